This is an optimization exercise on Yosys and OpenROAD, whose aim is small area, not a production implementation.
RTL that was checked went through simulation tests only; none was proved equivalent to the original.
Runs are listed by start time; runs that overlapped did not see each other's results, and the first one shown may already differ from the original design.
The series may have gaps, and a smaller design here may also do less where the tests do not look.
Function not checked in runs 3, 4, 10, 11 and 18: the RTL went through the layout flow alone.

## flow/run.sh

```bash
#!/bin/bash
# synth_recipe.tcl (not shown) runs the flow's synth.tcl, then flattens the netlist and writes it again
# the make line also repeats each setting of config.mk as NAME=value (left out here)
make -C /OpenROAD-flow-scripts/flow DESIGN_CONFIG=/design/flow/config.mk WORK_HOME=/design/flow/orfs CLKGATE_MAP_FILE= SYNTH_SCRIPT=/design/flow/synth_recipe.tcl finish
```

## flow/config.mk

```make
export PLATFORM = sky130hd
export DESIGN_NAME = callout_timer_wheel
export DESIGN_NICKNAME = callout_timer_wheel
export VERILOG_FILES = /design/flow/design.v
export SDC_FILE = /design/flow/constraint.sdc
export NUM_CORES = 4
export LEC_CHECK = 0
export CAP_MARGIN = 20
export CORE_MARGIN = 2
export CORE_UTILIZATION = 40
export SLEW_MARGIN = 20
```

## flow/constraint.sdc

```tcl
create_clock -name core_clock -period 5.0 [get_ports {clk}]
set_input_delay 1.0000 -clock core_clock [delete_from_list [all_inputs] [get_ports {clk}]]
set_output_delay 1.0000 -clock core_clock [all_outputs]
set_load 0.01 [all_outputs]
```

## flow/design.v

```verilog
package ctw_pkg;
	localparam int TIMER_COUNT = 16;
	localparam int TIME_BITS   = 32;
	localparam int ORDER_BITS  = 32;
	localparam int ID_W        = $clog2(TIMER_COUNT);
	localparam int CNT_W       = $clog2(TIMER_COUNT + 1);
	typedef logic [ID_W-1:0]       tid_t;
	typedef logic [TIME_BITS-1:0]  time_t;
	typedef logic [ORDER_BITS-1:0] order_t;
	typedef struct packed {
		order_t order;
		time_t  expiry;
	} entry_t;
	typedef struct packed {
		logic   wr_en;
		tid_t   wr_addr;
		entry_t wr_data;
		logic   rd_en;
		tid_t   rd_addr;
	} mem_req_t;
	typedef enum logic [1:0] {
		OP_SCHED = 2'd0,
		OP_STOP  = 2'd1,
		OP_TICK  = 2'd2,
		OP_NONE  = 2'd3
	} op_t;
	typedef enum logic [1:0] {
		KIND_SCHED      = 2'd0,
		KIND_STOP       = 2'd1,
		KIND_FIRED      = 2'd2,
		KIND_IDLE_TICK  = 2'd3
	} kind_t;
	typedef enum logic [1:0] {
		ST_IDLE,
		ST_SCAN,
		ST_EMIT
	} state_t;
endpackage
module ctw_mem (
	input  logic              clk,
	input  ctw_pkg::mem_req_t req,
	output ctw_pkg::entry_t   rd_data
);
	logic [ctw_pkg::ORDER_BITS+ctw_pkg::TIME_BITS-1:0] mem [0:ctw_pkg::TIMER_COUNT-1];
	ctw_pkg::entry_t rd_data_q;
	always_ff @(posedge clk) begin
		if (req.wr_en) begin
			mem[req.wr_addr] <= req.wr_data;
		end
	end
	always_ff @(posedge clk) begin
		if (req.rd_en) begin
			rd_data_q <= mem[req.rd_addr];
		end
	end
	assign rd_data = rd_data_q;
endmodule
module callout_timer_wheel (
	input  logic        clk,
	input  logic        arst_n,
	input  logic        s_axis_tvalid,
	output logic        s_axis_tready,
	input  logic [23:0] s_axis_tdata,   
	input  logic [1:0]  s_axis_tuser,   
	output logic        m_axis_tvalid,
	input  logic        m_axis_tready,
	output logic [39:0] m_axis_tdata,   
	output logic [1:0]  m_axis_tuser,   
	output logic        m_axis_tlast
);
	ctw_pkg::state_t   state_q, state_d;
	ctw_pkg::op_t      in_op;
	ctw_pkg::mem_req_t mem_req;
	ctw_pkg::entry_t   rd_data;
	logic [3:0]                   in_id;
	logic [15:0]                  in_delay;
	logic [15:0]                  delay_eff;
	logic                         in_bank;
	ctw_pkg::tid_t                in_idx;
	ctw_pkg::time_t               sched_exp;
	ctw_pkg::time_t               time_q;
	ctw_pkg::order_t              order_q;
	logic [ctw_pkg::TIMER_COUNT-1:0] pending_q;
	logic [ctw_pkg::CNT_W-1:0]    cnt_q;
	logic                         rd_vld_s1;
	ctw_pkg::tid_t                idx_s1;
	logic                         found_q;
	logic                         multi_q;
	ctw_pkg::tid_t                best_id_q;
	ctw_pkg::order_t              best_age_q;
	ctw_pkg::order_t              age;
	logic                         match;
	logic                         accept;
	logic                         out_free;
	logic                         rd_en;
	logic                         load;
	ctw_pkg::kind_t               ld_kind;
	logic [3:0]                   ld_id;
	logic                         ld_pend;
	logic [31:0]                  ld_exp;
	logic                         ld_last;
	logic                         out_valid_q;
	ctw_pkg::kind_t               out_kind_q;
	logic [3:0]                   out_id_q;
	logic                         out_pend_q;
	logic [31:0]                  out_exp_q;
	logic                         out_last_q;
	assign in_op     = ctw_pkg::op_t'(s_axis_tuser);
	assign in_id     = s_axis_tdata[3:0];
	assign in_delay  = s_axis_tdata[19:4];
	assign delay_eff = (in_delay == 16'd0) ? 16'd1 : in_delay;
	assign in_bank   = {28'd0, in_id} < ctw_pkg::TIMER_COUNT;
	assign in_idx    = ctw_pkg::ID_W'(in_id);
	assign sched_exp = time_q + ctw_pkg::TIME_BITS'(delay_eff);
	assign out_free  = !out_valid_q || m_axis_tready;
	assign accept    = s_axis_tvalid && s_axis_tready;
	assign rd_en     = (state_q == ctw_pkg::ST_SCAN) &&
		(cnt_q < ctw_pkg::CNT_W'(ctw_pkg::TIMER_COUNT));
	assign age   = order_q - rd_data.order;
	assign match = rd_vld_s1 && pending_q[idx_s1] && (rd_data.expiry == time_q);
	always_comb begin
		mem_req.wr_en   = accept && (in_op == ctw_pkg::OP_SCHED) && in_bank;
		mem_req.wr_addr = in_idx;
		mem_req.wr_data = {order_q, sched_exp};
		mem_req.rd_en   = rd_en;
		mem_req.rd_addr = cnt_q[ctw_pkg::ID_W-1:0];
	end
	ctw_mem u_mem (
		.clk     (clk),
		.req     (mem_req),
		.rd_data (rd_data)
	);
	always_ff @(posedge clk or negedge arst_n) begin
		if (!arst_n) begin
			state_q <= ctw_pkg::ST_IDLE;
		end else begin
			state_q <= state_d;
		end
	end
	always_comb begin
		state_d       = state_q;
		s_axis_tready = 1'b0;
		load          = 1'b0;
		ld_kind       = ctw_pkg::KIND_SCHED;
		ld_id         = 4'd0;
		ld_pend       = 1'b0;
		ld_exp        = 32'd0;
		ld_last       = 1'b1;
		case (state_q)
			ctw_pkg::ST_IDLE: begin
				s_axis_tready = out_free;
				if (s_axis_tvalid && out_free) begin
					case (in_op)
						ctw_pkg::OP_SCHED: begin
							load    = 1'b1;
							ld_kind = ctw_pkg::KIND_SCHED;
							ld_id   = in_id;
							ld_pend = in_bank && pending_q[in_idx];
							ld_exp  = 32'(sched_exp);
						end
						ctw_pkg::OP_STOP: begin
							load    = 1'b1;
							ld_kind = ctw_pkg::KIND_STOP;
							ld_id   = in_id;
							ld_pend = in_bank && pending_q[in_idx];
						end
						ctw_pkg::OP_TICK: begin
							state_d = ctw_pkg::ST_SCAN;
						end
						default: ;
					endcase
				end
			end
			ctw_pkg::ST_SCAN: begin
				if (!rd_en && !rd_vld_s1) begin
					state_d = ctw_pkg::ST_EMIT;
				end
			end
			ctw_pkg::ST_EMIT: begin
				if (out_free) begin
					load = 1'b1;
					if (found_q) begin
						ld_kind = ctw_pkg::KIND_FIRED;
						ld_id   = 4'(best_id_q);
						ld_exp  = 32'(time_q);
						ld_last = !multi_q;
						state_d = multi_q ? ctw_pkg::ST_SCAN : ctw_pkg::ST_IDLE;
					end else begin
						ld_kind = ctw_pkg::KIND_IDLE_TICK;
						state_d = ctw_pkg::ST_IDLE;
					end
				end
			end
			default: begin
				state_d = ctw_pkg::ST_IDLE;
			end
		endcase
	end
	always_ff @(posedge clk or negedge arst_n) begin
		if (!arst_n) begin
			time_q    <= '0;
			order_q   <= '0;
			pending_q <= '0;
			cnt_q     <= '0;
			rd_vld_s1 <= 1'b0;
			found_q   <= 1'b0;
			multi_q   <= 1'b0;
		end else begin
			rd_vld_s1 <= rd_en;
			if (rd_en) begin
				cnt_q <= cnt_q + ctw_pkg::CNT_W'(1);
			end
			if (accept) begin
				case (in_op)
					ctw_pkg::OP_SCHED: begin
						if (in_bank) begin
							pending_q[in_idx] <= 1'b1;
							order_q           <= order_q + ctw_pkg::ORDER_BITS'(1);
						end
					end
					ctw_pkg::OP_STOP: begin
						if (in_bank) begin
							pending_q[in_idx] <= 1'b0;
						end
					end
					ctw_pkg::OP_TICK: begin
						time_q  <= time_q + ctw_pkg::TIME_BITS'(1);
						cnt_q   <= '0;
						found_q <= 1'b0;
						multi_q <= 1'b0;
					end
					default: ;
				endcase
			end
			if (match) begin
				found_q <= 1'b1;
				if (found_q) begin
					multi_q <= 1'b1;
				end
			end
			if ((state_q == ctw_pkg::ST_EMIT) && load && found_q) begin
				pending_q[best_id_q] <= 1'b0;
				if (multi_q) begin
					cnt_q   <= '0;
					found_q <= 1'b0;
					multi_q <= 1'b0;
				end
			end
		end
	end
	always_ff @(posedge clk) begin
		idx_s1 <= cnt_q[ctw_pkg::ID_W-1:0];
		if (match && (!found_q || (age > best_age_q))) begin
			best_id_q  <= idx_s1;
			best_age_q <= age;
		end
	end
	always_ff @(posedge clk or negedge arst_n) begin
		if (!arst_n) begin
			out_valid_q <= 1'b0;
		end else if (load) begin
			out_valid_q <= 1'b1;
		end else if (m_axis_tready) begin
			out_valid_q <= 1'b0;
		end
	end
	always_ff @(posedge clk) begin
		if (load) begin
			out_kind_q <= ld_kind;
			out_id_q   <= ld_id;
			out_pend_q <= ld_pend;
			out_exp_q  <= ld_exp;
			out_last_q <= ld_last;
		end
	end
	assign m_axis_tvalid = out_valid_q;
	assign m_axis_tdata  = {3'b000, out_exp_q, out_pend_q, out_id_q};
	assign m_axis_tuser  = out_kind_q;
	assign m_axis_tlast  = out_last_q;
endmodule
```

==> run summary, run 1 <==
* Post-CTS Repair Setup Buffers at 0
* Worst skew pair latency at 0.76 ns
* # H-tree levels at 4
* Post-CTS sizing at 0
* Initial DRC count at ~2700
* Ys async rst share at approximately 7.2%
* GRT Overall Usage at approximately a fifth
* CTS hold repair buffers at 0
* Max-slew headroom at the worst pin at 26.5%
* WL/cell at 25.9 µm
* DRC at 0
* Hold Slack at about 0.31 ns
* Overflow after GRT at 0
* Warnings from Yosys at 2
* Syn Inst Count at 2731
* HPWL Detailed at 72100 µm
* Unrepaired setup endpoints after global routing: no
* CP peak stage delay at approximately 0.43 ns
* Main synth FF type: edfxtp_1
* Die height at about 360 µm
* Mean Syn Cell Area at 19.1 µm²
* TritonCTS clock tree: done
* Iteration count of the initial detailed-routing pass at 5
* CP Capture Type: register
* Reg clk slew, reported paths at 0.06 ns
* Netlist cell types at 86
* Vias in the first global route at 27664
* Global-route wire length before repair at between 150000 and 200000 µm
* Diode count at 0
* Area grow syn2layout at 15.7%
* Worst setup path category: reg -> reg
* CP Max Fanout at 21
* Max-cap violations at 0
* Die Area at 133000 µm²
* CP arrival at 5.07 ns
* Fin crit share at 92.5%
* GP Congestion at 0.831
* Worst hold path type: in -> async
* Final Hold Fails at 0
* Clock Skew at 0.0263 ns
* Fmax achieved at between 200 and 250 MHz
* Register area share after synthesis at 71.6%
* Ratio of cells with drive above 1 in the final layout at 23.1%
* Mapped cell area at 52100 µm²
* Total Nets Final at around 3000
* Worst Path Required at 5.45 ns
* Via/cell ratio at 5.55
* Root Driver: clkbuf_16
* Post-synth EDFFs at approximately 1200
* Remaining antenna violation count at 0
* Total CTS buffers at approximately 130
* Least-Margin Pin Slew at 1.10 ns
* Final TNS setup at 0 ns
* # port buffers at 67
* Post-Route WL at 124000 µm
* Largest net degree at the start of global routing at 86
* Status: no timing/DRC/antenna violations
* Setup-failing EPs final at 0
* Critical-path cell list: inv_1, ha_1, fa_1, nor2b_1, o31a_1, o311ai_1, a211oi_1, buf_4, o21ai_0, nor2b_1, mux2i_1, ha_1, nand4_1, nor3_1, nor3b_1, o211ai_1, mux2_2, nand2_1, a31oi_4, buf_12
* # rows at 132
* Starting Density at 40.3%
* Most frequent cells in the layout: edfxtp_1 (1164), mux4_2 (329), clkbuf_16 (135)
* Commonest non-fill, non-tap cell in the layout: edfxtp_1
* IO Count at 75
* Final Max Slew Viols at 0
* Placeable Area at around 130000 µm²
* Via count at 26488
* Clk buf depth at 3
* Clock sink count at around 1300
* Final min period at 4.62 ns
* Crit-path slowest cell: a211oi_1
* Critical path launch point type: register
* #FFs+latches synth at 1259
* Initial antenna violation count at 2
* Die width at 365 µm
## state kept, by name (all words and copies together), names as in the netlist, 2 cells and up
signal           cells
u_mem.mem         1024
u_mem.rd_data_q     64
best_age_q          32
order_q             32
out_exp_q           32
time_q              32
pending_q           16
cnt_q                5
best_id_q            4
idx_s1               4
out_id_q             4
out_kind_q           2
state_q              2
## area by class of cell
cell class	instances	area, µm²
multi-input cells	1248	14100
well taps	1742	2180
clock inverters	70	611
inverters	91	342
flip-flops and latches	1259	37300
fillers	10791	69000
clock buffers	171	3610
repair buffers	189	2100
## logic make-up (layout without fill, tap and decap cells)
| family | Yosys count | count (layout) | share of synthesized area (%) |
|---|---|---|---|
| muxes | 350 | 350 | 14.6 |
| DFF | 1259 | 1259 | 71.6 |
| buffers and inverters | 226 | 521 | 1.77 |
| adders and majority gates | 93 | 93 | 2.26 |
| AOI/OAI and AO/OA | 243 | 243 | 3.16 |
| other | 1 | 3 | 0.00720 |
| and+or+nand+nor | 408 | 408 | 3.99 |
| xor gates and xnor gates | 151 | 151 | 2.54 |
## metal layers
layer	track usage (%)	vias up	part of all wire (%)	routed length, µm
met1	25.4	14118	43	53100
met3	3.60	186	5.4	6730
met5	0	-	0.011	13
met2	31.2	790	50	61300
met4	5.21	2	2.0	2510
li1	-	11392	-	-
## path summary, 6_finish.rpt
| kind | from | end | slack [ns] | depth (start not counted) |
|---|---|---|---|---|
| max | order_q[0]$_DFFE_PN0P_ | best_age_q[1]$_DFFE_PP_ | 0.38 | 20 |
| min | arst_n | order_q[31]$_DFFE_PN0P_ | 0.31 | 1 |
| max reg2reg | order_q[0]$_DFFE_PN0P_ | best_age_q[1]$_DFFE_PP_ | 0.38 | 20 |
| min reg2reg | idx_s1[3]$_DFF_P_ | best_id_q[3]$_DFFE_PP_ | 0.46 | 0 |
| max in group asynchronous | arst_n | time_q[11]$_DFFE_PN0P_ | 3.77 | 2 |
| min in group core_clock | idx_s1[3]$_DFF_P_ | best_id_q[3]$_DFFE_PP_ | 0.46 | 0 |
## synth_stat cells, types with 30 or more instances
master	number	area, µm²
nor3_1	30	150
edfxtp_1	1164	35000
ha_1	91	1140
dfrtp_1	91	2280
nor2_1	86	323
buf_2	36	180
nand3_1	40	200
a21oi_1	63	315
o21ai_0	37	185
xor2_1	47	412
a21o_1	34	255
mux4_2	329	7410
inv_1	90	338
nand2_1	106	398
clkbuf_1	83	312
xnor2_1	104	911
## metrics by stage
| step | cell area (µm²) | util [%] | worst slack [ns] | instances |
|---|---|---|---|---|
| after CTS | 60200 | 46.5 | 0.401 | 4770 |
| after global placement | 56000 | 43.3 | -0.156 | 4529 |
| after floorplan | 52200 | - | -1.80 | 2733 |
| after detailed placement | 56000 | 43.3 | -0.0695 | 4529 |
| after global routing | 60300 | 46.6 | 0.0830 | 4770 |
| final | 60300 | 46.6 | 0.377 | 4770 |
## worst max-delay path: cells and delay by family, from the launching register on
family / cells / cell delay (ns)
compound gates: 6 / 1.32
fa+ha+maj: 3 / 0.94
buf+inv: 3 / 0.49
flops: 1 / 0.35
mux: 2 / 0.36
simple gates: 6 / 0.87
Power of run 1 is not shown: the default activity estimate is doubtful for this run.
==> inputs of run 2 (changes only) <==
==> flow/design.v (replaced) <==
package ctw_pkg;
	localparam int TIMER_COUNT = 16;
	localparam int EXP_W       = 16;   
	localparam int RANK_W      = 4;    
	localparam int ENT_W       = 1 + RANK_W + EXP_W;
	typedef enum logic [1:0] {
		OP_SCHED = 2'd0,
		OP_STOP  = 2'd1,
		OP_TICK  = 2'd2,
		OP_NONE  = 2'd3
	} op_t;
	typedef enum logic [1:0] {
		KIND_SCHED      = 2'd0,
		KIND_STOP       = 2'd1,
		KIND_FIRED      = 2'd2,
		KIND_IDLE_TICK  = 2'd3
	} kind_t;
	typedef enum logic [1:0] {
		ST_CLR,
		ST_IDLE,
		ST_SCAN,
		ST_EMIT
	} state_t;
endpackage
module ctw_mem (
	input  logic                      clk,
	input  logic [ctw_pkg::ENT_W-1:0] wr_data,
	output logic [ctw_pkg::ENT_W-1:0] rd_data
);
	logic [ctw_pkg::ENT_W*ctw_pkg::TIMER_COUNT-1:0] ring_q;
	always_ff @(posedge clk) begin
		ring_q <= {wr_data, ring_q[ctw_pkg::ENT_W*ctw_pkg::TIMER_COUNT-1:ctw_pkg::ENT_W]};
	end
	assign rd_data = ring_q[ctw_pkg::ENT_W-1:0];
endmodule
module callout_timer_wheel (
	input  logic        clk,
	input  logic        arst_n,
	input  logic        s_axis_tvalid,
	output logic        s_axis_tready,
	input  logic [23:0] s_axis_tdata,   
	input  logic [1:0]  s_axis_tuser,   
	output logic        m_axis_tvalid,
	input  logic        m_axis_tready,
	output logic [39:0] m_axis_tdata,   
	output logic [1:0]  m_axis_tuser,   
	output logic        m_axis_tlast
);
	localparam int EW = ctw_pkg::EXP_W;
	localparam int RW = ctw_pkg::RANK_W;
	ctw_pkg::state_t state_q, state_d;
	logic [3:0]      cnt_q;
	logic            ph_q;            
	logic            wp_q;            
	logic [RW-1:0]   r0_q;            
	logic [31:0]     time_q;
	logic            found_q, multi_q;
	logic [3:0]      best_id_q;
	logic [RW-1:0]   best_rank_q;
	logic            clr_v_q;
	logic [3:0]      clr_id_q;
	logic [ctw_pkg::ENT_W-1:0] rd_ent, wr_ent;
	logic            t_pend;
	logic [RW-1:0]   t_rank;
	logic [EW-1:0]   t_exp;
	logic            w_pend;
	logic [RW-1:0]   w_rank;
	logic [EW-1:0]   w_exp;
	logic [1:0]      in_op;
	logic [3:0]      in_id;
	logic [15:0]     in_delay;
	logic [15:0]     delay_eff;
	logic            at_id;
	logic            clr_hit;
	logic            pend;
	logic            match;
	logic [31:0]     add_b;
	logic [31:0]     sum;
	logic            out_free;
	logic            accept;
	logic            tick_acc;
	logic            load;
	logic [1:0]      ld_kind;
	logic [3:0]      ld_id;
	logic            ld_pend;
	logic [31:0]     ld_time;
	logic            ld_last;
	logic            out_valid_q;
	logic [1:0]      out_kind_q;
	logic [3:0]      out_id_q;
	logic            out_pend_q;
	logic [31:0]     out_time_q;
	logic            out_last_q;
	assign in_op     = s_axis_tuser;
	assign in_id     = s_axis_tdata[3:0];
	assign in_delay  = s_axis_tdata[19:4];
	assign delay_eff = {in_delay[15:1], in_delay[0] | (in_delay == 16'd0)};
	ctw_mem u_mem (
		.clk     (clk),
		.wr_data (wr_ent),
		.rd_data (rd_ent)
	);
	assign {t_pend, t_rank, t_exp} = rd_ent;
	assign wr_ent = {w_pend, w_rank, w_exp};
	assign at_id    = (cnt_q == in_id);
	assign clr_hit  = clr_v_q && (cnt_q == clr_id_q);
	assign pend     = t_pend && !clr_hit;
	assign match    = pend && (t_exp == time_q[EW-1:0]);
	assign out_free = !out_valid_q || m_axis_tready;
	assign tick_acc = (state_q == ctw_pkg::ST_IDLE) && s_axis_tvalid &&
		(in_op == ctw_pkg::OP_TICK) && (cnt_q == 4'd15);
	assign add_b    = (in_op == ctw_pkg::OP_TICK) ? 32'd1 : {16'd0, delay_eff};
	assign sum      = time_q + add_b;
	assign accept   = s_axis_tvalid && s_axis_tready;
	always_comb begin
		state_d       = state_q;
		s_axis_tready = 1'b0;
		w_pend        = pend;
		w_rank        = t_rank;
		w_exp         = t_exp;
		load          = 1'b0;
		ld_kind       = ctw_pkg::KIND_SCHED;
		ld_id         = in_id;
		ld_pend       = pend;
		ld_time       = 32'd0;
		ld_last       = 1'b1;
		case (state_q)
			ctw_pkg::ST_CLR: begin
				w_pend = 1'b0;
				w_rank = cnt_q;
				if (cnt_q == 4'd15) state_d = ctw_pkg::ST_IDLE;
			end
			ctw_pkg::ST_IDLE: begin
				if (s_axis_tvalid) begin
					case (in_op)
						ctw_pkg::OP_SCHED: begin
							if (!ph_q) begin
								if (at_id && !out_valid_q) begin
									w_pend = 1'b1;
									w_rank = {RW{1'b1}};
									w_exp  = sum[EW-1:0];
								end
							end else if (at_id) begin
								s_axis_tready = 1'b1;
								load          = 1'b1;
								ld_pend       = wp_q;
								ld_time       = sum;
							end else if (t_rank > r0_q) begin
								w_rank = t_rank - 1'b1;
							end
						end
						ctw_pkg::OP_STOP: begin
							if (at_id && out_free) begin
								s_axis_tready = 1'b1;
								load          = 1'b1;
								ld_kind       = ctw_pkg::KIND_STOP;
								w_pend        = 1'b0;
							end
						end
						ctw_pkg::OP_TICK: begin
							if (cnt_q == 4'd15) begin
								s_axis_tready = 1'b1;
								state_d       = ctw_pkg::ST_SCAN;
							end
						end
						default: s_axis_tready = 1'b1;
					endcase
				end
			end
			ctw_pkg::ST_SCAN: begin
				if (cnt_q == 4'd15) state_d = ctw_pkg::ST_EMIT;
			end
			default: begin  
				if (out_free && (cnt_q == 4'd15)) begin
					load    = 1'b1;
					ld_id   = best_id_q;
					ld_pend = 1'b0;
					if (found_q) begin
						ld_kind = ctw_pkg::KIND_FIRED;
						ld_time = time_q;
						ld_last = !multi_q;
						state_d = multi_q ? ctw_pkg::ST_SCAN : ctw_pkg::ST_IDLE;
					end else begin
						ld_kind = ctw_pkg::KIND_IDLE_TICK;
						ld_id   = 4'd0;
						state_d = ctw_pkg::ST_IDLE;
					end
				end
			end
		endcase
	end
	always_ff @(posedge clk or negedge arst_n) begin
		if (!arst_n) begin
			state_q <= ctw_pkg::ST_CLR;
			cnt_q   <= 4'd0;
			ph_q    <= 1'b0;
			clr_v_q <= 1'b0;
		end else begin
			state_q <= state_d;
			cnt_q   <= cnt_q + 4'd1;
			if ((state_q == ctw_pkg::ST_IDLE) && s_axis_tvalid &&
				(in_op == ctw_pkg::OP_SCHED) && at_id) begin
				if (!ph_q && !out_valid_q) ph_q <= 1'b1;
				else if (ph_q) ph_q <= 1'b0;
			end
			if (clr_hit) clr_v_q <= 1'b0;
			if (load && found_q && (state_q == ctw_pkg::ST_EMIT)) clr_v_q <= 1'b1;
		end
	end
	always_ff @(posedge clk) begin
		if (state_q == ctw_pkg::ST_CLR) begin
			time_q <= 32'd0;
		end else if (tick_acc) begin
			time_q <= sum;
		end
		if (!ph_q) begin
			wp_q <= pend;
			r0_q <= t_rank;
		end
		if (tick_acc || (load && (state_q == ctw_pkg::ST_EMIT))) begin
			found_q <= 1'b0;
			multi_q <= 1'b0;
		end else if ((state_q == ctw_pkg::ST_SCAN) && match) begin
			found_q <= 1'b1;
			if (found_q) multi_q <= 1'b1;
			if (!found_q || (t_rank < best_rank_q)) begin
				best_id_q   <= cnt_q;
				best_rank_q <= t_rank;
			end
		end
		if (load && found_q && (state_q == ctw_pkg::ST_EMIT)) clr_id_q <= best_id_q;
	end
	always_ff @(posedge clk or negedge arst_n) begin
		if (!arst_n) begin
			out_valid_q <= 1'b0;
		end else if (load) begin
			out_valid_q <= 1'b1;
		end else if (m_axis_tready) begin
			out_valid_q <= 1'b0;
		end
	end
	always_ff @(posedge clk) begin
		if (load) begin
			out_kind_q <= ld_kind;
			out_id_q   <= ld_id;
			out_pend_q <= ld_pend;
			out_time_q <= ld_time;
			out_last_q <= ld_last;
		end
	end
	assign m_axis_tvalid = out_valid_q;
	assign m_axis_tdata  = {3'b000, out_time_q, out_pend_q, out_id_q};
	assign m_axis_tuser  = out_kind_q;
	assign m_axis_tlast  = out_last_q;
endmodule
==> run 2 against run 1 <==
Net effect: sequential share of layout area down 1.0 points; register-to-register slack improved by 1.3 ns; final cell count down 68%; highest routed layer is now met4; synthesized cell count decreased by 64%; critical path depth decreased by 7; routed wire length down 81%; still clean.
==> run summary, run 2 <==
* Post-CTS sizing at 0 (unchanged)
* Reg-to-reg slack, setup at 1.64 ns (+1.26 ns)
* Reg clk slew, reported paths at 0.06 ns (about the same)
* WL/cell at 15.5 µm (-40%)
* Register area at 9340 µm² (-75%)
* Total Nets Final at 1136 (-63%)
* HPWL Detailed at 15400 µm (-79%)
* Final Cell Area at 15300 µm² (-75%)
* Vias in the first global route at 6836 (-75%)
* CTS hold repair buffers at 0 (unchanged)
* R2r startpoint: state_q[1]$_DFFE_PN0P_
* Multi-input gate area at 3270 µm² (-77%)
* Diode count at 0 (unchanged)
* #FFs+latches synth at 436 (-65%)
* Least-Margin Pin Slew at 0.980 ns (-0.120 ns)
* # port buffers at 67 (unchanged)
* Post-CTS Repair Setup Buffers at 0 (unchanged)
* GP Congestion at 0.845 (+1.7%)
* Worst skew pair latency at 0.53 ns (-0.23 ns)
* Worst setup path category: in -> reg
* Mapped cell area at 12800 µm² (-75%)
* Share of the synthesized area in the top cell type at 57.7% (-9.4 points)
* Biggest regs: u_mem.ring_q x336, out_time_q x32, time_q x32
* Initial antenna violation count at 0 (-2)
* Overflow after GRT at 0 (unchanged)
* Register area share after synthesis at 72.7% (+1.1 points)
* GRT Overall Usage at 14.0% (-4.8 points)
* Worst Hold End: u_mem.ring_q[123]$_DFF_P_
* CP Max Fanout at 14 (-33%)
* Simple-Gate Fraction of Synth Area at 9.16% (+5.2 points)
* Commonest non-fill, non-tap cell in the layout: dfxtp_1
* Final min period at 4.40 ns (-0.219 ns)
* TritonCTS clock tree: done
* Most common cell in the synthesized netlist: dfxtp_1
* Max-slew headroom at the worst pin at 34.3% (+7.8 points)
* Compound-cell area share of the yosys netlist at 8.24% (+5.1 points)
* Final TNS setup at 0 ns (unchanged)
* Via count at 7242 (-73%)
* Syn Inst Count at 991 (-64%)
* Hold wc startpoint: u_mem.ring_q[144]$_DFF_P_
* Max FFs per register at 336 (-67%)
* Clock sink count at 436 (-65%)
* Layout Cells excl Fill at 1509 (-68%)
* Largest net degree at the start of global routing at 40 (-53%)
* CP Capture Type: register
* Fin crit share at 88.1% (-4.4 points)
* Iteration count of the initial detailed-routing pass at 5 (unchanged)
* Pre-CTS setup slack at 0.102 ns (+0.171 ns)
* Die Area at 33600 µm² (-75%)
* Critical path launch point type: input port
* Warnings from Yosys at 2 (unchanged)
* Synthesized-area fraction occupied by adder cells at 3.08% (+0.81 points)
* Initial DRC count at 353 (-87%)
* Placeable Area at 31600 µm² (-76%)
* Die height at 183 µm (-50%)
* Number of fill cells at 2789 (-74%)
* Hold Path Stages at 0
* CP arrival at 4.73 ns (-0.34 ns)
* Ratio of cells with drive above 1 in the final layout at 9.21% (-14 points)
* Fmax achieved at 227 MHz (+5.0%)
* Max-cap violations at 0 (unchanged)
* Unrepaired setup endpoints after global routing: no
* Starting Density at 40.7% (+0.43 points)
* Via/cell ratio at 4.80 (-14%)
* Most frequent cells in the layout: dfxtp_1 (370), nand2_1 (82), clkdlybuf4s50_1 (67)
* Root Driver: clkbuf_16
* # H-tree levels at 2 (-2)
* Clk buf depth at 3 (unchanged)
* Clock Skew at 0.0269 ns (+0.000568 ns)
* DRC at 0 (unchanged)
* Main synth FF type: dfxtp_1
* Status: no timing/DRC/antenna violations
* IO Count at 75 (unchanged)
* Post-synth EDFFs at 57 (-95%)
* Main combinational cell family by area after synthesis: simple AND/OR/NAND/NOR gates
* Yosys top cell by area: dfxtp_1
* Die width at 183 µm (-50%)
* Area grow syn2layout at 19.4%
* Ys async rst share at 2.06% (-5.2 points)
* # rows at 65 (-51%)
* R2r endpoint: out_time_q[19]$_DFFE_PP_
* Final Max Slew Viols at 0 (unchanged)
* Placed Cells at 1434 (-68%)
* Worst hold path type: reg -> reg
* Setup-failing EPs final at 0 (unchanged)
* Total CTS buffers at 41 (-69%)
* Post-synthesis mux area share at 1.31% (-13 points)
* Remaining antenna violation count at 0 (unchanged)
* Final Hold Fails at 0 (unchanged)
* XOR/XNOR Fraction of Synth Area at 3.32% (+0.78 points)
* Global-route wire length before repair at 36900 µm (-80%)
* Most flop-heavy register: u_mem.ring_q
* PnR worst setup slack at 0.595 ns (+0.219 ns)
* Worst-case reg-to-reg path depth at 6 (-70%)
* Largest cells by area after synthesis: dfxtp_1 (58%), edfxtp_1 (13%), ha_1 (2.9%), nand2_1 (2.4%), xnor2_1 (1.8%)
* Placed Area at 14000 µm² (-75%)
* Netlist cell types at 61 (-29%)
* Post-Route WL at 23400 µm (-81%)
* Post-synth top cells: dfxtp_1 (370), nand2_1 (82), edfxtp_1 (57)
* Worst Path Required at 5.32 ns (-0.13 ns)
* Mean Syn Cell Area at 13.0 µm² (-32%)
## run 2: how the worst max path moves through the flow
| stage | from | endpoint | slack, ns | depth (start not counted) |
|---|---|---|---|---|
| 6_report | s_axis_tuser[1] | out_time_q[18]$_DFFE_PP_ | 0.60 | 13 |
| 5_1_grt | s_axis_tuser[1] | out_time_q[18]$_DFFE_PP_ | 0.36 | 13 |
| 4_1_cts | s_axis_tuser[1] | out_time_q[18]$_DFFE_PP_ | 0.60 | 13 |
| 3_5_place_dp | s_axis_tuser[1] | out_time_q[18]$_DFFE_PP_ | 0.10 | 13 |
| 3_3_place_gp | s_axis_tuser[1] | time_q[26]$_SDFFE_PP0P_ | -0.01 | 11 |
| 2_1_floorplan | s_axis_tdata[0] | best_id_q[0]$_DFFE_PP_ | 0.37 | 7 |
## run 2: final cells by class
cell class              count  area share, %
clock buffers              62           8.01
clock inverters            13          0.914
inverters                  26          0.636
multi-input cells         493           21.3
flip-flops and latches    436           60.9
well taps                 402           3.28
repair buffers             77           4.94
## run 2: cell families after synthesis
family / after synthesis
simple gates: 231
xor+xnor: 47
mux: 15
fa+ha+maj: 31
compound gates: 166
other cells: 1
flops: 436
buf+inv: 64
## run 2: routing by layer
layer	vias up	part of all wire, %	global-route usage [%]
li1	3615	-	-
met5	-	0	0
met4	0	2.4	4.96
met1	3437	52	20.6
met2	150	42	20.7
met3	40	4.0	2.56
## run 2: critical path: stages
cell and delay, ns:
clkdlybuf4s50_1 0.55, nand2b_1 0.47, nand3b_1 0.15, ha_1 0.24, fa_1 0.42, a21o_1 0.23
a311o_1 0.38, a221oi_1 0.46, buf_4 0.21, o211ai_1 0.16, nand2b_1 0.11, a21oi_1 0.06
o21ai_0 0.28
## run 2: per-stage QoR
stage          hold WS (ns)  utilization [%]
4_1_cts               0.302             48.6
6_report              0.301             48.6
3_3_place_gp          0.310             44.3
5_1_grt               0.312             48.6
3_5_place_dp          0.312             44.3
2_1_floorplan         0.310                -
Power of run 2 is not shown: the default activity estimate is doubtful for this run.
==> inputs of run 3 (changes only) <==
--- a/flow/design.v
+++ b/flow/design.v
@@ -75,6 +75,9 @@
 	logic            pend;
 	logic            match;
-	logic [31:0]     add_b;
-	logic [31:0]     sum;
+	logic [15:0]     add_b;
+	logic [15:0]     sum_lo;
+	logic            c16;
+	logic            hi_cin;
+	logic [15:0]     hi_inc;
 	logic            out_free;
 	logic            accept;
@@ -84,5 +87,4 @@
 	logic [3:0]      ld_id;
 	logic            ld_pend;
-	logic [31:0]     ld_time;
 	logic            ld_last;
 	logic            out_valid_q;
@@ -90,5 +92,6 @@
 	logic [3:0]      out_id_q;
 	logic            out_pend_q;
-	logic [31:0]     out_time_q;
+	logic [15:0]     out_lo_q;
+	logic            out_c_q;
 	logic            out_last_q;
 	assign in_op     = s_axis_tuser;
@@ -109,7 +112,10 @@
 	assign out_free = !out_valid_q || m_axis_tready;
 	assign tick_acc = (state_q == ctw_pkg::ST_IDLE) && s_axis_tvalid &&
-		(in_op == ctw_pkg::OP_TICK) && (cnt_q == 4'd15);
-	assign add_b    = (in_op == ctw_pkg::OP_TICK) ? 32'd1 : {16'd0, delay_eff};
-	assign sum      = time_q + add_b;
+		(in_op == ctw_pkg::OP_TICK) && (cnt_q == 4'd15) && !out_valid_q;
+	assign add_b    = (state_q != ctw_pkg::ST_IDLE) ? 16'd0 :
+		(in_op == ctw_pkg::OP_TICK) ? 16'd1 : delay_eff;
+	assign {c16, sum_lo} = {1'b0, time_q[15:0]} + {1'b0, add_b};
+	assign hi_cin   = out_valid_q ? out_c_q : c16;
+	assign hi_inc   = time_q[31:16] + {15'd0, hi_cin};
 	assign accept   = s_axis_tvalid && s_axis_tready;
 	always_comb begin
@@ -123,5 +129,4 @@
 		ld_id         = in_id;
 		ld_pend       = pend;
-		ld_time       = 32'd0;
 		ld_last       = 1'b1;
 		case (state_q)
@@ -139,5 +144,5 @@
 									w_pend = 1'b1;
 									w_rank = {RW{1'b1}};
-									w_exp  = sum[EW-1:0];
+									w_exp  = sum_lo;
 								end
 							end else if (at_id) begin
@@ -145,5 +150,4 @@
 								load          = 1'b1;
 								ld_pend       = wp_q;
-								ld_time       = sum;
 							end else if (t_rank > r0_q) begin
 								w_rank = t_rank - 1'b1;
@@ -159,5 +163,5 @@
 						end
 						ctw_pkg::OP_TICK: begin
-							if (cnt_q == 4'd15) begin
+							if ((cnt_q == 4'd15) && !out_valid_q) begin
 								s_axis_tready = 1'b1;
 								state_d       = ctw_pkg::ST_SCAN;
@@ -178,5 +182,4 @@
 					if (found_q) begin
 						ld_kind = ctw_pkg::KIND_FIRED;
-						ld_time = time_q;
 						ld_last = !multi_q;
 						state_d = multi_q ? ctw_pkg::ST_SCAN : ctw_pkg::ST_IDLE;
@@ -212,5 +215,5 @@
 			time_q <= 32'd0;
 		end else if (tick_acc) begin
-			time_q <= sum;
+			time_q <= {hi_inc, sum_lo};
 		end
 		if (!ph_q) begin
@@ -245,10 +248,11 @@
 			out_id_q   <= ld_id;
 			out_pend_q <= ld_pend;
-			out_time_q <= ld_time;
+			out_lo_q   <= sum_lo;
+			out_c_q    <= c16;
 			out_last_q <= ld_last;
 		end
 	end
 	assign m_axis_tvalid = out_valid_q;
-	assign m_axis_tdata  = {3'b000, out_time_q, out_pend_q, out_id_q};
+	assign m_axis_tdata  = {3'b000, {hi_inc, out_lo_q} & {32{!out_kind_q[0]}}, out_pend_q, out_id_q};
 	assign m_axis_tuser  = out_kind_q;
 	assign m_axis_tlast  = out_last_q;
--- a/flow/config.mk
+++ b/flow/config.mk
@@ -6,4 +6,5 @@
 export NUM_CORES = 4
 export LEC_CHECK = 0
+export ABC_AREA = 1
 export CAP_MARGIN = 20
 export CORE_MARGIN = 2
==> run 3 against run 2 <==
Net effect: first-iteration DRC count rose by 38%; sequential cell count fell by 15; sequential share of layout area is 4.9 points lower; fmax decreased by 17%; critical endpoint is now m_axis_tdata[29]; routed wire length up 7.9%; via count grew 9.0%; the layout now fails its checks (negative setup slack).
==> run summary, run 3 <==
* Status: failed layout checks
* Failing layout criteria: negative setup slack
* Global-route wire length before repair at 40300 µm (+9.3%)
* CP arrival at 4.32 ns (-0.41 ns)
* #FFs+latches synth at 421 (-3.4%)
* Final Max Slew Viols at 0 (unchanged)
* WL/cell at 14.3 µm (-8.0%)
* Number of fill cells at 2743 (-1.6%)
* Max-cap violations at 0 (unchanged)
* Total CTS buffers at 41 (unchanged)
* Warnings from Yosys at 2 (unchanged)
* Overflow after GRT at 0 (unchanged)
* Crit-path slowest cell: ha_1
* Fmax achieved at 188 MHz (-17%)
* Main synth FF type: dfxtp_1
* Initial antenna violation count at 0 (unchanged)
* Worst setup path category: in -> out
* PnR worst setup slack at -0.323 ns (-0.919 ns)
* Area grow syn2layout at 26.7%
* Largest cells by area after synthesis: dfxtp_1 (59%), edfxtp_1 (10%), nand2_1 (5.4%), inv_1 (4.4%), ha_1 (3.2%)
* Mean Syn Cell Area at 10.8 µm² (-16%)
* IO Count at 75 (unchanged)
* Mapped cell area at 12500 µm² (-2.4%)
* # rows at 64 (-1.5%)
* Post-synth EDFFs at 42 (-26%)
* Final TNS setup at -2.26 ns (-2.26 ns)
* Clk buf depth at 3 (unchanged)
* Worst hold path type: reg -> reg
* Max FFs per register at 336 (unchanged)
* Share of the synthesized area in the top cell type at 59.1% (+1.4 points)
* Die height at 181 µm (-1.2%)
* Largest net degree at the start of global routing at 40 (unchanged)
* Placeable Area at 30700 µm² (-2.6%)
* Unrepaired setup endpoints after global routing: yes
* # port buffers at 67 (unchanged)
* Netlist cell types at 41 (-33%)
* Clock Skew at 0.0208 ns (-0.00604 ns)
* Crit path max-delay family: simple AND/OR/NAND/NOR gates
* Die width at 181 µm (-1.2%)
* Worst skew pair latency at 0.53 ns (about the same)
* Reg clk slew, reported paths at 0.07 ns (about the same)
* Vias in the first global route at 7838 (+15%)
* Final Hold Fails at 0 (unchanged)
* DRC at 0 (unchanged)
* Via count at 7895 (+9.0%)
* Post-Route WL at 25300 µm (+7.9%)
* CTS hold repair buffers at 0 (unchanged)
* Initial DRC count at 488 (+38%)
* Register area share after synthesis at 70.9% (-1.8 points)
* Clock sink count at 421 (-3.4%)
* Worst Path Required at 4.00 ns (-1.32 ns)
* Iteration count of the initial detailed-routing pass at 4 (-1)
* Max-slew headroom at the worst pin at 44.8% (+10 points)
* CP Max Fanout at 7 (-7)
* CP Capture Type: output port
* CP peak stage delay at 0.30 ns (-0.25 ns)
* Fin crit share at 106% (+18 points)
* Setup-failing EPs final at 12 (+12)
* Total Nets Final at 1403 (+24%)
* Most flop-heavy register: u_mem.ring_q
* Biggest regs: u_mem.ring_q x336, time_q x32, out_lo_q x16
* Remaining antenna violation count at 0 (unchanged)
* Most frequent cells in the layout: dfxtp_1 (370), nand2_1 (172), inv_1 (146)
* Yosys top cell by area: dfxtp_1
* Root Driver: clkbuf_16
* Syn Inst Count at 1157 (+17%)
* Final min period at 5.32 ns (+0.919 ns)
* Die Area at 32800 µm² (-2.3%)
* Starting Density at 40.8% (+0.074 points)
* GP Congestion at 0.845 (about the same)
* HPWL Detailed at 17000 µm (+11%)
* Multi-input gate area at 3190 µm² (-2.3%)
* Critical path launch point type: input port
* Ys async rst share at 2.14% (+0.074 points)
* # H-tree levels at 2 (unchanged)
* Post-synth top cells: dfxtp_1 (370), nand2_1 (180), inv_1 (148)
* Ratio of cells with drive above 1 in the final layout at 18.1% (+8.9 points)
* GRT Overall Usage at 15.6% (+1.5 points)
* Pre-CTS setup slack at -1.29 ns (-1.39 ns)
* Buf/Inv on CP at 7 (+5)
* Commonest non-fill, non-tap cell in the layout: dfxtp_1
* Most common cell in the synthesized netlist: dfxtp_1
* Via/cell ratio at 4.46 (-7.1%)
* TritonCTS clock tree: done
* Least-Margin Pin Slew at 0.828 ns (-0.152 ns)
* Register area at 8890 µm² (-4.8%)
* Hold Slack at 0.308 ns (+0.00787 ns)
-- run 3: cell types whose count changed in the layout (fill, tap and decap cells not counted), moves of 14 or more --
cell             before  now
nor2_1               30   98
xnor2_1              27    5
nand3_1              22   42
edfxtp_1             57   42
mux2_2               14    0
inv_1                26  146
buf_2                 0   15
nand2_1              82  172
buf_4                 9   89
clkdlybuf4s50_1      67   35
and2_1               17    1
-- run 3: kinds of logic after synthesis --
family                     after synthesis  share of synthesized area [%]
AOI/OAI and AO/OA                      137                           5.93
xor gates and xnor gates                24                           1.74
adders and majority gates               33                           3.35
buffers and inverters                  173                           5.63
DFF                                    421                           70.9
other                                    1                         0.0299
and+or+nand+nor                        368                           12.4
-- run 3: timing repair --
item	4_1_cts	5_1_grt
endpoints found under the setup margin	16	15
resized for setup	163	19
setup buffers	7	6
pin swaps	29	22
cloned	1	0
-- run 3: cell type report --
type                            count  area share (%)
Sequential cell                   421            56.0
Multi-Input combinational cell    565            20.1
Timing Repair Buffer              160            8.29
Clock buffer                       57            7.54
Inverter                          151            3.58
Tap cell                          396            3.12
Clock inverter                     19            1.39
Antenna cell                        1          0.0157
-- run 3: worst paths after layout --
check | startpoint | to | slack, ns | depth (start not counted)
setup / recovery | s_axis_tuser[1] | m_axis_tdata[29] | -0.32 | 25
hold / removal | u_mem.ring_q[247]$_DFF_P_ | u_mem.ring_q[226]$_DFF_P_ | 0.31 | 0
setup reg to reg | state_q[0]$_DFFE_PN0P_ | time_q[30]$_SDFFE_PP0P_ | 1.18 | 26
hold reg to reg | u_mem.ring_q[247]$_DFF_P_ | u_mem.ring_q[226]$_DFF_P_ | 0.31 | 0
max in group asynchronous | arst_n | cnt_q[3]$_DFF_PN0_ | 3.79 | 1
min in group asynchronous | arst_n | cnt_q[1]$_DFF_PN0_ | 0.83 | 1
-- run 3: metrics by stage --
stage          cells  cell area [µm²]  utilization [%]
2_1_floorplan   1159            12500                -
3_3_place_gp    1679            14200             46.1
4_1_cts         1763            15800             51.3
3_5_place_dp    1679            14200             46.1
5_1_grt         1769            15900             51.7
6_report        1770            15900             51.7
-- run 3: metal layers --
metal  share of wire [%]  track usage (%)
met1                  48             20.8
met2                  45             25.3
met3                 4.4             3.18
met4                 2.8             5.27
met5                   0                0
Power of run 3 is not shown: the default activity estimate is doubtful for this run.
==> inputs of run 4 (changes only) <==
--- a/flow/config.mk
+++ b/flow/config.mk
@@ -10,3 +10,5 @@
 export CORE_MARGIN = 2
 export CORE_UTILIZATION = 40
+export CTS_BUF_LIST = sky130_fd_sc_hd__clkbuf_2 sky130_fd_sc_hd__clkbuf_4
+export CTS_CLUSTER_SIZE = 30
 export SLEW_MARGIN = 20
==> run 4 against run 3 <==
Net effect: the layout still fails its checks (negative setup slack); global-route usage is 0.54 points higher; area after synthesis stayed put; routed wire length is 2.0% higher; first-iteration DRC count is 25% lower; synthesized cell count stayed put; via count is 4.6% higher; critical path depth is 1 higher; sequential cell count stayed put; non-clock buffer count is 3 higher; critical path type unchanged.
==> run summary, run 4 <==
* GRT Overall Usage at 16.1% (+0.54 points)
* CP Max Fanout at 3 (-4)
* Vias in the first global route at 8341 (+6.4%)
* Syn Inst Count at 1157 (unchanged)
* Worst hold path type: reg -> reg
* Register area share after synthesis at 70.9% (unchanged)
* HPWL Detailed at 17000 µm (unchanged)
* CP Capture Type: output port
* Global-route wire length before repair at 41400 µm (+2.7%)
* Most common cell in the synthesized netlist: dfxtp_1
* Die Area at 32800 µm² (unchanged)
* Overflow after GRT at 0 (unchanged)
* Initial DRC count at 367 (-25%)
* Fin crit share at 104% (-2.3 points)
* Max-slew headroom at the worst pin at 42.5% (-2.3 points)
* Root Driver: clkbuf_4
* Largest net degree at the start of global routing at 40 (unchanged)
* Mean Syn Cell Area at 10.8 µm² (unchanged)
* Remaining antenna violation count at 0 (unchanged)
* Largest cells by area after synthesis: dfxtp_1 (59%), edfxtp_1 (10%), nand2_1 (5.4%), inv_1 (4.4%), ha_1 (3.2%)
* Post-synth top cells: dfxtp_1 (370), nand2_1 (180), inv_1 (148)
* WL/cell at 13.8 µm (-3.6%)
* Warnings from Yosys at 2 (unchanged)
* Final min period at 5.21 ns (-0.117 ns)
* Worst-case reg-to-reg path depth at 27 (+3.8%)
* Share of the synthesized area in the top cell type at 59.1% (unchanged)
* Final Max Slew Viols at 0 (unchanged)
* # port buffers at 67 (unchanged)
* # rows at 64 (unchanged)
* Unrepaired setup endpoints after global routing: yes
* Clock sink count at 421 (unchanged)
* CP peak stage delay at 0.26 ns (-0.04 ns)
* IO Count at 75 (unchanged)
* CP arrival at 4.21 ns (-0.11 ns)
* CTS hold repair buffers at 0 (unchanged)
* Via/cell ratio at 4.41 (-1.1%)
* Number of fill cells at 2806 (+2.3%)
* Critical path depth at 26 (+4.0%)
* #FFs+latches synth at 421 (unchanged)
* Crit-path slowest cell: nor4_2
* Critical path launch point type: input port
* Failing layout criteria: negative setup slack
* Crit path max-delay family: simple AND/OR/NAND/NOR gates
* Setup-failing EPs final at 11 (-1)
* PnR worst setup slack at -0.207 ns (+0.117 ns)
* Clk buf depth at 3 (unchanged)
* Worst Path Required at 4.00 ns (about the same)
* Max-cap violations at 0 (unchanged)
* Die height at 181 µm (unchanged)
* Max FFs per register at 336 (unchanged)
* Total Nets Final at 1464 (+4.3%)
* Hold Path Stages at 0 (unchanged)
* Post-Route WL at 25800 µm (+2.0%)
* Ys async rst share at 2.14% (unchanged)
* Reg clk slew, reported paths at 0.06 ns (about the same)
* Cell with the most instances on the worst path: nand2_2
* Least-Margin Pin Slew at 0.861 ns (+0.0337 ns)
* Final TNS setup at -1.39 ns (+0.869 ns)
* Biggest regs: u_mem.ring_q x336, time_q x32, out_lo_q x16
* Total CTS buffers at 99 (+140%)
* Status: failed layout checks
* Netlist cell types at 41 (unchanged)
* Commonest non-fill, non-tap cell in the layout: dfxtp_1
* Most flop-heavy register: u_mem.ring_q
* GP Congestion at 0.845 (unchanged)
* TritonCTS clock tree: done
* Yosys top cell by area: dfxtp_1
* Buf/Inv on CP at 6 (-1)
* Via count at 8259 (+4.6%)
* Die width at 181 µm (unchanged)
* Main synth FF type: dfxtp_1
* Fmax achieved at 192 MHz (+2.2%)
* # H-tree levels at 3 (+1)
* Worst skew pair latency at 0.75 ns (+0.22 ns)
* Post-synth EDFFs at 42 (unchanged)
* Area grow syn2layout at 25.9%
* Initial antenna violation count at 2 (+2)
* Placeable Area at 30700 µm² (unchanged)
* Final Hold Fails at 0 (unchanged)
* Clock Skew at 0.0902 ns (+0.0694 ns)
* DRC at 0 (unchanged)
* Starting Density at 40.8% (unchanged)
* Mapped cell area at 12500 µm² (unchanged)
* Iteration count of the initial detailed-routing pass at 7 (+3)
* Ratio of cells with drive above 1 in the final layout at 23.3% (+5.1 points)
* Worst setup path category: in -> out
* Fin util at 51.3% (-0.34 points)
* Most frequent cells in the layout: dfxtp_1 (370), nand2_1 (171), inv_1 (145)
[run 4: cell count changes in the layout (fill, tap and decap cells not counted), sizes merged, moves of 2 or more]
| cell | change |
|---|---|
| buf | +4 |
| inv | -2 |
| clkinv | +20 |
| clkbuf | +83 |
| bufinv | -2 |
[run 4: per-stage QoR]
| step | cells | setup WS (ns) | hold slack, ns | instance area (µm²) |
|---|---|---|---|---|
| after floorplan | 1159 | 0.0308 | 0.310 | 12500 |
| after global placement | 1679 | -1.18 | 0.310 | 14200 |
| after detailed placement | 1679 | -1.29 | 0.312 | 14200 |
| after CTS | 1863 | -0.304 | 0.249 | 15700 |
| after global routing | 1873 | -0.473 | 0.265 | 15800 |
| final | 1873 | -0.207 | 0.243 | 15800 |
[run 4: final cells by class]
| cell class | count | area [µm²] | share of cell area [%] |
|---|---|---|---|
| antenna | 2 | 5.00 | 0.0317 |
| tap | 396 | 495 | 3.14 |
| inverter | 151 | 569 | 3.61 |
| sequential | 421 | 8890 | 56.3 |
| clock buffer | 141 | 1060 | 6.71 |
| clock inverter | 34 | 214 | 1.36 |
| multi-input combinational | 565 | 3210 | 20.3 |
| timing repair buffer | 163 | 1340 | 8.49 |
[run 4: what timing repair did]
item | CTS | global route
pin swaps | 28 | 20
gates cloned | 1 | 0
gates resized for setup | 167 | 22
setup buffers | 8 | 8
setup endpoints to repair | 16 | 16
[run 4: logic make-up (layout without fill, tap and decap cells)]
family                   count (synthesis)  count (layout)  synth area share, %
buffers and inverters                  173             489                 5.63
AO/OA/AOI/OAI                          137             137                 5.93
flip-flops                             421             421                 70.9
AND/OR/NAND/NOR                        368             368                 12.4
other                                    1               5               0.0299
adder cells (fa/ha/maj)                 33              33                 3.35
XOR/XNOR                                24              24                 1.74
[run 4: path summary, 6_finish.rpt]
check                                          startpoint                  endpoint  slack [ns]
worst min-delay path            u_mem.ring_q[103]$_DFF_P_  u_mem.ring_q[82]$_DFF_P_        0.24
worst max-delay path                      s_axis_tdata[9]          m_axis_tdata[35]       -0.21
max in group asynchronous                          arst_n    state_q[0]$_DFFE_PN0P_        3.96
worst max register to register     state_q[1]$_DFFE_PN0P_   time_q[28]$_SDFFE_PP0P_        1.34
worst min register to register  u_mem.ring_q[103]$_DFF_P_  u_mem.ring_q[82]$_DFF_P_        0.24
min in group asynchronous                          arst_n        cnt_q[3]$_DFF_PN0_        0.63
[run 4: worst register-to-register path: stages (launching register included)]
cell	delay [ns]
dfrtp_1	0.36
inv_2	0.06
ha_4	0.17
o21ai_4	0.09
buf_6	0.17
buf_4	0.13
nor2_2	0.03
ha_1	0.36
nand2_1	0.12
nor2_2	0.15
nand3_2	0.11
nand2_2	0.09
nand2_2	0.07
a31oi_4	0.17
ha_4	0.17
ha_4	0.14
nand2_4	0.05
nor2_4	0.11
nand2_4	0.07
nor2_4	0.11
nand2_2	0.09
nor2_4	0.11
xor2_2	0.08
buf_4	0.13
buf_4	0.12
buf_4	0.12
o21bai_1	0.12
inv_1	0.05
[run 4: metal layers]
| metal | GRT usage (%) | vias up | part of all wire [%] | wire length, µm |
|---|---|---|---|---|
| met5 | 0 | - | 0 | 0 |
| met4 | 6.63 | 0 | 2.3 | 584 |
| met3 | 4.58 | 43 | 5.5 | 1420 |
| met2 | 26.0 | 187 | 46 | 11800 |
| met1 | 20.4 | 3816 | 46 | 12000 |
| li1 | - | 4213 | - | - |
Power of run 4 is not shown: the default activity estimate is doubtful for this run.
==> inputs of run 5 (changes only) <==
==> flow/design.v (replaced) <==
package ctw_pkg;
	localparam int TIMER_COUNT = 16;
	localparam int REM_W       = 16;   
	localparam int ENT_W       = 4 + REM_W;
	typedef enum logic [1:0] {
		OP_SCHED = 2'd0,
		OP_STOP  = 2'd1,
		OP_TICK  = 2'd2,
		OP_NONE  = 2'd3
	} op_t;
	typedef enum logic [1:0] {
		KIND_SCHED      = 2'd0,
		KIND_STOP       = 2'd1,
		KIND_FIRED      = 2'd2,
		KIND_IDLE_TICK  = 2'd3
	} kind_t;
	typedef enum logic [2:0] {
		ST_CLR,
		ST_IDLE,
		ST_SCHP,
		ST_SCANW,
		ST_SCAN,
		ST_EMIT,
		ST_DEC
	} state_t;
endpackage
module ctw_mem (
	input  logic                      clk,
	input  logic [ctw_pkg::ENT_W-1:0] wr_data,
	output logic [ctw_pkg::ENT_W-1:0] rd_data,
	output logic [ctw_pkg::ENT_W-1:0] rd_next
);
	localparam int W = ctw_pkg::ENT_W;
	localparam int N = ctw_pkg::TIMER_COUNT;
	logic [W*N-1:0] ring_q;
	always_ff @(posedge clk) begin
		ring_q <= {wr_data, ring_q[W*N-1:W]};
	end
	assign rd_data = ring_q[W-1:0];
	assign rd_next = ring_q[2*W-1:W];
endmodule
module callout_timer_wheel (
	input  logic        clk,
	input  logic        arst_n,
	input  logic        s_axis_tvalid,
	output logic        s_axis_tready,
	input  logic [23:0] s_axis_tdata,   
	input  logic [1:0]  s_axis_tuser,   
	output logic        m_axis_tvalid,
	input  logic        m_axis_tready,
	output logic [39:0] m_axis_tdata,   
	output logic [1:0]  m_axis_tuser,   
	output logic        m_axis_tlast
);
	localparam int RW = ctw_pkg::REM_W;
	ctw_pkg::state_t state_q, state_d;
	logic [3:0]      cnt_q;
	logic            sh_q;            
	logic [31:0]     time_q;
	logic            found_q, multi_q;
	logic [ctw_pkg::ENT_W-1:0] rd_ent, rd_nxt, wr_ent;
	logic [3:0]      t_id;
	logic [RW-1:0]   t_rem;
	logic [3:0]      w_id;
	logic [RW-1:0]   w_rem;
	logic [1:0]      in_op;
	logic [3:0]      in_id;
	logic [15:0]     in_delay;
	logic [15:0]     delay_eff;
	logic            hit;             
	logic            pend;
	logic            due;
	logic            last_pos;
	logic [15:0]     add_b;
	logic [15:0]     sum_lo;
	logic            c16;
	logic            hi_cin;
	logic [15:0]     hi_inc;
	logic            out_free;
	logic            tick_acc;
	logic            load;            
	logic [1:0]      ld_kind;
	logic            capture;         
	logic            out_valid_q;
	logic [1:0]      out_kind_q;
	logic [3:0]      out_id_q;
	logic            out_pend_q;
	logic [15:0]     out_lo_q;
	logic            out_c_q;
	assign in_op     = s_axis_tuser;
	assign in_id     = s_axis_tdata[3:0];
	assign in_delay  = s_axis_tdata[19:4];
	assign delay_eff = {in_delay[15:1], in_delay[0] | (in_delay == 16'd0)};
	ctw_mem u_mem (
		.clk     (clk),
		.wr_data (wr_ent),
		.rd_data (rd_ent),
		.rd_next (rd_nxt)
	);
	assign {t_id, t_rem} = rd_ent;
	assign wr_ent        = {w_id, w_rem};
	assign hit      = (t_id == in_id);
	assign pend     = (t_rem != '0);
	assign due      = (t_rem == RW'(1));
	assign last_pos = (cnt_q == 4'd15);
	assign out_free = !out_valid_q || m_axis_tready;
	assign tick_acc = (state_q == ctw_pkg::ST_IDLE) && s_axis_tvalid &&
		(in_op == ctw_pkg::OP_TICK) && last_pos && !out_valid_q;
	always_comb begin
		add_b = 16'd0;
		if ((state_q == ctw_pkg::ST_IDLE) || (state_q == ctw_pkg::ST_SCHP)) begin
			if (in_op == ctw_pkg::OP_SCHED) add_b = delay_eff;
			else if (in_op == ctw_pkg::OP_TICK) add_b = 16'd1;
		end
	end
	assign {c16, sum_lo} = {1'b0, time_q[15:0]} + {1'b0, add_b};
	assign hi_cin = out_valid_q ? out_c_q : (&time_q[15:0]);
	assign hi_inc = time_q[31:16] + {15'd0, hi_cin};
	always_comb begin
		state_d       = state_q;
		s_axis_tready = 1'b0;
		w_id          = t_id;
		w_rem         = t_rem;
		load          = 1'b0;
		ld_kind       = ctw_pkg::KIND_SCHED;
		capture       = 1'b0;
		case (state_q)
			ctw_pkg::ST_CLR: begin
				w_id  = cnt_q;
				w_rem = '0;
				if (last_pos) state_d = ctw_pkg::ST_IDLE;
			end
			ctw_pkg::ST_IDLE: begin
				if (s_axis_tvalid) begin
					case (in_op)
						ctw_pkg::OP_SCHED: begin
							if (last_pos && !out_valid_q) state_d = ctw_pkg::ST_SCHP;
						end
						ctw_pkg::OP_STOP: begin
							if (hit && out_free) begin
								s_axis_tready = 1'b1;
								load          = 1'b1;
								ld_kind       = ctw_pkg::KIND_STOP;
								capture       = 1'b1;
								w_rem         = '0;
							end
						end
						ctw_pkg::OP_TICK: begin
							if (last_pos && !out_valid_q) begin
								s_axis_tready = 1'b1;
								state_d       = ctw_pkg::ST_SCAN;
							end
						end
						default: s_axis_tready = 1'b1;
					endcase
				end
			end
			ctw_pkg::ST_SCHP: begin
				if (!sh_q && hit) capture = 1'b1;
				if (last_pos) begin
					w_id          = in_id;
					w_rem         = delay_eff;
					s_axis_tready = 1'b1;
					load          = 1'b1;
					state_d       = ctw_pkg::ST_IDLE;
				end else if (sh_q || hit) begin
					{w_id, w_rem} = rd_nxt;
				end
			end
			ctw_pkg::ST_SCANW: begin
				if (last_pos && !out_valid_q) state_d = ctw_pkg::ST_SCAN;
			end
			ctw_pkg::ST_SCAN: begin
				if (due && !found_q) begin
					capture = 1'b1;
					w_rem   = '0;
				end
				if (last_pos) state_d = ctw_pkg::ST_EMIT;
			end
			ctw_pkg::ST_EMIT: begin
				load    = 1'b1;
				ld_kind = found_q ? ctw_pkg::KIND_FIRED : ctw_pkg::KIND_IDLE_TICK;
				if (found_q && multi_q) begin
					state_d = ctw_pkg::ST_SCANW;
				end else begin
					state_d = ctw_pkg::ST_DEC;
					if (pend) w_rem = t_rem - RW'(1);
				end
			end
			default: begin  
				if (pend) w_rem = t_rem - RW'(1);
				if (last_pos) state_d = ctw_pkg::ST_IDLE;
			end
		endcase
	end
	always_ff @(posedge clk or negedge arst_n) begin
		if (!arst_n) begin
			state_q <= ctw_pkg::ST_CLR;
			cnt_q   <= 4'd0;
			sh_q    <= 1'b0;
		end else begin
			state_q <= state_d;
			cnt_q   <= cnt_q + 4'd1;
			if (state_q == ctw_pkg::ST_SCHP) sh_q <= !last_pos && (sh_q || hit);
		end
	end
	always_ff @(posedge clk) begin
		if (state_q == ctw_pkg::ST_CLR) begin
			time_q <= 32'd0;
		end else if (tick_acc) begin
			time_q <= {hi_inc, sum_lo};
		end
		if (state_d == ctw_pkg::ST_SCAN && state_q != ctw_pkg::ST_SCAN) begin
			found_q <= 1'b0;
			multi_q <= 1'b0;
		end else if ((state_q == ctw_pkg::ST_SCAN) && due) begin
			found_q <= 1'b1;
			if (found_q) multi_q <= 1'b1;
		end
	end
	always_ff @(posedge clk or negedge arst_n) begin
		if (!arst_n) begin
			out_valid_q <= 1'b0;
		end else if (load) begin
			out_valid_q <= 1'b1;
		end else if (m_axis_tready) begin
			out_valid_q <= 1'b0;
		end
	end
	always_ff @(posedge clk) begin
		if (load) out_kind_q <= ld_kind;
		if (capture) begin
			out_id_q   <= t_id;
			out_pend_q <= pend;
			out_lo_q   <= sum_lo;
			out_c_q    <= c16;
		end
	end
	assign m_axis_tvalid = out_valid_q;
	assign m_axis_tdata  = {3'b000,
		{hi_inc, out_lo_q} & {32{!out_kind_q[0]}},
		out_pend_q & !out_kind_q[1],
		out_id_q & {4{!(&out_kind_q)}}};
	assign m_axis_tuser  = out_kind_q;
	assign m_axis_tlast  = !((out_kind_q == ctw_pkg::KIND_FIRED) && multi_q);
endmodule
--- a/flow/config.mk
+++ b/flow/config.mk
@@ -10,5 +10,3 @@
 export CORE_MARGIN = 2
 export CORE_UTILIZATION = 40
-export CTS_BUF_LIST = sky130_fd_sc_hd__clkbuf_2 sky130_fd_sc_hd__clkbuf_4
-export CTS_CLUSTER_SIZE = 30
 export SLEW_MARGIN = 20
==> run 5 against run 4 <==
Net effect: the run now finishes clean; worst setup slack gained 0.69 ns; register-to-register slack improved by 0.46 ns; final cell count shrank 10%; critical endpoint is now m_axis_tdata[33].
==> run summary, run 5 <==
* Status: no timing/DRC/antenna violations
* Max layer used: met4
* Critical path launch point type: register
* Fin crit share at 90.3% (-14 points)
* Worst skew pair latency at 0.52 ns (-0.23 ns)
* # H-tree levels at 2 (-1)
* Largest net degree at the start of global routing at 53 (+33%)
* Crit-path slowest cell: o41ai_1
* Via count at 7705 (-6.7%)
* Final Hold Fails at 0 (unchanged)
* Warnings from Yosys at 2 (unchanged)
* Worst hold path type: reg -> reg
* Least-Margin Pin Slew at 1.02 ns (+0.160 ns)
* WL met2 at 10100 µm (-15%)
* Buf/Inv on CP at 2 (-4)
* Reg clk slew, reported paths at 0.06 ns (about the same)
* Register area at 8030 µm² (-9.7%)
* Mean Syn Cell Area at 10.1 µm² (-6.6%)
* Setup-failing EPs final at 0 (-11)
* # rows at 63 (-1.6%)
* GP Congestion at 0.877 (+3.8%)
* Remaining antenna violation count at 0 (unchanged)
* Ys async rst share at 2.33% (+0.19 points)
* Starting Density at 40.3% (-0.45 points)
* Post-Route WL at 22900 µm (-11%)
* HPWL Detailed at 16100 µm (-5.5%)
* # port buffers at 67 (unchanged)
* Placeable Area at 29500 µm² (-4.1%)
* Clock sink count at 387 (-8.1%)
* Worst Path Required at 4.00 ns (about the same)
* Most frequent cells in the layout: dfxtp_1 (354), nand2_1 (173), inv_1 (147)
* Via/cell ratio at 4.59 (+4.1%)
* DRC at 0 (unchanged)
* Die Area at 31100 µm² (-5.1%)
* Most common cell in the synthesized netlist: dfxtp_1
* Biggest regs: u_mem.ring_q x320, time_q x32, out_lo_q x16
* Post-CTS Repair Setup Buffers at 0 (-8)
* Most flop-heavy register: u_mem.ring_q
* Worst setup path category: reg -> out
* Met3 wire len at 1300 µm (-8.7%)
* Total CTS buffers at 37 (-63%)
* Yosys top cell by area: dfxtp_1
* Netlist cell types at 43 (+4.9%)
* CP peak stage delay at 0.55 ns (+0.29 ns)
* Unrepaired setup endpoints after global routing: no
* Overflow after GRT at 0 (unchanged)
* Post-Route M1 WL at 10900 µm (-9.1%)
* Main synth FF type: dfxtp_1
* WL/cell at 13.6 µm (-1.1%)
* Total Nets Final at 1314 (-10%)
* CP Max Fanout at 5 (+2)
* Largest cells by area after synthesis: dfxtp_1 (60%), edfxtp_1 (6.1%), nand2_1 (5.5%), inv_1 (4.6%), nand3_1 (4.0%)
* Multi-input gate area at 3150 µm² (-1.7%)
* CP arrival at 3.51 ns (-0.70 ns)
* Iteration count of the initial detailed-routing pass at 5 (-2)
* Final min period at 4.51 ns (-0.694 ns)
* Share of the synthesized area in the top cell type at 59.6% (+0.53 points)
* Commonest non-fill, non-tap cell in the layout: dfxtp_1
* Critical-path cell list: inv_1, nand3_1, o41ai_1, ha_1, ha_1, nand2_1, nor2_1, nand3_1, xor2_1, nor2_1, clkdlybuf4s50_1
* CP Capture Type: output port
* Area grow syn2layout at 19.5%
* Syn Inst Count at 1175 (+1.6%)
* Die height at 176 µm (-2.6%)
* Register area share after synthesis at 67.6% (-3.4 points)
* Initial antenna violation count at 1 (-1)
* Max-slew headroom at the worst pin at 31.8% (-11 points)
* Mapped cell area at 11900 µm² (-5.2%)
* Post-synth top cells: dfxtp_1 (354), nand2_1 (173), inv_1 (147)
* #FFs+latches synth at 387 (-8.1%)
* Initial DRC count at 519 (+41%)
* CTS hold repair buffers at 0 (unchanged)
* Global-route wire length before repair at 36700 µm (-11%)
* Post-synth EDFFs at 24 (-43%)
* Clk buf depth at 3 (unchanged)
* Max-cap violations at 0 (unchanged)
* TritonCTS clock tree: done
* GRT Overall Usage at 14.8% (-1.3 points)
* Crit path max-delay family: buffers and inverters
* Fmax achieved at 222 MHz (+15%)
* Ratio of cells with drive above 1 in the final layout at 7.07% (-16 points)
* Root Driver: clkbuf_16
* Final Max Slew Viols at 0 (unchanged)
* Die width at 176 µm (-2.6%)
* Final TNS setup at 0 ns (+1.39 ns)
* Clock Skew at 0.0184 ns (-0.0718 ns)
* Vias in the first global route at 7311 (-12%)
* IO Count at 75 (unchanged)
* Number of fill cells at 2690 (-4.1%)
* Post-CTS sizing at 0 (-100%)
* Max FFs per register at 320 (-4.8%)
[run 5: changes by cell type after synthesis, moves of 10 or more]
| cell | previous run | this run |
|---|---|---|
| nor2_1 | 105 | 121 |
| nand4_1 | 8 | 21 |
| ha_1 | 32 | 22 |
| dfxtp_1 | 370 | 354 |
| nand3_1 | 45 | 94 |
| nor3_1 | 12 | 27 |
| o21ai_0 | 63 | 42 |
| edfxtp_1 | 42 | 24 |
| a21oi_1 | 46 | 30 |
[run 5: cell type report]
type	count	share of cell area (%)
inverter	151	4.00
multi-input combinational	613	22.2
clock buffer	48	7.60
timing repair buffer	71	4.93
sequential	387	56.5
antenna	1	0.0176
clock inverter	17	1.29
tap	390	3.43
[run 5: cell families (layout without fill, tap and decap cells)]
| family | Yosys count | in the layout | share of synthesized area (%) |
|---|---|---|---|
| AND/OR/NAND/NOR | 456 | 456 | 16.9 |
| flip-flops | 387 | 387 | 67.6 |
| buffers and inverters | 177 | 287 | 5.99 |
| AO/OA/AOI/OAI | 105 | 105 | 5.15 |
| XOR/XNOR | 26 | 26 | 1.91 |
| adder cells (fa/ha/maj) | 23 | 23 | 2.48 |
| other | 1 | 4 | 0.0315 |
[run 5: path summary, 6_finish.rpt]
kind / startpoint / end / slack, ns / depth (start not counted)
min in group asynchronous: arst_n / state_q[1]$_DFF_PN0_ / 0.84 / 1
min reg2reg: u_mem.ring_q[45]$_DFF_P_ / u_mem.ring_q[25]$_DFF_P_ / 0.31 / 0
max in group asynchronous: arst_n / cnt_q[2]$_DFF_PN0_ / 3.81 / 1
max: out_valid_q$_DFFE_PN0P_ / m_axis_tdata[33] / 0.49 / 11
max reg2reg: state_q[0]$_DFF_PN0_ / out_c_q$_DFFE_PP_ / 1.80 / 14
min: u_mem.ring_q[45]$_DFF_P_ / u_mem.ring_q[25]$_DFF_P_ / 0.31 / 0
[run 5: layer usage]
metal	vias to the layer above	GRT usage, %
met5	-	0
met4	0	5.37
met3	47	3.49
met2	177	23.8
met1	3558	19.5
li1	3923	-
[run 5: stage by stage]
stage               instance area (µm²)  std cells  setup WS (ns)  hold slack (ns)  utilization (%)
finish                            14200       1678          0.487            0.311             48.2
global route                      14200       1677          0.228            0.322             48.2
CTS                               14200       1677          0.399            0.316             48.2
detailed placement                12900       1612          0.962            0.312             43.9
global placement                  12900       1612           1.01            0.310             43.9
floorplan                         11900       1177           1.98            0.310                -
[run 5: worst reg2reg max path, stage by stage, from the launching register on]
cell,delay (ns)
dfrtp_1,0.52
nand2_1,0.14
nor2_1,0.23
inv_1,0.09
nand2_1,0.11
inv_1,0.21
nor3_1,0.31
ha_1,0.35
a21oi_1,0.19
o21ai_0,0.10
buf_4,0.15
nand3_1,0.10
nand3_1,0.12
nand2_1,0.07
o311ai_0,0.20
Power of run 5 is not shown: the default activity estimate is doubtful for this run.
==> inputs of run 6 (changes only) <==
--- a/flow/config.mk
+++ b/flow/config.mk
@@ -6,5 +6,4 @@
 export NUM_CORES = 4
 export LEC_CHECK = 0
-export ABC_AREA = 1
 export CAP_MARGIN = 20
 export CORE_MARGIN = 2
==> run 6 against run 5 <==
Net effect: first-iteration DRC count is 41% lower; register-to-register slack worse by 0.68 ns; sequential share of layout area is 2.4 points higher; core utilization is 0.91 points higher; non-clock buffer count is 14 higher; worst setup slack better by 0.059 ns; area after synthesis is 5.0% lower; final area is 4.0% lower; routed wire length is 8.6% lower; die area is 4.9% lower; fmax is 1.3% higher; final cell count is 15% lower; highest routed layer is now met5.
==> run summary, run 6 <==
* Unrepaired setup endpoints after global routing: no
* Remaining antenna violation count at 0 (unchanged)
* Global-route wire length before repair at 33300 µm (-9.2%)
* Max-cap violations at 0 (unchanged)
* Final TNS setup at 0 ns (unchanged)
* Most flop-heavy register: u_mem.ring_q
* Fin crit share at 89.1% (-1.2 points)
* #FFs+latches synth at 387 (unchanged)
* Area grow syn2layout at 20.8%
* # port buffers at 67 (unchanged)
* Total Nets Final at 1067 (-19%)
* Final Hold Fails at 0 (unchanged)
* Share of the synthesized area in the top cell type at 62.7% (+3.1 points)
* Layout Cells excl Fill at 1420 (-15%)
* Worst skew pair latency at 0.52 ns (about the same)
* Initial antenna violation count at 2 (+1)
* # rows at 61 (-3.2%)
* CP peak stage delay at 0.54 ns (about the same)
* Largest net degree at the start of global routing at 36 (-32%)
* Clock Skew at 0.0128 ns (-0.00569 ns)
* Critical path launch point type: register
* Final Cell Area at 13600 µm² (-4.0%)
* Largest cells by area after synthesis: dfxtp_1 (63%), edfxtp_1 (6.4%), ha_1 (2.4%), nand2_1 (2.1%), dfrtp_1 (2.0%)
* CP Max Fanout at 6 (+1)
* HPWL Detailed at 14000 µm (-13%)
* Ratio of cells with drive above 1 in the final layout at 8.36% (+1.3 points)
* Fmax achieved at 225 MHz (+1.3%)
* CP arrival at 3.45 ns (-0.06 ns)
* Starting Density at 40.7% (+0.32 points)
* Placed Area at 12400 µm² (-3.9%)
* Least-Margin Pin Slew at 0.817 ns (-0.205 ns)
* Reg-to-reg slack, setup at 1.12 ns (-0.68 ns)
* Total CTS buffers at 36 (-2.7%)
* Mapped cell area at 11300 µm² (-5.0%)
* CTS hold repair buffers at 0 (unchanged)
* Syn Inst Count at 924 (-21%)
* Warnings from Yosys at 2 (unchanged)
* Worst setup path category: reg -> out
* Setup-failing EPs final at 0 (unchanged)
* Post-synth top cells: dfxtp_1 (354), nand2_1 (64), nor2_1 (50)
* Biggest regs: u_mem.ring_q x320, time_q x32, out_lo_q x16
* Worst hold path type: reg -> reg
* Final Max Slew Viols at 0 (unchanged)
* Netlist cell types at 57 (+33%)
* Worst Path Required at 4.00 ns (about the same)
* Die Area at 29600 µm² (-4.9%)
* Max FFs per register at 320 (unchanged)
* IO Count at 75 (unchanged)
* Vias in the first global route at 6341 (-13%)
* Most common cell in the synthesized netlist: dfxtp_1
* Post-synth EDFFs at 24 (unchanged)
* Register area share after synthesis at 71.1% (+3.6 points)
* DRC at 0 (unchanged)
* Fin util at 49.1% (+0.91 points)
* GP Congestion at 0.850 (-3.1%)
* # H-tree levels at 2 (unchanged)
* Via/cell ratio at 4.75 (+3.4%)
* Via count at 6745 (-12%)
* Overflow after GRT at 0 (unchanged)
* Main synth FF type: dfxtp_1
* Reg clk slew, reported paths at 0.07 ns (about the same)
* Placed Cells at 1353 (-16%)
* Placeable Area at 27800 µm² (-5.8%)
* Clk buf depth at 3 (unchanged)
* GRT Overall Usage at 14.4% (-0.44 points)
* Max-slew headroom at the worst pin at 45.5% (+14 points)
* Final min period at 4.45 ns (-0.0595 ns)
* Status: no timing/DRC/antenna violations
* Commonest non-fill, non-tap cell in the layout: dfxtp_1
* Clock sink count at 387 (unchanged)
* Initial DRC count at 304 (-41%)
* WL/cell at 14.7 µm (+8.0%)
* Post-Route WL at 20900 µm (-8.6%)
* Critical-path cell list: nand4b_1, nor4_4, nand4_1, nand2_1, ha_1, ha_2, nand3_1, nor4_2, buf_4, nand3_2, xor2_1, nor2_1, clkdlybuf4s50_1
* TritonCTS clock tree: done
* Die height at 172 µm (-2.5%)
* Iteration count of the initial detailed-routing pass at 5 (unchanged)
* Crit-path slowest cell: clkdlybuf4s50_1
* Yosys top cell by area: dfxtp_1
* Most frequent cells in the layout: dfxtp_1 (353), clkdlybuf4s50_1 (66), nand2_1 (64)
* Root Driver: clkbuf_16
* Die width at 172 µm (-2.5%)
* Ys async rst share at 2.33% (unchanged)
* CP Capture Type: output port
* Mean Syn Cell Area at 12.2 µm² (+21%)
-- run 6: cell types whose count changed in the layout (fill, tap and decap cells not counted), sizes merged, moves of 9 or more --
cell,previous run,this run
and3,0,9
xnor2,4,20
nor4,0,9
nor2,128,50
nand3,96,27
inv,155,13
and2,0,21
buf,4,18
nand2,175,64
nand4,22,11
or3,0,9
nor2b,0,25
a21oi,30,41
a22oi,0,13
-- run 6: timing repair --
action	4_1_cts	5_1_grt
endpoints found under the setup margin	1	1
pin swaps	0	1
gates cloned	0	0
resized for setup	1	6
setup buffers	0	0
-- run 6: through the flow --
stage	hold WS, ns	setup slack (ns)
3_3_place_gp	0.310	0.150
5_1_grt	0.322	0.195
4_1_cts	0.319	0.0200
2_1_floorplan	0.310	1.14
3_5_place_dp	0.312	0.131
6_report	0.315	0.546
-- run 6: critical path, delay by kind of cell (launching register included) --
family / cells / cell delay (ns)
AND/OR/NAND/NOR: 8 / 1.27
buffers and inverters: 2 / 0.70
flip-flops: 1 / 0.41
adder cells (fa/ha/maj): 2 / 0.40
XOR/XNOR: 1 / 0.16
-- run 6: cells by family (layout without fill, tap and decap cells) --
group | after synthesis | count (layout) | synth area share, %
AO/OA/AOI/OAI | 159 | 159 | 9.24
XOR/XNOR | 43 | 43 | 3.33
adder cells (fa/ha/maj) | 23 | 23 | 2.61
buffers and inverters | 48 | 163 | 1.74
flip-flops | 387 | 387 | 71.1
multiplexers | 1 | 1 | 0.0886
other | 1 | 4 | 0.0332
AND/OR/NAND/NOR | 262 | 262 | 11.8
-- run 6: per-layer routing --
| layer | track usage (%) | vias to the layer above | wire length (µm) |
|---|---|---|---|
| met5 | 0 | - | 14 |
| li1 | - | 3380 | - |
| met4 | 5.88 | 2 | 607 |
| met2 | 21.6 | 158 | 9020 |
| met1 | 20.0 | 3155 | 9910 |
| met3 | 3.39 | 50 | 1330 |
-- run 6: final cells by class --
type	count	area [µm²]
inverters	13	48.8
well taps	378	473
diodes	1	2.50
flip-flops and latches	387	8030
repair buffers	85	816
clock buffers	52	1060
multi-input cells	491	3110
fillers	2491	14100
clock inverters	13	91.3
-- run 6: worst paths after layout --
kind                                           start                         to  depth (start not counted)
max                          out_valid_q$_DFFE_PN0P_           m_axis_tdata[33]                         13
min                        u_mem.ring_q[214]$_DFF_P_  u_mem.ring_q[194]$_DFF_P_                          0
max reg2reg                     state_q[1]$_DFF_PN0_     out_lo_q[15]$_DFFE_PP_                         12
min reg2reg                u_mem.ring_q[214]$_DFF_P_  u_mem.ring_q[194]$_DFF_P_                          0
max in group asynchronous                     arst_n         cnt_q[0]$_DFF_PN0_                          1
min in group asynchronous                     arst_n    out_valid_q$_DFFE_PN0P_                          1
Power of run 6 is not shown: the default activity estimate is doubtful for this run.
==> inputs of run 7 (changes only) <==
==> flow/flow/run.sh (new file) <==
#!/bin/bash
# Layout with the standard flow (standard.sh), changing only how ports are
# buffered (the smallest buffer) and how the clock tree is built (no dummy
# loads). Each tool's output is in orfs/logs/; make's own output in flow.log.
set -euo pipefail
export BUFFER_PORTS_ARGS="-buffer_cell sky130_fd_sc_hd__buf_1"
export CTS_ARGS="-sink_clustering_enable -repair_clock_nets -dont_use_dummy_load"
bash standard.sh finish > flow.log 2>&1
==> flow/standard.sh (new file) <==
#!/bin/bash
# synth_recipe.tcl (not shown) runs the flow's synth.tcl, then flattens the netlist and writes it again
# the make line also repeats each setting of config.mk as NAME=value (left out here)
make -C /OpenROAD-flow-scripts/flow DESIGN_CONFIG=/design/flow/config.mk WORK_HOME=/design/flow/orfs CLKGATE_MAP_FILE= SYNTH_SCRIPT=/design/flow/synth_recipe.tcl "${@:-finish}"
removed: flow/run.sh
==> run 7 against run 6 <==
Net effect: still clean; core utilization shrank 2.6 points; global-route usage shrank 0.34 points; final area down 5.3%; critical path depth decreased by 1; first-iteration DRC count is 5.3% higher; hold slack worse by 0.025 ns; non-clock buffer count shrank 8; routed wire length is 1.8% lower; critical path type unchanged; highest routed layer unchanged.
==> run summary, run 7 <==
* Starting Density at 40.7% (unchanged)
* CP arrival at 3.61 ns (+0.16 ns)
* Worst Path Required at 4.00 ns (about the same)
* Post-synth top cells: dfxtp_1 (354), nand2_1 (64), nor2_1 (50)
* Die height at 172 µm (unchanged)
* Ratio of cells with drive above 1 in the final layout at 5.57% (-2.8 points)
* #FFs+latches synth at 387 (unchanged)
* CTS hold repair buffers at 0 (unchanged)
* Initial DRC count at 320 (+5.3%)
* CP Max Fanout at 6 (unchanged)
* Root Driver: clkbuf_16
* Compound-cell area share of the yosys netlist at 9.24% (unchanged)
* Unrepaired setup endpoints after global routing: no
* Worst skew pair latency at 0.52 ns (about the same)
* Pre-CTS setup slack at 0.605 ns (+0.473 ns)
* Via count at 6697 (-0.71%)
* Main combinational cell family by area after synthesis: simple AND/OR/NAND/NOR gates
* Main synth FF type: dfxtp_1
* Synthesized-area fraction occupied by adder cells at 2.61% (unchanged)
* Yosys top cell by area: dfxtp_1
* Most common cell in the synthesized netlist: dfxtp_1
* # H-tree levels at 2 (unchanged)
* Vias in the first global route at 6157 (-2.9%)
* Status: no timing/DRC/antenna violations
* Overflow after GRT at 0 (unchanged)
* Post-synthesis mux area share at 0.0886% (unchanged)
* GP Congestion at 0.875 (+3.0%)
* DRC at 0 (unchanged)
* Critical path launch point type: register
* Netlist cell types at 57 (unchanged)
* Die Area at 29600 µm² (unchanged)
* Worst-case reg-to-reg path depth at 12 (unchanged)
* CP Capture Type: output port
* Via/cell ratio at 4.84 (+1.9%)
* Total Nets Final at 1060 (-0.66%)
* Iteration count of the initial detailed-routing pass at 6 (+1)
* # port buffers at 67 (unchanged)
* Max-slew headroom at the worst pin at 43.0% (-2.5 points)
* Post-synth EDFFs at 24 (unchanged)
* Fin crit share at 92.2% (+3.1 points)
* Post-Route WL at 20500 µm (-1.8%)
* Largest cells by area after synthesis: dfxtp_1 (63%), edfxtp_1 (6.4%), ha_1 (2.4%), nand2_1 (2.1%), dfrtp_1 (2.0%)
* Total CTS buffers at 37 (+2.8%)
* Die width at 172 µm (unchanged)
* Clk buf depth at 3 (unchanged)
* Biggest regs: u_mem.ring_q x320, time_q x32, out_lo_q x16
* Worst setup path category: reg -> out
* Register area share after synthesis at 71.1% (unchanged)
* Largest net degree at the start of global routing at 36 (unchanged)
* TritonCTS clock tree: done
* PnR worst setup slack at 0.391 ns (-0.155 ns)
* Fin util at 46.5% (-2.6 points)
* # rows at 61 (unchanged)
* Simple-Gate Fraction of Synth Area at 11.8% (unchanged)
* WL/cell at 14.8 µm (+0.71%)
* Clock sink count at 387 (unchanged)
* Initial antenna violation count at 4 (+2)
* Fmax achieved at 217 MHz (-3.4%)
* Max FFs per register at 320 (unchanged)
* Clock Skew at 0.0478 ns (+0.0350 ns)
* Worst hold path type: reg -> reg
* Commonest non-fill, non-tap cell in the layout: dfxtp_1
* Area grow syn2layout at 14.3%
* XOR/XNOR Fraction of Synth Area at 3.33% (unchanged)
* Global-route wire length before repair at 32300 µm (-3.0%)
* Mapped cell area at 11300 µm² (unchanged)
* Hold Path Stages at 0 (unchanged)
* Setup-failing EPs final at 0 (unchanged)
* Share of the synthesized area in the top cell type at 62.7% (unchanged)
* Most flop-heavy register: u_mem.ring_q
* Reg clk slew, reported paths at 0.06 ns (about the same)
* Placeable Area at 27800 µm² (unchanged)
* GRT Overall Usage at 14.0% (-0.34 points)
* Max-cap violations at 0 (unchanged)
* HPWL Detailed at 13700 µm (-1.7%)
* Ys async rst share at 2.33% (unchanged)
* Final Cell Area at 12900 µm² (-5.3%)
* Final Hold Fails at 0 (unchanged)
* Warnings from Yosys at 2 (unchanged)
* Final Max Slew Viols at 0 (unchanged)
* Most frequent cells in the layout: dfxtp_1 (354), buf_1 (67), nand2_1 (64)
* Least-Margin Pin Slew at 0.854 ns (+0.0375 ns)
* Syn Inst Count at 924 (unchanged)
* Mean Syn Cell Area at 12.2 µm² (unchanged)
* IO Count at 75 (unchanged)
* Final min period at 4.61 ns (+0.155 ns)
* Remaining antenna violation count at 0 (unchanged)
* Final TNS setup at 0 ns (unchanged)
* Placed Area at 12000 µm² (-3.9%)
-- run 7: cell types whose count changed in the layout (fill, tap and decap cells not counted), moves of 6 or more --
cell / change
buf_1: +67
clkbuf_1: -8
clkinv_2: -7
buf_4: -8
clkbuf_8: -6
clkdlybuf4s50_1: -66
-- run 7: path summary, 6_finish.rpt --
kind | from | end | slack, ns
max reg2reg | state_q[0]$_DFF_PN0_ | out_lo_q[15]$_DFFE_PP_ | 1.15
min | u_mem.ring_q[92]$_DFF_P_ | u_mem.ring_q[72]$_DFF_P_ | 0.29
max | out_valid_q$_DFFE_PN0P_ | m_axis_tdata[35] | 0.39
max in group asynchronous | arst_n | sh_q$_DFFE_PN0P_ | 4.14
min in group asynchronous | arst_n | cnt_q[3]$_DFF_PN0_ | 0.48
min reg2reg | u_mem.ring_q[92]$_DFF_P_ | u_mem.ring_q[72]$_DFF_P_ | 0.29
-- run 7: worst max-delay path, cell delays in order, from the launching register on --
cell	delay (ns)
dfrtp_1	0.39
nand4b_1	0.21
nor4_2	0.31
nand4_1	0.14
nand2_1	0.08
ha_1	0.18
ha_1	0.21
nand3_1	0.21
nor4_2	0.45
nand3_1	0.25
or3_1	0.39
a21oi_1	0.14
buf_1	0.17
-- run 7: area by class of cell --
class | instances | area (µm²)
multi-input combinational | 491 | 3100
sequential | 387 | 8030
clock buffer | 37 | 926
tap | 378 | 473
antenna | 1 | 2.50
timing repair buffer | 77 | 334
inverter | 13 | 48.8
fill | 2614 | 14900
-- run 7: kinds of logic after synthesis --
kind of cell,count (synthesis)
AO/OA/AOI/OAI,159
XOR/XNOR,43
adder cells (fa/ha/maj),23
buffers and inverters,48
flip-flops,387
multiplexers,1
other,1
AND/OR/NAND/NOR,262
-- run 7: timing repair --
| action | in CTS | in global routing |
|---|---|---|
| setup buffers | 0 | 0 |
| hold endpoints to repair | 0 | 0 |
| resized for setup | 0 | 2 |
| setup endpoints to repair | 0 | 1 |
-- run 7: per-stage QoR --
step | hold slack (ns) | std cells
4_1_cts | 0.292 | 1382
6_report | 0.290 | 1384
2_1_floorplan | 0.310 | 926
5_1_grt | 0.300 | 1383
3_5_place_dp | 0.312 | 1345
3_3_place_gp | 0.310 | 1345
-- run 7: metal layers --
| layer | track usage (%) | share of wire [%] |
|---|---|---|
| met5 | 0 | 0.11 |
| met4 | 5.33 | 2.9 |
| met3 | 3.59 | 5.9 |
| met2 | 20.8 | 43 |
| met1 | 19.7 | 48 |
Power of run 7 is not shown: the default activity estimate is doubtful for this run.
==> inputs of run 8 (changes only) <==
==> flow/flow/run.sh (replaced) <==
#!/bin/bash
# Layout with the standard flow (standard.sh), changing only how ports are
# buffered (the smallest buffer) and how the clock tree is built (larger sink
# clusters, no dummy loads). Each tool's output is in orfs/logs/; make's own
# output in flow.log.
set -euo pipefail
export BUFFER_PORTS_ARGS="-buffer_cell sky130_fd_sc_hd__buf_1"
export CTS_ARGS="-sink_clustering_enable -repair_clock_nets -dont_use_dummy_load -sink_clustering_size 32 -sink_clustering_max_diameter 100"
bash standard.sh finish > flow.log 2>&1
--- a/flow/config.mk
+++ b/flow/config.mk
@@ -8,4 +8,4 @@
 export CAP_MARGIN = 20
 export CORE_MARGIN = 2
-export CORE_UTILIZATION = 40
+export CORE_UTILIZATION = 60
 export SLEW_MARGIN = 20
==> run 8 against run 7 <==
Net effect: core utilization rose by 19 points; non-clock buffer count fell by 1; final area fell by 5.5%; via count fell by 1.3%; still clean; critical endpoint unchanged; count of clock-buffer cells in the layout fell by 21.
==> run summary, run 8 <==
* Most flop-heavy register: u_mem.ring_q
* Starting Density at 60.8% (+20 points)
* CTS hold repair buffers at 0 (unchanged)
* Main synth FF type: dfxtp_1
* Unrepaired setup endpoints after global routing: no
* Post-Route WL at 19900 µm (-3.1%)
* Multi-input gate area at 3110 µm² (+0.28%)
* Post-synth top cells: dfxtp_1 (354), nand2_1 (64), nor2_1 (50)
* XOR/XNOR Fraction of Synth Area at 3.33% (unchanged)
* Warnings from Yosys at 2 (unchanged)
* Root Driver: clkbuf_16
* Number of fill cells at 1432 (-45%)
* CP arrival at 3.65 ns (+0.04 ns)
* Die Area at 19900 µm² (-33%)
* Clk buf depth at 3 (unchanged)
* Mean Syn Cell Area at 12.2 µm² (unchanged)
* Max-cap violations at 0 (unchanged)
* Ratio of cells with drive above 1 in the final layout at 3.46% (-2.1 points)
* Max FFs per register at 320 (unchanged)
* HPWL Detailed at 13600 µm (-0.87%)
* Main combinational cell family by area after synthesis: simple AND/OR/NAND/NOR gates
* GP Congestion at 0.913 (+4.3%)
* Via/cell ratio at 5.43 (+12%)
* Setup-failing EPs final at 0 (unchanged)
* Critical-path cell list: nand4b_1, nor4_2, nand4_1, nand2_1, ha_1, ha_1, nand3_1, nor4_4, nand3_1, or3_1, a21oi_1, buf_1
* Iteration count of the initial detailed-routing pass at 5 (-1)
* Global-route wire length before repair at 32400 µm (+0.30%)
* Final Hold Fails at 0 (unchanged)
* Die height at 141 µm (-18%)
* Status: no timing/DRC/antenna violations
* Post-synth EDFFs at 24 (unchanged)
* Simple-Gate Fraction of Synth Area at 11.8% (unchanged)
* Final TNS setup at 0 ns (unchanged)
* Reg clk slew, reported paths at 0.12 ns (+0.06 ns)
* Final min period at 4.65 ns (+0.0381 ns)
* TritonCTS clock tree: done
* Area grow syn2layout at 8.08%
* Placeable Area at 18600 µm² (-33%)
* Register area share after synthesis at 71.1% (unchanged)
* CP Max Fanout at 6 (unchanged)
* # port buffers at 67 (unchanged)
* Total Nets Final at 1038 (-2.1%)
* Initial DRC count at 406 (+27%)
* Remaining antenna violation count at 0 (unchanged)
* Critical path launch point type: register
* Clock Skew at 0.0519 ns (+0.00414 ns)
* Die width at 141 µm (-18%)
* Final Max Slew Viols at 0 (unchanged)
* Clock sink count at 387 (unchanged)
* Ys async rst share at 2.33% (unchanged)
* Biggest regs: u_mem.ring_q x320, time_q x32, out_lo_q x16
* Share of the synthesized area in the top cell type at 62.7% (unchanged)
* Mapped cell area at 11300 µm² (unchanged)
* # H-tree levels at 1 (-1)
* Fin crit share at 92.9% (+0.76 points)
* Via count at 6607 (-1.3%)
* Most frequent cells in the layout: dfxtp_1 (354), buf_1 (67), nand2_1 (64)
* Compound-cell area share of the yosys netlist at 9.24% (unchanged)
* Netlist cell types at 57 (unchanged)
* Worst Path Required at 4.00 ns (about the same)
* Vias in the first global route at 6464 (+5.0%)
* GRT Overall Usage at 20.2% (+6.2 points)
* WL/cell at 16.3 µm (+10%)
* Initial antenna violation count at 1 (-3)
* Overflow after GRT at 0 (unchanged)
* CP peak stage delay at 0.41 ns (-0.04 ns)
* IO Count at 75 (unchanged)
* Largest net degree at the start of global routing at 36 (unchanged)
* Post-synthesis mux area share at 0.0886% (unchanged)
* CP Capture Type: output port
* #FFs+latches synth at 387 (unchanged)
* Commonest non-fill, non-tap cell in the layout: dfxtp_1
* Worst skew pair latency at 0.51 ns (about the same)
* Worst setup path category: reg -> out
* Fmax achieved at 215 MHz (-0.82%)
* DRC at 0 (unchanged)
* Least-Margin Pin Slew at 1.03 ns (+0.174 ns)
* # rows at 50 (-18%)
* Largest cells by area after synthesis: dfxtp_1 (63%), edfxtp_1 (6.4%), ha_1 (2.4%), nand2_1 (2.1%), dfrtp_1 (2.0%)
* Total CTS buffers at 16 (-57%)
* Crit-path slowest cell: dfrtp_1
* Yosys top cell by area: dfxtp_1
* Synthesized-area fraction occupied by adder cells at 2.61% (unchanged)
* Worst hold path type: reg -> reg
* Post-CTS Repair Setup Buffers at 0 (unchanged)
* Diode count at 0 (-1)
* Syn Inst Count at 924 (unchanged)
* Most common cell in the synthesized netlist: dfxtp_1
* Max-slew headroom at the worst pin at 31.4% (-12 points)
* Register area at 8030 µm² (unchanged)
* Post-CTS sizing at 0 (unchanged)
run 8: metal layers:
metal	vias to the layer above	part of all wire (%)	global-route usage (%)
met5	-	0.065	0
met4	2	3.3	7.47
met3	44	5.0	3.91
met2	147	44	31.2
met1	3140	47	28.6
li1	3274	-	-
run 8: path summary, 6_finish.rpt:
check / slack, ns / startpoint / endpoint / depth (start not counted)
max in group asynchronous: 4.16 / arst_n / cnt_q[2]$_DFF_PN0_ / 1
min: 0.30 / u_mem.ring_q[181]$_DFF_P_ / u_mem.ring_q[161]$_DFF_P_ / 0
max reg2reg: 1.18 / state_q[0]$_DFF_PN0_ / out_lo_q[15]$_DFFE_PP_ / 12
max: 0.35 / out_valid_q$_DFFE_PN0P_ / m_axis_tdata[35] / 12
min in group asynchronous: 0.44 / arst_n / state_q[0]$_DFF_PN0_ / 1
min reg2reg: 0.30 / u_mem.ring_q[181]$_DFF_P_ / u_mem.ring_q[161]$_DFF_P_ / 0
run 8: through the flow:
stage	util (%)	std cells	setup slack (ns)	hold WS, ns	cell area [µm²]
finish	65.7	1217	0.353	0.303	12200
global placement	63.4	1200	0.639	0.310	11800
global route	65.7	1217	0.0729	0.304	12200
detailed placement	63.4	1200	0.612	0.312	11800
CTS	65.5	1216	0.0343	0.301	12200
floorplan	-	926	1.14	0.310	11300
run 8: worst max-delay path: cells and delay by family (launching register included):
kind | cells | cell delay [ns]
buf+inv | 1 | 0.17
flops | 1 | 0.41
fa+ha+maj | 2 | 0.40
compound gates | 1 | 0.14
simple gates | 8 | 2.01
run 8: cell families (layout without fill, tap and decap cells):
logic type               after synthesis  count (layout)
other                                  1               3
AND/OR/NAND/NOR                      262             262
XOR/XNOR                              43              43
multiplexers                           1               1
adder cells (fa/ha/maj)               23              23
flip-flops                           387             387
buffers and inverters                 48             105
AO/OA/AOI/OAI                        159             159
run 8: area by class of cell:
type	count	share of cell area, %
multi-input cells	491	25.4
flip-flops and latches	387	65.8
well taps	234	2.40
clock buffers	16	3.28
inverters	13	0.400
repair buffers	76	2.67
Power of run 8 is not shown: the default activity estimate is doubtful for this run.
==> inputs of run 9 (changes only) <==
--- a/flow/flow/run.sh
+++ b/flow/flow/run.sh
@@ -6,4 +6,4 @@
 set -euo pipefail
 export BUFFER_PORTS_ARGS="-buffer_cell sky130_fd_sc_hd__buf_1"
-export CTS_ARGS="-sink_clustering_enable -repair_clock_nets -dont_use_dummy_load -sink_clustering_size 32 -sink_clustering_max_diameter 100"
+export CTS_ARGS="-sink_clustering_enable -repair_clock_nets -dont_use_dummy_load -sink_clustering_size 25 -sink_clustering_max_diameter 80"
 bash standard.sh finish > flow.log 2>&1
==> run 9 against run 8 <==
Net effect: still clean; via count is 1.1% higher; die area unchanged; clock skew decreased by 0.011 ns; area after synthesis is the same; critical path type unchanged; highest routed layer unchanged.
==> run summary, run 9 <==
* Status: no timing/DRC/antenna violations
* Most common cell in the synthesized netlist: dfxtp_1
* Syn Inst Count at 924 (unchanged)
* Clock sink count at 387 (unchanged)
* Final Max Slew Viols at 0 (unchanged)
* Number of fill cells at 1418 (-0.98%)
* Synthesized-area fraction occupied by adder cells at 2.61% (unchanged)
* Commonest non-fill, non-tap cell in the layout: dfxtp_1
* Least-Margin Pin Slew at 1.00 ns (-0.0237 ns)
* Yosys top cell by area: dfxtp_1
* Warnings from Yosys at 2 (unchanged)
* Largest cells by area after synthesis: dfxtp_1 (63%), edfxtp_1 (6.4%), ha_1 (2.4%), nand2_1 (2.1%), dfrtp_1 (2.0%)
* Placed Area at 11800 µm² (unchanged)
* Die Area at 19900 µm² (unchanged)
* # H-tree levels at 1 (unchanged)
* Final TNS setup at 0 ns (unchanged)
* Register area share after synthesis at 71.1% (unchanged)
* Root Driver: clkbuf_16
* DRC at 0 (unchanged)
* Hold Slack at 0.292 ns (-0.0110 ns)
* Final min period at 4.62 ns (-0.0282 ns)
* Vias in the first global route at 6540 (+1.2%)
* WL/cell at 16.4 µm (+0.22%)
* Diode count at 0 (unchanged)
* Global-route wire length before repair at 32900 µm (+1.4%)
* Starting Density at 60.8% (unchanged)
* XOR/XNOR Fraction of Synth Area at 3.33% (unchanged)
* Via/cell ratio at 5.47 (+0.80%)
* Worst Hold End: u_mem.ring_q[200]$_DFF_P_
* Mean Syn Cell Area at 12.2 µm² (unchanged)
* Clk buf depth at 3 (unchanged)
* Reg-to-reg slack, setup at 1.17 ns (about the same)
* Initial antenna violation count at 1 (unchanged)
* Netlist cell types at 57 (unchanged)
* Overflow after GRT at 0 (unchanged)
* Post-CTS sizing at 0 (unchanged)
* Hold wc startpoint: u_mem.ring_q[220]$_DFF_P_
* # rows at 50 (unchanged)
* GP Congestion at 0.913 (unchanged)
* Largest net degree at the start of global routing at 36 (unchanged)
* Via count at 6682 (+1.1%)
* Ratio of cells with drive above 1 in the final layout at 3.85% (+0.39 points)
* HPWL Detailed at 13600 µm (unchanged)
* Iteration count of the initial detailed-routing pass at 5 (unchanged)
* Setup-failing EPs final at 0 (unchanged)
* Compound-cell area share of the yosys netlist at 9.24% (unchanged)
* Most flop-heavy register: u_mem.ring_q
* R2r startpoint: state_q[0]$_DFF_PN0_
* CP Capture Type: output port
* CP arrival at 3.62 ns (-0.03 ns)
* Main combinational cell family by area after synthesis: simple AND/OR/NAND/NOR gates
* Post-synthesis mux area share at 0.0886% (unchanged)
* Worst Path Required at 4.00 ns (about the same)
* CP Max Fanout at 6 (unchanged)
* Max-cap violations at 0 (unchanged)
* Critical path launch point type: register
* Max-slew headroom at the worst pin at 33.0% (+1.6 points)
* Reg clk slew, reported paths at 0.10 ns (-0.02 ns)
* Fin crit share at 92.4% (-0.56 points)
* Main synth FF type: dfxtp_1
* IO Count at 75 (unchanged)
* Most frequent cells in the layout: dfxtp_1 (354), buf_1 (67), nand2_1 (64)
* Worst hold path type: reg -> reg
* Hold Path Stages at 0 (unchanged)
* Worst skew pair latency at 0.52 ns (about the same)
* Die width at 141 µm (unchanged)
* Clock Skew at 0.0407 ns (-0.0112 ns)
* GRT Overall Usage at 20.5% (+0.29 points)
* Ys async rst share at 2.33% (unchanged)
* Die height at 141 µm (unchanged)
* Unrepaired setup endpoints after global routing: no
* Worst-case reg-to-reg path depth at 12 (unchanged)
* Worst setup path category: reg -> out
* Simple-Gate Fraction of Synth Area at 11.8% (unchanged)
* Fin util at 66.2% (+0.54 points)
* Total CTS buffers at 20 (+4)
* Mapped cell area at 11300 µm² (unchanged)
* Final Hold Fails at 0 (unchanged)
* Max FFs per register at 320 (unchanged)
* Remaining antenna violation count at 0 (unchanged)
* CTS hold repair buffers at 0 (unchanged)
* R2r endpoint: out_lo_q[15]$_DFFE_PP_
* Share of the synthesized area in the top cell type at 62.7% (unchanged)
* TritonCTS clock tree: done
* Post-synth top cells: dfxtp_1 (354), nand2_1 (64), nor2_1 (50)
* Post-synth EDFFs at 24 (unchanged)
* Post-CTS Repair Setup Buffers at 0 (unchanged)
* # port buffers at 67 (unchanged)
* Area grow syn2layout at 8.96%
* Post-Route WL at 20000 µm (+0.55%)
* Biggest regs: u_mem.ring_q x320, time_q x32, out_lo_q x16
* Total Nets Final at 1042 (+0.39%)
* Final Cell Area at 12300 µm² (+0.82%)
* Fmax achieved at 217 MHz (+0.61%)
* Placeable Area at 18600 µm² (unchanged)
* Initial DRC count at 373 (-8.1%)
* #FFs+latches synth at 387 (unchanged)
==> run 9: area by class of cell <==
class                      count  area [µm²]  area share (%)
clock buffer                  20         500            4.07
inverter                      13        48.8           0.396
multi-input combinational    491        3110            25.2
sequential                   387        8030            65.3
tap                          234         293            2.38
timing repair buffer          76         327            2.65
==> run 9: per-stage QoR <==
step	instances	worst slack, ns
2_1_floorplan	926	1.14
3_3_place_gp	1200	0.639
3_5_place_dp	1200	0.612
4_1_cts	1220	0.0561
5_1_grt	1221	0.0952
6_report	1221	0.381
==> run 9: critical path, cell delays in order (launching register included) <==
cell	delay (ns)
dfxtp_1	0.42
nand4_1	0.13
nor4_2	0.36
nand4_1	0.14
nand2_1	0.09
ha_1	0.18
ha_1	0.22
nand3_1	0.24
nor4_4	0.40
nand3_1	0.22
or3_1	0.38
a21oi_1	0.14
buf_1	0.17
==> run 9: how the worst max path moves through the flow <==
stage / start / end / slack [ns] / depth (start not counted)
2_1_floorplan: out_valid_q$_DFFE_PN0P_ / m_axis_tdata[35] / 1.14 / 11
3_3_place_gp: out_valid_q$_DFFE_PN0P_ / m_axis_tdata[35] / 0.64 / 12
3_5_place_dp: out_valid_q$_DFFE_PN0P_ / m_axis_tdata[35] / 0.61 / 12
4_1_cts: out_valid_q$_DFFE_PN0P_ / m_axis_tdata[35] / 0.06 / 12
5_1_grt: out_valid_q$_DFFE_PN0P_ / m_axis_tdata[35] / 0.1 / 12
6_report: time_q[1]$_SDFFE_PN0P_ / m_axis_tdata[35] / 0.38 / 12
==> run 9: cell families after synthesis <==
group,after synthesis
other,1
AND/OR/NAND/NOR,262
XOR/XNOR,43
buffers and inverters,48
multiplexers,1
flip-flops,387
AO/OA/AOI/OAI,159
adder cells (fa/ha/maj),23
==> run 9: metal layers <==
metal  global-route usage (%)  up-vias  part of all wire [%]  wire, µm
li1                         -     3294                     -         -
met5                        0        -                 0.050        10
met1                     28.8     3181                    47      9310
met3                     3.94       49                   5.0       995
met4                     8.21        2                   3.4       685
met2                     31.6      156                    45      8970
Power of run 9 is not shown: the default activity estimate is doubtful for this run.
==> inputs of run 10 (changes only) <==
--- a/flow/design.v
+++ b/flow/design.v
@@ -82,4 +82,8 @@
 	logic [1:0]      ld_kind;
 	logic            capture;         
+	logic            f_dec;           
+	logic            f_clr;           
+	logic            f_shift;         
+	logic            f_new;           
 	logic            out_valid_q;
 	logic [1:0]      out_kind_q;
@@ -114,12 +118,26 @@
 		end
 	end
-	assign {c16, sum_lo} = {1'b0, time_q[15:0]} + {1'b0, add_b};
 	assign hi_cin = out_valid_q ? out_c_q : (&time_q[15:0]);
-	assign hi_inc = time_q[31:16] + {15'd0, hi_cin};
+	logic [16:0] add_c, inc_c, dec_b;
+	logic [RW-1:0] rem_dec;
+	assign add_c[0] = 1'b0;
+	assign inc_c[0] = hi_cin;
+	assign dec_b[0] = pend && f_dec;    
+	for (genvar i = 0; i < 16; i++) begin : g_arith
+		assign sum_lo[i]    = time_q[i] ^ add_b[i] ^ add_c[i];
+		assign add_c[i+1]   = (time_q[i] & add_b[i]) | (add_c[i] & (time_q[i] ^ add_b[i]));
+		assign hi_inc[i]    = time_q[16+i] ^ inc_c[i];
+		assign inc_c[i+1]   = time_q[16+i] & inc_c[i];
+		assign rem_dec[i]   = t_rem[i] ^ dec_b[i];
+		assign dec_b[i+1]   = !t_rem[i] & dec_b[i];
+	end
+	assign c16 = add_c[16];
 	always_comb begin
 		state_d       = state_q;
 		s_axis_tready = 1'b0;
-		w_id          = t_id;
-		w_rem         = t_rem;
+		f_dec         = 1'b0;
+		f_clr         = 1'b0;
+		f_shift       = 1'b0;
+		f_new         = 1'b0;
 		load          = 1'b0;
 		ld_kind       = ctw_pkg::KIND_SCHED;
@@ -127,6 +145,5 @@
 		case (state_q)
 			ctw_pkg::ST_CLR: begin
-				w_id  = cnt_q;
-				w_rem = '0;
+				f_clr = 1'b1;
 				if (last_pos) state_d = ctw_pkg::ST_IDLE;
 			end
@@ -143,5 +160,5 @@
 								ld_kind       = ctw_pkg::KIND_STOP;
 								capture       = 1'b1;
-								w_rem         = '0;
+								f_clr         = 1'b1;
 							end
 						end
@@ -159,11 +176,10 @@
 				if (!sh_q && hit) capture = 1'b1;
 				if (last_pos) begin
-					w_id          = in_id;
-					w_rem         = delay_eff;
+					f_new         = 1'b1;
 					s_axis_tready = 1'b1;
 					load          = 1'b1;
 					state_d       = ctw_pkg::ST_IDLE;
 				end else if (sh_q || hit) begin
-					{w_id, w_rem} = rd_nxt;
+					f_shift = 1'b1;
 				end
 			end
@@ -174,5 +190,5 @@
 				if (due && !found_q) begin
 					capture = 1'b1;
-					w_rem   = '0;
+					f_dec   = 1'b1;
 				end
 				if (last_pos) state_d = ctw_pkg::ST_EMIT;
@@ -185,12 +201,23 @@
 				end else begin
 					state_d = ctw_pkg::ST_DEC;
-					if (pend) w_rem = t_rem - RW'(1);
+					f_dec   = 1'b1;
 				end
 			end
 			default: begin  
-				if (pend) w_rem = t_rem - RW'(1);
+				f_dec = 1'b1;
 				if (last_pos) state_d = ctw_pkg::ST_IDLE;
 			end
 		endcase
+	end
+	always_comb begin
+		if (f_shift) begin
+			{w_id, w_rem} = rd_nxt;
+		end else if (f_new) begin
+			w_id  = in_id;
+			w_rem = delay_eff;
+		end else begin
+			w_id  = (state_q == ctw_pkg::ST_CLR) ? cnt_q : t_id;
+			w_rem = rem_dec & {RW{!f_clr}};
+		end
 	end
 	always_ff @(posedge clk or negedge arst_n) begin
--- a/flow/config.mk
+++ b/flow/config.mk
@@ -8,4 +8,4 @@
 export CAP_MARGIN = 20
 export CORE_MARGIN = 2
-export CORE_UTILIZATION = 60
+export CORE_UTILIZATION = 75
 export SLEW_MARGIN = 20
==> run 10 against run 9 <==
Net effect: the layout now fails its checks (negative setup slack); final cell count is 11% lower; worst setup slack worse by 2.9 ns; first-iteration DRC count is 140% higher; critical endpoint is now out_lo_q[15]$_DFFE_PP_; highest routed layer is now met4.
==> run summary, run 10 <==
* DRC at 0 (unchanged)
* Status: failed layout checks
* Total Nets Final at 989 (-5.1%)
* HPWL Detailed at 14600 µm (+7.2%)
* Post-synth top cells: dfxtp_1 (354), nand2_1 (61), inv_1 (54)
* Worst hold path type: reg -> reg
* Syn Inst Count at 805 (-13%)
* Via count at 7006 (+4.8%)
* IO Count at 75 (unchanged)
* Post-synth EDFFs at 24 (unchanged)
* CP Launch Point: s_axis_tdata[19]
* Via/cell ratio at 6.42 (+17%)
* Final min period at 7.50 ns (+2.88 ns)
* Pre-CTS setup slack at -2.82 ns (-3.43 ns)
* Root Driver: clkbuf_16
* # H-tree levels at 1 (unchanged)
* Initial antenna violation count at 2 (+1)
* GRT Overall Usage at 39.5% (+19 points)
* Area grow syn2layout at 15.9%
* Initial DRC count at 907 (+140%)
* CP Max Fanout at 2 (-4)
* Final Hold Fails at 0 (unchanged)
* # port buffers at 67 (unchanged)
* Most frequent cells in the layout: dfxtp_1 (350), nand2_1 (60), buf_1 (59)
* Share of the synthesized area in the top cell type at 65.8% (+3.1 points)
* Overflow after GRT at 0 (unchanged)
* CP Capture Type: register
* GP Congestion at 0.869 (-4.9%)
* Iteration count of the initial detailed-routing pass at 8 (+3)
* Setup-failing EPs final at 24 (+24)
* Ratio of cells with drive above 1 in the final layout at 18.5% (+15 points)
* Die width at 124 µm (-12%)
* Commonest non-fill, non-tap cell in the layout: dfxtp_1
* Max-cap violations at 0 (unchanged)
* Worst setup path category: in -> reg
* Number of fill cells at 408 (-71%)
* PnR worst setup slack at -2.50 ns (-2.88 ns)
* Netlist cell types at 52 (-8.8%)
* Max-slew headroom at the worst pin at 15.7% (-17 points)
* Ys async rst share at 2.33% (unchanged)
* Fin util at 89.6% (+23 points)
* Warnings from Yosys at 2 (unchanged)
* Largest cells by area after synthesis: dfxtp_1 (66%), edfxtp_1 (6.7%), ha_1 (3.7%), fa_1 (2.8%), nand2_1 (2.1%)
* Placed Area at 11500 µm² (-2.5%)
* Register area share after synthesis at 74.6% (+3.5 points)
* Remaining antenna violation count at 0 (unchanged)
* Failing layout criteria: negative setup slack
* Max FFs per register at 320 (unchanged)
* Reg clk slew, reported paths at 0.10 ns (about the same)
* Starting Density at 77.3% (+16 points)
* Worst skew pair latency at 0.53 ns (about the same)
* Least-Margin Pin Slew at 1.26 ns (+0.260 ns)
* Layout Cells excl Fill at 1091 (-11%)
* Mean Syn Cell Area at 13.4 µm² (+9.4%)
* Clock Skew at 0.0371 ns (-0.00368 ns)
* Yosys top cell by area: dfxtp_1
* Die height at 124 µm (-12%)
* CTS hold repair buffers at 0 (unchanged)
* Biggest regs: u_mem.ring_q x320, time_q x32, out_lo_q x16
* #FFs+latches synth at 387 (unchanged)
* Post-Route WL at 32000 µm (+60%)
* Most flop-heavy register: u_mem.ring_q
* Global-route wire length before repair at 42800 µm (+30%)
* Hold wc startpoint: u_mem.ring_q[200]$_DFF_P_
* Worst Path Required at 5.27 ns (+1.27 ns)
* Final Max Slew Viols at 0 (unchanged)
* Critical path launch point type: input port
* Final Cell Area at 12500 µm² (+1.4%)
* WL/cell at 29.4 µm (+79%)
* Main synth FF type: dfxtp_1
* Unrepaired setup endpoints after global routing: yes
* Fmax achieved at 133 MHz (-38%)
* Placeable Area at 13900 µm² (-25%)
* CP arrival at 7.77 ns (+4.15 ns)
* Placed Cells at 1061 (-12%)
* Mapped cell area at 10800 µm² (-4.7%)
* R2r startpoint: state_q[1]$_DFF_PN0_
* Total CTS buffers at 19 (-5.0%)
* Vias in the first global route at 6939 (+6.1%)
* # rows at 43 (-14%)
* Clk buf depth at 3 (unchanged)
* Clock sink count at 387 (unchanged)
* Largest net degree at the start of global routing at 47 (+31%)
* Most common cell in the synthesized netlist: dfxtp_1
* TritonCTS clock tree: done
* Fin crit share at 150% (+58 points)
* Die Area at 15300 µm² (-23%)
==> run 10: cell count changes after synthesis, sizes merged, moves of 12 or more <==
cell | previous run | this run
fa | 1 | 15
nor3 | 21 | 5
a2bb2oi | 0 | 15
inv | 13 | 54
and2 | 21 | 5
xnor2 | 20 | 8
o21ai | 38 | 11
nand3 | 27 | 7
clkbuf | 25 | 12
nor2 | 50 | 38
xor2 | 23 | 2
a22oi | 13 | 0
==> run 10: worst max-delay path: stages <==
cell	delay [ns]
buf_8	0.10
nor4_4	0.39
a41oi_4	0.25
a21oi_2	0.19
ha_2	0.19
inv_2	0.04
fa_2	0.34
fa_2	0.36
fa_2	0.36
fa_2	0.37
fa_2	0.36
fa_2	0.36
fa_2	0.38
fa_2	0.37
fa_2	0.36
fa_2	0.35
fa_2	0.35
fa_2	0.35
inv_2	0.07
fa_2	0.19
inv_2	0.04
fa_2	0.34
fa_2	0.59
inv_2	0.05
==> run 10: routing by layer <==
layer	wire length, µm	GRT usage, %	share of wire (%)	vias to the layer above
met3	3420	9.66	11	230
met2	15300	64.9	48	661
met5	0	0	0	-
li1	-	-	-	2818
met1	10300	45.6	32	3297
met4	3050	27.9	9.5	0
==> run 10: per-stage QoR <==
| stage | TNS (ns) | hold slack [ns] |
|---|---|---|
| 2_1_floorplan | -19.55 | 0.310 |
| 6_report | -23.97 | 0.324 |
| 4_1_cts | -20.75 | 0.320 |
| 3_3_place_gp | -25.87 | 0.310 |
| 5_1_grt | -25.19 | 0.332 |
| 3_5_place_dp | -28.10 | 0.312 |
==> run 10: timing repair <==
| item | in CTS | in global routing |
|---|---|---|
| gates resized for setup | 71 | 33 |
| endpoints found under the setup margin | 25 | 26 |
| pin swaps | 14 | 14 |
| setup buffers | 5 | 4 |
==> run 10: kinds of logic after synthesis <==
family | count (synthesis) | share of synthesized area [%]
adder cells (fa/ha/maj) | 47 | 6.51
buffers and inverters | 81 | 3.11
AO/OA/AOI/OAI | 89 | 5.56
other | 1 | 0.0348
AND/OR/NAND/NOR | 182 | 8.60
multiplexers | 8 | 0.790
flip-flops | 387 | 74.6
XOR/XNOR | 10 | 0.813
==> run 10: final cells by class <==
type                    instances  area [µm²]  share of cell area, %
diodes                          1        2.50                 0.0200
repair buffers                111         631                   5.05
clock buffers                  19         475                   3.81
inverters                      54         203                   1.62
multi-input cells             339        2910                   23.3
flip-flops and latches        387        8040                   64.4
well taps                     180         225                   1.80
==> run 10: final timing paths <==
kind,end,slack [ns],cells past startpoint
worst max-delay path,out_lo_q[15]$_DFFE_PP_,-2.50,24
worst min-delay path,u_mem.ring_q[180]$_DFF_P_,0.32,0
worst max register to register,out_lo_q[15]$_DFFE_PP_,-2.24,22
worst min register to register,u_mem.ring_q[180]$_DFF_P_,0.32,0
max in group asynchronous,out_valid_q$_DFFE_PN0P_,4.23,1
min in group asynchronous,cnt_q[2]$_DFF_PN0_,0.40,1
Power of run 10 is not shown: the default activity estimate is doubtful for this run.
==> inputs of run 11 (changes only) <==
--- a/flow/config.mk
+++ b/flow/config.mk
@@ -8,4 +8,4 @@
 export CAP_MARGIN = 20
 export CORE_MARGIN = 2
-export CORE_UTILIZATION = 75
+export CORE_UTILIZATION = 60
 export SLEW_MARGIN = 20
==> run 11 against run 10 <==
Net effect: still fails the layout checks on negative setup slack; area after synthesis unchanged; final cell count increased by 3.6%; final area decreased by 0.51%; clock skew increased by 0.032 ns; non-clock buffer count decreased by 6; critical path depth unchanged; worst setup slack improved by 0.30 ns; core utilization decreased by 18 points; count of clock-buffer cells in the layout increased by 1; hold slack got worse by 0.059 ns; routed wire length decreased by 46%; critical path type unchanged.
==> run summary, run 11 <==
* #FFs+latches synth at 387 (unchanged)
* Max-slew headroom at the worst pin at 49.3% (+34 points)
* Biggest regs: u_mem.ring_q x320, time_q x32, out_lo_q x16
* Total Nets Final at 984 (-0.51%)
* TritonCTS clock tree: done
* Failing layout criteria: negative setup slack
* Initial antenna violation count at 1 (-1)
* Main synth FF type: dfxtp_1
* IO Count at 75 (unchanged)
* Overflow after GRT at 0 (unchanged)
* Final Hold Fails at 0 (unchanged)
* Fin crit share at 144% (-6.1 points)
* Ratio of cells with drive above 1 in the final layout at 15.7% (-2.8 points)
* Hold wc startpoint: u_mem.ring_q[119]$_DFF_P_
* Clock Skew at 0.0695 ns (+0.0324 ns)
* Pre-CTS setup slack at -2.76 ns (+0.0602 ns)
* Largest net degree at the start of global routing at 47 (unchanged)
* Critical path launch point type: input port
* Warnings from Yosys at 2 (unchanged)
* Clk buf depth at 3 (unchanged)
* DRC at 0 (unchanged)
* Worst setup path category: in -> reg
* Post-synth EDFFs at 24 (unchanged)
* Unrepaired setup endpoints after global routing: yes
* Register area share after synthesis at 74.6% (unchanged)
* Diode count at 0 (-1)
* Vias in the first global route at 5520 (-20%)
* Max FFs per register at 320 (unchanged)
* Yosys top cell by area: dfxtp_1
* Syn Inst Count at 805 (unchanged)
* CP Launch Point: s_axis_tdata[14]
* Placeable Area at 17400 µm² (+25%)
* Mean Syn Cell Area at 13.4 µm² (unchanged)
* Largest cells by area after synthesis: dfxtp_1 (66%), edfxtp_1 (6.7%), ha_1 (3.7%), fa_1 (2.8%), nand2_1 (2.1%)
* Area grow syn2layout at 15.3%
* GRT Overall Usage at 18.6% (-21 points)
* HPWL Detailed at 11600 µm (-21%)
* Multi-input gate area at 2790 µm² (-4.2%)
* CP Max Fanout at 2 (unchanged)
* Hold Slack at 0.265 ns (-0.0585 ns)
* Iteration count of the initial detailed-routing pass at 4 (-4)
* R2r startpoint: state_q[1]$_DFF_PN0_
* Starting Density at 61.8% (-15 points)
* Most frequent cells in the layout: dfxtp_1 (351), nand2_1 (61), buf_1 (58)
* Status: failed layout checks
* Final Cell Area at 12400 µm² (-0.51%)
* PnR worst setup slack at -2.19 ns (+0.305 ns)
* Max-cap violations at 0 (unchanged)
* Final TNS setup at -18.21 ns (+5.76 ns)
* Post-Route WL at 17300 µm (-46%)
* Via count at 5657 (-19%)
* CP arrival at 7.44 ns (-0.33 ns)
* Worst Path Required at 5.25 ns (-0.02 ns)
* Die height at 138 µm (+11%)
* # rows at 48 (+12%)
* Mapped cell area at 10800 µm² (unchanged)
* Ys async rst share at 2.33% (unchanged)
* Placed Area at 11500 µm² (+0.36%)
* Register area at 8040 µm² (about the same)
* Share of the synthesized area in the top cell type at 65.8% (unchanged)
* GP Congestion at 0.958 (+10%)
* Final min period at 7.19 ns (-0.305 ns)
* Worst hold path type: reg -> reg
* # port buffers at 67 (unchanged)
* Total CTS buffers at 20 (+1)
* Initial DRC count at 298 (-67%)
* Fmax achieved at 139 MHz (+4.2%)
* Setup-failing EPs final at 17 (-29%)
* Worst skew pair latency at 0.51 ns (-0.02 ns)
* Reg-to-reg slack, setup at -1.86 ns (+0.38 ns)
* Final Max Slew Viols at 0 (unchanged)
* Number of fill cells at 1204 (+200%)
* Clock sink count at 387 (unchanged)
* Die Area at 19000 µm² (+24%)
* Die width at 138 µm (+11%)
* Least-Margin Pin Slew at 0.758 ns (-0.506 ns)
* Most flop-heavy register: u_mem.ring_q
* WL/cell at 15.3 µm (-48%)
* Netlist cell types at 52 (unchanged)
* Root Driver: clkbuf_16
* Global-route wire length before repair at 27300 µm (-36%)
* # H-tree levels at 1 (unchanged)
* Reg clk slew, reported paths at 0.09 ns (about the same)
* Post-synth top cells: dfxtp_1 (354), nand2_1 (61), inv_1 (54)
* CP Capture Type: register
* Most common cell in the synthesized netlist: dfxtp_1
* Via/cell ratio at 5.01 (-22%)
* Commonest non-fill, non-tap cell in the layout: dfxtp_1
* Remaining antenna violation count at 0 (unchanged)
==> run 11: area by class of cell <==
cell class              count  area share (%)
well taps                 225            2.27
multi-input cells         339            22.4
flip-flops and latches    387            64.7
repair buffers            105            4.93
inverters                  54            1.63
clock buffers              20            4.03
==> run 11: timing repair <==
action | CTS | global route
setup buffers | 3 | 1
setup endpoints to repair | 21 | 22
pin swaps | 10 | 10
hold buffers | 0 | 0
gates resized for setup | 58 | 23
==> run 11: critical path: stages <==
cell     delay (ns)
buf_6          0.10
nor4_4         0.32
a41oi_2        0.20
a21oi_2        0.18
ha_2           0.18
inv_2          0.03
fa_2           0.34
fa_2           0.37
fa_2           0.35
fa_2           0.36
fa_2           0.35
fa_2           0.34
fa_2           0.36
fa_2           0.35
fa_2           0.35
fa_2           0.35
fa_2           0.34
fa_2           0.34
inv_2          0.06
fa_2           0.19
inv_2          0.04
fa_2           0.33
fa_1           0.53
inv_1          0.06
==> run 11: path summary, 6_finish.rpt <==
kind	depth (start not counted)	end
max	24	out_lo_q[15]$_DFFE_PP_
min	0	u_mem.ring_q[99]$_DFF_P_
max reg2reg	23	out_lo_q[15]$_DFFE_PP_
min reg2reg	0	u_mem.ring_q[99]$_DFF_P_
max in group asynchronous	1	sh_q$_DFFE_PN0N_
min in group asynchronous	1	cnt_q[1]$_DFF_PN0_
==> run 11: metal layers <==
metal / global-route usage (%) / wire length (µm) / up-vias
met5: 0 / 13 / -
met4: 4.71 / 277 / 2
met3: 3.33 / 746 / 25
met2: 31.4 / 8290 / 123
met1: 25.0 / 7930 / 2689
li1: - / - / 2818
==> run 11: cells by family (layout without fill, tap and decap cells) <==
| family | Yosys count | in the layout | synth area share, % |
|---|---|---|---|
| compound gates | 89 | 89 | 5.56 |
| xor+xnor | 10 | 10 | 0.813 |
| mux | 8 | 8 | 0.790 |
| other cells | 1 | 3 | 0.0348 |
| buf+inv | 81 | 179 | 3.11 |
| fa+ha+maj | 47 | 47 | 6.51 |
| flops | 387 | 387 | 74.6 |
| simple gates | 182 | 182 | 8.60 |
==> run 11: metrics by stage <==
step | utilization (%) | instances
2_1_floorplan | - | 807
3_3_place_gp | 66.1 | 1104
3_5_place_dp | 66.1 | 1104
4_1_cts | 70.5 | 1127
5_1_grt | 71.3 | 1130
6_report | 71.3 | 1130
Power of run 11 is not shown: the default activity estimate is doubtful for this run.
==> inputs of run 12 (changes only) <==
--- a/flow/design.v
+++ b/flow/design.v
@@ -57,5 +57,8 @@
 	logic [3:0]      cnt_q;
 	logic            sh_q;            
-	logic [31:0]     time_q;
+	logic            tk_q;            
+	logic [15:0]     tlo_q;           
+	logic [15:0]     thi_q;           
+	logic            cy_q;            
 	logic            found_q, multi_q;
 	logic [ctw_pkg::ENT_W-1:0] rd_ent, rd_nxt, wr_ent;
@@ -72,11 +75,9 @@
 	logic            due;
 	logic            last_pos;
-	logic [15:0]     add_b;
-	logic [15:0]     sum_lo;
-	logic            c16;
-	logic            hi_cin;
+	logic            out_free;
+	logic            sched_pass;      
+	logic            tick_pass;       
+	logic            add_b, add_ci, add_s, add_co;
 	logic [15:0]     hi_inc;
-	logic            out_free;
-	logic            tick_acc;
 	logic            load;            
 	logic [1:0]      ld_kind;
@@ -91,5 +92,4 @@
 	logic            out_pend_q;
 	logic [15:0]     out_lo_q;
-	logic            out_c_q;
 	assign in_op     = s_axis_tuser;
 	assign in_id     = s_axis_tdata[3:0];
@@ -109,28 +109,20 @@
 	assign last_pos = (cnt_q == 4'd15);
 	assign out_free = !out_valid_q || m_axis_tready;
-	assign tick_acc = (state_q == ctw_pkg::ST_IDLE) && s_axis_tvalid &&
-		(in_op == ctw_pkg::OP_TICK) && last_pos && !out_valid_q;
-	always_comb begin
-		add_b = 16'd0;
-		if ((state_q == ctw_pkg::ST_IDLE) || (state_q == ctw_pkg::ST_SCHP)) begin
-			if (in_op == ctw_pkg::OP_SCHED) add_b = delay_eff;
-			else if (in_op == ctw_pkg::OP_TICK) add_b = 16'd1;
-		end
-	end
-	assign hi_cin = out_valid_q ? out_c_q : (&time_q[15:0]);
-	logic [16:0] add_c, inc_c, dec_b;
+	assign sched_pass = (state_q == ctw_pkg::ST_SCHP);
+	assign tick_pass  = (state_q == ctw_pkg::ST_SCAN) && tk_q;
+	assign add_b  = sched_pass && delay_eff[cnt_q];
+	assign add_ci = (cnt_q == 4'd0) ? tick_pass : cy_q;
+	assign add_s  = tlo_q[0] ^ add_b ^ add_ci;
+	assign add_co = (tlo_q[0] & add_b) | (add_ci & (tlo_q[0] ^ add_b));
+	logic [16:0] inc_c, dec_b;
 	logic [RW-1:0] rem_dec;
-	assign add_c[0] = 1'b0;
-	assign inc_c[0] = hi_cin;
+	assign inc_c[0] = cy_q;
 	assign dec_b[0] = pend && f_dec;    
 	for (genvar i = 0; i < 16; i++) begin : g_arith
-		assign sum_lo[i]    = time_q[i] ^ add_b[i] ^ add_c[i];
-		assign add_c[i+1]   = (time_q[i] & add_b[i]) | (add_c[i] & (time_q[i] ^ add_b[i]));
-		assign hi_inc[i]    = time_q[16+i] ^ inc_c[i];
-		assign inc_c[i+1]   = time_q[16+i] & inc_c[i];
-		assign rem_dec[i]   = t_rem[i] ^ dec_b[i];
-		assign dec_b[i+1]   = !t_rem[i] & dec_b[i];
-	end
-	assign c16 = add_c[16];
+		assign hi_inc[i]  = thi_q[i] ^ inc_c[i];
+		assign inc_c[i+1] = thi_q[i] & inc_c[i];
+		assign rem_dec[i] = t_rem[i] ^ dec_b[i];
+		assign dec_b[i+1] = !t_rem[i] & dec_b[i];
+	end
 	always_comb begin
 		state_d       = state_q;
@@ -229,12 +221,26 @@
 			state_q <= state_d;
 			cnt_q   <= cnt_q + 4'd1;
-			if (state_q == ctw_pkg::ST_SCHP) sh_q <= !last_pos && (sh_q || hit);
+			if (sched_pass) sh_q <= !last_pos && (sh_q || hit);
 		end
 	end
 	always_ff @(posedge clk) begin
+		if (sched_pass || tick_pass || (state_q == ctw_pkg::ST_CLR)) begin
+			tlo_q <= {tick_pass ? add_s : (sched_pass && tlo_q[0]), tlo_q[15:1]};
+		end
+		if (sched_pass || tick_pass) begin
+			out_lo_q <= {add_s, out_lo_q[15:1]};
+			cy_q     <= add_co;
+		end else if ((state_q == ctw_pkg::ST_EMIT) && tk_q) begin
+			cy_q     <= 1'b0;
+		end
 		if (state_q == ctw_pkg::ST_CLR) begin
-			time_q <= 32'd0;
-		end else if (tick_acc) begin
-			time_q <= {hi_inc, sum_lo};
+			thi_q <= 16'd0;
+		end else if ((state_q == ctw_pkg::ST_EMIT) && tk_q) begin
+			thi_q <= hi_inc;
+		end
+		if (state_q == ctw_pkg::ST_IDLE) begin
+			tk_q <= 1'b1;
+		end else if (state_q == ctw_pkg::ST_EMIT) begin
+			tk_q <= 1'b0;
 		end
 		if (state_d == ctw_pkg::ST_SCAN && state_q != ctw_pkg::ST_SCAN) begin
@@ -260,6 +266,4 @@
 			out_id_q   <= t_id;
 			out_pend_q <= pend;
-			out_lo_q   <= sum_lo;
-			out_c_q    <= c16;
 		end
 	end
==> run 12 against run 11 <==
Net effect: now clean on timing, DRC and antenna; critical path type is now reg -> out; critical path depth is 7 lower; sequential share of layout area is 6.1 points higher; final cell count fell by 6.8%; critical endpoint is now m_axis_tdata[35]; via count is 5.3% lower.
==> run summary, run 12 <==
* Die height at 137 µm (-0.72%)
* WL met2 at 7250 µm (-13%)
* Met3 wire len at 760 µm (+1.9%)
* Mapped cell area at 10600 µm² (-1.5%)
* Most frequent cells in the layout: dfxtp_1 (339), buf_1 (65), nand2_1 (58)
* Number of fill cells at 1297 (+7.7%)
* Root Driver: clkbuf_16
* Initial DRC count at 271 (-9.1%)
* Ys async rst share at 2.32% (-0.0060 points)
* Die width at 137 µm (-0.72%)
* Clk buf depth at 3 (unchanged)
* Fin crit share at 97.1% (-47 points)
* Post-Route WL at 16200 µm (-6.2%)
* Placeable Area at 17300 µm² (-0.69%)
* Worst skew pair latency at 0.50 ns (about the same)
* Post-synth top cells: dfxtp_1 (339), nand2_1 (58), edfxtp_1 (40)
* Commonest non-fill, non-tap cell in the layout: dfxtp_1
* GRT Overall Usage at 17.2% (-1.4 points)
* Final Hold Fails at 0 (unchanged)
* Share of the synthesized area in the top cell type at 64.0% (-1.8 points)
* Largest cells by area after synthesis: dfxtp_1 (64%), edfxtp_1 (11%), ha_1 (3.8%), dfrtp_1 (2.1%), nor2b_1 (2.1%)
* Buf/Inv on CP at 1 (-4)
* Netlist cell types at 57 (+9.6%)
* GP Congestion at 0.835 (-13%)
* # port buffers at 67 (unchanged)
* Area grow syn2layout at 9.32%
* Main synth FF type: dfxtp_1
* DRC at 0 (unchanged)
* Iteration count of the initial detailed-routing pass at 4 (unchanged)
* CP peak stage delay at 0.41 ns (-0.12 ns)
* Max-cap violations at 0 (unchanged)
* Diode count at 0 (unchanged)
* IO Count at 75 (unchanged)
* Setup-failing EPs final at 0 (-17)
* Max-slew headroom at the worst pin at 30.1% (-19 points)
* PnR worst setup slack at 0.145 ns (+2.34 ns)
* Vias in the first global route at 5131 (-7.0%)
* Crit path max-delay family: adder cells
* # rows at 48 (unchanged)
* Total CTS buffers at 19 (-5.0%)
* Via count at 5355 (-5.3%)
* Final min period at 4.86 ns (-2.34 ns)
* Yosys top cell by area: dfxtp_1
* Initial antenna violation count at 0 (-1)
* Reg-to-reg slack, setup at 0.29 ns (+2.15 ns)
* Die Area at 18800 µm² (-1.4%)
* Worst hold path type: reg -> reg
* Worst Path Required at 4.00 ns (-1.25 ns)
* CP Capture Type: output port
* #FFs+latches synth at 388 (+0.26%)
* Global-route wire length before repair at 25200 µm (-7.5%)
* TritonCTS clock tree: done
* HPWL Detailed at 10600 µm (-8.8%)
* Total Nets Final at 893 (-9.2%)
* Overflow after GRT at 0 (unchanged)
* Clock sink count at 388 (+0.26%)
* Critical path launch point type: register
* Remaining antenna violation count at 0 (unchanged)
* CTS hold repair buffers at 0 (unchanged)
* CP Max Fanout at 2 (unchanged)
* Cell with the most instances on the worst path: ha_2
* Post-Route M1 WL at 7730 µm (-2.5%)
* CP arrival at 3.86 ns (-3.58 ns)
* Largest net degree at the start of global routing at 36 (-23%)
* Crit-path slowest cell: edfxtp_1
* Post-synth EDFFs at 40 (+67%)
* Max FFs per register at 320 (unchanged)
* # H-tree levels at 1 (unchanged)
* Pre-CTS setup slack at 0.317 ns (+3.08 ns)
* Warnings from Yosys at 2 (unchanged)
* Register area share after synthesis at 77.4% (+2.8 points)
* Critical-path cell list: ha_2, ha_2, ha_2, ha_2, ha_1, ha_2, ha_2, ha_1, ha_2, ha_2, ha_1, ha_1, ha_1, ha_2, ha_4, nor2b_1, buf_2
* Status: no timing/DRC/antenna violations
* Most flop-heavy register: u_mem.ring_q
* Least-Margin Pin Slew at 1.05 ns (+0.291 ns)
* Worst setup path category: reg -> out
* Most common cell in the synthesized netlist: dfxtp_1
* Starting Density at 61.3% (-0.50 points)
* WL/cell at 15.4 µm (+0.62%)
* Ratio of cells with drive above 1 in the final layout at 6.40% (-9.3 points)
* Final Max Slew Viols at 0 (unchanged)
* Reg clk slew, reported paths at 0.09 ns (about the same)
* Max layer used: met4
* Via/cell ratio at 5.09 (+1.6%)
* Mean Syn Cell Area at 14.0 µm² (+4.3%)
* Clock Skew at 0.0214 ns (-0.0481 ns)
* Syn Inst Count at 760 (-5.6%)
* Fmax achieved at 206 MHz (+48%)
==> run 12: changes by cell type after synthesis, moves of 15 or more <==
cell       change
inv_1         -32
nor2_1        -15
a2bb2oi_1     -15
edfxtp_1      +16
dfxtp_1       -15
a21oi_1       -16
==> run 12: worst paths after layout <==
path,endpoint,from,cells after the start
worst max-delay path,m_axis_tdata[35],cy_q$_SDFFCE_PN0P_,17
worst min-delay path,u_mem.ring_q[64]$_DFF_P_,u_mem.ring_q[84]$_DFF_P_,0
worst max register to register,u_mem.ring_q[314]$_DFF_P_,u_mem.ring_q[1]$_DFF_P_,22
worst min register to register,u_mem.ring_q[64]$_DFF_P_,u_mem.ring_q[84]$_DFF_P_,0
max in group asynchronous,out_valid_q$_DFFE_PN0P_,arst_n,1
min in group asynchronous,cnt_q[2]$_DFF_PN0_,arst_n,1
==> run 12: cell type report <==
class | instances | area (µm²) | share of cell area [%]
clock buffers | 19 | 475 | 4.10
inverters | 22 | 82.6 | 0.712
multi-input cells | 323 | 2220 | 19.2
flip-flops and latches | 388 | 8210 | 70.8
well taps | 225 | 282 | 2.43
repair buffers | 76 | 322 | 2.77
==> run 12: worst reg2reg max path, delay by kind of cell, from the launching register on <==
kind / cells / cell delay [ns]
AOI/OAI and AO/OA: 3 / 0.43
and+or+nand+nor: 4 / 0.99
DFF: 1 / 0.33
adders and majority gates: 15 / 2.89
==> run 12: what timing repair did <==
item	in CTS	in global routing
setup buffers	0	2
pin swaps	1	1
gates resized for setup	8	6
setup endpoints to repair	2	2
==> run 12: logic make-up after synthesis <==
| kind of cell | after synthesis | share of synthesized area (%) |
|---|---|---|
| compound gates | 79 | 4.88 |
| flops | 388 | 77.4 |
| xor+xnor | 9 | 0.743 |
| fa+ha+maj | 33 | 3.96 |
| simple gates | 184 | 8.97 |
| other cells | 1 | 0.0353 |
| mux | 15 | 1.84 |
| buf+inv | 51 | 2.16 |
==> run 12: metal layers <==
| metal | track usage (%) | vias up |
|---|---|---|
| met5 | 0 | - |
| met4 | 5.61 | 0 |
| met3 | 3.63 | 33 |
| met2 | 27.4 | 100 |
| met1 | 23.7 | 2556 |
| li1 | - | 2666 |
==> run 12: per-stage QoR <==
step	setup TNS (ns)	hold WS [ns]	util, %	instance area (µm²)	std cells
2_1_floorplan	0	0.310	-	10600	762
3_3_place_gp	0	0.310	64.0	11100	1032
3_5_place_dp	0	0.312	64.0	11100	1032
4_1_cts	0	0.316	66.9	11600	1051
5_1_grt	-0.00708	0.320	67.1	11600	1053
6_report	0	0.319	67.1	11600	1053
Power of run 12 is not shown: the default activity estimate is doubtful for this run.
==> inputs of run 13 (changes only) <==
--- a/flow/design.v
+++ b/flow/design.v
@@ -225,7 +225,5 @@
 	end
 	always_ff @(posedge clk) begin
-		if (sched_pass || tick_pass || (state_q == ctw_pkg::ST_CLR)) begin
-			tlo_q <= {tick_pass ? add_s : (sched_pass && tlo_q[0]), tlo_q[15:1]};
-		end
+		tlo_q <= {tick_pass ? add_s : (tlo_q[0] && (state_q != ctw_pkg::ST_CLR)), tlo_q[15:1]};
 		if (sched_pass || tick_pass) begin
 			out_lo_q <= {add_s, out_lo_q[15:1]};
==> run 13 against run 12 <==
Net effect: area after synthesis is 3.2% lower; final area is 3.0% lower; hold slack worse by 0.018 ns; critical path depth is 1 higher; final cell count is 3.5% lower.
==> run summary, run 13 <==
* Status: no timing/DRC/antenna violations
* Cell with the most instances on the worst path: ha_2
* Final TNS setup at 0 ns (unchanged)
* Critical-path cell list: ha_2, ha_1, ha_1, ha_1, ha_1, ha_1, ha_2, ha_2, ha_1, ha_2, ha_2, ha_2, ha_2, ha_4, ha_4, xnor2_2, nor2_1, buf_2
* Fmax achieved at 208 MHz (+0.94%)
* Max-slew headroom at the worst pin at 48.3% (+18 points)
* # rows at 47 (-2.1%)
* GRT Overall Usage at 16.5% (-0.74 points)
* GP Congestion at 0.822 (-1.6%)
* Placeable Area at 16600 µm² (-3.8%)
* Initial DRC count at 197 (-27%)
* Via/cell ratio at 4.87 (-4.3%)
* Worst setup path category: reg -> out
* Warnings from Yosys at 2 (unchanged)
* Mean Syn Cell Area at 14.1 µm² (+0.81%)
* Post-synth top cells: dfxtp_1 (355), nand2_1 (76), nor2b_1 (36)
* CP arrival at 3.81 ns (-0.05 ns)
* Die width at 135 µm (-1.6%)
* CP Capture Type: output port
* Diode count at 0 (unchanged)
* Iteration count of the initial detailed-routing pass at 5 (+1)
* Commonest non-fill, non-tap cell in the layout: dfxtp_1
* Die Area at 18200 µm² (-3.1%)
* Worst Path Required at 4.00 ns (about the same)
* Clk buf depth at 3 (unchanged)
* Largest cells by area after synthesis: dfxtp_1 (69%), edfxtp_1 (7.0%), ha_1 (3.9%), nand2_1 (2.8%), dfrtp_1 (2.2%)
* # H-tree levels at 1 (unchanged)
* Clock sink count at 388 (unchanged)
* Worst skew pair latency at 0.50 ns (about the same)
* Yosys top cell by area: dfxtp_1
* Fin crit share at 96.2% (-0.90 points)
* Overflow after GRT at 0 (unchanged)
* Most frequent cells in the layout: dfxtp_1 (355), nand2_1 (76), buf_1 (65)
* Share of the synthesized area in the top cell type at 69.2% (+5.2 points)
* Most flop-heavy register: u_mem.ring_q
* CP peak stage delay at 0.41 ns (about the same)
* Most common cell in the synthesized netlist: dfxtp_1
* Area grow syn2layout at 9.50%
* Remaining antenna violation count at 0 (unchanged)
* Total CTS buffers at 19 (unchanged)
* Reg-to-reg slack, setup at 0.53 ns (+0.24 ns)
* Crit path max-delay family: adder cells
* CP Max Fanout at 2 (unchanged)
* Die height at 135 µm (-1.6%)
* Largest net degree at the start of global routing at 36 (unchanged)
* TritonCTS clock tree: done
* Ys async rst share at 2.32% (unchanged)
* Root Driver: clkbuf_16
* Final Max Slew Viols at 0 (unchanged)
* Unrepaired setup endpoints after global routing: no
* Post-synth EDFFs at 24 (-40%)
* Vias in the first global route at 4868 (-5.1%)
* Mapped cell area at 10300 µm² (-3.2%)
* # port buffers at 67 (unchanged)
* Total Nets Final at 861 (-3.6%)
* Final Hold Fails at 0 (unchanged)
* Global-route wire length before repair at 23800 µm (-5.8%)
* Starting Density at 61.7% (+0.39 points)
* IO Count at 75 (unchanged)
* Clock Skew at 0.0356 ns (+0.0142 ns)
* Ratio of cells with drive above 1 in the final layout at 6.41% (about the same)
* Post-CTS Repair Setup Buffers at 0 (unchanged)
* Syn Inst Count at 730 (-3.9%)
* Reg clk slew, reported paths at 0.09 ns (about the same)
* Max-cap violations at 0 (unchanged)
* Setup-failing EPs final at 0 (unchanged)
* Max FFs per register at 320 (unchanged)
* Netlist cell types at 55 (-3.5%)
* Via count at 4945 (-7.7%)
* Register area share after synthesis at 78.4% (+0.98 points)
* Hold Slack at 0.301 ns (-0.0177 ns)
* Fin util at 67.6% (+0.54 points)
* DRC at 0 (unchanged)
* CTS hold repair buffers at 0 (unchanged)
* Critical path launch point type: register
* HPWL Detailed at 9900 µm (-6.4%)
* Final min period at 4.81 ns (-0.0451 ns)
* Post-Route WL at 14600 µm (-10%)
* Initial antenna violation count at 1 (+1)
* Crit-path slowest cell: edfxtp_1
* Least-Margin Pin Slew at 0.773 ns (-0.275 ns)
* Number of fill cells at 1202 (-7.3%)
* Buf/Inv on CP at 1 (unchanged)
* Main synth FF type: dfxtp_1
* WL/cell at 14.3 µm (-6.8%)
* #FFs+latches synth at 388 (unchanged)
* Worst hold path type: reg -> reg
==> run 13: cell types whose count changed after synthesis, moves of 10 or more <==
cell	delta
clkbuf_1	-10
dfxtp_1	+16
o21ai_1	+18
nand2_1	+18
nor3_1	-13
nor2_1	-11
edfxtp_1	-16
a31oi_1	-15
o211ai_1	-15
==> run 13: area by class of cell <==
class | instances | area, µm² | area share (%)
flip-flops and latches | 388 | 8050 | 71.6
multi-input cells | 297 | 2080 | 18.5
clock buffers | 19 | 475 | 4.23
repair buffers | 69 | 283 | 2.51
well taps | 220 | 275 | 2.45
inverters | 23 | 86.3 | 0.767
==> run 13: path summary, 6_finish.rpt <==
check / to / cells past startpoint / startpoint
worst max-delay path: m_axis_tdata[36] / 18 / cy_q$_SDFFCE_PN0P_
worst min-delay path: u_mem.ring_q[165]$_DFF_P_ / 0 / u_mem.ring_q[185]$_DFF_P_
worst max register to register: u_mem.ring_q[314]$_DFF_P_ / 21 / state_q[2]$_DFF_PN0_
worst min register to register: u_mem.ring_q[165]$_DFF_P_ / 0 / u_mem.ring_q[185]$_DFF_P_
max in group asynchronous: cnt_q[1]$_DFF_PN0_ / 1 / arst_n
min in group asynchronous: out_valid_q$_DFFE_PN0P_ / 1 / arst_n
==> run 13: layer usage <==
| layer | wire length [µm] | up-vias | global-route usage [%] |
|---|---|---|---|
| met3 | 700 | 28 | 3.27 |
| met5 | 13 | - | 0 |
| met4 | 298 | 2 | 4.68 |
| met2 | 6640 | 84 | 27.1 |
| li1 | - | 2521 | - |
| met1 | 6900 | 2310 | 22.4 |
==> run 13: metrics by stage <==
step | setup WS [ns] | std cells | instance area, µm²
after global routing | 0.0100 | 1016 | 11200
after global placement | 0.516 | 996 | 10700
after detailed placement | 0.461 | 996 | 10700
final | 0.190 | 1016 | 11200
after CTS | 0.0122 | 1015 | 11200
after floorplan | 0.737 | 732 | 10300
==> run 13: cell families (layout without fill, tap and decap cells) <==
family	after synthesis	after routing	share of synthesized area, %
compound gates	80	80	5.52
xor+xnor	9	9	0.767
fa+ha+maj	33	33	4.09
buf+inv	47	111	2.22
flops	388	388	78.4
mux	7	7	0.926
other cells	1	3	0.0365
simple gates	165	165	8.06
==> run 13: repair_timing <==
action                                  4_1_cts  5_1_grt
cloned                                        0        0
resized for setup                             8        9
pin swaps                                     2        1
endpoints found under the setup margin        2        2
Power of run 13 is not shown: the default activity estimate is doubtful for this run.
==> inputs of run 14 (changes only) <==
--- a/flow/config.mk
+++ b/flow/config.mk
@@ -8,4 +8,4 @@
 export CAP_MARGIN = 20
 export CORE_MARGIN = 2
-export CORE_UTILIZATION = 60
+export CORE_UTILIZATION = 70
 export SLEW_MARGIN = 20
==> run 14 against run 13 <==
Net effect: core utilization rose by 10 points; non-clock buffer count did not move; final cell count fell by 3.5%; final area fell by 0.42%; register-to-register slack got worse by 0.19 ns; die area fell by 14%; worst setup slack got worse by 0.090 ns; sequential cell count did not move.
==> run summary, run 14 <==
* Placeable Area at 14400 µm² (-13%)
* # H-tree levels at 1 (unchanged)
* Final min period at 4.90 ns (+0.0896 ns)
* Status: no timing/DRC/antenna violations
* CP arrival at 3.90 ns (+0.09 ns)
* Clock sink count at 388 (unchanged)
* Global-route wire length before repair at 28000 µm (+18%)
* Number of fill cells at 802 (-33%)
* TritonCTS clock tree: done
* #FFs+latches synth at 388 (unchanged)
* Warnings from Yosys at 2 (unchanged)
* # rows at 44 (-6.4%)
* Starting Density at 71.2% (+9.5 points)
* Hold Slack at 0.306 ns (+0.00450 ns)
* Iteration count of the initial detailed-routing pass at 4 (-1)
* WL/cell at 17.4 µm (+21%)
* Least-Margin Pin Slew at 1.11 ns (+0.334 ns)
* Main synth FF type: dfxtp_1
* Largest cells by area after synthesis: dfxtp_1 (69%), edfxtp_1 (7.0%), ha_1 (3.9%), nand2_1 (2.8%), dfrtp_1 (2.2%)
* Commonest non-fill, non-tap cell in the layout: dfxtp_1
* GP Congestion at 0.842 (+2.5%)
* Layout Cells excl Fill at 980 (-3.5%)
* Worst hold path type: reg -> reg
* Most common cell in the synthesized netlist: dfxtp_1
* Post-synth top cells: dfxtp_1 (355), nand2_1 (76), nor2b_1 (36)
* Max FFs per register at 320 (unchanged)
* Via/cell ratio at 5.22 (+7.2%)
* Max-cap violations at 0 (unchanged)
* Total CTS buffers at 19 (unchanged)
* Mapped cell area at 10300 µm² (unchanged)
* CTS hold repair buffers at 0 (unchanged)
* Setup-failing EPs final at 0 (unchanged)
* # port buffers at 67 (unchanged)
* Worst-case reg-to-reg path depth at 21 (unchanged)
* Fin crit share at 98.0% (+1.8 points)
* Remaining antenna violation count at 0 (unchanged)
* Worst skew pair latency at 0.52 ns (+0.02 ns)
* CP Launch Point: cy_q$_SDFFCE_PN0P_
* Reg-to-reg slack, setup at 0.34 ns (-0.19 ns)
* Die width at 125 µm (-7.2%)
* Share of the synthesized area in the top cell type at 69.2% (unchanged)
* Reg clk slew, reported paths at 0.09 ns (about the same)
* Final Hold Fails at 0 (unchanged)
* Largest net degree at the start of global routing at 41 (+14%)
* Final TNS setup at 0 ns (unchanged)
* Total Nets Final at 861 (unchanged)
* Placed Cells at 960 (-3.6%)
* Fmax achieved at 204 MHz (-1.8%)
* Mean Syn Cell Area at 14.1 µm² (unchanged)
* CP Max Fanout at 2 (unchanged)
* R2r endpoint: u_mem.ring_q[314]$_DFF_P_
* Most flop-heavy register: u_mem.ring_q
* Syn Inst Count at 730 (unchanged)
* Final Max Slew Viols at 0 (unchanged)
* Ratio of cells with drive above 1 in the final layout at 6.66% (+0.25 points)
* Ys async rst share at 2.32% (unchanged)
* Final Cell Area at 11200 µm² (-0.42%)
* Vias in the first global route at 5405 (+11%)
* Post-synth EDFFs at 24 (unchanged)
* CP Capture Type: output port
* Root Driver: clkbuf_16
* Worst Path Required at 4.00 ns (about the same)
* R2r startpoint: state_q[2]$_DFF_PN0_
* Clk buf depth at 3 (unchanged)
* Overflow after GRT at 0 (unchanged)
* Critical path launch point type: register
* DRC at 0 (unchanged)
* Clock Skew at 0.0300 ns (-0.00565 ns)
* Worst setup path endpoint: m_axis_tdata[36]
* Initial antenna violation count at 0 (-1)
* Via count at 5111 (+3.4%)
* Die Area at 15700 µm² (-14%)
* Max-slew headroom at the worst pin at 26.2% (-22 points)
* Post-Route WL at 17000 µm (+17%)
* Most frequent cells in the layout: dfxtp_1 (355), nand2_1 (76), buf_1 (65)
* GRT Overall Usage at 22.5% (+6.0 points)
* Die height at 125 µm (-7.2%)
* Initial DRC count at 262 (+33%)
* Hold Path Stages at 0 (unchanged)
* Netlist cell types at 55 (unchanged)
* Register area share after synthesis at 78.4% (unchanged)
* IO Count at 75 (unchanged)
* Yosys top cell by area: dfxtp_1
* Worst setup path category: reg -> out
* Placed Area at 10600 µm² (-0.42%)
* Area grow syn2layout at 9.04%
* Diode count at 0 (unchanged)
* HPWL Detailed at 10400 µm (+4.8%)
==> run 14: cell counts after synthesis <==
Identical to the previous run, type by type.
==> run 14: routing by layer <==
metal / vias up / GRT usage, % / wire length, µm
li1: 2515 / - / -
met1: 2455 / 30.7 / 7640
met2: 109 / 37.8 / 8270
met3: 32 / 3.34 / 709
met4: 0 / 6.99 / 411
met5: - / 0 / 0
==> run 14: worst min path at each step <==
stage | from | end | slack, ns
floorplan | tlo_q[1]$_DFF_P_ | tlo_q[0]$_DFF_P_ | 0.31
global placement | u_mem.ring_q[88]$_DFF_P_ | u_mem.ring_q[68]$_DFF_P_ | 0.31
detailed placement | u_mem.ring_q[241]$_DFF_P_ | u_mem.ring_q[221]$_DFF_P_ | 0.31
CTS | u_mem.ring_q[46]$_DFF_P_ | u_mem.ring_q[26]$_DFF_P_ | 0.30
global route | u_mem.ring_q[194]$_DFF_P_ | u_mem.ring_q[174]$_DFF_P_ | 0.31
finish | u_mem.ring_q[167]$_DFF_P_ | u_mem.ring_q[147]$_DFF_P_ | 0.31
==> run 14: logic make-up after synthesis <==
logic type	after synthesis	share of synthesized area [%]
mux	7	0.926
compound gates	80	5.52
other cells	1	0.0365
fa+ha+maj	33	4.09
xor+xnor	9	0.767
simple gates	165	8.06
buf+inv	47	2.22
flops	388	78.4
==> run 14: critical path, stage by stage (launching register included) <==
cell,delay [ns]
edfxtp_1,0.41
ha_2,0.19
ha_2,0.16
ha_2,0.16
ha_1,0.18
ha_1,0.18
ha_1,0.18
ha_2,0.17
ha_2,0.17
ha_2,0.17
ha_2,0.17
ha_1,0.18
ha_2,0.17
ha_2,0.18
ha_4,0.16
ha_4,0.16
xnor2_2,0.12
nor2_1,0.11
buf_2,0.16
==> run 14: area by class of cell <==
| class | instances | area, µm² | share of cell area (%) |
|---|---|---|---|
| Sequential cell | 388 | 8050 | 71.9 |
| Multi-Input combinational cell | 297 | 2080 | 18.6 |
| Clock buffer | 19 | 475 | 4.24 |
| Timing Repair Buffer | 69 | 275 | 2.46 |
| Tap cell | 184 | 230 | 2.06 |
| Inverter | 23 | 86.3 | 0.771 |
==> run 14: what timing repair did <==
item	CTS	global route
endpoints found under the hold margin	0	0
setup endpoints to repair	2	2
gates resized for setup	10	8
setup buffers	1	0
pin swaps	2	2
==> run 14: metrics by stage <==
stage | utilization (%) | worst slack [ns]
2_1_floorplan | - | 0.737
3_3_place_gp | 73.8 | 0.522
3_5_place_dp | 73.8 | 0.406
4_1_cts | 77.3 | 0.00976
5_1_grt | 77.7 | -0.00287
6_report | 77.7 | 0.100
Power of run 14 is not shown: the default activity estimate is doubtful for this run.
==> inputs of run 15 (changes only) <==
--- a/flow/flow/run.sh
+++ b/flow/flow/run.sh
@@ -6,4 +6,4 @@
 set -euo pipefail
 export BUFFER_PORTS_ARGS="-buffer_cell sky130_fd_sc_hd__buf_1"
-export CTS_ARGS="-sink_clustering_enable -repair_clock_nets -dont_use_dummy_load -sink_clustering_size 25 -sink_clustering_max_diameter 80"
+export CTS_ARGS="-sink_clustering_enable -repair_clock_nets -dont_use_dummy_load -sink_clustering_size 28 -sink_clustering_max_diameter 70"
 bash standard.sh finish > flow.log 2>&1
==> run 15 against run 14 <==
Net effect: fmax grew 0.82%; synthesized cell count unchanged; critical endpoint unchanged; critical path depth unchanged.
==> run summary, run 15 <==
* Status: no timing/DRC/antenna violations
* Reg clk slew, reported paths at 0.10 ns (about the same)
* Initial antenna violation count at 1 (+1)
* Largest cells by area after synthesis: dfxtp_1 (69%), edfxtp_1 (7.0%), ha_1 (3.9%), nand2_1 (2.8%), dfrtp_1 (2.2%)
* Via/cell ratio at 5.20 (-0.21%)
* # port buffers at 67 (unchanged)
* Die Area at 15700 µm² (unchanged)
* Warnings from Yosys at 2 (unchanged)
* Most flop-heavy register: u_mem.ring_q
* Netlist cell types at 55 (unchanged)
* Share of the synthesized area in the top cell type at 69.2% (unchanged)
* Fin crit share at 97.2% (-0.79 points)
* Die height at 125 µm (unchanged)
* Worst Path Required at 4.00 ns (about the same)
* Multi-input gate area at 2080 µm² (unchanged)
* Most frequent cells in the layout: dfxtp_1 (355), nand2_1 (76), buf_1 (65)
* Starting Density at 71.2% (unchanged)
* Clock sink count at 388 (unchanged)
* Total Nets Final at 860 (-0.12%)
* DRC at 0 (unchanged)
* Remaining antenna violation count at 0 (unchanged)
* Most common cell in the synthesized netlist: dfxtp_1
* CP Max Fanout at 2 (unchanged)
* Overflow after GRT at 0 (unchanged)
* Critical path launch point type: register
* Root Driver: clkbuf_16
* Max-slew headroom at the worst pin at 28.4% (+2.2 points)
* Ys async rst share at 2.32% (unchanged)
* CP Capture Type: output port
* Largest net degree at the start of global routing at 41 (unchanged)
* Max FFs per register at 320 (unchanged)
* GRT Overall Usage at 21.8% (-0.70 points)
* Post-synth top cells: dfxtp_1 (355), nand2_1 (76), nor2b_1 (36)
* Placeable Area at 14400 µm² (unchanged)
* Pre-CTS setup slack at 0.406 ns (unchanged)
* Least-Margin Pin Slew at 1.07 ns (-0.0335 ns)
* Fmax achieved at 206 MHz (+0.82%)
* Iteration count of the initial detailed-routing pass at 4 (unchanged)
* Clock Skew at 0.0562 ns (+0.0263 ns)
* Initial DRC count at 250 (-4.6%)
* Worst setup path category: reg -> out
* # rows at 44 (unchanged)
* Yosys top cell by area: dfxtp_1
* Setup-failing EPs final at 0 (unchanged)
* Diode count at 0 (unchanged)
* Final TNS setup at 0 ns (unchanged)
* Clk buf depth at 3 (unchanged)
* PnR worst setup slack at 0.140 ns (+0.0397 ns)
* HPWL Detailed at 10400 µm (unchanged)
* Post-Route WL at 16700 µm (-1.7%)
* Final Max Slew Viols at 0 (unchanged)
* Main synth FF type: dfxtp_1
* Number of fill cells at 835 (+4.1%)
* Worst hold path type: reg -> reg
* TritonCTS clock tree: done
* Commonest non-fill, non-tap cell in the layout: dfxtp_1
* Vias in the first global route at 5308 (-1.8%)
* GP Congestion at 0.842 (unchanged)
* Global-route wire length before repair at 27100 µm (-3.3%)
* CP arrival at 3.86 ns (-0.04 ns)
* #FFs+latches synth at 388 (unchanged)
* Ratio of cells with drive above 1 in the final layout at 6.54% (-0.12 points)
* Via count at 5095 (-0.31%)
* Final Hold Fails at 0 (unchanged)
* Mapped cell area at 10300 µm² (unchanged)
* Area grow syn2layout at 8.79%
* WL/cell at 17.1 µm (-1.6%)
* # H-tree levels at 1 (unchanged)
* Post-synth EDFFs at 24 (unchanged)
* Mean Syn Cell Area at 14.1 µm² (unchanged)
* Register area at 8050 µm² (unchanged)
* Final min period at 4.86 ns (-0.0397 ns)
* Max-cap violations at 0 (unchanged)
* IO Count at 75 (unchanged)
* Syn Inst Count at 730 (unchanged)
* Hold Slack at 0.261 ns (-0.0446 ns)
* Die width at 125 µm (unchanged)
* Total CTS buffers at 18 (-1)
* Register area share after synthesis at 78.4% (unchanged)
* Worst skew pair latency at 0.50 ns (-0.02 ns)
* Unrepaired setup endpoints after global routing: no
## run 15: cell counts after synthesis
Identical to the previous run, type by type.
## run 15: critical path: stages (launching register included)
cell	delay, ns
edfxtp_1	0.42
ha_2	0.19
ha_2	0.16
ha_2	0.16
ha_1	0.18
ha_1	0.18
ha_1	0.18
ha_2	0.17
ha_2	0.17
ha_2	0.17
ha_2	0.17
ha_1	0.18
ha_2	0.17
ha_2	0.18
ha_4	0.16
ha_4	0.16
xnor2_2	0.12
nor2_1	0.09
buf_2	0.15
## run 15: cell type report
cell class                 instances  share of cell area (%)
multi-input combinational        297                    18.6
tap                              184                    2.06
inverter                          23                   0.772
timing repair buffer              69                    2.46
sequential                       388                    72.0
clock buffer                      18                    4.03
## run 15: repair_timing
action / CTS / global route
pin swaps: 2 / 2
hold buffers: 0 / 0
setup buffers: 1 / 0
endpoints found under the setup margin: 2 / 2
resized for setup: 11 / 7
## run 15: kinds of logic (layout without fill, tap and decap cells)
logic type / count (synthesis) / after routing / share of synthesized area [%]
flops: 388 / 388 / 78.4
buf+inv: 47 / 110 / 2.22
xor+xnor: 9 / 9 / 0.767
other cells: 1 / 3 / 0.0365
compound gates: 80 / 80 / 5.52
fa+ha+maj: 33 / 33 / 4.09
mux: 7 / 7 / 0.926
simple gates: 165 / 165 / 8.06
## run 15: stage by stage
stage	util [%]	cells	area, µm²
after detailed placement	73.8	960	10600
after floorplan	-	732	10300
final	77.5	979	11200
after CTS	77.2	979	11100
after global routing	77.5	979	11200
after global placement	73.8	960	10600
## run 15: routing by layer
metal	up-vias	track usage, %	routed length [µm]
met3	32	4.36	826
li1	2514	-	-
met2	114	36.7	8180
met5	-	0	13
met4	2	5.49	291
met1	2433	29.4	7430
## run 15: worst paths after layout
path                                           startpoint                        end  slack [ns]  depth (start not counted)
worst max-delay path                   cy_q$_SDFFCE_PN0P_           m_axis_tdata[36]        0.14                         18
worst max register to register       state_q[2]$_DFF_PN0_  u_mem.ring_q[314]$_DFF_P_        0.47                         21
max in group asynchronous                          arst_n         cnt_q[2]$_DFF_PN0_        4.10                          1
min in group asynchronous                          arst_n         cnt_q[0]$_DFF_PN0_        0.47                          1
worst min-delay path            u_mem.ring_q[184]$_DFF_P_  u_mem.ring_q[164]$_DFF_P_        0.26                          0
worst min register to register  u_mem.ring_q[184]$_DFF_P_  u_mem.ring_q[164]$_DFF_P_        0.26                          0
Power of run 15 is not shown: the default activity estimate is doubtful for this run.
==> inputs of run 16 (changes only) <==
--- a/flow/flow/run.sh
+++ b/flow/flow/run.sh
@@ -6,4 +6,4 @@
 set -euo pipefail
 export BUFFER_PORTS_ARGS="-buffer_cell sky130_fd_sc_hd__buf_1"
-export CTS_ARGS="-sink_clustering_enable -repair_clock_nets -dont_use_dummy_load -sink_clustering_size 28 -sink_clustering_max_diameter 70"
+export CTS_ARGS="-sink_clustering_enable -repair_clock_nets -dont_use_dummy_load -sink_clustering_size 30 -sink_clustering_max_diameter 90"
 bash standard.sh finish > flow.log 2>&1
==> run 16 against run 15 <==
Net effect: still clean on timing, DRC and antenna; final cell count fell by 0.20%; sequential share of layout area is 0.37 points higher; fmax decreased by 0.40%; critical path depth unchanged; core utilization down 0.40 points; register-to-register slack lost 0.02 ns; non-clock buffer count is the same; count of clock-buffer cells in the layout shrank 2; area after synthesis unchanged; global-route usage decreased by 0.28 points; final area decreased by 0.52%; largest cell class unchanged.
==> run summary, run 16 <==
* Setup-failing EPs final at 0 (unchanged)
* Largest cells by area after synthesis: dfxtp_1 (69%), edfxtp_1 (7.0%), ha_1 (3.9%), nand2_1 (2.8%), dfrtp_1 (2.2%)
* Main synth FF type: dfxtp_1
* Reg clk slew, reported paths at 0.11 ns (about the same)
* Crit-path slowest cell: edfxtp_1
* Final min period at 4.88 ns (+0.0196 ns)
* CP Max Fanout at 2 (unchanged)
* Share of the synthesized area in the top cell type at 69.2% (unchanged)
* Total CTS buffers at 16 (-2)
* Cell with the most instances on the worst path: ha_2
* Global-route wire length before repair at 26800 µm (-1.1%)
* Die height at 125 µm (unchanged)
* TritonCTS clock tree: done
* Worst setup path category: reg -> out
* Final Hold Fails at 0 (unchanged)
* Mean Syn Cell Area at 14.1 µm² (unchanged)
* Initial DRC count at 343 (+37%)
* GRT Overall Usage at 21.5% (-0.28 points)
* Fin crit share at 97.6% (+0.39 points)
* Worst hold path type: reg -> reg
* Die width at 125 µm (unchanged)
* CP Capture Type: output port
* Vias in the first global route at 5267 (-0.77%)
* Register area share after synthesis at 78.4% (unchanged)
* WL/cell at 16.7 µm (-2.1%)
* # port buffers at 67 (unchanged)
* Most frequent cells in the layout: dfxtp_1 (355), nand2_1 (76), buf_1 (65)
* Total Nets Final at 858 (-0.23%)
* Via/cell ratio at 5.20 (about the same)
* Clk buf depth at 3 (unchanged)
* Ratio of cells with drive above 1 in the final layout at 6.43% (-0.11 points)
* Fmax achieved at 205 MHz (-0.40%)
* Starting Density at 71.2% (unchanged)
* Clock Skew at 0.0611 ns (+0.00485 ns)
* Mapped cell area at 10300 µm² (unchanged)
* CP peak stage delay at 0.42 ns (about the same)
* Worst-case reg-to-reg path depth at 21 (unchanged)
* Ys async rst share at 2.32% (unchanged)
* Overflow after GRT at 0 (unchanged)
* Most common cell in the synthesized netlist: dfxtp_1
* CTS hold repair buffers at 0 (unchanged)
* Largest net degree at the start of global routing at 41 (unchanged)
* Diode count at 0 (unchanged)
* Max-slew headroom at the worst pin at 28.3% (-0.12 points)
* Yosys top cell by area: dfxtp_1
* Max FFs per register at 320 (unchanged)
* # H-tree levels at 1 (unchanged)
* Root Driver: clkbuf_16
* HPWL Detailed at 10400 µm (unchanged)
* Commonest non-fill, non-tap cell in the layout: dfxtp_1
* Critical path launch point type: register
* Warnings from Yosys at 2 (unchanged)
* Via count at 5080 (-0.29%)
* Crit path max-delay family: adder cells
* # rows at 44 (unchanged)
* IO Count at 75 (unchanged)
* Final TNS setup at 0 ns (unchanged)
* Hold Path Stages at 0 (unchanged)
* Least-Margin Pin Slew at 1.08 ns (+0.00185 ns)
* Max-cap violations at 0 (unchanged)
* Critical-path cell list: ha_2, ha_1, ha_2, ha_2, ha_2, ha_1, ha_2, ha_2, ha_2, ha_2, ha_1, ha_2, ha_2, ha_2, ha_4, xnor2_2, nor2_1, buf_2
* Placeable Area at 14400 µm² (unchanged)
* Post-Route WL at 16400 µm (-2.3%)
* Unrepaired setup endpoints after global routing: no
* Iteration count of the initial detailed-routing pass at 5 (+1)
* Remaining antenna violation count at 0 (unchanged)
* Initial antenna violation count at 1 (unchanged)
* Most flop-heavy register: u_mem.ring_q
* #FFs+latches synth at 388 (unchanged)
* Netlist cell types at 55 (unchanged)
* CP arrival at 3.88 ns (+0.02 ns)
* Clock sink count at 388 (unchanged)
* Worst skew pair latency at 0.52 ns (+0.02 ns)
* Post-synth top cells: dfxtp_1 (355), nand2_1 (76), nor2b_1 (36)
* Critical path depth at 18 (unchanged)
* Syn Inst Count at 730 (unchanged)
* DRC at 0 (unchanged)
* Post-synth EDFFs at 24 (unchanged)
* GP Congestion at 0.842 (unchanged)
* Final Max Slew Viols at 0 (unchanged)
* Worst Path Required at 4.00 ns (about the same)
* Die Area at 15700 µm² (unchanged)
* Buf/Inv on CP at 1 (unchanged)
* Status: no timing/DRC/antenna violations
* Area grow syn2layout at 8.23%
[run 16: cell counts after synthesis]
No cell type changed its count.
[run 16: cells by family (layout without fill, tap and decap cells)]
| group | count (synthesis) | in the layout | synth area share (%) |
|---|---|---|---|
| mux | 7 | 7 | 0.926 |
| buf+inv | 47 | 108 | 2.22 |
| flops | 388 | 388 | 78.4 |
| other cells | 1 | 3 | 0.0365 |
| simple gates | 165 | 165 | 8.06 |
| fa+ha+maj | 33 | 33 | 4.09 |
| xor+xnor | 9 | 9 | 0.767 |
| compound gates | 80 | 80 | 5.52 |
[run 16: worst paths after layout]
path | start | end | slack, ns
worst min-delay path | u_mem.ring_q[160]$_DFF_P_ | u_mem.ring_q[140]$_DFF_P_ | 0.33
max in group asynchronous | arst_n | cnt_q[2]$_DFF_PN0_ | 4.09
worst min register to register | u_mem.ring_q[160]$_DFF_P_ | u_mem.ring_q[140]$_DFF_P_ | 0.33
worst max register to register | state_q[2]$_DFF_PN0_ | u_mem.ring_q[314]$_DFF_P_ | 0.45
min in group asynchronous | arst_n | cnt_q[3]$_DFF_PN0_ | 0.46
worst max-delay path | cy_q$_SDFFCE_PN0P_ | m_axis_tdata[36] | 0.12
[run 16: repair_timing]
item / CTS / global route
setup buffers: 1 / 0
gates resized for setup: 12 / 6
pin swaps: 2 / 2
setup endpoints to repair: 2 / 2
[run 16: final cells by class]
cell class | count | area [µm²]
clock buffers | 16 | 400
fillers | 842 | 3300
inverters | 23 | 86.3
multi-input cells | 297 | 2070
flip-flops and latches | 388 | 8050
well taps | 184 | 230
repair buffers | 69 | 275
[run 16: per-stage QoR]
| stage | hold slack, ns | util [%] | setup WS [ns] | area, µm² | instances |
|---|---|---|---|---|---|
| floorplan | 0.310 | - | 0.737 | 10300 | 732 |
| global placement | 0.310 | 73.8 | 0.522 | 10600 | 960 |
| detailed placement | 0.312 | 73.8 | 0.406 | 10600 | 960 |
| CTS | 0.333 | 76.8 | 0.0119 | 11100 | 977 |
| global route | 0.335 | 77.1 | 0.00386 | 11100 | 977 |
| finish | 0.328 | 77.1 | 0.120 | 11100 | 977 |
[run 16: layer usage]
metal	vias to the layer above	part of all wire, %	global-route usage [%]	wire [µm]
met5	-	0.079	0	13
met4	2	2.5	6.47	402
met3	30	4.7	3.72	770
met2	117	47	35.4	7770
met1	2425	45	29.8	7400
li1	2506	-	-	-
Power of run 16 is not shown: the default activity estimate is doubtful for this run.
==> inputs of run 17 (changes only) <==
==> flow/flow/run.sh (replaced) <==
#!/bin/bash
# Layout with the standard flow (standard.sh), changing only:
#  - synthesis: synth_recipe.tcl with the procs in synth_tweaks.tcl (adders
#    left to ABC, ABC's default area mapping);
#  - port buffers: the smallest buffer;
#  - clock tree: larger sink clusters, no dummy loads.
# Each tool's output is in orfs/logs/; make's own output in flow.log.
set -euo pipefail
W=$(cd "$(dirname "${BASH_SOURCE[0]}")/.." && pwd)
{ head -n 1 "$W/synth_recipe.tcl"; cat "$W/flow/synth_tweaks.tcl"; tail -n +2 "$W/synth_recipe.tcl"; } > "$W/my_synth.tcl"
export BUFFER_PORTS_ARGS="-buffer_cell sky130_fd_sc_hd__buf_1"
export CTS_ARGS="-sink_clustering_enable -repair_clock_nets -dont_use_dummy_load -sink_clustering_size 30 -sink_clustering_max_diameter 90"
cd "$W"
bash standard.sh SYNTH_SCRIPT="$W/my_synth.tcl" finish > flow.log 2>&1
==> flow/flow/synth_tweaks.tcl (new file) <==
# Changes to the standard flow's synthesis script (synth_recipe.tcl), placed after its
# first line. Registers, their names and cell types are as in the standard
# synthesis; only the mapping of the logic between them differs.

# leave adders as plain logic for ABC to map, instead of half/full adder cells
proc extract_fa {args} {}

# map the logic with ABC's default script for a cell library (area oriented)
# in place of ORFS's speed script and its delay target
proc abc {args} {
  set out {}
  set skip 0
  foreach a $args {
    if {$skip} { set skip 0; continue }
    if {$a in {-script -D -constr}} { set skip 1; continue }
    lappend out $a
  }
  yosys abc {*}$out
}
==> run 17 against run 16 <==
Net effect: still clean on timing, DRC and antenna; count of clock-buffer cells in the layout did not move; non-clock buffer count rose by 4; critical path depth fell by 9; register-to-register slack improved by 1.1 ns; fmax rose by 20%; synthesized cell count fell by 0.68%; via count rose by 7.0%; area after synthesis fell by 3.2%; critical path type unchanged; highest routed layer is now met4.
==> run summary, run 17 <==
* Total Nets Final at 845 (-1.5%)
* Die Area at 15200 µm² (-3.1%)
* Iteration count of the initial detailed-routing pass at 5 (unchanged)
* Placeable Area at 13900 µm² (-3.8%)
* Ratio of cells with drive above 1 in the final layout at 2.83% (-3.6 points)
* Setup-failing EPs final at 0 (unchanged)
* Clock sink count at 388 (unchanged)
* Max-cap violations at 0 (unchanged)
* Fmax achieved at 245 MHz (+20%)
* Netlist cell types at 48 (-13%)
* Mean Syn Cell Area at 13.7 µm² (-2.6%)
* Multi-input gate area at 1830 µm² (-12%)
* Die width at 123 µm (-1.6%)
* Commonest non-fill, non-tap cell in the layout: dfxtp_1
* Global-route wire length before repair at 27400 µm (+2.3%)
* Final Hold Fails at 0 (unchanged)
* # H-tree levels at 1 (unchanged)
* GR Util met2 at 39.1% (+3.7 points)
* Met1 Resource Use GR at 31.9% (+2.1 points)
* Simple-Gate Fraction of Synth Area at 9.09% (+1.0 points)
* GRT Overall Usage at 23.5% (+2.0 points)
* Status: no timing/DRC/antenna violations
* Compound-cell area share of the yosys netlist at 6.90% (+1.4 points)
* GP Congestion at 0.921 (+9.3%)
* Initial antenna violation count at 2 (+1)
* DRC at 0 (unchanged)
* Clock Skew at 0.0325 ns (-0.0285 ns)
* Worst setup path category: reg -> out
* Layer with the highest usage: met2
* Hold Slack at 0.318 ns (-0.0100 ns)
* Yosys top cell by area: dfxtp_1
* CP Max Fanout at 6 (+4)
* IO Count at 75 (unchanged)
* # rows at 43 (-2.3%)
* Initial DRC count at 479 (+40%)
* Met3 GRT Util at 4.15% (+0.43 points)
* Critical path launch point type: register
* Critical-path cell list: and4_1, nand4_1, nor4_1, nand4_1, nor2_1, nand3_1, xor2_1, nor2_1, buf_1
* Fin crit share at 81.6% (-16 points)
* Worst hold path type: reg -> reg
* Mapped cell area at 9940 µm² (-3.2%)
* Root Driver: clkbuf_16
* TritonCTS clock tree: done
* Worst skew pair latency at 0.51 ns (about the same)
* Least-Margin Pin Slew at 0.723 ns (-0.353 ns)
* Crit path max-delay family: simple AND/OR/NAND/NOR gates
* Unrepaired setup endpoints after global routing: no
* Post-synth top cells: dfxtp_1 (355), nor2_1 (64), nand2_1 (38)
* WL/cell at 17.6 µm (+5.1%)
* Main synth FF type: dfxtp_1
* Final min period at 4.08 ns (-0.799 ns)
* Via/cell ratio at 5.47 (+5.2%)
* Area grow syn2layout at 9.28%
* Final Max Slew Viols at 0 (unchanged)
* Main combinational cell family by area after synthesis: simple AND/OR/NAND/NOR gates
* Clk buf depth at 3 (unchanged)
* Starting Density at 71.6% (+0.40 points)
* Largest cells by area after synthesis: dfxtp_1 (71%), edfxtp_1 (7.2%), nor2_1 (2.4%), dfrtp_1 (2.3%), a21oi_1 (1.8%)
* #FFs+latches synth at 388 (unchanged)
* Most flop-heavy register: u_mem.ring_q
* CP peak stage delay at 0.46 ns (+0.04 ns)
* HPWL Detailed at 11100 µm (+6.8%)
* CTS hold repair buffers at 0 (unchanged)
* Post-synthesis mux area share at 0% (-0.93 points)
* Syn Inst Count at 725 (-0.68%)
* Max FFs per register at 320 (unchanged)
* Synthesized-area fraction occupied by adder cells at 0.101% (-4.0 points)
* Worst Path Required at 4.00 ns (about the same)
* Post-CTS sizing at 0 (-12)
* Via count at 5438 (+7.0%)
* Placed Cells at 976 (+1.7%)
* CP Capture Type: output port
* Total CTS buffers at 16 (unchanged)
* Overflow after GRT at 0 (unchanged)
* Remaining antenna violation count at 0 (unchanged)
* XOR/XNOR Fraction of Synth Area at 2.20% (+1.4 points)
* Post-synth EDFFs at 24 (unchanged)
* Post-CTS Repair Setup Buffers at 0 (-1)
* Max-slew headroom at the worst pin at 51.8% (+24 points)
* Most common cell in the synthesized netlist: dfxtp_1
* # port buffers at 67 (unchanged)
* Buf/Inv on CP at 1 (unchanged)
* Vias in the first global route at 5284 (+0.32%)
* Crit-path slowest cell: nor4_1
* Warnings from Yosys at 2 (unchanged)
* Layout Cells excl Fill at 994 (+1.7%)
* Number of fill cells at 783 (-7.0%)
* Register area at 8050 µm² (unchanged)
* Most frequent cells in the layout: dfxtp_1 (355), buf_1 (67), nor2_1 (64)
* Reg clk slew, reported paths at 0.11 ns (about the same)
* Share of the synthesized area in the top cell type at 71.5% (+2.3 points)
* Ys async rst share at 2.32% (unchanged)
* Final TNS setup at 0 ns (unchanged)
* CP arrival at 3.08 ns (-0.80 ns)
* Register area share after synthesis at 81.0% (+2.6 points)
* Die height at 123 µm (-1.6%)
* Post-Route WL at 17500 µm (+6.9%)
* Largest net degree at the start of global routing at 36 (-12%)
==> run 17: layer usage <==
layer | up-vias | part of all wire (%)
met4 | 0 | 2.4
met1 | 2560 | 43
met2 | 217 | 48
li1 | 2621 | -
met5 | - | 0
met3 | 40 | 6.8
==> run 17: through the flow <==
stage,area (µm²),setup slack (ns),utilization (%)
floorplan,9950,1.89,-
global placement,10400,1.60,75.3
detailed placement,10400,1.45,75.3
CTS,10800,0.907,78.1
global route,10900,0.655,78.2
finish,10900,0.919,78.3
==> run 17: logic make-up (layout without fill, tap and decap cells) <==
logic type / after synthesis / in the layout
flops: 388 / 388
buf+inv: 15 / 101
simple gates: 185 / 185
other cells: 1 / 4
fa+ha+maj: 1 / 1
compound gates: 110 / 110
xor+xnor: 25 / 25
==> run 17: path summary, 6_finish.rpt <==
kind / startpoint / endpoint / slack (ns) / cells after the start
max reg2reg: u_mem.ring_q[11]$_DFF_P_ / u_mem.ring_q[314]$_DFF_P_ / 1.57 / 9
max in group asynchronous: arst_n / cnt_q[2]$_DFF_PN0_ / 4.14 / 1
min in group asynchronous: arst_n / state_q[1]$_DFF_PN0_ / 0.45 / 1
min reg2reg: u_mem.ring_q[85]$_DFF_P_ / u_mem.ring_q[65]$_DFF_P_ / 0.32 / 0
max: cy_q$_SDFFCE_PN0P_ / m_axis_tdata[36] / 0.92 / 9
min: u_mem.ring_q[85]$_DFF_P_ / u_mem.ring_q[65]$_DFF_P_ / 0.32 / 0
==> run 17: worst reg2reg max path: stages, from the launching register on <==
cell and delay (ns):
dfxtp_1 0.39, or4_1 0.62, nand2b_1 0.21, nor3_1 0.44, o211ai_1 0.20, buf_4 0.21, nor4_1 0.46, nor4bb_1 0.46
o21ai_0 0.15, a21oi_1 0.23
==> run 17: area by class of cell <==
cell class / count / area share [%]
Clock buffer: 16 / 3.69
Inverter: 12 / 0.415
Tap cell: 180 / 2.07
Sequential cell: 388 / 74.1
Timing Repair Buffer: 73 / 2.80
Multi-Input combinational cell: 324 / 16.9
Antenna cell: 1 / 0.0230
Power of run 17 is not shown: the default activity estimate is doubtful for this run.
==> inputs of run 18 (changes only) <==
--- a/flow/design.v
+++ b/flow/design.v
@@ -20,5 +20,6 @@
 		ST_SCHP,
 		ST_SCANW,
-		ST_SCAN,
+		ST_SCAN,    
+		ST_SCAN1,   
 		ST_EMIT,
 		ST_DEC
@@ -57,5 +58,4 @@
 	logic [3:0]      cnt_q;
 	logic            sh_q;            
-	logic            tk_q;            
 	logic [15:0]     tlo_q;           
 	logic [15:0]     thi_q;           
@@ -110,5 +110,5 @@
 	assign out_free = !out_valid_q || m_axis_tready;
 	assign sched_pass = (state_q == ctw_pkg::ST_SCHP);
-	assign tick_pass  = (state_q == ctw_pkg::ST_SCAN) && tk_q;
+	assign tick_pass  = (state_q == ctw_pkg::ST_SCAN1);
 	assign add_b  = sched_pass && delay_eff[cnt_q];
 	assign add_ci = (cnt_q == 4'd0) ? tick_pass : cy_q;
@@ -117,5 +117,5 @@
 	logic [16:0] inc_c, dec_b;
 	logic [RW-1:0] rem_dec;
-	assign inc_c[0] = cy_q;
+	assign inc_c[0] = (tick_pass && last_pos) ? add_co : cy_q;
 	assign dec_b[0] = pend && f_dec;    
 	for (genvar i = 0; i < 16; i++) begin : g_arith
@@ -158,5 +158,5 @@
 							if (last_pos && !out_valid_q) begin
 								s_axis_tready = 1'b1;
-								state_d       = ctw_pkg::ST_SCAN;
+								state_d       = ctw_pkg::ST_SCAN1;
 							end
 						end
@@ -179,5 +179,5 @@
 				if (last_pos && !out_valid_q) state_d = ctw_pkg::ST_SCAN;
 			end
-			ctw_pkg::ST_SCAN: begin
+			ctw_pkg::ST_SCAN, ctw_pkg::ST_SCAN1: begin
 				if (due && !found_q) begin
 					capture = 1'b1;
@@ -228,22 +228,15 @@
 		if (sched_pass || tick_pass) begin
 			out_lo_q <= {add_s, out_lo_q[15:1]};
-			cy_q     <= add_co;
-		end else if ((state_q == ctw_pkg::ST_EMIT) && tk_q) begin
-			cy_q     <= 1'b0;
+			cy_q     <= add_co && !(tick_pass && last_pos);
 		end
 		if (state_q == ctw_pkg::ST_CLR) begin
 			thi_q <= 16'd0;
-		end else if ((state_q == ctw_pkg::ST_EMIT) && tk_q) begin
+		end else if (tick_pass && last_pos) begin
 			thi_q <= hi_inc;
 		end
-		if (state_q == ctw_pkg::ST_IDLE) begin
-			tk_q <= 1'b1;
-		end else if (state_q == ctw_pkg::ST_EMIT) begin
-			tk_q <= 1'b0;
-		end
-		if (state_d == ctw_pkg::ST_SCAN && state_q != ctw_pkg::ST_SCAN) begin
+		if (last_pos && !out_valid_q && (state_q == ctw_pkg::ST_IDLE || state_q == ctw_pkg::ST_SCANW)) begin
 			found_q <= 1'b0;
 			multi_q <= 1'b0;
-		end else if ((state_q == ctw_pkg::ST_SCAN) && due) begin
+		end else if ((state_q == ctw_pkg::ST_SCAN || state_q == ctw_pkg::ST_SCAN1) && due) begin
 			found_q <= 1'b1;
 			if (found_q) multi_q <= 1'b1;
==> run 18 against run 17 <==
Net effect: the layout now fails its checks (negative setup slack); final area is 3.2% higher; fmax down 22%; sequential cell count is 1 lower; sequential share of layout area down 2.5 points; final cell count increased by 3.1%; clock skew is 0.028 ns higher; die area down 0.17%.
==> run summary, run 18 <==
* Status: failed layout checks
* Failing layout criteria: negative setup slack
* Die Area at 15100 µm² (-0.17%)
* Final Max Slew Viols at 0 (unchanged)
* Worst skew pair latency at 0.52 ns (about the same)
* Cell with the most instances on the worst path: nand4_1
* CP Capture Type: output port
* Max-slew headroom at the worst pin at 34.7% (-17 points)
* Placed Area at 10600 µm² (+1.6%)
* Root Driver: clkbuf_16
* Total Nets Final at 876 (+3.7%)
* Reg clk slew, reported paths at 0.11 ns (about the same)
* Die height at 123 µm (about the same)
* Worst hold path type: reg -> reg
* Via count at 5600 (+3.0%)
* Vias in the first global route at 5391 (+2.0%)
* GP Congestion at 0.832 (-9.7%)
* Max FFs per register at 320 (unchanged)
* Most frequent cells in the layout: dfxtp_1 (354), nor2_1 (59), buf_1 (58)
* Netlist cell types at 41 (-15%)
* Fmax achieved at 192 MHz (-22%)
* Global-route wire length before repair at 28600 µm (+4.3%)
* CP arrival at 4.21 ns (+1.13 ns)
* Most common cell in the synthesized netlist: dfxtp_1
* Ratio of cells with drive above 1 in the final layout at 9.48% (+6.6 points)
* Least-Margin Pin Slew at 0.979 ns (+0.256 ns)
* Initial antenna violation count at 3 (+1)
* WL/cell at 18.6 µm (+5.9%)
* # port buffers at 67 (unchanged)
* Share of the synthesized area in the top cell type at 71.4% (-0.076 points)
* Fin util at 80.8% (+2.5 points)
* Final Hold Fails at 0 (unchanged)
* Commonest non-fill, non-tap cell in the layout: dfxtp_1
* Pre-CTS setup slack at -0.476 ns (-1.92 ns)
* Area grow syn2layout at 12.9%
* Clock Skew at 0.0609 ns (+0.0284 ns)
* Max-cap violations at 0 (unchanged)
* Setup-failing EPs final at 3 (+3)
* Mean Syn Cell Area at 13.7 µm² (-0.18%)
* Total CTS buffers at 16 (unchanged)
* Mapped cell area at 9920 µm² (-0.18%)
* Clock sink count at 387 (-0.26%)
* CP peak stage delay at 0.38 ns (-0.08 ns)
* Unrepaired setup endpoints after global routing: yes
* Final min period at 5.21 ns (+1.13 ns)
* # H-tree levels at 1 (unchanged)
* DRC at 0 (unchanged)
* Number of fill cells at 715 (-8.7%)
* Placeable Area at 13900 µm² (unchanged)
* Starting Density at 71.5% (-0.13 points)
* IO Count at 75 (unchanged)
* Die width at 123 µm (about the same)
* Via/cell ratio at 5.46 (-0.14%)
* Clk buf depth at 3 (unchanged)
* Initial DRC count at 563 (+18%)
* Critical-path cell list: buf_1, nor4_1, a41oi_2, a211oi_2, o31ai_2, maj3_2, o31ai_4, nand4_1, nor4_2, nand4_1, nor3_4, buf_4, nand2_1, xor2_1, nor2_1, buf_2
* Most flop-heavy register: u_mem.ring_q
* Worst setup path category: in -> out
* Final Cell Area at 11200 µm² (+3.2%)
* Remaining antenna violation count at 0 (unchanged)
* CTS hold repair buffers at 0 (unchanged)
* Warnings from Yosys at 2 (unchanged)
* HPWL Detailed at 11200 µm (+1.3%)
* Yosys top cell by area: dfxtp_1
* PnR worst setup slack at -0.210 ns (-1.13 ns)
* #FFs+latches synth at 387 (-0.26%)
* Register area share after synthesis at 80.9% (about the same)
* Post-synth top cells: dfxtp_1 (354), nor2_1 (60), nand2_1 (42)
* Critical path launch point type: input port
* Crit-path slowest cell: nor4_1
* Placed Cells at 999 (+2.4%)
* Largest cells by area after synthesis: dfxtp_1 (71%), edfxtp_1 (7.3%), dfrtp_1 (2.3%), nor2_1 (2.3%), o21ai_0 (1.9%)
* Largest net degree at the start of global routing at 36 (unchanged)
* Main synth FF type: dfxtp_1
* GRT Overall Usage at 24.8% (+1.3 points)
* Overflow after GRT at 0 (unchanged)
* CP Max Fanout at 5 (-1)
* Post-Route WL at 19100 µm (+9.2%)
* Worst Path Required at 4.00 ns (about the same)
* # rows at 43 (unchanged)
* Layout Cells excl Fill at 1025 (+3.1%)
* TritonCTS clock tree: done
* Iteration count of the initial detailed-routing pass at 5 (unchanged)
* Fin crit share at 104% (+23 points)
* Ys async rst share at 2.33% (+0.0060 points)
* Post-synth EDFFs at 24 (unchanged)
* Syn Inst Count at 725 (unchanged)
==> run 18: timing repair <==
action | in CTS | in global routing
resized for setup | 10 | 29
pin swaps | 1 | 8
endpoints found under the setup margin | 8 | 8
setup buffers | 4 | 4
==> run 18: area by class of cell <==
type                       instances  area (µm²)  area share [%]
antenna                            1        2.50          0.0223
clock buffer                      16         400            3.57
inverter                          12        45.0           0.402
sequential                       387        8030            71.7
timing repair buffer             104         564            5.03
multi-input combinational        325        1940            17.3
tap                              180         225            2.01
==> run 18: per-layer routing <==
metal / vias to the layer above / wire length, µm / GRT usage (%)
met2: 204 / 9140 / 42.1
met3: 51 / 1070 / 3.41
met4: 0 / 711 / 8.66
met1: 2679 / 8170 / 33.0
li1: 2666 / - / -
met5: - / 0 / 0
==> run 18: path summary, 6_finish.rpt <==
kind	startpoint	to	slack (ns)	cells after the start
max	s_axis_tdata[7]	m_axis_tdata[34]	-0.21	16
min	u_mem.ring_q[276]$_DFF_P_	u_mem.ring_q[256]$_DFF_P_	0.29	0
max reg2reg	u_mem.ring_q[13]$_DFF_P_	u_mem.ring_q[314]$_DFF_P_	0.64	13
min reg2reg	u_mem.ring_q[276]$_DFF_P_	u_mem.ring_q[256]$_DFF_P_	0.29	0
max in group asynchronous	arst_n	sh_q$_DFFE_PN0P_	4.17	1
min in group asynchronous	arst_n	cnt_q[0]$_DFF_PN0_	0.43	1
==> run 18: cell families after synthesis <==
| group | share of synthesized area (%) |
|---|---|
| and+or+nand+nor | 9.14 |
| muxes | 0.555 |
| AOI/OAI and AO/OA | 6.34 |
| other | 0.0378 |
| adders and majority gates | 0.101 |
| DFF | 80.9 |
| xor gates and xnor gates | 2.21 |
| buffers and inverters | 0.681 |
==> run 18: metrics by stage <==
stage | TNS, ns | hold WS [ns]
floorplan | 0 | 0.310
global placement | -0.985 | 0.312
detailed placement | -2.06 | 0.312
CTS | -0.0657 | 0.298
global route | -1.14 | 0.311
finish | -0.457 | 0.294
==> run 18: critical path, delay by kind of cell <==
kind | cells | cell delay [ns]
AO/OA/AOI/OAI | 4 | 0.74
XOR/XNOR | 1 | 0.17
adder cells (fa/ha/maj) | 1 | 0.34
buffers and inverters | 3 | 0.44
AND/OR/NAND/NOR | 7 | 1.50
Power of run 18 is not shown: the default activity estimate is doubtful for this run.
==> inputs of run 19 (changes only) <==
--- a/flow/design.v
+++ b/flow/design.v
@@ -20,6 +20,5 @@
 		ST_SCHP,
 		ST_SCANW,
-		ST_SCAN,    
-		ST_SCAN1,   
+		ST_SCAN,
 		ST_EMIT,
 		ST_DEC
@@ -58,4 +57,5 @@
 	logic [3:0]      cnt_q;
 	logic            sh_q;            
+	logic            tk_q;            
 	logic [15:0]     tlo_q;           
 	logic [15:0]     thi_q;           
@@ -110,5 +110,5 @@
 	assign out_free = !out_valid_q || m_axis_tready;
 	assign sched_pass = (state_q == ctw_pkg::ST_SCHP);
-	assign tick_pass  = (state_q == ctw_pkg::ST_SCAN1);
+	assign tick_pass  = (state_q == ctw_pkg::ST_SCAN) && tk_q;
 	assign add_b  = sched_pass && delay_eff[cnt_q];
 	assign add_ci = (cnt_q == 4'd0) ? tick_pass : cy_q;
@@ -117,5 +117,5 @@
 	logic [16:0] inc_c, dec_b;
 	logic [RW-1:0] rem_dec;
-	assign inc_c[0] = (tick_pass && last_pos) ? add_co : cy_q;
+	assign inc_c[0] = cy_q;
 	assign dec_b[0] = pend && f_dec;    
 	for (genvar i = 0; i < 16; i++) begin : g_arith
@@ -158,5 +158,5 @@
 							if (last_pos && !out_valid_q) begin
 								s_axis_tready = 1'b1;
-								state_d       = ctw_pkg::ST_SCAN1;
+								state_d       = ctw_pkg::ST_SCAN;
 							end
 						end
@@ -179,5 +179,5 @@
 				if (last_pos && !out_valid_q) state_d = ctw_pkg::ST_SCAN;
 			end
-			ctw_pkg::ST_SCAN, ctw_pkg::ST_SCAN1: begin
+			ctw_pkg::ST_SCAN: begin
 				if (due && !found_q) begin
 					capture = 1'b1;
@@ -228,15 +228,22 @@
 		if (sched_pass || tick_pass) begin
 			out_lo_q <= {add_s, out_lo_q[15:1]};
-			cy_q     <= add_co && !(tick_pass && last_pos);
+			cy_q     <= add_co;
+		end else if ((state_q == ctw_pkg::ST_EMIT) && tk_q) begin
+			cy_q     <= 1'b0;
 		end
 		if (state_q == ctw_pkg::ST_CLR) begin
 			thi_q <= 16'd0;
-		end else if (tick_pass && last_pos) begin
+		end else if ((state_q == ctw_pkg::ST_EMIT) && tk_q) begin
 			thi_q <= hi_inc;
 		end
-		if (last_pos && !out_valid_q && (state_q == ctw_pkg::ST_IDLE || state_q == ctw_pkg::ST_SCANW)) begin
+		if (state_q == ctw_pkg::ST_IDLE) begin
+			tk_q <= 1'b1;
+		end else if (state_q == ctw_pkg::ST_EMIT) begin
+			tk_q <= 1'b0;
+		end
+		if (state_d == ctw_pkg::ST_SCAN && state_q != ctw_pkg::ST_SCAN) begin
 			found_q <= 1'b0;
 			multi_q <= 1'b0;
-		end else if ((state_q == ctw_pkg::ST_SCAN || state_q == ctw_pkg::ST_SCAN1) && due) begin
+		end else if ((state_q == ctw_pkg::ST_SCAN) && due) begin
 			found_q <= 1'b1;
 			if (found_q) multi_q <= 1'b1;
--- a/flow/config.mk
+++ b/flow/config.mk
@@ -8,4 +8,4 @@
 export CAP_MARGIN = 20
 export CORE_MARGIN = 2
-export CORE_UTILIZATION = 70
+export CORE_UTILIZATION = 80
 export SLEW_MARGIN = 20
==> run 19 against run 18 <==
Net effect: the run now finishes clean; critical path type is now reg -> reg; register-to-register slack is essentially flat; non-clock buffer count shrank 32; clock skew shrank 0.0068 ns; sequential cell count grew 1; fmax grew 19%; core utilization grew 9.1 points.
==> run summary, run 19 <==
* Status: no timing/DRC/antenna violations
* Max-cap violations at 0 (unchanged)
* Worst hold path type: reg -> reg
* CP Capture Type: register
* Via/cell ratio at 6.57 (+20%)
* Multi-input gate area at 1830 µm² (-5.4%)
* Post-synth EDFFs at 24 (unchanged)
* Met1 Resource Use GR at 47.5% (+14 points)
* Final min period at 4.37 ns (-0.835 ns)
* Number of fill cells at 342 (-52%)
* TritonCTS clock tree: done
* Most frequent cells in the layout: dfxtp_1 (355), buf_1 (67), nor2_1 (64)
* Die width at 115 µm (-6.2%)
* Largest cells by area after synthesis: dfxtp_1 (71%), edfxtp_1 (7.2%), nor2_1 (2.4%), dfrtp_1 (2.3%), a21oi_1 (1.8%)
* Ys async rst share at 2.32% (-0.0060 points)
* Worst skew pair latency at 0.52 ns (about the same)
* DRC at 0 (unchanged)
* Global-route wire length before repair at 38900 µm (+36%)
* Iteration count of the initial detailed-routing pass at 8 (+3)
* WL/cell at 26.6 µm (+43%)
* Max FFs per register at 320 (unchanged)
* Initial antenna violation count at 0 (-3)
* Root Driver: clkbuf_16
* CP Max Fanout at 10 (+5)
* Commonest non-fill, non-tap cell in the layout: dfxtp_1
* CTS hold repair buffers at 0 (unchanged)
* IO Count at 75 (unchanged)
* Yosys top cell by area: dfxtp_1
* CP arrival at 4.74 ns (+0.53 ns)
* Post-CTS Repair Setup Buffers at 0 (-4)
* #FFs+latches synth at 388 (+0.26%)
* Diode count at 0 (-1)
* Final TNS setup at 0 ns (+0.457 ns)
* GR Util met2 at 65.8% (+24 points)
* Overflow after GRT at 0 (unchanged)
* Register area share after synthesis at 81.0% (about the same)
* Vias in the first global route at 6401 (+19%)
* Total Nets Final at 844 (-3.7%)
* Post-CTS sizing at 0 (-10)
* Via count at 6436 (+15%)
* Clk buf depth at 3 (unchanged)
* Max-slew headroom at the worst pin at 29.4% (-5.2 points)
* Placed Cells at 963 (-3.6%)
* Worst setup path category: reg -> reg
* Hold Slack at 0.304 ns (+0.0103 ns)
* Warnings from Yosys at 2 (unchanged)
* # H-tree levels at 1 (unchanged)
* Final Max Slew Viols at 0 (unchanged)
* Largest net degree at the start of global routing at 36 (unchanged)
* Fmax achieved at 229 MHz (+19%)
* Starting Density at 82.4% (+11 points)
* Least-Margin Pin Slew at 1.05 ns (+0.0712 ns)
* # rows at 40 (-7.0%)
* Netlist cell types at 48 (+17%)
* Critical path launch point type: register
* Layer with the highest usage: met2
* Worst Path Required at 5.37 ns (+1.37 ns)
* Clock Skew at 0.0541 ns (-0.00681 ns)
* Most common cell in the synthesized netlist: dfxtp_1
* GRT Overall Usage at 40.3% (+16 points)
* Post-Route WL at 26100 µm (+37%)
* Mapped cell area at 9940 µm² (+0.18%)
* Remaining antenna violation count at 0 (unchanged)
* Ratio of cells with drive above 1 in the final layout at 2.71% (-6.8 points)
* Register area at 8050 µm² (+0.25%)
* Placeable Area at 12100 µm² (-13%)
* Die Area at 13300 µm² (-12%)
* GP Congestion at 0.911 (+9.5%)
* # port buffers at 67 (unchanged)
* Mean Syn Cell Area at 13.7 µm² (+0.18%)
* Syn Inst Count at 725 (unchanged)
* Clock sink count at 388 (+0.26%)
* Share of the synthesized area in the top cell type at 71.5% (+0.076 points)
* Total CTS buffers at 16 (unchanged)
* Main synth FF type: dfxtp_1
* HPWL Detailed at 14400 µm (+28%)
* Most flop-heavy register: u_mem.ring_q
* Setup-failing EPs final at 0 (-3)
* Layout Cells excl Fill at 980 (-4.4%)
* Initial DRC count at 1097 (+95%)
* Post-synth top cells: dfxtp_1 (355), nor2_1 (64), nand2_1 (38)
* Die height at 115 µm (-6.2%)
* Unrepaired setup endpoints after global routing: no
* Final Hold Fails at 0 (unchanged)
* Fin crit share at 87.5% (-17 points)
* Area grow syn2layout at 9.02%
* Met3 GRT Util at 9.52% (+6.1 points)
* Reg clk slew, reported paths at 0.11 ns (about the same)
==> run 19: kinds of logic (layout without fill, tap and decap cells) <==
| family | count (synthesis) | after routing | synth area share, % |
|---|---|---|---|
| other | 1 | 3 | 0.0377 |
| AND/OR/NAND/NOR | 185 | 185 | 9.09 |
| buffers and inverters | 15 | 100 | 0.680 |
| XOR/XNOR | 25 | 25 | 2.20 |
| adder cells (fa/ha/maj) | 1 | 1 | 0.101 |
| AO/OA/AOI/OAI | 110 | 110 | 6.90 |
| flip-flops | 388 | 388 | 81.0 |
==> run 19: per-layer routing <==
metal / vias up / part of all wire, %
li1: 2612 / -
met5: - / 0
met1: 2981 / 34
met4: 0 / 9.6
met2: 620 / 46
met3: 223 / 10
==> run 19: path summary, 6_finish.rpt <==
check | startpoint | endpoint | slack, ns | cells after the start
min in group asynchronous | arst_n | state_q[0]$_DFF_PN0_ | 0.42 | 1
hold / removal | u_mem.ring_q[119]$_DFF_P_ | u_mem.ring_q[99]$_DFF_P_ | 0.30 | 0
setup / recovery | u_mem.ring_q[9]$_DFF_P_ | u_mem.ring_q[311]$_DFF_P_ | 0.63 | 8
hold reg to reg | u_mem.ring_q[119]$_DFF_P_ | u_mem.ring_q[99]$_DFF_P_ | 0.30 | 0
setup reg to reg | u_mem.ring_q[9]$_DFF_P_ | u_mem.ring_q[311]$_DFF_P_ | 0.63 | 8
max in group asynchronous | arst_n | out_valid_q$_DFFE_PN0P_ | 4.17 | 1
==> run 19: metrics by stage <==
stage / setup slack, ns / util (%) / cell area (µm²)
5_1_grt: 0.597 / 89.9 / 10800
3_5_place_dp: 1.39 / 86.4 / 10400
4_1_cts: 0.833 / 89.7 / 10800
6_report: 0.626 / 89.9 / 10800
3_3_place_gp: 1.46 / 86.4 / 10400
2_1_floorplan: 1.89 / - / 9950
==> run 19: area by class of cell <==
class | count | share of cell area, %
well taps | 168 | 1.94
inverters | 12 | 0.416
multi-input cells | 324 | 16.9
repair buffers | 72 | 2.74
clock buffers | 16 | 3.69
flip-flops and latches | 388 | 74.3
==> run 19: worst max-delay path, stage by stage (launching register included) <==
cell	delay (ns)
dfxtp_1	0.43
or4_1	0.69
nand2b_1	0.27
nor3_1	0.46
o211ai_1	0.50
nor4_1	0.81
xor2_1	0.22
a221oi_1	0.66
nor2_1	0.17
Power of run 19 is not shown: the default activity estimate is doubtful for this run.
==> inputs of run 20 (changes only) <==
--- a/flow/flow/run.sh
+++ b/flow/flow/run.sh
@@ -10,5 +10,5 @@
 { head -n 1 "$W/synth_recipe.tcl"; cat "$W/flow/synth_tweaks.tcl"; tail -n +2 "$W/synth_recipe.tcl"; } > "$W/my_synth.tcl"
 export BUFFER_PORTS_ARGS="-buffer_cell sky130_fd_sc_hd__buf_1"
-export CTS_ARGS="-sink_clustering_enable -repair_clock_nets -dont_use_dummy_load -sink_clustering_size 30 -sink_clustering_max_diameter 90"
+export CTS_ARGS="-sink_clustering_enable -repair_clock_nets -dont_use_dummy_load -sink_clustering_size 30 -sink_clustering_max_diameter 90 -root_buf sky130_fd_sc_hd__clkbuf_8"
 cd "$W"
 bash standard.sh SYNTH_SCRIPT="$W/my_synth.tcl" finish > flow.log 2>&1
--- a/flow/config.mk
+++ b/flow/config.mk
@@ -8,4 +8,4 @@
 export CAP_MARGIN = 20
 export CORE_MARGIN = 2
-export CORE_UTILIZATION = 80
+export CORE_UTILIZATION = 70
 export SLEW_MARGIN = 20
==> run 20 against run 19 <==
Net effect: still clean on timing, DRC and antenna; via count fell by 15%; count of clock-buffer cells in the layout did not move; hold slack improved by 0.0061 ns; synthesized cell count did not move; critical path depth rose by 1; sequential cell count did not move; sequential share of layout area rose by 0.060 points; worst setup slack improved by 0.27 ns; die area rose by 14%.
==> run summary, run 20 <==
* Share of the synthesized area in the top cell type at 71.5% (unchanged)
* Root Driver: clkbuf_8
* Critical-path cell list: and4_1, nand4_1, nor4_1, nand4_1, nor2_1, nand3_1, xor2_1, nor2_1, buf_1
* HPWL Detailed at 11100 µm (-23%)
* CP Max Fanout at 6 (-4)
* Vias in the first global route at 5263 (-18%)
* R2r startpoint: u_mem.ring_q[11]$_DFF_P_
* # H-tree levels at 1 (unchanged)
* CP arrival at 3.11 ns (-1.63 ns)
* Via/cell ratio at 5.50 (-16%)
* Unrepaired setup endpoints after global routing: no
* Post-synth top cells: dfxtp_1 (355), nor2_1 (64), nand2_1 (38)
* Max-cap violations at 0 (unchanged)
* Post-CTS Repair Setup Buffers at 0 (unchanged)
* Final Hold Fails at 0 (unchanged)
* Register area share after synthesis at 81.0% (unchanged)
* Worst hold path type: reg -> reg
* Die height at 123 µm (+6.7%)
* Yosys top cell by area: dfxtp_1
* Commonest non-fill, non-tap cell in the layout: dfxtp_1
* PnR worst setup slack at 0.892 ns (+0.266 ns)
* Worst skew pair latency at 0.56 ns (+0.04 ns)
* Syn Inst Count at 725 (unchanged)
* Post-synth EDFFs at 24 (unchanged)
* Die Area at 15200 µm² (+14%)
* Pre-CTS setup slack at 1.45 ns (+0.0636 ns)
* Final Max Slew Viols at 0 (unchanged)
* Global-route wire length before repair at 27300 µm (-30%)
* Ratio of cells with drive above 1 in the final layout at 2.83% (+0.12 points)
* Remaining antenna violation count at 0 (unchanged)
* CP peak stage delay at 0.45 ns (-0.36 ns)
* Setup-failing EPs final at 0 (unchanged)
* Initial DRC count at 482 (-56%)
* Clk buf depth at 3 (unchanged)
* Fmax achieved at 243 MHz (+6.5%)
* Most flop-heavy register: u_mem.ring_q
* XOR/XNOR Fraction of Synth Area at 2.20% (unchanged)
* Synthesized-area fraction occupied by adder cells at 0.101% (unchanged)
* Worst Path Required at 4.00 ns (-1.37 ns)
* Status: no timing/DRC/antenna violations
* Starting Density at 71.6% (-11 points)
* #FFs+latches synth at 388 (unchanged)
* Least-Margin Pin Slew at 0.725 ns (-0.326 ns)
* Clock Skew at 0.0444 ns (-0.00977 ns)
* Max FFs per register at 320 (unchanged)
* Area grow syn2layout at 8.94% (about the same)
* Post-CTS sizing at 0 (unchanged)
* Main combinational cell family by area after synthesis: simple AND/OR/NAND/NOR gates
* Worst setup path category: reg -> out
* Die width at 123 µm (+6.7%)
* Critical path launch point type: register
* GP Congestion at 0.921 (+1.1%)
* Placeable Area at 13900 µm² (+15%)
* Initial antenna violation count at 1 (+1)
* Crit path max-delay family: simple AND/OR/NAND/NOR gates
* Post-synthesis mux area share at 0% (unchanged)
* Simple-Gate Fraction of Synth Area at 9.09% (unchanged)
* Ys async rst share at 2.32% (unchanged)
* Netlist cell types at 48 (unchanged)
* DRC at 0 (unchanged)
* Hold wc startpoint: u_mem.ring_q[230]$_DFF_P_
* Clock sink count at 388 (unchanged)
* Main synth FF type: dfxtp_1
* Most frequent cells in the layout: dfxtp_1 (355), buf_1 (67), nor2_1 (64)
* Iteration count of the initial detailed-routing pass at 5 (-3)
* Via count at 5466 (-15%)
* Largest net degree at the start of global routing at 36 (unchanged)
* WL/cell at 17.6 µm (-34%)
* CP Capture Type: output port
* GRT Overall Usage at 23.4% (-17 points)
* # port buffers at 67 (unchanged)
* TritonCTS clock tree: done
* Most common cell in the synthesized netlist: dfxtp_1
* Compound-cell area share of the yosys netlist at 6.90% (unchanged)
* Number of fill cells at 785 (+130%)
* CP Launch Point: cy_q$_SDFFCE_PN0P_
* Total Nets Final at 845 (+0.12%)
* Post-Route WL at 17400 µm (-33%)
* Reg clk slew, reported paths at 0.11 ns (about the same)
* Mean Syn Cell Area at 13.7 µm² (unchanged)
* Max-slew headroom at the worst pin at 51.7% (+22 points)
* Largest cells by area after synthesis: dfxtp_1 (71%), edfxtp_1 (7.2%), nor2_1 (2.4%), dfrtp_1 (2.3%), a21oi_1 (1.8%)
* Overflow after GRT at 0 (unchanged)
* Warnings from Yosys at 2 (unchanged)
* Buf/Inv on CP at 1 (+1)
* CTS hold repair buffers at 0 (unchanged)
* Mapped cell area at 9940 µm² (unchanged)
* Fin crit share at 82.2% (-5.3 points)
* Final TNS setup at 0 ns (unchanged)
* Total CTS buffers at 16 (unchanged)
* Crit-path slowest cell: edfxtp_1
* Final min period at 4.11 ns (-0.266 ns)
* # rows at 43 (+7.5%)
* IO Count at 75 (unchanged)
[run 20: kinds of logic (layout without fill, tap and decap cells)]
logic type	count (synthesis)	after routing
other cells	1	4
buf+inv	15	101
simple gates	185	185
compound gates	110	110
fa+ha+maj	1	1
flops	388	388
xor+xnor	25	25
[run 20: final cells by class]
| cell class | count | area, µm² | share of cell area, % |
|---|---|---|---|
| sequential | 388 | 8050 | 74.4 |
| multi-input combinational | 324 | 1830 | 16.9 |
| clock buffer | 16 | 367 | 3.38 |
| timing repair buffer | 73 | 304 | 2.81 |
| tap | 180 | 225 | 2.08 |
| inverter | 12 | 45.0 | 0.416 |
| antenna | 1 | 2.50 | 0.0231 |
[run 20: worst paths after layout]
check	end	slack (ns)	cells past startpoint
max	m_axis_tdata[36]	0.89	9
min	u_mem.ring_q[210]$_DFF_P_	0.31	0
max reg2reg	u_mem.ring_q[314]$_DFF_P_	1.54	9
min reg2reg	u_mem.ring_q[210]$_DFF_P_	0.31	0
max in group asynchronous	sh_q$_DFFE_PN0P_	4.21	1
min in group asynchronous	state_q[1]$_DFF_PN0_	0.39	1
[run 20: through the flow]
| step | utilization, % | hold slack [ns] | cell area (µm²) | std cells |
|---|---|---|---|---|
| final | 78.0 | 0.310 | 10800 | 994 |
| after global placement | 75.3 | 0.312 | 10400 | 976 |
| after global routing | 78.0 | 0.306 | 10800 | 993 |
| after detailed placement | 75.3 | 0.312 | 10400 | 976 |
| after floorplan | - | 0.310 | 9950 | 727 |
| after CTS | 77.9 | 0.315 | 10800 | 992 |
[run 20: routing by layer]
layer	global-route usage, %	vias up	wire length [µm]
li1	-	2624	-
met1	32.1	2566	7580
met2	38.8	225	8320
met3	3.92	51	1090
met4	6.61	0	459
met5	0	-	0
Power of run 20 is not shown: the default activity estimate is doubtful for this run.
==> inputs of run 21 (changes only) <==
--- a/flow/flow/run.sh
+++ b/flow/flow/run.sh
@@ -10,5 +10,5 @@
 { head -n 1 "$W/synth_recipe.tcl"; cat "$W/flow/synth_tweaks.tcl"; tail -n +2 "$W/synth_recipe.tcl"; } > "$W/my_synth.tcl"
 export BUFFER_PORTS_ARGS="-buffer_cell sky130_fd_sc_hd__buf_1"
-export CTS_ARGS="-sink_clustering_enable -repair_clock_nets -dont_use_dummy_load -sink_clustering_size 30 -sink_clustering_max_diameter 90 -root_buf sky130_fd_sc_hd__clkbuf_8"
+export CTS_ARGS="-sink_clustering_enable -repair_clock_nets -dont_use_dummy_load -sink_clustering_size 30 -sink_clustering_max_diameter 90 -root_buf sky130_fd_sc_hd__clkbuf_8 -tree_buf sky130_fd_sc_hd__clkbuf_8"
 cd "$W"
 bash standard.sh SYNTH_SCRIPT="$W/my_synth.tcl" finish > flow.log 2>&1
==> run 21 against run 20 <==
Net effect: via count is the same; synthesized cell count is the same; final area is the same; still clean on timing, DRC and antenna; non-clock buffer count is the same; clock skew is the same; sequential share of layout area is the same; critical path type unchanged; worst setup slack is the same; count of clock-buffer cells in the layout is the same; first-iteration DRC count is the same; routed wire length is the same; hold slack is the same; area after synthesis is the same.
==> run summary, run 21 <==
* GRT Overall Usage at 23.4% (unchanged)
* Largest net degree at the start of global routing at 36 (unchanged)
* CP Max Fanout at 6 (unchanged)
* Clk buf depth at 3 (unchanged)
* Ratio of cells with drive above 1 in the final layout at 2.83% (unchanged)
* Fin crit share at 82.2% (unchanged)
* Main synth FF type: dfxtp_1
* CP peak stage delay at 0.45 ns (about the same)
* Most frequent cells in the layout: dfxtp_1 (355), buf_1 (67), nor2_1 (64)
* Unrepaired setup endpoints after global routing: no
* CP arrival at 3.11 ns (about the same)
* R2r endpoint: u_mem.ring_q[314]$_DFF_P_
* #FFs+latches synth at 388 (unchanged)
* Final Cell Area at 10800 µm² (unchanged)
* Placeable Area at 13900 µm² (unchanged)
* Overflow after GRT at 0 (unchanged)
* Final TNS setup at 0 ns (unchanged)
* Total CTS buffers at 16 (unchanged)
* Critical path launch point type: register
* Fmax achieved at 243 MHz (unchanged)
* Global-route wire length before repair at 27300 µm (unchanged)
* Largest cells by area after synthesis: dfxtp_1 (71%), edfxtp_1 (7.2%), nor2_1 (2.4%), dfrtp_1 (2.3%), a21oi_1 (1.8%)
* Max-slew headroom at the worst pin at 51.7% (unchanged)
* Post-synth EDFFs at 24 (unchanged)
* CP Capture Type: output port
* Mapped cell area at 9940 µm² (unchanged)
* Initial DRC count at 482 (unchanged)
* Remaining antenna violation count at 0 (unchanged)
* GP Congestion at 0.921 (unchanged)
* Setup-failing EPs final at 0 (unchanged)
* Area grow syn2layout at 8.94% (unchanged)
* Worst setup path endpoint: m_axis_tdata[36]
* Share of the synthesized area in the top cell type at 71.5% (unchanged)
* Total Nets Final at 845 (unchanged)
* HPWL Detailed at 11100 µm (unchanged)
* CTS hold repair buffers at 0 (unchanged)
* Final Max Slew Viols at 0 (unchanged)
* Crit-path slowest cell: edfxtp_1
* Post-CTS sizing at 0 (unchanged)
* Syn Inst Count at 725 (unchanged)
* Worst setup path category: reg -> out
* Starting Density at 71.6% (unchanged)
* Via/cell ratio at 5.50 (unchanged)
* Final Hold Fails at 0 (unchanged)
* Iteration count of the initial detailed-routing pass at 5 (unchanged)
* Placed Area at 10400 µm² (unchanged)
* Mean Syn Cell Area at 13.7 µm² (unchanged)
* Reg-to-reg slack, setup at 1.54 ns (about the same)
* Worst skew pair latency at 0.56 ns (about the same)
* DRC at 0 (unchanged)
* Initial antenna violation count at 1 (unchanged)
* R2r startpoint: u_mem.ring_q[11]$_DFF_P_
* Die width at 123 µm (unchanged)
* Least-Margin Pin Slew at 0.725 ns (unchanged)
* Worst Path Required at 4.00 ns (about the same)
* Root Driver: clkbuf_8
* IO Count at 75 (unchanged)
* Most flop-heavy register: u_mem.ring_q
* Final min period at 4.11 ns (unchanged)
* Max FFs per register at 320 (unchanged)
* Vias in the first global route at 5263 (unchanged)
* Reg clk slew, reported paths at 0.11 ns (about the same)
* Post-Route WL at 17400 µm (unchanged)
* CP Launch Point: cy_q$_SDFFCE_PN0P_
* Commonest non-fill, non-tap cell in the layout: dfxtp_1
* Warnings from Yosys at 2 (unchanged)
* Critical-path cell list: and4_1, nand4_1, nor4_1, nand4_1, nor2_1, nand3_1, xor2_1, nor2_1, buf_1
* # port buffers at 67 (unchanged)
* Clock sink count at 388 (unchanged)
* Max-cap violations at 0 (unchanged)
* Die height at 123 µm (unchanged)
* Post-CTS Repair Setup Buffers at 0 (unchanged)
* Yosys top cell by area: dfxtp_1
* Ys async rst share at 2.32% (unchanged)
* Post-synth top cells: dfxtp_1 (355), nor2_1 (64), nand2_1 (38)
* Via count at 5466 (unchanged)
* WL/cell at 17.6 µm (unchanged)
* Die Area at 15200 µm² (unchanged)
* # H-tree levels at 1 (unchanged)
* Status: no timing/DRC/antenna violations
* TritonCTS clock tree: done
* Worst-case reg-to-reg path depth at 9 (unchanged)
* Register area share after synthesis at 81.0% (unchanged)
* Clock Skew at 0.0444 ns (unchanged)
* # rows at 43 (unchanged)
* Number of fill cells at 785 (unchanged)
* Worst hold path type: reg -> reg
* Netlist cell types at 48 (unchanged)
* Most common cell in the synthesized netlist: dfxtp_1
## run 21: cell families after synthesis
group           Yosys count  synth area share (%)
fa+ha+maj                 1                 0.101
other cells               1                0.0377
xor+xnor                 25                  2.20
compound gates          110                  6.90
flops                   388                  81.0
simple gates            185                  9.09
buf+inv                  15                 0.680
## run 21: worst min path at each step
stage,start,to,slack (ns),cells after the start
2_1_floorplan,tlo_q[1]$_DFF_P_,tlo_q[0]$_DFF_P_,0.31,0
3_3_place_gp,u_mem.ring_q[236]$_DFF_P_,u_mem.ring_q[216]$_DFF_P_,0.31,0
3_5_place_dp,u_mem.ring_q[155]$_DFF_P_,u_mem.ring_q[135]$_DFF_P_,0.31,0
4_1_cts,u_mem.ring_q[230]$_DFF_P_,u_mem.ring_q[210]$_DFF_P_,0.31,0
5_1_grt,u_mem.ring_q[230]$_DFF_P_,u_mem.ring_q[210]$_DFF_P_,0.31,0
6_report,u_mem.ring_q[230]$_DFF_P_,u_mem.ring_q[210]$_DFF_P_,0.31,0
## run 21: through the flow
step | hold WS, ns | util (%) | setup slack (ns) | std cells
floorplan | 0.310 | - | 1.89 | 727
global placement | 0.312 | 75.3 | 1.60 | 976
detailed placement | 0.312 | 75.3 | 1.45 | 976
CTS | 0.315 | 77.9 | 0.852 | 992
global route | 0.306 | 78.0 | 0.606 | 993
finish | 0.310 | 78.0 | 0.892 | 994
## run 21: critical path: cells and delay by family (launching register included)
family        cells  cell delay [ns]
xor+xnor          1             0.19
buf+inv           1             0.15
flops             1             0.45
simple gates      7             1.79
## run 21: area by class of cell
cell class              count  area [µm²]  share of cell area, %
well taps                 180         225                   2.08
flip-flops and latches    388        8050                   74.4
multi-input cells         324        1830                   16.9
clock buffers              16         367                   3.38
inverters                  12        45.0                  0.416
diodes                      1        2.50                 0.0231
repair buffers             73         304                   2.81
## run 21: per-layer routing
layer	vias to the layer above	global-route usage, %	part of all wire (%)
met5	-	0	0
met4	0	6.61	2.6
met3	51	3.92	6.2
met2	225	38.8	48
met1	2566	32.1	43
li1	2624	-	-
Power of run 21 is not shown: the default activity estimate is doubtful for this run.
==> inputs of run 22 (changes only) <==
--- a/flow/design.v
+++ b/flow/design.v
@@ -217,10 +217,11 @@
 			state_q <= ctw_pkg::ST_CLR;
 			cnt_q   <= 4'd0;
-			sh_q    <= 1'b0;
 		end else begin
 			state_q <= state_d;
 			cnt_q   <= cnt_q + 4'd1;
-			if (sched_pass) sh_q <= !last_pos && (sh_q || hit);
-		end
+		end
+	end
+	always_ff @(posedge clk) begin
+		sh_q <= sched_pass && !last_pos && (sh_q || hit);
 	end
 	always_ff @(posedge clk) begin
--- a/flow/flow/run.sh
+++ b/flow/flow/run.sh
@@ -10,5 +10,5 @@
 { head -n 1 "$W/synth_recipe.tcl"; cat "$W/flow/synth_tweaks.tcl"; tail -n +2 "$W/synth_recipe.tcl"; } > "$W/my_synth.tcl"
 export BUFFER_PORTS_ARGS="-buffer_cell sky130_fd_sc_hd__buf_1"
-export CTS_ARGS="-sink_clustering_enable -repair_clock_nets -dont_use_dummy_load -sink_clustering_size 30 -sink_clustering_max_diameter 90 -root_buf sky130_fd_sc_hd__clkbuf_8 -tree_buf sky130_fd_sc_hd__clkbuf_8"
+export CTS_ARGS="-sink_clustering_enable -repair_clock_nets -dont_use_dummy_load -sink_clustering_size 30 -sink_clustering_max_diameter 90 -root_buf sky130_fd_sc_hd__clkbuf_8"
 cd "$W"
 bash standard.sh SYNTH_SCRIPT="$W/my_synth.tcl" finish > flow.log 2>&1
==> run 22 against run 21 <==
Net effect: hold slack lost 0.022 ns; clock skew is 0.018 ns higher; sequential share of layout area rose by 0.39 points; global-route usage shrank 0.88 points; critical path depth decreased by 1; fmax fell by 3.6%; still clean on timing, DRC and antenna; synthesized cell count is 0.83% lower; via count decreased by 3.3%; sequential cell count stayed put.
==> run summary, run 22 <==
* Die Area at 15100 µm² (-0.17%)
* Netlist cell types at 42 (-13%)
* Initial antenna violation count at 2 (+1)
* Overflow after GRT at 0 (unchanged)
* Post-Route WL at 16600 µm (-4.7%)
* Post-CTS Repair Setup Buffers at 0 (unchanged)
* Most common cell in the synthesized netlist: dfxtp_1
* Ys async rst share at 2.06% (-0.26 points)
* Final Hold Fails at 0 (unchanged)
* Worst hold path type: reg -> reg
* Post-CTS sizing at 0 (unchanged)
* Unrepaired setup endpoints after global routing: no
* Die width at 123 µm (about the same)
* DRC at 0 (unchanged)
* Placeable Area at 13900 µm² (unchanged)
* Vias in the first global route at 5145 (-2.2%)
* Worst skew pair latency at 0.57 ns (about the same)
* Max-cap violations at 0 (unchanged)
* Max FFs per register at 320 (unchanged)
* Via/cell ratio at 5.38 (-2.2%)
* Fin crit share at 85.2% (+3.0 points)
* Total Nets Final at 835 (-1.2%)
* Largest cells by area after synthesis: dfxtp_1 (72%), edfxtp_1 (7.3%), nor2_1 (2.3%), dfrtp_1 (2.0%), o21ai_0 (1.7%)
* Register area share after synthesis at 81.1% (+0.093 points)
* WL/cell at 16.9 µm (-3.6%)
* Critical path launch point type: register
* Least-Margin Pin Slew at 1.02 ns (+0.294 ns)
* Crit-path slowest cell: nor4_1
* CP Launch Point: cy_q$_SDFFCE_PN0P_
* Post-Route M1 WL at 7240 µm (-4.4%)
* Clock sink count at 388 (unchanged)
* GP Congestion at 0.915 (-0.65%)
* Final TNS setup at 0 ns (unchanged)
* Root Driver: clkbuf_8
* Most frequent cells in the layout: dfxtp_1 (356), buf_1 (67), nor2_1 (60)
* Max layer used: met5
* Syn Inst Count at 719 (-0.83%)
* Critical-path cell list: and4_1, and4_1, nand4_1, nor4_1, nand3_1, xor2_1, nor2_1, buf_1
* Max-slew headroom at the worst pin at 32.1% (-20 points)
* # H-tree levels at 1 (unchanged)
* Final min period at 4.26 ns (+0.152 ns)
* HPWL Detailed at 10200 µm (-7.6%)
* IO Count at 75 (unchanged)
* Remaining antenna violation count at 0 (unchanged)
* Share of the synthesized area in the top cell type at 71.8% (+0.33 points)
* Warnings from Yosys at 2 (unchanged)
* Final Cell Area at 10800 µm² (-0.58%)
* Area grow syn2layout at 8.50%
* Iteration count of the initial detailed-routing pass at 7 (+2)
* Most flop-heavy register: u_mem.ring_q
* Worst setup path category: reg -> out
* CTS hold repair buffers at 0 (unchanged)
* WL met2 at 7970 µm (-4.2%)
* #FFs+latches synth at 388 (unchanged)
* Reg-to-reg slack, setup at 2.08 ns (+0.54 ns)
* Via count at 5287 (-3.3%)
* Placed Area at 10400 µm² (-0.43%)
* Mean Syn Cell Area at 13.8 µm² (+0.66%)
* Total CTS buffers at 16 (unchanged)
* Die height at 123 µm (about the same)
* Mapped cell area at 9920 µm² (-0.18%)
* Clk buf depth at 3 (unchanged)
* Worst-case reg-to-reg path depth at 6 (-3)
* # port buffers at 67 (unchanged)
* Reg clk slew, reported paths at 0.10 ns (about the same)
* R2r startpoint: state_q[0]$_DFF_PN0_
* Worst setup path endpoint: m_axis_tdata[35]
* CP peak stage delay at 0.62 ns (+0.17 ns)
* Starting Density at 71.5% (-0.13 points)
* Fmax achieved at 235 MHz (-3.6%)
* Diode count at 0 (-1)
* Largest net degree at the start of global routing at 36 (unchanged)
* Yosys top cell by area: dfxtp_1
* Main synth FF type: dfxtp_1
* Initial DRC count at 418 (-13%)
* Hold wc startpoint: u_mem.ring_q[228]$_DFF_P_
* Ratio of cells with drive above 1 in the final layout at 2.24% (-0.59 points)
* Commonest non-fill, non-tap cell in the layout: dfxtp_1
* Status: no timing/DRC/antenna violations
* CP Capture Type: output port
* CP arrival at 3.26 ns (+0.15 ns)
* TritonCTS clock tree: done
* Clock Skew at 0.0619 ns (+0.0175 ns)
* R2r endpoint: u_mem.ring_q[304]$_DFF_P_
* Post-synth top cells: dfxtp_1 (356), nor2_1 (60), nand2_1 (36)
* Worst Path Required at 4.00 ns (about the same)
* CP Max Fanout at 6 (unchanged)
* Number of fill cells at 793 (+1.0%)
* Post-synth EDFFs at 24 (unchanged)
* # rows at 43 (unchanged)
* GRT Overall Usage at 22.5% (-0.88 points)
* Cell with the most instances on the worst path: and4_1
* Met3 wire len at 945 µm (-13%)
* Global-route wire length before repair at 26200 µm (-4.1%)
* Setup-failing EPs final at 0 (unchanged)
* Final Max Slew Viols at 0 (unchanged)
[run 22: per-layer routing]
metal  track usage (%)  up-vias
li1                  -     2582
met1              29.8     2502
met2              37.8      160
met3              4.75       39
met4              6.53        4
met5                 0        -
[run 22: logic make-up (layout without fill, tap and decap cells)]
group	count (synthesis)	count (layout)	synth area share (%)
other cells	1	3	0.0378
fa+ha+maj	1	1	0.101
buf+inv	14	96	0.643
simple gates	186	186	9.39
xor+xnor	27	27	2.52
flops	388	388	81.1
compound gates	102	102	6.22
[run 22: worst min-delay path by stage]
stage / to / slack, ns / cells after the start
4_1_cts: u_mem.ring_q[20]$_DFF_P_ / 0.28 / 0
2_1_floorplan: tlo_q[0]$_DFF_P_ / 0.31 / 0
3_3_place_gp: u_mem.ring_q[33]$_DFF_P_ / 0.31 / 0
5_1_grt: u_mem.ring_q[20]$_DFF_P_ / 0.29 / 0
6_report: u_mem.ring_q[208]$_DFF_P_ / 0.29 / 0
3_5_place_dp: u_mem.ring_q[197]$_DFF_P_ / 0.31 / 0
[run 22: area by class of cell]
class / instances / area (µm²) / share of cell area (%)
Sequential cell: 388 / 8050 / 74.7
Multi-Input combinational cell: 319 / 1820 / 16.9
Clock buffer: 16 / 367 / 3.40
Timing Repair Buffer: 69 / 267 / 2.48
Tap cell: 180 / 225 / 2.09
Inverter: 11 / 41.3 / 0.383
[run 22: per-stage QoR]
| step | hold slack (ns) | utilization, % | setup WS [ns] | instances |
|---|---|---|---|---|
| after floorplan | 0.310 | - | 1.92 | 721 |
| after global placement | 0.311 | 74.9 | 1.38 | 967 |
| after detailed placement | 0.312 | 74.9 | 1.31 | 967 |
| after CTS | 0.278 | 77.6 | 0.702 | 983 |
| after global routing | 0.290 | 77.6 | 0.412 | 983 |
| final | 0.288 | 77.6 | 0.740 | 983 |
[run 22: worst max-delay path: cells and delay by family (launching register included)]
family                 cells  cell delay (ns)
XOR/XNOR                   1             0.26
buffers and inverters      1             0.16
AND/OR/NAND/NOR            6             1.81
flip-flops                 1             0.45
Power of run 22 is not shown: the default activity estimate is doubtful for this run.

separate check: timing with driven ports:
No port has a modelled driver above. Below, the same layouts with a new extraction and two added sets of constraints. Step 1 assumes that a clkbuf_16 drives the clock port and a buf_2 every other input. Step 2 times the ports against the registers' clock, not the clock port: input delays grow and output delays shrink by t, the midpoint of the rising clock arrivals with the driver on. a / b / c = ideal ports / drivers / drivers and shift; a / b = the first two.
run	t (ns)	slack for setup (ns)	latest minus earliest clock arrival (ns)	worst data-port slew with drivers (ns)	cell pins on the clock port's net
run 1	0.815	0.377 / 0.377 / 0.217	0.027 / 0.027	0.05	1
run 2	0.565	0.595 / 0.617 / 0.052	0.028 / 0.028	0.04	1
run 3	0.568	-0.323 / -0.350 / -0.350	0.025 / 0.024	0.05	1
run 4	0.743	-0.207 / -0.237 / -0.237	0.091 / 0.090	0.06	1
run 5	0.557	0.487 / 0.440 / 0.991	0.018 / 0.019	0.05	1
run 6	0.556	0.546 / 0.500 / 0.264	0.014 / 0.013	0.07	1
run 7	0.542	0.391 / 0.346 / 0.725	0.050 / 0.050	0.07	1
run 8	0.523	0.353 / 0.309 / 0.792	0.052 / 0.052	0.07	1
run 9	0.542	0.381 / 0.337 / 0.728	0.041 / 0.041	0.06	1
run 10	0.555	-2.498 / -2.506 / -3.062	0.037 / 0.037	0.09	1
run 11	0.515	-2.193 / -2.188 / -2.703	0.070 / 0.070	0.06	1
run 12	0.534	0.145 / 0.102 / 0.294	0.024 / 0.025	0.06	1
run 13	0.528	0.190 / 0.148 / 0.534	0.037 / 0.037	0.05	1
run 14	0.544	0.100 / 0.057 / 0.341	0.031 / 0.031	0.07	1
run 15	0.519	0.140 / 0.094 / 0.467	0.060 / 0.060	0.06	1
run 16	0.533	0.120 / 0.074 / 0.447	0.066 / 0.066	0.06	1
run 17	0.534	0.919 / 0.875 / 1.409	0.033 / 0.033	0.07	1
run 18	0.538	-0.210 / -0.239 / -0.239	0.063 / 0.063	0.07	1
run 19	0.540	0.626 / 0.626 / 0.626	0.055 / 0.055	0.07	1
run 20	0.580	0.892 / 0.851 / 1.431	0.046 / 0.046	0.07	1
run 21	0.580	0.892 / 0.851 / 1.431	0.046 / 0.046	0.07	1
run 22	0.581	0.740 / 0.700 / 1.281	0.064 / 0.064	0.08	1
The setup slack of run 10, which loses most, moves by -0.008 ns with the drivers and by -0.564 ns with both steps.
